What follows belongs to an exercise in optimizing a design on an open flow for small area and a short achievable clock period; a production flow would make more cautious choices. At most, simulation tests tie the RTL to the original design; equivalence was not proved. The runs stand in the order in which they began. Some may have run side by side, so a run need not build on the results above it, and the first need not be the original design. Some runs may be left out. An edit can pass the tests and still lose a function that they never use. No functional check of the RTL was part of run 2.

<file path="design/flow/config.mk">
export PLATFORM = sky130hd
export DESIGN_NAME = aa
export DESIGN_NICKNAME = aa
export VERILOG_FILES = /design/flow/design.v
export SDC_FILE = /design/flow/constraint.sdc
export NUM_CORES = 4
export LEC_CHECK = 0
export CAP_MARGIN = 20
export CORE_MARGIN = 2
export CORE_UTILIZATION = 40
export SLEW_MARGIN = 20
</file>
<file path="design/flow/constraint.sdc">
create_clock -name core_clock -period 10.0 [get_ports {clk}]
set_input_delay 2.0000 -clock core_clock [delete_from_list [all_inputs] [get_ports {clk}]]
set_output_delay 2.0000 -clock core_clock [all_outputs]
set_load 0.01 [all_outputs]
</file>
<file path="design/flow/design.v">
module aa (
  input  logic        clk,
  input  logic        rst_n,
  input  logic        instr_valid,
  input  logic [31:0] instr,
  input  logic        ld_en,
  input  logic [4:0]  ld_addr,
  input  logic [15:0] ld_data,
  input  logic [4:0]  dbg_addr,
  output logic [15:0] dbg_data,
  output logic [15:0] sgpr,
  output logic        busy
);
  localparam logic [4:0] OP_MOVSGPR = 5'd0;
  localparam logic [4:0] OP_MOV     = 5'd1;
  localparam logic [4:0] OP_ADD     = 5'd2;
  localparam logic [4:0] OP_SUB     = 5'd3;
  localparam logic [4:0] OP_MUL     = 5'd4;
  logic [31:0] IR;
  logic [15:0] GPR [0:31];
  logic [15:0] SGPR;
  logic        r_exe;
  logic [4:0]  w_oper_type;
  logic [4:0]  w_rdst;
  logic [4:0]  w_rsrc1;
  logic        w_imm_mode;
  logic [4:0]  w_rsrc2;
  logic [15:0] w_isrc;
  assign w_oper_type = IR[31:27];
  assign w_rdst      = IR[26:22];
  assign w_rsrc1     = IR[21:17];
  assign w_imm_mode  = IR[16];
  assign w_rsrc2     = IR[15:11];
  assign w_isrc      = IR[15:0];
  logic [15:0] w_op_a;
  logic [15:0] w_op_b;
  logic [31:0] w_prod;
  assign w_op_a = GPR[w_rsrc1];
  assign w_op_b = w_imm_mode ? w_isrc : GPR[w_rsrc2];
  assign w_prod = w_op_a * w_op_b;
  logic        w_gpr_we;
  logic [15:0] w_gpr_wdata;
  logic        w_sgpr_we;
  always_comb begin
    w_gpr_we    = 1'b0;
    w_gpr_wdata = 16'd0;
    w_sgpr_we   = 1'b0;
    if (r_exe) begin
      case (w_oper_type)
        OP_MOVSGPR: begin
          w_gpr_we    = 1'b1;
          w_gpr_wdata = SGPR;
        end
        OP_MOV: begin
          w_gpr_we    = 1'b1;
          w_gpr_wdata = w_imm_mode ? w_isrc : w_op_a;
        end
        OP_ADD: begin
          w_gpr_we    = 1'b1;
          w_gpr_wdata = w_op_a + w_op_b;
        end
        OP_SUB: begin
          w_gpr_we    = 1'b1;
          w_gpr_wdata = w_op_a - w_op_b;
        end
        OP_MUL: begin
          w_gpr_we    = 1'b1;
          w_gpr_wdata = w_prod[15:0];
          w_sgpr_we   = 1'b1;
        end
        default: begin
        end
      endcase
    end
  end
  always_ff @(posedge clk) begin
    if (!rst_n) begin
      IR    <= 32'd0;
      SGPR  <= 16'd0;
      r_exe <= 1'b0;
      for (int i = 0; i < 32; i++) begin
        GPR[i] <= 16'd0;
      end
    end else begin
      if (instr_valid) begin
        IR <= instr;
      end
      r_exe <= instr_valid;
      if (ld_en) begin
        GPR[ld_addr] <= ld_data;
      end
      if (w_gpr_we) begin
        GPR[w_rdst] <= w_gpr_wdata;
      end
      if (w_sgpr_we) begin
        SGPR <= w_prod[31:16];
      end
    end
  end
  assign dbg_data = GPR[dbg_addr];
  assign sgpr     = SGPR;
  assign busy     = r_exe;
endmodule
</file>
<file path="design/flow/run.sh">
#!/bin/bash
# synth_recipe.tcl (not shown) runs the flow's synth.tcl, then flattens the netlist and writes it again
# the make line also repeats each setting of config.mk as NAME=value (left out here)
make -C /OpenROAD-flow-scripts/flow DESIGN_CONFIG=/design/flow/config.mk WORK_HOME=/design/flow/orfs CLKGATE_MAP_FILE= SYNTH_SCRIPT=/design/flow/synth_recipe.tcl finish
</file>
==> qor.csv, run 1 <==
metric;value;unit
cpMaxStageDelayCell;dfxtp_4;
final_nets;4499;
hold_ws;0.5105;ns
relSlewSlack;22.50;%
die_area;119100;um2
drcViolationCount;0;
status;timing/DRC/antenna clean;
cts.htree.levels;3;
yosysSeqAreaShare;35.58;%
synth_compound_area_share;9.923;%
hold_violations;0;
io_pins;95;
ant_nets;0;
ys.flop_type;edfxtp_1;
synthXorXnorAreaFrac;1.016;%
min_path_cells;2;
clockBufferDepth;3;
layout-drive-gt1-share;19.82;%
cts_tree;built;
fp.coreArea;115700;um2
grtUsageTotal;31.63;%
dieWidth;345.1;um
cts_resized;0;
maxCapViolCount;0;
drv_slew;0;
synth_area_per_cell;11.17;um2
syn_nets;4542;
vias;38400;
routed_via_density;6.740;
syn_inst;4165;
setup_violations;0;
cp.required;10.38;ns
synthAdderAreaFrac;11.66;%
rr_worst_depth;25;
clk-insertion-delay-late;0.67;ns
arrival;9.80;ns
crit_top_cell;fa_1;
period_share;94.26;%
grt_max_degree;71;
cts-root-buf;clkbuf_16;
cts_setup_buffers;0;
synth_simple_gate_area_share;12.38;%
ys_ff_latch;571;
yosysWarnings;1;
antenna_found_initial;7;
ys_types;84;
synth_comb_area_leader;multiplexers;
diodes;0;
worstMarginPinSlew;1.154;ns
die_h;345.1;um
overflow;0;
end_kind;flop;
finalWirelength;192000;um
syn_area;46530;um2
fillerInstances;10660;
tns;0;ns
synth-edff-count;512;
cp_max_fo;19;
dp_slack;0.7928;ns
wl_per_cell;33.70;um
clk_pin_slew;0.06;ns
layout_commonest_cell;o21ai_0;
num_rows;125;
syn_to_final_growth;11.05;%
rrSetupSlack;0.57;ns
grt_first_pass_wirelength;271000;um
clock_skew;0.04692;ns
first_pass_iters;8;
setup_ws;0.5742;ns
clock-sinks;571;
async_flop_share;0;%
slowest_delay;0.66;ns
r2r_end;GPR[21][15];
initial_utilization;40.20;%
worstHoldStart;IR[18];
start_kind;flop;
critPathKind;reg -> reg;
dp_hpwl;130000;um
drt_iter0_drc;5926;
postCtsHoldBufs;0;
rsz0062_at_grt;false;
layout_common_cells;540 x o21ai_0, 532 x nand3_1, 512 x edfxtp_1;
max_freq;106.1;MHz
synth_mux_area_share;23.39;%
fin_crit;9.426;ns
gp_congestion;1.005;
hold_path_class;reg -> reg;
cts_inserted_buffers;69;
grt_pass1_vias;37000;
port_buffers;94;
==> worst max-delay path, delay by kind of cell, from the launching register on <==
| family | cells | cell delay (ns) |
|---|---|---|
| AO/OA/AOI/OAI | 5 | 1.76 |
| multiplexers | 3 | 1.80 |
| XOR/XNOR | 1 | 0.27 |
| buffers and inverters | 7 | 1.30 |
| flip-flops | 1 | 0.66 |
| AND/OR/NAND/NOR | 2 | 0.34 |
| adder cells (fa/ha/maj) | 7 | 2.98 |
==> synth_stat cells, drive strengths merged (4+ instances only) <==
cell,count,area share (%)
o211ai,27,0.44
o21a,5,0.081
mux2,40,0.97
and2b,5,0.081
o21ai,566,6.3
fa,195,8.4
nor3b,7,0.11
buf,85,1.2
nand2,219,1.8
a221oi,6,0.11
nand3b,38,0.61
o221ai,13,0.24
mux4,408,20
clkbuf,331,2.7
o41ai,4,0.12
ha,120,3.2
nand3,532,5.7
inv,269,2.2
a21o,16,0.26
a222oi,5,0.11
xor2,17,0.32
xnor2,37,0.70
dfxtp,59,2.5
a21oi,56,0.63
edfxtp,512,33
nand4,7,0.094
mux2i,122,2.7
and2,54,0.73
and3,9,0.12
a211o,6,0.11
nor2,161,1.3
nand2b,42,0.56
or3,4,0.054
a31oi,5,0.067
a22o,4,0.075
or2,4,0.054
a21boi,7,0.12
a211oi,9,0.18
o21bai,4,0.065
nor2b,60,0.81
o22ai,18,0.24
a22oi,21,0.34
nor3,17,0.18
==> layout make-up <==
class / count / area, um2 / area share, %
repair buffers: 302 / 2636 / 5.102
flip-flops and latches: 571 / 16580 / 32.08
multi-input cells: 2906 / 27250 / 52.74
clock buffers: 89 / 1864 / 3.608
well taps: 1524 / 1907 / 3.690
clock inverters: 33 / 414.1 / 0.8015
inverters: 272 / 1021 / 1.976
==> worst max-delay path by stage <==
stage / startpoint / to / slack (ns) / cells after the start
5_1_grt: flop / SGPR[15] / 0.05 / 28
4_1_cts: flop / SGPR[15] / 0.78 / 28
6_report: flop / GPR[21][15] / 0.57 / 25
2_1_floorplan: flop / SGPR[14] / 1.61 / 33
3_3_place_gp: flop / SGPR[15] / 0.74 / 28
3_5_place_dp: flop / SGPR[15] / 0.79 / 28
==> layer usage <==
metal  GRT usage, %  up-vias  wire length (um)
li1               -    15490                 -
met1          39.98    18960             66690
met2          46.28     3262             81420
met3          12.12      676             30420
met4          18.28       10             13340
met5        0.08003        -                93
==> sequential cells by signal, summed over array words and instances, names as in the netlist, named ones only <==
name / count
r_exe: 1
GPR: 512
IR: 32
SGPR: 16
==> stage by stage <==
stage | cells | area [um2] | utilization (%)
floorplan | 4165 | 46530 | -
global placement | 5575 | 49390 | 42.67
detailed placement | 5575 | 49390 | 42.67
CTS | 5697 | 51670 | 44.64
global route | 5697 | 51670 | 44.65
finish | 5697 | 51670 | 44.65
==> logic make-up after synthesis <==
group | after synthesis
AOI/OAI and AO/OA | 796
xor gates and xnor gates | 54
adders and majority gates | 317
buffers and inverters | 688
DFF | 571
muxes | 570
and+or+nand+nor | 1169
Power of run 1 is not shown: the default activity estimate is doubtful for this run.
==> run 2, diff against run 1 <==
==> design/flow/design.v (replaced) <==
module aa (
  input  logic        clk,
  input  logic        rst_n,
  input  logic        instr_valid,
  input  logic [31:0] instr,
  input  logic        ld_en,
  input  logic [4:0]  ld_addr,
  input  logic [15:0] ld_data,
  input  logic [4:0]  dbg_addr,
  output logic [15:0] dbg_data,
  output logic [15:0] sgpr,
  output logic        busy
);
  logic [15:0] GPR [0:31];
  logic [15:0] SGPR;
  logic        r_exe;
  logic [15:0] x_a, x_b;       
  logic [4:0]  x_rdst;
  logic        x_we;           
  logic        x_mul;          
  logic        x_sgpr;         
  logic        x_sub;          
  logic [4:0]  i_op, i_rdst, i_rs1, i_rs2;
  logic        i_imm;
  logic [15:0] i_isrc;
  assign i_op   = instr[31:27];
  assign i_rdst = instr[26:22];
  assign i_rs1  = instr[21:17];
  assign i_imm  = instr[16];
  assign i_rs2  = instr[15:11];
  assign i_isrc = instr[15:0];
  logic i_movsg, i_mov, i_add, i_sub, i_mul, i_we;
  assign i_movsg = (i_op == 5'd0);
  assign i_mov   = (i_op == 5'd1);
  assign i_add   = (i_op == 5'd2);
  assign i_sub   = (i_op == 5'd3);
  assign i_mul   = (i_op == 5'd4);
  assign i_we    = i_movsg | i_mov | i_add | i_sub | i_mul;
  logic [15:0] rf_a, rf_b, rf_d;
  assign rf_a = GPR[i_rs1];
  assign rf_b = GPR[i_rs2];
  assign rf_d = GPR[dbg_addr];
  logic [31:0] prod;
  logic [15:0] sum;
  logic [15:0] res;
  mul16 u_mul (.a(x_a), .b(x_b), .p(prod));
  assign sum  = x_a + (x_b ^ {16{x_sub}}) + {15'd0, x_sub};
  assign res  = x_sgpr ? SGPR : (x_mul ? prod[15:0] : sum);
  logic fa_ex, fa_ld, fb_ex, fb_ld;
  assign fa_ex = x_we && (x_rdst == i_rs1);
  assign fa_ld = ld_en && (ld_addr == i_rs1);
  assign fb_ex = x_we && (x_rdst == i_rs2);
  assign fb_ld = ld_en && (ld_addr == i_rs2);
  logic sa_ex, sa_ld, sa_rf, sb_ex, sb_ld, sb_rf, sb_im;
  assign sa_ex = !(i_mov && i_imm) && fa_ex;
  assign sa_ld = !(i_mov && i_imm) && !fa_ex && fa_ld;
  assign sa_rf = !(i_mov && i_imm) && !fa_ex && !fa_ld;
  assign sb_im = i_imm;
  assign sb_ex = !i_imm && !i_mov && fb_ex;
  assign sb_ld = !i_imm && !i_mov && !fb_ex && fb_ld;
  assign sb_rf = !i_imm && !i_mov && !fb_ex && !fb_ld;
  logic [15:0] a_nx, b_nx;
  assign a_nx = (res & {16{sa_ex}}) | (ld_data & {16{sa_ld}}) | (rf_a & {16{sa_rf}});
  assign b_nx = (res & {16{sb_ex}}) | (ld_data & {16{sb_ld}}) | (rf_b & {16{sb_rf}})
              | (i_isrc & {16{sb_im}});
  logic [31:0] w_ex, w_ld, w_hold;
  always_comb begin
    for (int i = 0; i < 32; i++) begin
      w_ex[i]   = rst_n && x_we && (x_rdst == i);
      w_ld[i]   = rst_n && ld_en && (ld_addr == i) && !(x_we && (x_rdst == i));
      w_hold[i] = rst_n && !(ld_en && (ld_addr == i)) && !(x_we && (x_rdst == i));
    end
  end
  always_ff @(posedge clk) begin
    for (int i = 0; i < 32; i++)
      GPR[i] <= (res & {16{w_ex[i]}}) | (ld_data & {16{w_ld[i]}}) | (GPR[i] & {16{w_hold[i]}});
  end
  always_ff @(posedge clk) begin
    if (!rst_n) begin
      SGPR  <= 16'd0;
      r_exe <= 1'b0;
      x_we  <= 1'b0;
      x_mul <= 1'b0;
    end else begin
      if (x_mul) SGPR <= prod[31:16];
      r_exe <= instr_valid;
      x_we  <= instr_valid && i_we;
      x_mul <= instr_valid && i_mul;
    end
  end
  always_ff @(posedge clk) begin
    x_a    <= a_nx;
    x_b    <= b_nx;
    x_rdst <= i_rdst;
    x_sgpr <= i_movsg;
    x_sub  <= i_sub;
  end
  assign dbg_data = rf_d;
  assign sgpr     = SGPR;
  assign busy     = r_exe;
endmodule
module mul16 (input logic [15:0] a, input logic [15:0] b, output logic [31:0] p);
  logic t1;
  logic t2;
  logic t3;
  logic t4;
  logic t5;
  logic t6;
  logic t7;
  logic t8;
  logic t9;
  logic t10;
  logic t11;
  logic t12;
  logic t13;
  logic t14;
  logic t15;
  logic t16;
  logic t17;
  logic t18;
  logic t19;
  logic t20;
  logic t21;
  logic t22;
  logic t23;
  logic t24;
  logic t25;
  logic t26;
  logic t27;
  logic t28;
  logic t29;
  logic t30;
  logic t31;
  logic t32;
  logic t33;
  logic t34;
  logic t35;
  logic t36;
  logic t37;
  logic t38;
  logic t39;
  logic t40;
  logic t41;
  logic t42;
  logic t43;
  logic t44;
  logic t45;
  logic t46;
  logic t47;
  logic t48;
  logic t49;
  logic t50;
  logic t51;
  logic t52;
  logic t53;
  logic t54;
  logic t55;
  logic t56;
  logic t57;
  logic t58;
  logic t59;
  logic t60;
  logic t61;
  logic t62;
  logic t63;
  logic t64;
  logic t65;
  logic t66;
  logic t67;
  logic t68;
  logic t69;
  logic t70;
  logic t71;
  logic t72;
  logic t73;
  logic t74;
  logic t75;
  logic t76;
  logic t77;
  logic t78;
  logic t79;
  logic t80;
  logic t81;
  logic t82;
  logic t83;
  logic t84;
  logic t85;
  logic t86;
  logic t87;
  logic t88;
  logic t89;
  logic t90;
  logic t91;
  logic t92;
  logic t93;
  logic t94;
  logic t95;
  logic t96;
  logic t97;
  logic t98;
  logic t99;
  logic t100;
  logic t101;
  logic t102;
  logic t103;
  logic t104;
  logic t105;
  logic t106;
  logic t107;
  logic t108;
  logic t109;
  logic t110;
  logic t111;
  logic t112;
  logic t113;
  logic t114;
  logic t115;
  logic t116;
  logic t117;
  logic t118;
  logic t119;
  logic t120;
  logic t121;
  logic t122;
  logic t123;
  logic t124;
  logic t125;
  logic t126;
  logic t127;
  logic t128;
  logic t129;
  logic t130;
  logic t131;
  logic t132;
  logic t133;
  logic t134;
  logic t135;
  logic t136;
  logic t137;
  logic t138;
  logic t139;
  logic t140;
  logic t141;
  logic t142;
  logic t143;
  logic t144;
  logic t145;
  logic t146;
  logic t147;
  logic t148;
  logic t149;
  logic t150;
  logic t151;
  logic t152;
  logic t153;
  logic t154;
  logic t155;
  logic t156;
  logic t157;
  logic t158;
  logic t159;
  logic t160;
  logic t161;
  logic t162;
  logic t163;
  logic t164;
  logic t165;
  logic t166;
  logic t167;
  logic t168;
  logic t169;
  logic t170;
  logic t171;
  logic t172;
  logic t173;
  logic t174;
  logic t175;
  logic t176;
  logic t177;
  logic t178;
  logic t179;
  logic t180;
  logic t181;
  logic t182;
  logic t183;
  logic t184;
  logic t185;
  logic t186;
  logic t187;
  logic t188;
  logic t189;
  logic t190;
  logic t191;
  logic t192;
  logic t193;
  logic t194;
  logic t195;
  logic t196;
  logic t197;
  logic t198;
  logic t199;
  logic t200;
  logic t201;
  logic t202;
  logic t203;
  logic t204;
  logic t205;
  logic t206;
  logic t207;
  logic t208;
  logic t209;
  logic t210;
  logic t211;
  logic t212;
  logic t213;
  logic t214;
  logic t215;
  logic t216;
  logic t217;
  logic t218;
  logic t219;
  logic t220;
  logic t221;
  logic t222;
  logic t223;
  logic t224;
  logic t225;
  logic t226;
  logic t227;
  logic t228;
  logic t229;
  logic t230;
  logic t231;
  logic t232;
  logic t233;
  logic t234;
  logic t235;
  logic t236;
  logic t237;
  logic t238;
  logic t239;
  logic t240;
  logic t241;
  logic t242;
  logic t243;
  logic t244;
  logic t245;
  logic t246;
  logic t247;
  logic t248;
  logic t249;
  logic t250;
  logic t251;
  logic t252;
  logic t253;
  logic t254;
  logic t255;
  logic t256;
  logic t257;
  logic t258;
  logic t259;
  logic t260;
  logic t261;
  logic t262;
  logic t263;
  logic t264;
  logic t265;
  logic t266;
  logic t267;
  logic t268;
  logic t269;
  logic t270;
  logic t271;
  logic t272;
  logic t273;
  logic t274;
  logic t275;
  logic t276;
  logic t277;
  logic t278;
  logic t279;
  logic t280;
  logic t281;
  logic t282;
  logic t283;
  logic t284;
  logic t285;
  logic t286;
  logic t287;
  logic t288;
  logic t289;
  logic t290;
  logic t291;
  logic t292;
  logic t293;
  logic t294;
  logic t295;
  logic t296;
  logic t297;
  logic t298;
  logic t299;
  logic t300;
  logic t301;
  logic t302;
  logic t303;
  logic t304;
  logic t305;
  logic t306;
  logic t307;
  logic t308;
  logic t309;
  logic t310;
  logic t311;
  logic t312;
  logic t313;
  logic t314;
  logic t315;
  logic t316;
  logic t317;
  logic t318;
  logic t319;
  logic t320;
  logic t321;
  logic t322;
  logic t323;
  logic t324;
  logic t325;
  logic t326;
  logic t327;
  logic t328;
  logic t329;
  logic t330;
  logic t331;
  logic t332;
  logic t333;
  logic t334;
  logic t335;
  logic t336;
  logic t337;
  logic t338;
  logic t339;
  logic t340;
  logic t341;
  logic t342;
  logic t343;
  logic t344;
  logic t345;
  logic t346;
  logic t347;
  logic t348;
  logic t349;
  logic t350;
  logic t351;
  logic t352;
  logic t353;
  logic t354;
  logic t355;
  logic t356;
  logic t357;
  logic t358;
  logic t359;
  logic t360;
  logic t361;
  logic t362;
  logic t363;
  logic t364;
  logic t365;
  logic t366;
  logic t367;
  logic t368;
  logic t369;
  logic t370;
  logic t371;
  logic t372;
  logic t373;
  logic t374;
  logic t375;
  logic t376;
  logic t377;
  logic t378;
  logic t379;
  logic t380;
  logic t381;
  logic t382;
  logic t383;
  logic t384;
  logic t385;
  logic t386;
  logic t387;
  logic t388;
  logic t389;
  logic t390;
  logic t391;
  logic t392;
  logic t393;
  logic t394;
  logic t395;
  logic t396;
  logic t397;
  logic t398;
  logic t399;
  logic t400;
  logic t401;
  logic t402;
  logic t403;
  logic t404;
  logic t405;
  logic t406;
  logic t407;
  logic t408;
  logic t409;
  logic t410;
  logic t411;
  logic t412;
  logic t413;
  logic t414;
  logic t415;
  logic t416;
  logic t417;
  logic t418;
  logic t419;
  logic t420;
  assign t1 = (a[0] & b[13]) ^ (a[1] & b[12]);
  assign t2 = (a[0] & b[13]) & (a[1] & b[12]);
  assign t3 = (a[0] & b[14]) ^ (a[1] & b[13]) ^ (a[2] & b[12]);
  assign t4 = ((a[0] & b[14]) & (a[1] & b[13])) | ((a[0] & b[14]) & (a[2] & b[12])) | ((a[1] & b[13]) & (a[2] & b[12]));
  assign t5 = (a[3] & b[11]) ^ (a[4] & b[10]);
  assign t6 = (a[3] & b[11]) & (a[4] & b[10]);
  assign t7 = (a[0] & b[15]) ^ (a[1] & b[14]) ^ (a[2] & b[13]);
  assign t8 = ((a[0] & b[15]) & (a[1] & b[14])) | ((a[0] & b[15]) & (a[2] & b[13])) | ((a[1] & b[14]) & (a[2] & b[13]));
  assign t9 = (a[3] & b[12]) ^ (a[4] & b[11]) ^ (a[5] & b[10]);
  assign t10 = ((a[3] & b[12]) & (a[4] & b[11])) | ((a[3] & b[12]) & (a[5] & b[10])) | ((a[4] & b[11]) & (a[5] & b[10]));
  assign t11 = (a[6] & b[9]) ^ (a[7] & b[8]);
  assign t12 = (a[6] & b[9]) & (a[7] & b[8]);
  assign t13 = (a[1] & b[15]) ^ (a[2] & b[14]) ^ (a[3] & b[13]);
  assign t14 = ((a[1] & b[15]) & (a[2] & b[14])) | ((a[1] & b[15]) & (a[3] & b[13])) | ((a[2] & b[14]) & (a[3] & b[13]));
  assign t15 = (a[4] & b[12]) ^ (a[5] & b[11]) ^ (a[6] & b[10]);
  assign t16 = ((a[4] & b[12]) & (a[5] & b[11])) | ((a[4] & b[12]) & (a[6] & b[10])) | ((a[5] & b[11]) & (a[6] & b[10]));
  assign t17 = (a[7] & b[9]) ^ (a[8] & b[8]);
  assign t18 = (a[7] & b[9]) & (a[8] & b[8]);
  assign t19 = (a[2] & b[15]) ^ (a[3] & b[14]) ^ (a[4] & b[13]);
  assign t20 = ((a[2] & b[15]) & (a[3] & b[14])) | ((a[2] & b[15]) & (a[4] & b[13])) | ((a[3] & b[14]) & (a[4] & b[13]));
  assign t21 = (a[5] & b[12]) ^ (a[6] & b[11]) ^ (a[7] & b[10]);
  assign t22 = ((a[5] & b[12]) & (a[6] & b[11])) | ((a[5] & b[12]) & (a[7] & b[10])) | ((a[6] & b[11]) & (a[7] & b[10]));
  assign t23 = (a[3] & b[15]) ^ (a[4] & b[14]) ^ (a[5] & b[13]);
  assign t24 = ((a[3] & b[15]) & (a[4] & b[14])) | ((a[3] & b[15]) & (a[5] & b[13])) | ((a[4] & b[14]) & (a[5] & b[13]));
  assign t25 = (a[0] & b[9]) ^ (a[1] & b[8]);
  assign t26 = (a[0] & b[9]) & (a[1] & b[8]);
  assign t27 = (a[0] & b[10]) ^ (a[1] & b[9]) ^ (a[2] & b[8]);
  assign t28 = ((a[0] & b[10]) & (a[1] & b[9])) | ((a[0] & b[10]) & (a[2] & b[8])) | ((a[1] & b[9]) & (a[2] & b[8]));
  assign t29 = (a[3] & b[7]) ^ (a[4] & b[6]);
  assign t30 = (a[3] & b[7]) & (a[4] & b[6]);
  assign t31 = (a[0] & b[11]) ^ (a[1] & b[10]) ^ (a[2] & b[9]);
  assign t32 = ((a[0] & b[11]) & (a[1] & b[10])) | ((a[0] & b[11]) & (a[2] & b[9])) | ((a[1] & b[10]) & (a[2] & b[9]));
  assign t33 = (a[3] & b[8]) ^ (a[4] & b[7]) ^ (a[5] & b[6]);
  assign t34 = ((a[3] & b[8]) & (a[4] & b[7])) | ((a[3] & b[8]) & (a[5] & b[6])) | ((a[4] & b[7]) & (a[5] & b[6]));
  assign t35 = (a[6] & b[5]) ^ (a[7] & b[4]);
  assign t36 = (a[6] & b[5]) & (a[7] & b[4]);
  assign t37 = (a[0] & b[12]) ^ (a[1] & b[11]) ^ (a[2] & b[10]);
  assign t38 = ((a[0] & b[12]) & (a[1] & b[11])) | ((a[0] & b[12]) & (a[2] & b[10])) | ((a[1] & b[11]) & (a[2] & b[10]));
  assign t39 = (a[3] & b[9]) ^ (a[4] & b[8]) ^ (a[5] & b[7]);
  assign t40 = ((a[3] & b[9]) & (a[4] & b[8])) | ((a[3] & b[9]) & (a[5] & b[7])) | ((a[4] & b[8]) & (a[5] & b[7]));
  assign t41 = (a[6] & b[6]) ^ (a[7] & b[5]) ^ (a[8] & b[4]);
  assign t42 = ((a[6] & b[6]) & (a[7] & b[5])) | ((a[6] & b[6]) & (a[8] & b[4])) | ((a[7] & b[5]) & (a[8] & b[4]));
  assign t43 = (a[9] & b[3]) ^ (a[10] & b[2]);
  assign t44 = (a[9] & b[3]) & (a[10] & b[2]);
  assign t45 = t1 ^ (a[2] & b[11]) ^ (a[3] & b[10]);
  assign t46 = (t1 & (a[2] & b[11])) | (t1 & (a[3] & b[10])) | ((a[2] & b[11]) & (a[3] & b[10]));
  assign t47 = (a[4] & b[9]) ^ (a[5] & b[8]) ^ (a[6] & b[7]);
  assign t48 = ((a[4] & b[9]) & (a[5] & b[8])) | ((a[4] & b[9]) & (a[6] & b[7])) | ((a[5] & b[8]) & (a[6] & b[7]));
  assign t49 = (a[7] & b[6]) ^ (a[8] & b[5]) ^ (a[9] & b[4]);
  assign t50 = ((a[7] & b[6]) & (a[8] & b[5])) | ((a[7] & b[6]) & (a[9] & b[4])) | ((a[8] & b[5]) & (a[9] & b[4]));
  assign t51 = (a[10] & b[3]) ^ (a[11] & b[2]) ^ (a[12] & b[1]);
  assign t52 = ((a[10] & b[3]) & (a[11] & b[2])) | ((a[10] & b[3]) & (a[12] & b[1])) | ((a[11] & b[2]) & (a[12] & b[1]));
  assign t53 = t3 ^ t5 ^ (a[5] & b[9]);
  assign t54 = (t3 & t5) | (t3 & (a[5] & b[9])) | (t5 & (a[5] & b[9]));
  assign t55 = (a[6] & b[8]) ^ (a[7] & b[7]) ^ (a[8] & b[6]);
  assign t56 = ((a[6] & b[8]) & (a[7] & b[7])) | ((a[6] & b[8]) & (a[8] & b[6])) | ((a[7] & b[7]) & (a[8] & b[6]));
  assign t57 = (a[9] & b[5]) ^ (a[10] & b[4]) ^ (a[11] & b[3]);
  assign t58 = ((a[9] & b[5]) & (a[10] & b[4])) | ((a[9] & b[5]) & (a[11] & b[3])) | ((a[10] & b[4]) & (a[11] & b[3]));
  assign t59 = (a[12] & b[2]) ^ (a[13] & b[1]) ^ (a[14] & b[0]);
  assign t60 = ((a[12] & b[2]) & (a[13] & b[1])) | ((a[12] & b[2]) & (a[14] & b[0])) | ((a[13] & b[1]) & (a[14] & b[0]));
  assign t61 = t7 ^ t9 ^ t11;
  assign t62 = (t7 & t9) | (t7 & t11) | (t9 & t11);
  assign t63 = (a[8] & b[7]) ^ (a[9] & b[6]) ^ (a[10] & b[5]);
  assign t64 = ((a[8] & b[7]) & (a[9] & b[6])) | ((a[8] & b[7]) & (a[10] & b[5])) | ((a[9] & b[6]) & (a[10] & b[5]));
  assign t65 = (a[11] & b[4]) ^ (a[12] & b[3]) ^ (a[13] & b[2]);
  assign t66 = ((a[11] & b[4]) & (a[12] & b[3])) | ((a[11] & b[4]) & (a[13] & b[2])) | ((a[12] & b[3]) & (a[13] & b[2]));
  assign t67 = (a[14] & b[1]) ^ (a[15] & b[0]) ^ t4;
  assign t68 = ((a[14] & b[1]) & (a[15] & b[0])) | ((a[14] & b[1]) & t4) | ((a[15] & b[0]) & t4);
  assign t69 = t13 ^ t15 ^ t17;
  assign t70 = (t13 & t15) | (t13 & t17) | (t15 & t17);
  assign t71 = (a[9] & b[7]) ^ (a[10] & b[6]) ^ (a[11] & b[5]);
  assign t72 = ((a[9] & b[7]) & (a[10] & b[6])) | ((a[9] & b[7]) & (a[11] & b[5])) | ((a[10] & b[6]) & (a[11] & b[5]));
  assign t73 = (a[12] & b[4]) ^ (a[13] & b[3]) ^ (a[14] & b[2]);
  assign t74 = ((a[12] & b[4]) & (a[13] & b[3])) | ((a[12] & b[4]) & (a[14] & b[2])) | ((a[13] & b[3]) & (a[14] & b[2]));
  assign t75 = (a[15] & b[1]) ^ t8 ^ t10;
  assign t76 = ((a[15] & b[1]) & t8) | ((a[15] & b[1]) & t10) | (t8 & t10);
  assign t77 = t19 ^ t21 ^ (a[8] & b[9]);
  assign t78 = (t19 & t21) | (t19 & (a[8] & b[9])) | (t21 & (a[8] & b[9]));
  assign t79 = (a[9] & b[8]) ^ (a[10] & b[7]) ^ (a[11] & b[6]);
  assign t80 = ((a[9] & b[8]) & (a[10] & b[7])) | ((a[9] & b[8]) & (a[11] & b[6])) | ((a[10] & b[7]) & (a[11] & b[6]));
  assign t81 = (a[12] & b[5]) ^ (a[13] & b[4]) ^ (a[14] & b[3]);
  assign t82 = ((a[12] & b[5]) & (a[13] & b[4])) | ((a[12] & b[5]) & (a[14] & b[3])) | ((a[13] & b[4]) & (a[14] & b[3]));
  assign t83 = (a[15] & b[2]) ^ t14 ^ t16;
  assign t84 = ((a[15] & b[2]) & t14) | ((a[15] & b[2]) & t16) | (t14 & t16);
  assign t85 = t23 ^ (a[6] & b[12]) ^ (a[7] & b[11]);
  assign t86 = (t23 & (a[6] & b[12])) | (t23 & (a[7] & b[11])) | ((a[6] & b[12]) & (a[7] & b[11]));
  assign t87 = (a[8] & b[10]) ^ (a[9] & b[9]) ^ (a[10] & b[8]);
  assign t88 = ((a[8] & b[10]) & (a[9] & b[9])) | ((a[8] & b[10]) & (a[10] & b[8])) | ((a[9] & b[9]) & (a[10] & b[8]));
  assign t89 = (a[11] & b[7]) ^ (a[12] & b[6]) ^ (a[13] & b[5]);
  assign t90 = ((a[11] & b[7]) & (a[12] & b[6])) | ((a[11] & b[7]) & (a[13] & b[5])) | ((a[12] & b[6]) & (a[13] & b[5]));
  assign t91 = (a[14] & b[4]) ^ (a[15] & b[3]) ^ t20;
  assign t92 = ((a[14] & b[4]) & (a[15] & b[3])) | ((a[14] & b[4]) & t20) | ((a[15] & b[3]) & t20);
  assign t93 = (a[4] & b[15]) ^ (a[5] & b[14]) ^ (a[6] & b[13]);
  assign t94 = ((a[4] & b[15]) & (a[5] & b[14])) | ((a[4] & b[15]) & (a[6] & b[13])) | ((a[5] & b[14]) & (a[6] & b[13]));
  assign t95 = (a[7] & b[12]) ^ (a[8] & b[11]) ^ (a[9] & b[10]);
  assign t96 = ((a[7] & b[12]) & (a[8] & b[11])) | ((a[7] & b[12]) & (a[9] & b[10])) | ((a[8] & b[11]) & (a[9] & b[10]));
  assign t97 = (a[10] & b[9]) ^ (a[11] & b[8]) ^ (a[12] & b[7]);
  assign t98 = ((a[10] & b[9]) & (a[11] & b[8])) | ((a[10] & b[9]) & (a[12] & b[7])) | ((a[11] & b[8]) & (a[12] & b[7]));
  assign t99 = (a[13] & b[6]) ^ (a[14] & b[5]) ^ (a[15] & b[4]);
  assign t100 = ((a[13] & b[6]) & (a[14] & b[5])) | ((a[13] & b[6]) & (a[15] & b[4])) | ((a[14] & b[5]) & (a[15] & b[4]));
  assign t101 = (a[5] & b[15]) ^ (a[6] & b[14]) ^ (a[7] & b[13]);
  assign t102 = ((a[5] & b[15]) & (a[6] & b[14])) | ((a[5] & b[15]) & (a[7] & b[13])) | ((a[6] & b[14]) & (a[7] & b[13]));
  assign t103 = (a[8] & b[12]) ^ (a[9] & b[11]) ^ (a[10] & b[10]);
  assign t104 = ((a[8] & b[12]) & (a[9] & b[11])) | ((a[8] & b[12]) & (a[10] & b[10])) | ((a[9] & b[11]) & (a[10] & b[10]));
  assign t105 = (a[11] & b[9]) ^ (a[12] & b[8]) ^ (a[13] & b[7]);
  assign t106 = ((a[11] & b[9]) & (a[12] & b[8])) | ((a[11] & b[9]) & (a[13] & b[7])) | ((a[12] & b[8]) & (a[13] & b[7]));
  assign t107 = (a[6] & b[15]) ^ (a[7] & b[14]) ^ (a[8] & b[13]);
  assign t108 = ((a[6] & b[15]) & (a[7] & b[14])) | ((a[6] & b[15]) & (a[8] & b[13])) | ((a[7] & b[14]) & (a[8] & b[13]));
  assign t109 = (a[9] & b[12]) ^ (a[10] & b[11]) ^ (a[11] & b[10]);
  assign t110 = ((a[9] & b[12]) & (a[10] & b[11])) | ((a[9] & b[12]) & (a[11] & b[10])) | ((a[10] & b[11]) & (a[11] & b[10]));
  assign t111 = (a[7] & b[15]) ^ (a[8] & b[14]) ^ (a[9] & b[13]);
  assign t112 = ((a[7] & b[15]) & (a[8] & b[14])) | ((a[7] & b[15]) & (a[9] & b[13])) | ((a[8] & b[14]) & (a[9] & b[13]));
  assign t113 = (a[0] & b[6]) ^ (a[1] & b[5]);
  assign t114 = (a[0] & b[6]) & (a[1] & b[5]);
  assign t115 = (a[0] & b[7]) ^ (a[1] & b[6]) ^ (a[2] & b[5]);
  assign t116 = ((a[0] & b[7]) & (a[1] & b[6])) | ((a[0] & b[7]) & (a[2] & b[5])) | ((a[1] & b[6]) & (a[2] & b[5]));
  assign t117 = (a[3] & b[4]) ^ (a[4] & b[3]);
  assign t118 = (a[3] & b[4]) & (a[4] & b[3]);
  assign t119 = (a[0] & b[8]) ^ (a[1] & b[7]) ^ (a[2] & b[6]);
  assign t120 = ((a[0] & b[8]) & (a[1] & b[7])) | ((a[0] & b[8]) & (a[2] & b[6])) | ((a[1] & b[7]) & (a[2] & b[6]));
  assign t121 = (a[3] & b[5]) ^ (a[4] & b[4]) ^ (a[5] & b[3]);
  assign t122 = ((a[3] & b[5]) & (a[4] & b[4])) | ((a[3] & b[5]) & (a[5] & b[3])) | ((a[4] & b[4]) & (a[5] & b[3]));
  assign t123 = (a[6] & b[2]) ^ (a[7] & b[1]);
  assign t124 = (a[6] & b[2]) & (a[7] & b[1]);
  assign t125 = t25 ^ (a[2] & b[7]) ^ (a[3] & b[6]);
  assign t126 = (t25 & (a[2] & b[7])) | (t25 & (a[3] & b[6])) | ((a[2] & b[7]) & (a[3] & b[6]));
  assign t127 = (a[4] & b[5]) ^ (a[5] & b[4]) ^ (a[6] & b[3]);
  assign t128 = ((a[4] & b[5]) & (a[5] & b[4])) | ((a[4] & b[5]) & (a[6] & b[3])) | ((a[5] & b[4]) & (a[6] & b[3]));
  assign t129 = (a[7] & b[2]) ^ (a[8] & b[1]) ^ (a[9] & b[0]);
  assign t130 = ((a[7] & b[2]) & (a[8] & b[1])) | ((a[7] & b[2]) & (a[9] & b[0])) | ((a[8] & b[1]) & (a[9] & b[0]));
  assign t131 = t27 ^ t29 ^ (a[5] & b[5]);
  assign t132 = (t27 & t29) | (t27 & (a[5] & b[5])) | (t29 & (a[5] & b[5]));
  assign t133 = (a[6] & b[4]) ^ (a[7] & b[3]) ^ (a[8] & b[2]);
  assign t134 = ((a[6] & b[4]) & (a[7] & b[3])) | ((a[6] & b[4]) & (a[8] & b[2])) | ((a[7] & b[3]) & (a[8] & b[2]));
  assign t135 = (a[9] & b[1]) ^ (a[10] & b[0]) ^ t26;
  assign t136 = ((a[9] & b[1]) & (a[10] & b[0])) | ((a[9] & b[1]) & t26) | ((a[10] & b[0]) & t26);
  assign t137 = t31 ^ t33 ^ t35;
  assign t138 = (t31 & t33) | (t31 & t35) | (t33 & t35);
  assign t139 = (a[8] & b[3]) ^ (a[9] & b[2]) ^ (a[10] & b[1]);
  assign t140 = ((a[8] & b[3]) & (a[9] & b[2])) | ((a[8] & b[3]) & (a[10] & b[1])) | ((a[9] & b[2]) & (a[10] & b[1]));
  assign t141 = (a[11] & b[0]) ^ t28 ^ t30;
  assign t142 = ((a[11] & b[0]) & t28) | ((a[11] & b[0]) & t30) | (t28 & t30);
  assign t143 = t37 ^ t39 ^ t41;
  assign t144 = (t37 & t39) | (t37 & t41) | (t39 & t41);
  assign t145 = t43 ^ (a[11] & b[1]) ^ (a[12] & b[0]);
  assign t146 = (t43 & (a[11] & b[1])) | (t43 & (a[12] & b[0])) | ((a[11] & b[1]) & (a[12] & b[0]));
  assign t147 = t32 ^ t34 ^ t36;
  assign t148 = (t32 & t34) | (t32 & t36) | (t34 & t36);
  assign t149 = t45 ^ t47 ^ t49;
  assign t150 = (t45 & t47) | (t45 & t49) | (t47 & t49);
  assign t151 = t51 ^ (a[13] & b[0]) ^ t38;
  assign t152 = (t51 & (a[13] & b[0])) | (t51 & t38) | ((a[13] & b[0]) & t38);
  assign t153 = t40 ^ t42 ^ t44;
  assign t154 = (t40 & t42) | (t40 & t44) | (t42 & t44);
  assign t155 = t53 ^ t55 ^ t57;
  assign t156 = (t53 & t55) | (t53 & t57) | (t55 & t57);
  assign t157 = t59 ^ t2 ^ t46;
  assign t158 = (t59 & t2) | (t59 & t46) | (t2 & t46);
  assign t159 = t48 ^ t50 ^ t52;
  assign t160 = (t48 & t50) | (t48 & t52) | (t50 & t52);
  assign t161 = t61 ^ t63 ^ t65;
  assign t162 = (t61 & t63) | (t61 & t65) | (t63 & t65);
  assign t163 = t67 ^ t6 ^ t54;
  assign t164 = (t67 & t6) | (t67 & t54) | (t6 & t54);
  assign t165 = t56 ^ t58 ^ t60;
  assign t166 = (t56 & t58) | (t56 & t60) | (t58 & t60);
  assign t167 = t69 ^ t71 ^ t73;
  assign t168 = (t69 & t71) | (t69 & t73) | (t71 & t73);
  assign t169 = t75 ^ t12 ^ t62;
  assign t170 = (t75 & t12) | (t75 & t62) | (t12 & t62);
  assign t171 = t64 ^ t66 ^ t68;
  assign t172 = (t64 & t66) | (t64 & t68) | (t66 & t68);
  assign t173 = t77 ^ t79 ^ t81;
  assign t174 = (t77 & t79) | (t77 & t81) | (t79 & t81);
  assign t175 = t83 ^ t18 ^ t70;
  assign t176 = (t83 & t18) | (t83 & t70) | (t18 & t70);
  assign t177 = t72 ^ t74 ^ t76;
  assign t178 = (t72 & t74) | (t72 & t76) | (t74 & t76);
  assign t179 = t85 ^ t87 ^ t89;
  assign t180 = (t85 & t87) | (t85 & t89) | (t87 & t89);
  assign t181 = t91 ^ t22 ^ t78;
  assign t182 = (t91 & t22) | (t91 & t78) | (t22 & t78);
  assign t183 = t80 ^ t82 ^ t84;
  assign t184 = (t80 & t82) | (t80 & t84) | (t82 & t84);
  assign t185 = t93 ^ t95 ^ t97;
  assign t186 = (t93 & t95) | (t93 & t97) | (t95 & t97);
  assign t187 = t99 ^ t24 ^ t86;
  assign t188 = (t99 & t24) | (t99 & t86) | (t24 & t86);
  assign t189 = t88 ^ t90 ^ t92;
  assign t190 = (t88 & t90) | (t88 & t92) | (t90 & t92);
  assign t191 = t101 ^ t103 ^ t105;
  assign t192 = (t101 & t103) | (t101 & t105) | (t103 & t105);
  assign t193 = (a[14] & b[6]) ^ (a[15] & b[5]) ^ t94;
  assign t194 = ((a[14] & b[6]) & (a[15] & b[5])) | ((a[14] & b[6]) & t94) | ((a[15] & b[5]) & t94);
  assign t195 = t96 ^ t98 ^ t100;
  assign t196 = (t96 & t98) | (t96 & t100) | (t98 & t100);
  assign t197 = t107 ^ t109 ^ (a[12] & b[9]);
  assign t198 = (t107 & t109) | (t107 & (a[12] & b[9])) | (t109 & (a[12] & b[9]));
  assign t199 = (a[13] & b[8]) ^ (a[14] & b[7]) ^ (a[15] & b[6]);
  assign t200 = ((a[13] & b[8]) & (a[14] & b[7])) | ((a[13] & b[8]) & (a[15] & b[6])) | ((a[14] & b[7]) & (a[15] & b[6]));
  assign t201 = t102 ^ t104 ^ t106;
  assign t202 = (t102 & t104) | (t102 & t106) | (t104 & t106);
  assign t203 = t111 ^ (a[10] & b[12]) ^ (a[11] & b[11]);
  assign t204 = (t111 & (a[10] & b[12])) | (t111 & (a[11] & b[11])) | ((a[10] & b[12]) & (a[11] & b[11]));
  assign t205 = (a[12] & b[10]) ^ (a[13] & b[9]) ^ (a[14] & b[8]);
  assign t206 = ((a[12] & b[10]) & (a[13] & b[9])) | ((a[12] & b[10]) & (a[14] & b[8])) | ((a[13] & b[9]) & (a[14] & b[8]));
  assign t207 = (a[15] & b[7]) ^ t108 ^ t110;
  assign t208 = ((a[15] & b[7]) & t108) | ((a[15] & b[7]) & t110) | (t108 & t110);
  assign t209 = (a[8] & b[15]) ^ (a[9] & b[14]) ^ (a[10] & b[13]);
  assign t210 = ((a[8] & b[15]) & (a[9] & b[14])) | ((a[8] & b[15]) & (a[10] & b[13])) | ((a[9] & b[14]) & (a[10] & b[13]));
  assign t211 = (a[11] & b[12]) ^ (a[12] & b[11]) ^ (a[13] & b[10]);
  assign t212 = ((a[11] & b[12]) & (a[12] & b[11])) | ((a[11] & b[12]) & (a[13] & b[10])) | ((a[12] & b[11]) & (a[13] & b[10]));
  assign t213 = (a[14] & b[9]) ^ (a[15] & b[8]) ^ t112;
  assign t214 = ((a[14] & b[9]) & (a[15] & b[8])) | ((a[14] & b[9]) & t112) | ((a[15] & b[8]) & t112);
  assign t215 = (a[9] & b[15]) ^ (a[10] & b[14]) ^ (a[11] & b[13]);
  assign t216 = ((a[9] & b[15]) & (a[10] & b[14])) | ((a[9] & b[15]) & (a[11] & b[13])) | ((a[10] & b[14]) & (a[11] & b[13]));
  assign t217 = (a[12] & b[12]) ^ (a[13] & b[11]) ^ (a[14] & b[10]);
  assign t218 = ((a[12] & b[12]) & (a[13] & b[11])) | ((a[12] & b[12]) & (a[14] & b[10])) | ((a[13] & b[11]) & (a[14] & b[10]));
  assign t219 = (a[10] & b[15]) ^ (a[11] & b[14]) ^ (a[12] & b[13]);
  assign t220 = ((a[10] & b[15]) & (a[11] & b[14])) | ((a[10] & b[15]) & (a[12] & b[13])) | ((a[11] & b[14]) & (a[12] & b[13]));
  assign t221 = (a[0] & b[4]) ^ (a[1] & b[3]);
  assign t222 = (a[0] & b[4]) & (a[1] & b[3]);
  assign t223 = (a[0] & b[5]) ^ (a[1] & b[4]) ^ (a[2] & b[3]);
  assign t224 = ((a[0] & b[5]) & (a[1] & b[4])) | ((a[0] & b[5]) & (a[2] & b[3])) | ((a[1] & b[4]) & (a[2] & b[3]));
  assign t225 = (a[3] & b[2]) ^ (a[4] & b[1]);
  assign t226 = (a[3] & b[2]) & (a[4] & b[1]);
  assign t227 = t113 ^ (a[2] & b[4]) ^ (a[3] & b[3]);
  assign t228 = (t113 & (a[2] & b[4])) | (t113 & (a[3] & b[3])) | ((a[2] & b[4]) & (a[3] & b[3]));
  assign t229 = (a[4] & b[2]) ^ (a[5] & b[1]) ^ (a[6] & b[0]);
  assign t230 = ((a[4] & b[2]) & (a[5] & b[1])) | ((a[4] & b[2]) & (a[6] & b[0])) | ((a[5] & b[1]) & (a[6] & b[0]));
  assign t231 = t115 ^ t117 ^ (a[5] & b[2]);
  assign t232 = (t115 & t117) | (t115 & (a[5] & b[2])) | (t117 & (a[5] & b[2]));
  assign t233 = (a[6] & b[1]) ^ (a[7] & b[0]) ^ t114;
  assign t234 = ((a[6] & b[1]) & (a[7] & b[0])) | ((a[6] & b[1]) & t114) | ((a[7] & b[0]) & t114);
  assign t235 = t119 ^ t121 ^ t123;
  assign t236 = (t119 & t121) | (t119 & t123) | (t121 & t123);
  assign t237 = (a[8] & b[0]) ^ t116 ^ t118;
  assign t238 = ((a[8] & b[0]) & t116) | ((a[8] & b[0]) & t118) | (t116 & t118);
  assign t239 = t125 ^ t127 ^ t129;
  assign t240 = (t125 & t127) | (t125 & t129) | (t127 & t129);
  assign t241 = t120 ^ t122 ^ t124;
  assign t242 = (t120 & t122) | (t120 & t124) | (t122 & t124);
  assign t243 = t131 ^ t133 ^ t135;
  assign t244 = (t131 & t133) | (t131 & t135) | (t133 & t135);
  assign t245 = t126 ^ t128 ^ t130;
  assign t246 = (t126 & t128) | (t126 & t130) | (t128 & t130);
  assign t247 = t137 ^ t139 ^ t141;
  assign t248 = (t137 & t139) | (t137 & t141) | (t139 & t141);
  assign t249 = t132 ^ t134 ^ t136;
  assign t250 = (t132 & t134) | (t132 & t136) | (t134 & t136);
  assign t251 = t143 ^ t145 ^ t147;
  assign t252 = (t143 & t145) | (t143 & t147) | (t145 & t147);
  assign t253 = t138 ^ t140 ^ t142;
  assign t254 = (t138 & t140) | (t138 & t142) | (t140 & t142);
  assign t255 = t149 ^ t151 ^ t153;
  assign t256 = (t149 & t151) | (t149 & t153) | (t151 & t153);
  assign t257 = t144 ^ t146 ^ t148;
  assign t258 = (t144 & t146) | (t144 & t148) | (t146 & t148);
  assign t259 = t155 ^ t157 ^ t159;
  assign t260 = (t155 & t157) | (t155 & t159) | (t157 & t159);
  assign t261 = t150 ^ t152 ^ t154;
  assign t262 = (t150 & t152) | (t150 & t154) | (t152 & t154);
  assign t263 = t161 ^ t163 ^ t165;
  assign t264 = (t161 & t163) | (t161 & t165) | (t163 & t165);
  assign t265 = t156 ^ t158 ^ t160;
  assign t266 = (t156 & t158) | (t156 & t160) | (t158 & t160);
  assign t267 = t167 ^ t169 ^ t171;
  assign t268 = (t167 & t169) | (t167 & t171) | (t169 & t171);
  assign t269 = t162 ^ t164 ^ t166;
  assign t270 = (t162 & t164) | (t162 & t166) | (t164 & t166);
  assign t271 = t173 ^ t175 ^ t177;
  assign t272 = (t173 & t175) | (t173 & t177) | (t175 & t177);
  assign t273 = t168 ^ t170 ^ t172;
  assign t274 = (t168 & t170) | (t168 & t172) | (t170 & t172);
  assign t275 = t179 ^ t181 ^ t183;
  assign t276 = (t179 & t181) | (t179 & t183) | (t181 & t183);
  assign t277 = t174 ^ t176 ^ t178;
  assign t278 = (t174 & t176) | (t174 & t178) | (t176 & t178);
  assign t279 = t185 ^ t187 ^ t189;
  assign t280 = (t185 & t187) | (t185 & t189) | (t187 & t189);
  assign t281 = t180 ^ t182 ^ t184;
  assign t282 = (t180 & t182) | (t180 & t184) | (t182 & t184);
  assign t283 = t191 ^ t193 ^ t195;
  assign t284 = (t191 & t193) | (t191 & t195) | (t193 & t195);
  assign t285 = t186 ^ t188 ^ t190;
  assign t286 = (t186 & t188) | (t186 & t190) | (t188 & t190);
  assign t287 = t197 ^ t199 ^ t201;
  assign t288 = (t197 & t199) | (t197 & t201) | (t199 & t201);
  assign t289 = t192 ^ t194 ^ t196;
  assign t290 = (t192 & t194) | (t192 & t196) | (t194 & t196);
  assign t291 = t203 ^ t205 ^ t207;
  assign t292 = (t203 & t205) | (t203 & t207) | (t205 & t207);
  assign t293 = t198 ^ t200 ^ t202;
  assign t294 = (t198 & t200) | (t198 & t202) | (t200 & t202);
  assign t295 = t209 ^ t211 ^ t213;
  assign t296 = (t209 & t211) | (t209 & t213) | (t211 & t213);
  assign t297 = t204 ^ t206 ^ t208;
  assign t298 = (t204 & t206) | (t204 & t208) | (t206 & t208);
  assign t299 = t215 ^ t217 ^ (a[15] & b[9]);
  assign t300 = (t215 & t217) | (t215 & (a[15] & b[9])) | (t217 & (a[15] & b[9]));
  assign t301 = t210 ^ t212 ^ t214;
  assign t302 = (t210 & t212) | (t210 & t214) | (t212 & t214);
  assign t303 = t219 ^ (a[13] & b[12]) ^ (a[14] & b[11]);
  assign t304 = (t219 & (a[13] & b[12])) | (t219 & (a[14] & b[11])) | ((a[13] & b[12]) & (a[14] & b[11]));
  assign t305 = (a[15] & b[10]) ^ t216 ^ t218;
  assign t306 = ((a[15] & b[10]) & t216) | ((a[15] & b[10]) & t218) | (t216 & t218);
  assign t307 = (a[11] & b[15]) ^ (a[12] & b[14]) ^ (a[13] & b[13]);
  assign t308 = ((a[11] & b[15]) & (a[12] & b[14])) | ((a[11] & b[15]) & (a[13] & b[13])) | ((a[12] & b[14]) & (a[13] & b[13]));
  assign t309 = (a[14] & b[12]) ^ (a[15] & b[11]) ^ t220;
  assign t310 = ((a[14] & b[12]) & (a[15] & b[11])) | ((a[14] & b[12]) & t220) | ((a[15] & b[11]) & t220);
  assign t311 = (a[12] & b[15]) ^ (a[13] & b[14]) ^ (a[14] & b[13]);
  assign t312 = ((a[12] & b[15]) & (a[13] & b[14])) | ((a[12] & b[15]) & (a[14] & b[13])) | ((a[13] & b[14]) & (a[14] & b[13]));
  assign t313 = (a[0] & b[3]) ^ (a[1] & b[2]);
  assign t314 = (a[0] & b[3]) & (a[1] & b[2]);
  assign t315 = t221 ^ (a[2] & b[2]) ^ (a[3] & b[1]);
  assign t316 = (t221 & (a[2] & b[2])) | (t221 & (a[3] & b[1])) | ((a[2] & b[2]) & (a[3] & b[1]));
  assign t317 = t223 ^ t225 ^ (a[5] & b[0]);
  assign t318 = (t223 & t225) | (t223 & (a[5] & b[0])) | (t225 & (a[5] & b[0]));
  assign t319 = t227 ^ t229 ^ t224;
  assign t320 = (t227 & t229) | (t227 & t224) | (t229 & t224);
  assign t321 = t231 ^ t233 ^ t228;
  assign t322 = (t231 & t233) | (t231 & t228) | (t233 & t228);
  assign t323 = t235 ^ t237 ^ t232;
  assign t324 = (t235 & t237) | (t235 & t232) | (t237 & t232);
  assign t325 = t239 ^ t241 ^ t236;
  assign t326 = (t239 & t241) | (t239 & t236) | (t241 & t236);
  assign t327 = t243 ^ t245 ^ t240;
  assign t328 = (t243 & t245) | (t243 & t240) | (t245 & t240);
  assign t329 = t247 ^ t249 ^ t244;
  assign t330 = (t247 & t249) | (t247 & t244) | (t249 & t244);
  assign t331 = t251 ^ t253 ^ t248;
  assign t332 = (t251 & t253) | (t251 & t248) | (t253 & t248);
  assign t333 = t255 ^ t257 ^ t252;
  assign t334 = (t255 & t257) | (t255 & t252) | (t257 & t252);
  assign t335 = t259 ^ t261 ^ t256;
  assign t336 = (t259 & t261) | (t259 & t256) | (t261 & t256);
  assign t337 = t263 ^ t265 ^ t260;
  assign t338 = (t263 & t265) | (t263 & t260) | (t265 & t260);
  assign t339 = t267 ^ t269 ^ t264;
  assign t340 = (t267 & t269) | (t267 & t264) | (t269 & t264);
  assign t341 = t271 ^ t273 ^ t268;
  assign t342 = (t271 & t273) | (t271 & t268) | (t273 & t268);
  assign t343 = t275 ^ t277 ^ t272;
  assign t344 = (t275 & t277) | (t275 & t272) | (t277 & t272);
  assign t345 = t279 ^ t281 ^ t276;
  assign t346 = (t279 & t281) | (t279 & t276) | (t281 & t276);
  assign t347 = t283 ^ t285 ^ t280;
  assign t348 = (t283 & t285) | (t283 & t280) | (t285 & t280);
  assign t349 = t287 ^ t289 ^ t284;
  assign t350 = (t287 & t289) | (t287 & t284) | (t289 & t284);
  assign t351 = t291 ^ t293 ^ t288;
  assign t352 = (t291 & t293) | (t291 & t288) | (t293 & t288);
  assign t353 = t295 ^ t297 ^ t292;
  assign t354 = (t295 & t297) | (t295 & t292) | (t297 & t292);
  assign t355 = t299 ^ t301 ^ t296;
  assign t356 = (t299 & t301) | (t299 & t296) | (t301 & t296);
  assign t357 = t303 ^ t305 ^ t300;
  assign t358 = (t303 & t305) | (t303 & t300) | (t305 & t300);
  assign t359 = t307 ^ t309 ^ t304;
  assign t360 = (t307 & t309) | (t307 & t304) | (t309 & t304);
  assign t361 = t311 ^ (a[15] & b[12]) ^ t308;
  assign t362 = (t311 & (a[15] & b[12])) | (t311 & t308) | ((a[15] & b[12]) & t308);
  assign t363 = (a[13] & b[15]) ^ (a[14] & b[14]) ^ (a[15] & b[13]);
  assign t364 = ((a[13] & b[15]) & (a[14] & b[14])) | ((a[13] & b[15]) & (a[15] & b[13])) | ((a[14] & b[14]) & (a[15] & b[13]));
  assign t365 = (a[0] & b[2]) ^ (a[1] & b[1]);
  assign t366 = (a[0] & b[2]) & (a[1] & b[1]);
  assign t367 = t313 ^ (a[2] & b[1]) ^ (a[3] & b[0]);
  assign t368 = (t313 & (a[2] & b[1])) | (t313 & (a[3] & b[0])) | ((a[2] & b[1]) & (a[3] & b[0]));
  assign t369 = t315 ^ (a[4] & b[0]) ^ t314;
  assign t370 = (t315 & (a[4] & b[0])) | (t315 & t314) | ((a[4] & b[0]) & t314);
  assign t371 = t317 ^ t222 ^ t316;
  assign t372 = (t317 & t222) | (t317 & t316) | (t222 & t316);
  assign t373 = t319 ^ t226 ^ t318;
  assign t374 = (t319 & t226) | (t319 & t318) | (t226 & t318);
  assign t375 = t321 ^ t230 ^ t320;
  assign t376 = (t321 & t230) | (t321 & t320) | (t230 & t320);
  assign t377 = t323 ^ t234 ^ t322;
  assign t378 = (t323 & t234) | (t323 & t322) | (t234 & t322);
  assign t379 = t325 ^ t238 ^ t324;
  assign t380 = (t325 & t238) | (t325 & t324) | (t238 & t324);
  assign t381 = t327 ^ t242 ^ t326;
  assign t382 = (t327 & t242) | (t327 & t326) | (t242 & t326);
  assign t383 = t329 ^ t246 ^ t328;
  assign t384 = (t329 & t246) | (t329 & t328) | (t246 & t328);
  assign t385 = t331 ^ t250 ^ t330;
  assign t386 = (t331 & t250) | (t331 & t330) | (t250 & t330);
  assign t387 = t333 ^ t254 ^ t332;
  assign t388 = (t333 & t254) | (t333 & t332) | (t254 & t332);
  assign t389 = t335 ^ t258 ^ t334;
  assign t390 = (t335 & t258) | (t335 & t334) | (t258 & t334);
  assign t391 = t337 ^ t262 ^ t336;
  assign t392 = (t337 & t262) | (t337 & t336) | (t262 & t336);
  assign t393 = t339 ^ t266 ^ t338;
  assign t394 = (t339 & t266) | (t339 & t338) | (t266 & t338);
  assign t395 = t341 ^ t270 ^ t340;
  assign t396 = (t341 & t270) | (t341 & t340) | (t270 & t340);
  assign t397 = t343 ^ t274 ^ t342;
  assign t398 = (t343 & t274) | (t343 & t342) | (t274 & t342);
  assign t399 = t345 ^ t278 ^ t344;
  assign t400 = (t345 & t278) | (t345 & t344) | (t278 & t344);
  assign t401 = t347 ^ t282 ^ t346;
  assign t402 = (t347 & t282) | (t347 & t346) | (t282 & t346);
  assign t403 = t349 ^ t286 ^ t348;
  assign t404 = (t349 & t286) | (t349 & t348) | (t286 & t348);
  assign t405 = t351 ^ t290 ^ t350;
  assign t406 = (t351 & t290) | (t351 & t350) | (t290 & t350);
  assign t407 = t353 ^ t294 ^ t352;
  assign t408 = (t353 & t294) | (t353 & t352) | (t294 & t352);
  assign t409 = t355 ^ t298 ^ t354;
  assign t410 = (t355 & t298) | (t355 & t354) | (t298 & t354);
  assign t411 = t357 ^ t302 ^ t356;
  assign t412 = (t357 & t302) | (t357 & t356) | (t302 & t356);
  assign t413 = t359 ^ t306 ^ t358;
  assign t414 = (t359 & t306) | (t359 & t358) | (t306 & t358);
  assign t415 = t361 ^ t310 ^ t360;
  assign t416 = (t361 & t310) | (t361 & t360) | (t310 & t360);
  assign t417 = t363 ^ t312 ^ t362;
  assign t418 = (t363 & t312) | (t363 & t362) | (t312 & t362);
  assign t419 = (a[14] & b[15]) ^ (a[15] & b[14]) ^ t364;
  assign t420 = ((a[14] & b[15]) & (a[15] & b[14])) | ((a[14] & b[15]) & t364) | ((a[15] & b[14]) & t364);
  logic [31:0] r0, r1;
  assign r0 = {1'b0, (a[15] & b[15]), t419, t417, t415, t413, t411, t409, t407, t405, t403, t401, t399, t397, t395, t393, t391, t389, t387, t385, t383, t381, t379, t377, t375, t373, t371, t369, t367, t365, (a[0] & b[1]), (a[0] & b[0])};
  assign r1 = {1'b0, t420, t418, t416, t414, t412, t410, t408, t406, t404, t402, t400, t398, t396, t394, t392, t390, t388, t386, t384, t382, t380, t378, t376, t374, t372, t370, t368, t366, (a[2] & b[0]), (a[1] & b[0]), 1'b0};
  logic [31:0] g0, p0;
  assign g0 = r0 & r1;
  assign p0 = r0 ^ r1;
  logic [31:0] g1, p1;
  assign g1[0] = g0[0];
  assign p1[0] = p0[0];
  assign g1[1] = g0[1] | (p0[1] & g0[0]);
  assign p1[1] = p0[1] & p0[0];
  assign g1[2] = g0[2] | (p0[2] & g0[1]);
  assign p1[2] = p0[2] & p0[1];
  assign g1[3] = g0[3] | (p0[3] & g0[2]);
  assign p1[3] = p0[3] & p0[2];
  assign g1[4] = g0[4] | (p0[4] & g0[3]);
  assign p1[4] = p0[4] & p0[3];
  assign g1[5] = g0[5] | (p0[5] & g0[4]);
  assign p1[5] = p0[5] & p0[4];
  assign g1[6] = g0[6] | (p0[6] & g0[5]);
  assign p1[6] = p0[6] & p0[5];
  assign g1[7] = g0[7] | (p0[7] & g0[6]);
  assign p1[7] = p0[7] & p0[6];
  assign g1[8] = g0[8] | (p0[8] & g0[7]);
  assign p1[8] = p0[8] & p0[7];
  assign g1[9] = g0[9] | (p0[9] & g0[8]);
  assign p1[9] = p0[9] & p0[8];
  assign g1[10] = g0[10] | (p0[10] & g0[9]);
  assign p1[10] = p0[10] & p0[9];
  assign g1[11] = g0[11] | (p0[11] & g0[10]);
  assign p1[11] = p0[11] & p0[10];
  assign g1[12] = g0[12] | (p0[12] & g0[11]);
  assign p1[12] = p0[12] & p0[11];
  assign g1[13] = g0[13] | (p0[13] & g0[12]);
  assign p1[13] = p0[13] & p0[12];
  assign g1[14] = g0[14] | (p0[14] & g0[13]);
  assign p1[14] = p0[14] & p0[13];
  assign g1[15] = g0[15] | (p0[15] & g0[14]);
  assign p1[15] = p0[15] & p0[14];
  assign g1[16] = g0[16] | (p0[16] & g0[15]);
  assign p1[16] = p0[16] & p0[15];
  assign g1[17] = g0[17] | (p0[17] & g0[16]);
  assign p1[17] = p0[17] & p0[16];
  assign g1[18] = g0[18] | (p0[18] & g0[17]);
  assign p1[18] = p0[18] & p0[17];
  assign g1[19] = g0[19] | (p0[19] & g0[18]);
  assign p1[19] = p0[19] & p0[18];
  assign g1[20] = g0[20] | (p0[20] & g0[19]);
  assign p1[20] = p0[20] & p0[19];
  assign g1[21] = g0[21] | (p0[21] & g0[20]);
  assign p1[21] = p0[21] & p0[20];
  assign g1[22] = g0[22] | (p0[22] & g0[21]);
  assign p1[22] = p0[22] & p0[21];
  assign g1[23] = g0[23] | (p0[23] & g0[22]);
  assign p1[23] = p0[23] & p0[22];
  assign g1[24] = g0[24] | (p0[24] & g0[23]);
  assign p1[24] = p0[24] & p0[23];
  assign g1[25] = g0[25] | (p0[25] & g0[24]);
  assign p1[25] = p0[25] & p0[24];
  assign g1[26] = g0[26] | (p0[26] & g0[25]);
  assign p1[26] = p0[26] & p0[25];
  assign g1[27] = g0[27] | (p0[27] & g0[26]);
  assign p1[27] = p0[27] & p0[26];
  assign g1[28] = g0[28] | (p0[28] & g0[27]);
  assign p1[28] = p0[28] & p0[27];
  assign g1[29] = g0[29] | (p0[29] & g0[28]);
  assign p1[29] = p0[29] & p0[28];
  assign g1[30] = g0[30] | (p0[30] & g0[29]);
  assign p1[30] = p0[30] & p0[29];
  assign g1[31] = g0[31] | (p0[31] & g0[30]);
  assign p1[31] = p0[31] & p0[30];
  logic [31:0] g2, p2;
  assign g2[0] = g1[0];
  assign p2[0] = p1[0];
  assign g2[1] = g1[1];
  assign p2[1] = p1[1];
  assign g2[2] = g1[2] | (p1[2] & g1[0]);
  assign p2[2] = p1[2] & p1[0];
  assign g2[3] = g1[3] | (p1[3] & g1[1]);
  assign p2[3] = p1[3] & p1[1];
  assign g2[4] = g1[4] | (p1[4] & g1[2]);
  assign p2[4] = p1[4] & p1[2];
  assign g2[5] = g1[5] | (p1[5] & g1[3]);
  assign p2[5] = p1[5] & p1[3];
  assign g2[6] = g1[6] | (p1[6] & g1[4]);
  assign p2[6] = p1[6] & p1[4];
  assign g2[7] = g1[7] | (p1[7] & g1[5]);
  assign p2[7] = p1[7] & p1[5];
  assign g2[8] = g1[8] | (p1[8] & g1[6]);
  assign p2[8] = p1[8] & p1[6];
  assign g2[9] = g1[9] | (p1[9] & g1[7]);
  assign p2[9] = p1[9] & p1[7];
  assign g2[10] = g1[10] | (p1[10] & g1[8]);
  assign p2[10] = p1[10] & p1[8];
  assign g2[11] = g1[11] | (p1[11] & g1[9]);
  assign p2[11] = p1[11] & p1[9];
  assign g2[12] = g1[12] | (p1[12] & g1[10]);
  assign p2[12] = p1[12] & p1[10];
  assign g2[13] = g1[13] | (p1[13] & g1[11]);
  assign p2[13] = p1[13] & p1[11];
  assign g2[14] = g1[14] | (p1[14] & g1[12]);
  assign p2[14] = p1[14] & p1[12];
  assign g2[15] = g1[15] | (p1[15] & g1[13]);
  assign p2[15] = p1[15] & p1[13];
  assign g2[16] = g1[16] | (p1[16] & g1[14]);
  assign p2[16] = p1[16] & p1[14];
  assign g2[17] = g1[17] | (p1[17] & g1[15]);
  assign p2[17] = p1[17] & p1[15];
  assign g2[18] = g1[18] | (p1[18] & g1[16]);
  assign p2[18] = p1[18] & p1[16];
  assign g2[19] = g1[19] | (p1[19] & g1[17]);
  assign p2[19] = p1[19] & p1[17];
  assign g2[20] = g1[20] | (p1[20] & g1[18]);
  assign p2[20] = p1[20] & p1[18];
  assign g2[21] = g1[21] | (p1[21] & g1[19]);
  assign p2[21] = p1[21] & p1[19];
  assign g2[22] = g1[22] | (p1[22] & g1[20]);
  assign p2[22] = p1[22] & p1[20];
  assign g2[23] = g1[23] | (p1[23] & g1[21]);
  assign p2[23] = p1[23] & p1[21];
  assign g2[24] = g1[24] | (p1[24] & g1[22]);
  assign p2[24] = p1[24] & p1[22];
  assign g2[25] = g1[25] | (p1[25] & g1[23]);
  assign p2[25] = p1[25] & p1[23];
  assign g2[26] = g1[26] | (p1[26] & g1[24]);
  assign p2[26] = p1[26] & p1[24];
  assign g2[27] = g1[27] | (p1[27] & g1[25]);
  assign p2[27] = p1[27] & p1[25];
  assign g2[28] = g1[28] | (p1[28] & g1[26]);
  assign p2[28] = p1[28] & p1[26];
  assign g2[29] = g1[29] | (p1[29] & g1[27]);
  assign p2[29] = p1[29] & p1[27];
  assign g2[30] = g1[30] | (p1[30] & g1[28]);
  assign p2[30] = p1[30] & p1[28];
  assign g2[31] = g1[31] | (p1[31] & g1[29]);
  assign p2[31] = p1[31] & p1[29];
  logic [31:0] g3, p3;
  assign g3[0] = g2[0];
  assign p3[0] = p2[0];
  assign g3[1] = g2[1];
  assign p3[1] = p2[1];
  assign g3[2] = g2[2];
  assign p3[2] = p2[2];
  assign g3[3] = g2[3];
  assign p3[3] = p2[3];
  assign g3[4] = g2[4] | (p2[4] & g2[0]);
  assign p3[4] = p2[4] & p2[0];
  assign g3[5] = g2[5] | (p2[5] & g2[1]);
  assign p3[5] = p2[5] & p2[1];
  assign g3[6] = g2[6] | (p2[6] & g2[2]);
  assign p3[6] = p2[6] & p2[2];
  assign g3[7] = g2[7] | (p2[7] & g2[3]);
  assign p3[7] = p2[7] & p2[3];
  assign g3[8] = g2[8] | (p2[8] & g2[4]);
  assign p3[8] = p2[8] & p2[4];
  assign g3[9] = g2[9] | (p2[9] & g2[5]);
  assign p3[9] = p2[9] & p2[5];
  assign g3[10] = g2[10] | (p2[10] & g2[6]);
  assign p3[10] = p2[10] & p2[6];
  assign g3[11] = g2[11] | (p2[11] & g2[7]);
  assign p3[11] = p2[11] & p2[7];
  assign g3[12] = g2[12] | (p2[12] & g2[8]);
  assign p3[12] = p2[12] & p2[8];
  assign g3[13] = g2[13] | (p2[13] & g2[9]);
  assign p3[13] = p2[13] & p2[9];
  assign g3[14] = g2[14] | (p2[14] & g2[10]);
  assign p3[14] = p2[14] & p2[10];
  assign g3[15] = g2[15] | (p2[15] & g2[11]);
  assign p3[15] = p2[15] & p2[11];
  assign g3[16] = g2[16] | (p2[16] & g2[12]);
  assign p3[16] = p2[16] & p2[12];
  assign g3[17] = g2[17] | (p2[17] & g2[13]);
  assign p3[17] = p2[17] & p2[13];
  assign g3[18] = g2[18] | (p2[18] & g2[14]);
  assign p3[18] = p2[18] & p2[14];
  assign g3[19] = g2[19] | (p2[19] & g2[15]);
  assign p3[19] = p2[19] & p2[15];
  assign g3[20] = g2[20] | (p2[20] & g2[16]);
  assign p3[20] = p2[20] & p2[16];
  assign g3[21] = g2[21] | (p2[21] & g2[17]);
  assign p3[21] = p2[21] & p2[17];
  assign g3[22] = g2[22] | (p2[22] & g2[18]);
  assign p3[22] = p2[22] & p2[18];
  assign g3[23] = g2[23] | (p2[23] & g2[19]);
  assign p3[23] = p2[23] & p2[19];
  assign g3[24] = g2[24] | (p2[24] & g2[20]);
  assign p3[24] = p2[24] & p2[20];
  assign g3[25] = g2[25] | (p2[25] & g2[21]);
  assign p3[25] = p2[25] & p2[21];
  assign g3[26] = g2[26] | (p2[26] & g2[22]);
  assign p3[26] = p2[26] & p2[22];
  assign g3[27] = g2[27] | (p2[27] & g2[23]);
  assign p3[27] = p2[27] & p2[23];
  assign g3[28] = g2[28] | (p2[28] & g2[24]);
  assign p3[28] = p2[28] & p2[24];
  assign g3[29] = g2[29] | (p2[29] & g2[25]);
  assign p3[29] = p2[29] & p2[25];
  assign g3[30] = g2[30] | (p2[30] & g2[26]);
  assign p3[30] = p2[30] & p2[26];
  assign g3[31] = g2[31] | (p2[31] & g2[27]);
  assign p3[31] = p2[31] & p2[27];
  logic [31:0] g4, p4;
  assign g4[0] = g3[0];
  assign p4[0] = p3[0];
  assign g4[1] = g3[1];
  assign p4[1] = p3[1];
  assign g4[2] = g3[2];
  assign p4[2] = p3[2];
  assign g4[3] = g3[3];
  assign p4[3] = p3[3];
  assign g4[4] = g3[4];
  assign p4[4] = p3[4];
  assign g4[5] = g3[5];
  assign p4[5] = p3[5];
  assign g4[6] = g3[6];
  assign p4[6] = p3[6];
  assign g4[7] = g3[7];
  assign p4[7] = p3[7];
  assign g4[8] = g3[8] | (p3[8] & g3[0]);
  assign p4[8] = p3[8] & p3[0];
  assign g4[9] = g3[9] | (p3[9] & g3[1]);
  assign p4[9] = p3[9] & p3[1];
  assign g4[10] = g3[10] | (p3[10] & g3[2]);
  assign p4[10] = p3[10] & p3[2];
  assign g4[11] = g3[11] | (p3[11] & g3[3]);
  assign p4[11] = p3[11] & p3[3];
  assign g4[12] = g3[12] | (p3[12] & g3[4]);
  assign p4[12] = p3[12] & p3[4];
  assign g4[13] = g3[13] | (p3[13] & g3[5]);
  assign p4[13] = p3[13] & p3[5];
  assign g4[14] = g3[14] | (p3[14] & g3[6]);
  assign p4[14] = p3[14] & p3[6];
  assign g4[15] = g3[15] | (p3[15] & g3[7]);
  assign p4[15] = p3[15] & p3[7];
  assign g4[16] = g3[16] | (p3[16] & g3[8]);
  assign p4[16] = p3[16] & p3[8];
  assign g4[17] = g3[17] | (p3[17] & g3[9]);
  assign p4[17] = p3[17] & p3[9];
  assign g4[18] = g3[18] | (p3[18] & g3[10]);
  assign p4[18] = p3[18] & p3[10];
  assign g4[19] = g3[19] | (p3[19] & g3[11]);
  assign p4[19] = p3[19] & p3[11];
  assign g4[20] = g3[20] | (p3[20] & g3[12]);
  assign p4[20] = p3[20] & p3[12];
  assign g4[21] = g3[21] | (p3[21] & g3[13]);
  assign p4[21] = p3[21] & p3[13];
  assign g4[22] = g3[22] | (p3[22] & g3[14]);
  assign p4[22] = p3[22] & p3[14];
  assign g4[23] = g3[23] | (p3[23] & g3[15]);
  assign p4[23] = p3[23] & p3[15];
  assign g4[24] = g3[24] | (p3[24] & g3[16]);
  assign p4[24] = p3[24] & p3[16];
  assign g4[25] = g3[25] | (p3[25] & g3[17]);
  assign p4[25] = p3[25] & p3[17];
  assign g4[26] = g3[26] | (p3[26] & g3[18]);
  assign p4[26] = p3[26] & p3[18];
  assign g4[27] = g3[27] | (p3[27] & g3[19]);
  assign p4[27] = p3[27] & p3[19];
  assign g4[28] = g3[28] | (p3[28] & g3[20]);
  assign p4[28] = p3[28] & p3[20];
  assign g4[29] = g3[29] | (p3[29] & g3[21]);
  assign p4[29] = p3[29] & p3[21];
  assign g4[30] = g3[30] | (p3[30] & g3[22]);
  assign p4[30] = p3[30] & p3[22];
  assign g4[31] = g3[31] | (p3[31] & g3[23]);
  assign p4[31] = p3[31] & p3[23];
  logic [31:0] g5, p5;
  assign g5[0] = g4[0];
  assign p5[0] = p4[0];
  assign g5[1] = g4[1];
  assign p5[1] = p4[1];
  assign g5[2] = g4[2];
  assign p5[2] = p4[2];
  assign g5[3] = g4[3];
  assign p5[3] = p4[3];
  assign g5[4] = g4[4];
  assign p5[4] = p4[4];
  assign g5[5] = g4[5];
  assign p5[5] = p4[5];
  assign g5[6] = g4[6];
  assign p5[6] = p4[6];
  assign g5[7] = g4[7];
  assign p5[7] = p4[7];
  assign g5[8] = g4[8];
  assign p5[8] = p4[8];
  assign g5[9] = g4[9];
  assign p5[9] = p4[9];
  assign g5[10] = g4[10];
  assign p5[10] = p4[10];
  assign g5[11] = g4[11];
  assign p5[11] = p4[11];
  assign g5[12] = g4[12];
  assign p5[12] = p4[12];
  assign g5[13] = g4[13];
  assign p5[13] = p4[13];
  assign g5[14] = g4[14];
  assign p5[14] = p4[14];
  assign g5[15] = g4[15];
  assign p5[15] = p4[15];
  assign g5[16] = g4[16] | (p4[16] & g4[0]);
  assign p5[16] = p4[16] & p4[0];
  assign g5[17] = g4[17] | (p4[17] & g4[1]);
  assign p5[17] = p4[17] & p4[1];
  assign g5[18] = g4[18] | (p4[18] & g4[2]);
  assign p5[18] = p4[18] & p4[2];
  assign g5[19] = g4[19] | (p4[19] & g4[3]);
  assign p5[19] = p4[19] & p4[3];
  assign g5[20] = g4[20] | (p4[20] & g4[4]);
  assign p5[20] = p4[20] & p4[4];
  assign g5[21] = g4[21] | (p4[21] & g4[5]);
  assign p5[21] = p4[21] & p4[5];
  assign g5[22] = g4[22] | (p4[22] & g4[6]);
  assign p5[22] = p4[22] & p4[6];
  assign g5[23] = g4[23] | (p4[23] & g4[7]);
  assign p5[23] = p4[23] & p4[7];
  assign g5[24] = g4[24] | (p4[24] & g4[8]);
  assign p5[24] = p4[24] & p4[8];
  assign g5[25] = g4[25] | (p4[25] & g4[9]);
  assign p5[25] = p4[25] & p4[9];
  assign g5[26] = g4[26] | (p4[26] & g4[10]);
  assign p5[26] = p4[26] & p4[10];
  assign g5[27] = g4[27] | (p4[27] & g4[11]);
  assign p5[27] = p4[27] & p4[11];
  assign g5[28] = g4[28] | (p4[28] & g4[12]);
  assign p5[28] = p4[28] & p4[12];
  assign g5[29] = g4[29] | (p4[29] & g4[13]);
  assign p5[29] = p4[29] & p4[13];
  assign g5[30] = g4[30] | (p4[30] & g4[14]);
  assign p5[30] = p4[30] & p4[14];
  assign g5[31] = g4[31] | (p4[31] & g4[15]);
  assign p5[31] = p4[31] & p4[15];
  assign p = p0 ^ {g5[30:0], 1'b0};
endmodule
--- a/design/flow/config.mk
+++ b/design/flow/config.mk
@@ -9,3 +9,4 @@
 export CORE_MARGIN = 2
-export CORE_UTILIZATION = 40
+export CORE_UTILIZATION = 25
+export PLACE_DENSITY = 0.35
 export SLEW_MARGIN = 20
==> run 2 against run 1 <==
Compared with the run above:
- still clean
- synthesized cell count grew 10%
- critical path depth fell by 15
- cell count is 19% higher
- highest routed layer unchanged
==> qor.csv, run 2 <==
metric;value;unit;change
status;timing/DRC/antenna clean;;
final_nets;4955;;+10%
period_share;81.41;%;-13 points
drcViolationCount;0;;unchanged
clk_pin_slew;0.05;ns;about the same
overflow;0;;unchanged
cts.htree.levels;3;;unchanged
seq_area;11410;um2;-31%
fin_crit;8.141;ns;-1.285 ns
synth-edff-count;0;;-100%
syn_area;38880;um2;-16%
layout_common_cells;825 x a22oi_1, 569 x dfxtp_1, 508 x o21ai_0;;
cts-root-buf;clkbuf_16;;
setup_violations;0;;unchanged
start_kind;primary input;;
hold_path_class;reg -> reg;;
syn_to_final_growth;21.59;%;
clk-insertion-delay-late;0.74;ns;+0.07 ns
routed_via_density;7.194;;+6.7%
cp_max_fo;11;;-8
ys_ff_latch;570;;-0.18%
netlist.area_leader.share;29.35;%;-3.7 points
rrSetupSlack;3.22;ns;+2.65 ns
async_flop_share;0;%;unchanged
wl_per_cell;53.71;um;+59%
layout_commonest_cell;a22oi_1;;
worstHoldEndpoint;SGPR[6];;
largest-register;GPR;;
synth_area_per_cell;8.449;um2;-24%
port_buffers;94;;unchanged
clock_skew;0.06166;ns;+0.01473 ns
largest_reg_flops;512;;unchanged
fp.coreArea;154200;um2;+33%
cpMaxStageDelayCell;nor2_2;;
grtUsageTotal;44.68;%;+13 points
synth_most_common_cell;a22oi_1;;
critPathKind;in -> out;;
drt_iter0_drc;8462;;+43%
rr_worst_depth;18;;-28%
grt_max_degree;46;;-35%
cts_inserted_buffers;77;;+12%
relSlewSlack;7.731;%;-15 points
num_rows;144;;+15%
r2r_end;SGPR[11];;
synth.largest_area_cell;dfxtp_1;;
dieWidth;398.4;um;+15%
max_freq;122.8;MHz;+16%
antenna_found_initial;56;;+49
die_h;398.4;um;+15%
initial_utilization;25.21;%;-15 points
postCtsHoldBufs;0;;unchanged
min_path_cells;2;;unchanged
cts_tree;built;;
dp_hpwl;234500;um;+80%
syn_inst;4602;;+10%
die_area;158700;um2;+33%
worstHoldStart;SGPR[6];;
cts_resized;0;;unchanged
ys.flop_type;dfxtp_1;;
cp_top_family;buffers and inverters;;
vias;48880;;+27%
drv_slew;0;;unchanged
clock-sinks;570;;-0.18%
fillerInstances;16500;;+55%
layout-drive-gt1-share;14.13;%;-5.7 points
cts_setup_buffers;0;;unchanged
hold_violations;0;;unchanged
arrival;6.14;ns;-3.66 ns
grt_first_pass_wirelength;466300;um;+72%
maxCapViolCount;0;;unchanged
worstSetupStartpoint;dbg_addr[4];;
gp_congestion;1.016;;+1.1%
io_pins;95;;unchanged
end_kind;output port;;
crit_path_cell_trace;clkdlybuf4s50_1 -> nand2b_1 -> nor2_2 -> buf_4 -> a22o_1 -> a221oi_1 -> nand4_1 -> nor3_1 -> a21oi_1 -> clkdlybuf4s50_1;;
synthTopCellsByCount;825 x a22oi_1, 570 x dfxtp_1, 509 x o21ai_0;;
clockBufferDepth;3;;unchanged
crit_top_cell;clkdlybuf4s50_1;;
syn_nets;4920;;+8.3%
worstMarginPinSlew;1.383;ns;+0.2289 ns
ys_types;74;;-12%
first_pass_iters;9;;+1
finalWirelength;364900;um;+90%
yosysWarnings;2;;+1
yosysSeqAreaShare;29.35;%;-6.2 points
multiInputGateArea;26440;um2;-3.0%
ant_nets;0;;unchanged
r2r-start;x_b[13];;
tns;0;ns;unchanged
rsz0062_at_grt;false;;
cp.buffers_inverters;3;;-4
cp.required;8.00;ns;-2.38 ns
slowest_delay;0.99;ns;+0.33 ns
grt_pass1_vias;44610;;+21%
synthTopCellsByArea;dfxtp_1 29%, a22oi_1 16%, fa_1 10%;;
## run 2: cell type report
class / instances / area share [%]
antenna: 57 / 0.3017
tap: 2044 / 5.410
clock buffer: 107 / 4.700
timing repair buffer: 382 / 6.765
sequential: 570 / 24.14
inverter: 236 / 1.876
clock inverter: 28 / 0.8813
multi-input combinational: 3370 / 55.93
## run 2: worst max path at each step
| stage | endpoint | cells after the start | slack, ns |
|---|---|---|---|
| 2_1_floorplan | dbg_data[13] | 8 | 4.12 |
| 3_3_place_gp | dbg_data[4] | 10 | 2.07 |
| 3_5_place_dp | dbg_data[4] | 9 | 1.96 |
| 4_1_cts | dbg_data[4] | 9 | 1.96 |
| 5_1_grt | dbg_data[4] | 10 | 1.81 |
| 6_report | dbg_data[4] | 10 | 1.86 |
## run 2: routing by layer
metal	vias to the layer above	part of all wire, %	GRT usage, %
met4	38	9.2	33.67
met1	24880	38	53.11
li1	17840	-	-
met2	4615	41	63.35
met5	-	0.18	2.573
met3	1505	12	18.79
## run 2: logic make-up after synthesis
| logic type | share of synthesized area (%) |
|---|---|
| AOI/OAI and AO/OA | 38.42 |
| and+or+nand+nor | 11.66 |
| buffers and inverters | 6.510 |
| DFF | 29.35 |
| adders and majority gates | 12.04 |
| xor gates and xnor gates | 1.532 |
| muxes | 0.4826 |
## run 2: stage by stage
step	cell area [um2]	setup slack, ns	utilization [%]	instances	hold slack, ns
3_3_place_gp	44280	2.067	28.71	6594	0.5145
3_5_place_dp	44340	1.957	28.75	6597	0.5235
4_1_cts	46980	1.958	30.46	6732	0.5311
5_1_grt	47140	1.806	30.57	6741	0.5547
2_1_floorplan	38880	4.123	-	4602	0.4895
6_report	47280	1.859	30.65	6794	0.5199
## run 2: worst reg2reg max path, stage by stage, from the launching register on
cell and delay (ns):
dfxtp_1 0.78, buf_4 0.29, nand2_1 0.09, fa_1 0.50, fa_1 0.53, fa_1 0.44, fa_1 0.53, fa_1 0.45
fa_1 0.50, inv_1 0.04, ha_1 0.36, a21oi_1 0.30, o21ai_0 0.17, a211oi_1 0.29, nor2_1 0.11, o31ai_1 0.58
o31ai_1 0.24, xnor2_1 0.32, a21oi_1 0.11
Power of run 2 is not shown: the default activity estimate is doubtful for this run.
==> run 3, diff against run 2 <==
--- a/design/flow/design.v
+++ b/design/flow/design.v
@@ -39,5 +39,12 @@
   logic [15:0] rf_a, rf_b, rf_d;
-  assign rf_a = GPR[i_rs1];
-  assign rf_b = GPR[i_rs2];
-  assign rf_d = GPR[dbg_addr];
+  always_comb begin
+    rf_a = '0;
+    rf_b = '0;
+    rf_d = '0;
+    for (int i = 0; i < 32; i++) begin
+      rf_a = rf_a | (GPR[i] & {16{i_rs1 == i}});
+      rf_b = rf_b | (GPR[i] & {16{i_rs2 == i}});
+      rf_d = rf_d | (GPR[i] & {16{dbg_addr == i}});
+    end
+  end
   logic [31:0] prod;
==> run 3 against run 2 <==
Compared with the run above:
- cell count fell by 2.4%
- via count decreased by 6.0%
- non-clock buffer count fell by 6
- sequential share of layout area increased by 0.52 points
- wire length decreased by 7.9%
- area after synthesis is 1.1% lower
- critical path depth fell by 1
- global-route usage decreased by 3.1 points
- fmax rose by 6.8%
- worst setup slack better by 0.52 ns
- first-iteration DRC count shrank 18%
- clock-buffer cell count fell by 5
- highest routed layer unchanged
==> qor.csv, run 3 <==
metric;value;unit;change
status;timing/DRC/antenna clean;;
finalWirelength;336200;um;-7.9%
period_share;76.21;%;-5.2 points
maxCapViolCount;0;;unchanged
r2r_end;GPR[14][15];;
final_nets;4845;;-2.2%
routed_via_density;6.926;;-3.7%
synthTopCellsByArea;dfxtp_1 30%, a22oi_1 18%, fa_1 10%;;
fp.coreArea;152400;um2;-1.2%
synth-edff-count;0;;unchanged
largest-register;GPR;;
clock-sinks;570;;unchanged
cp.required;8.00;ns;about the same
rsz0062_at_grt;false;;
drt_iter0_drc;6970;;-18%
grt_pass1_vias;42650;;-4.4%
setup_violations;0;;unchanged
yosysWarnings;2;;unchanged
crit_path_cell_trace;clkdlybuf4s50_1 -> or3b_2 -> nor2_2 -> buf_4 -> a22o_1 -> a221oi_1 -> nand4_1 -> or3_1 -> clkdlybuf4s50_1;;
ys_ff_latch;570;;unchanged
cts.htree.levels;3;;unchanged
end_kind;output port;;
crit_top_cell;clkdlybuf4s50_1;;
fin_crit;7.621;ns;-0.5206 ns
cts_setup_buffers;0;;unchanged
drcViolationCount;0;;unchanged
fillerInstances;16180;;-1.9%
overflow;0;;unchanged
die_area;157000;um2;-1.1%
cp_top_family;simple AND/OR/NAND/NOR gates;;
dieWidth;396.2;um;-0.54%
ys.flop_type;dfxtp_1;;
hold_path_class;reg -> reg;;
cts_tree;built;;
first_pass_iters;10;;+1
cp_max_fo;9;;-2
postPlaceCellArea;43780;um2;-1.3%
wl_per_cell;50.68;um;-5.6%
largest_reg_flops;512;;unchanged
port_buffers;94;;unchanged
slowest_delay;0.79;ns;-0.20 ns
clock_skew;0.04137;ns;-0.02029 ns
yosysSeqAreaShare;29.67;%;+0.32 points
netlist.area_leader.share;29.67;%;+0.32 points
post-route-util;30.36;%;-0.29 points
cpMaxStageDelayCell;nor2_2;;
cts_resized;0;;unchanged
clk-insertion-delay-late;0.72;ns;-0.02 ns
critPathKind;in -> out;;
syn_to_final_growth;20.34;%;
worstHoldEndpoint;SGPR[0];;
layout_common_cells;933 x a22oi_1, 569 x dfxtp_1, 495 x o21ai_0;;
syn_area;38460;um2;-1.1%
relSlewSlack;10.31;%;+2.6 points
synth_area_per_cell;8.592;um2;+1.7%
rrSetupSlack;3.11;ns;-0.11 ns
cts-root-buf;clkbuf_16;;
hold_violations;0;;unchanged
synthTopCellsByCount;933 x a22oi_1, 570 x dfxtp_1, 495 x o21ai_0;;
min_path_cells;2;;unchanged
rr_worst_depth;17;;-1
postCtsHoldBufs;0;;unchanged
clk_pin_slew;0.05;ns;about the same
async_flop_share;0;%;unchanged
drv_slew;0;;unchanged
grtUsageTotal;41.60;%;-3.1 points
antenna_found_initial;30;;-46%
worstHoldStart;SGPR[0];;
num_rows;143;;-0.69%
dp_hpwl;223900;um;-4.5%
io_pins;95;;unchanged
cts_inserted_buffers;72;;-6.5%
clockBufferDepth;3;;unchanged
gp_congestion;1.041;;+2.5%
r2r-start;x_b[12];;
cp.buffers_inverters;3;;unchanged
syn_inst;4476;;-2.7%
layout-drive-gt1-share;13.73;%;-0.40 points
max_freq;131.2;MHz;+6.8%
worstMarginPinSlew;1.333;ns;-0.04943 ns
grt_first_pass_wirelength;435300;um;-6.7%
start_kind;primary input;;
tns;0;ns;unchanged
layout_commonest_cell;a22oi_1;;
syn_nets;4794;;-2.6%
synth_most_common_cell;a22oi_1;;
arrival;5.62;ns;-0.52 ns
initial_utilization;25.23;%;about the same
vias;45950;;-6.0%
final_area;46280;um2;-2.1%
ys_types;79;;+6.8%
die_h;396.2;um;-0.54%
ant_nets;0;;unchanged
grt_max_degree;40;;-13%
synth.largest_area_cell;dfxtp_1;;
-- run 3: cell types whose count changed in the layout (fill, tap and decap cells not counted), sizes merged, moves of 35 or more --
| cell | delta |
|---|---|
| nand3 | +50 |
| a221oi | -41 |
| a22oi | +108 |
| diode | -35 |
| and2 | +89 |
| nand2 | -142 |
| a21oi | -44 |
-- run 3: cell type report --
cell class	instances	area [um2]	area share, %
antenna	22	55.05	0.1190
multi-input combinational	3278	25940	56.04
timing repair buffer	376	3103	6.705
tap	2030	2540	5.488
clock inverter	27	286.5	0.6191
clock buffer	102	2087	4.509
inverter	229	860.8	1.860
sequential	570	11410	24.66
-- run 3: metrics by stage --
step / cells / setup slack, ns / hold WS (ns)
2_1_floorplan: 4476 / 4.409 / 0.4883
3_3_place_gp: 6475 / 2.543 / 0.5490
3_5_place_dp: 6480 / 2.543 / 0.5522
4_1_cts: 6609 / 2.534 / 0.5665
5_1_grt: 6615 / 2.413 / 0.6000
6_report: 6634 / 2.379 / 0.5605
-- run 3: worst max path at each step --
| stage | from | to | slack, ns | cells after the start |
|---|---|---|---|---|
| final | dbg_addr[3] | dbg_data[2] | 2.38 | 9 |
| after global routing | dbg_addr[3] | dbg_data[1] | 2.41 | 9 |
| after CTS | dbg_addr[3] | dbg_data[1] | 2.53 | 9 |
| after detailed placement | dbg_addr[2] | dbg_data[5] | 2.54 | 8 |
| after global placement | dbg_addr[3] | dbg_data[1] | 2.54 | 9 |
| after floorplan | dbg_addr[1] | dbg_data[13] | 4.41 | 7 |
-- run 3: kinds of logic after synthesis --
kind of cell             share of synthesized area, %
flip-flops                                      29.67
AND/OR/NAND/NOR                                 12.15
XOR/XNOR                                        1.321
multiplexers                                   0.4099
buffers and inverters                           6.285
adder cells (fa/ha/maj)                         12.17
AO/OA/AOI/OAI                                   37.99
-- run 3: routing by layer --
metal | GRT usage (%) | wire, um | up-vias
li1 | - | - | 17340
met1 | 49.54 | 127400 | 23360
met2 | 61.43 | 140900 | 3907
met3 | 15.58 | 39210 | 1334
met4 | 29.39 | 28620 | 6
met5 | 0.2155 | 46 | -
-- run 3: worst reg2reg max path: stages (launching register included) --
cell and delay [ns]:
dfxtp_1 1.00, and2_1 0.25, ha_1 0.23, inv_1 0.07, fa_1 0.45, fa_1 0.47, fa_1 0.56, fa_1 0.45
fa_1 0.52, inv_1 0.05, ha_1 0.36, nand3_1 0.09, o32ai_1 0.86, o31ai_1 0.22, xnor2_1 0.23, o311ai_4 0.24
buf_4 0.48, o21ai_0 0.22
Power of run 3 is not shown: the default activity estimate is doubtful for this run.
==> run 4, diff against run 3 <==
--- a/design/flow/config.mk
+++ b/design/flow/config.mk
@@ -10,3 +10,5 @@
 export CORE_UTILIZATION = 25
+export CTS_BUF_LIST = sky130_fd_sc_hd__clkbuf_4 sky130_fd_sc_hd__clkbuf_8
 export PLACE_DENSITY = 0.35
+export SETUP_SLACK_MARGIN = 4.2
 export SLEW_MARGIN = 20
==> run 4 against run 3 <==
Compared with the run above:
- sequential share of layout area fell by 1.5 points
- global-route usage rose by 0.52 points
- clock skew rose by 0.026 ns
- synthesized cell count did not move
- highest routed layer unchanged
- critical path depth rose by 2
- register-to-register slack improved by 1.1 ns
==> qor.csv, run 4 <==
metric;value;unit;change
clock_skew;0.06705;ns;+0.02569 ns
synth-edff-count;0;;unchanged
grtUsageTotal;42.13;%;+0.52 points
cp.required;8.00;ns;about the same
layout-drive-gt1-share;21.32;%;+7.6 points
yosysSeqAreaShare;29.67;%;unchanged
worstMarginPinSlew;1.277;ns;-0.05583 ns
wl_per_cell;50.08;um;-1.2%
syn_area;38460;um2;unchanged
maxCapViolCount;0;;unchanged
clock-sinks;570;;unchanged
use_met1;50.19;%;+0.65 points
synth.largest_area_cell;dfxtp_1;;
grt_pass1_vias;43360;;+1.7%
rsz0062_at_grt;true;;
max_freq;167.3;MHz;+28%
layout_commonest_cell;a22oi_1;;
cts-root-buf;clkbuf_8;;
first_pass_iters;9;;-1
cts_inserted_buffers;108;;+50%
clockBufferDepth;3;;unchanged
netlist.area_leader.share;29.67;%;unchanged
syn_to_final_growth;28.42;%;
setup_violations;0;;unchanged
largest_reg_flops;512;;unchanged
io_pins;95;;unchanged
start_kind;primary input;;
num_rows;143;;unchanged
drt_iter0_drc;7183;;+3.1%
fin_crit;5.976;ns;-1.645 ns
hold_path_class;reg -> reg;;
critPathKind;in -> out;;
syn_nets;4794;;unchanged
ant_nets;0;;unchanged
grt_first_pass_wirelength;440600;um;+1.2%
hold_violations;0;;unchanged
status;timing/DRC/antenna clean;;
cp.buffers_inverters;6;;+3
crit_path_cell_trace;buf_12 -> nand2b_4 -> buf_4 -> buf_4 -> nor2_4 -> buf_12 -> buf_12 -> a22oi_2 -> nand3_1 -> or4_4 -> buf_6;;
relSlewSlack;13.95;%;+3.6 points
drv_slew;0;;unchanged
crit_top_cell;buf_12;;
tns;0;ns;unchanged
ys_types;79;;unchanged
drcViolationCount;0;;unchanged
dieWidth;396.2;um;unchanged
largest-register;GPR;;
routed_via_density;6.893;;-0.48%
dp_hpwl;223900;um;unchanged
yosysWarnings;2;;unchanged
clk-insertion-delay-late;0.91;ns;+0.19 ns
async_flop_share;0;%;unchanged
grt_max_degree;40;;unchanged
antenna_found_initial;33;;+10%
synth_most_common_cell;a22oi_1;;
clk_pin_slew;0.06;ns;about the same
cts.htree.levels;3;;unchanged
slowest_delay;0.61;ns;-0.18 ns
overflow;0;;unchanged
vias;47200;;+2.7%
gp_congestion;1.041;;unchanged
end_kind;output port;;
syn_inst;4476;;unchanged
fp.coreArea;152400;um2;unchanged
ys_ff_latch;570;;unchanged
cts_tree;built;;
cp_top_family;simple AND/OR/NAND/NOR gates;;
die_h;396.2;um;unchanged
met2_usage;62.18;%;+0.76 points
cpMaxStageDelayCell;or4_4;;
synthTopCellsByArea;dfxtp_1 30%, a22oi_1 18%, fa_1 10%;;
layout_common_cells;926 x a22oi_1, 558 x dfxtp_1, 469 x o21ai_0;;
grt.busiest_layer;met2;;
arrival;3.98;ns;-1.64 ns
ys.flop_type;dfxtp_1;;
use_met3;15.79;%;+0.21 points
synthTopCellsByCount;933 x a22oi_1, 570 x dfxtp_1, 495 x o21ai_0;;
initial_utilization;25.23;%;unchanged
port_buffers;94;;unchanged
final_nets;5021;;+3.6%
synth_area_per_cell;8.592;um2;unchanged
cp_max_fo;7;;-2
die_area;157000;um2;unchanged
period_share;59.76;%;-16 points
finalWirelength;342900;um;+2.0%
run 4: changes by cell type in the layout (fill, tap and decap cells not counted), sizes merged:
cell	before	now
clkbuf	102	176
bufbuf	0	2
clkinvlp	5	3
clkdlybuf4s50	94	73
buf	282	436
bufinv	3	6
diode	22	29
clkinv	19	13
inv	229	231
run 4: worst paths after layout:
| check | start | to | slack, ns | cells after the start |
|---|---|---|---|---|
| worst min-delay path | SGPR[0] | SGPR[0] | 0.55 | 2 |
| worst min register to register | SGPR[0] | SGPR[0] | 0.55 | 2 |
| worst max-delay path | dbg_addr[1] | dbg_data[8] | 4.02 | 11 |
| worst max register to register | x_a[0] | x_a[15] | 4.25 | 21 |
run 4: final cells by class:
type / instances / area (um2)
fillers: 16000 / 103100
multi-input cells: 3278 / 26860
flip-flops and latches: 570 / 11440
repair buffers: 516 / 5110
well taps: 2030 / 2540
clock buffers: 171 / 2203
inverters: 229 / 860.8
clock inverters: 24 / 305.3
diodes: 29 / 72.57
run 4: what timing repair did:
| action | CTS | global route |
|---|---|---|
| pin swaps | 54 | 81 |
| endpoints found under the setup margin | 236 | 163 |
| resized for setup | 323 | 143 |
| gates cloned | 5 | 7 |
| hold buffers | 0 | 0 |
| endpoints found under the hold margin | 0 | 0 |
| setup buffers | 81 | 47 |
run 4: cell families (layout without fill, tap and decap cells):
logic type | count (synthesis) | count (layout) | synth area share (%)
mux | 15 | 15 | 0.4099
other cells | 0 | 29 | 0
buf+inv | 628 | 940 | 6.285
simple gates | 890 | 890 | 12.15
xor+xnor | 58 | 58 | 1.321
flops | 570 | 570 | 29.67
compound gates | 2059 | 2059 | 37.99
fa+ha+maj | 256 | 256 | 12.17
run 4: layer usage:
layer | vias to the layer above | routed length (um)
met2 | 4113 | 143800
met3 | 1407 | 40350
li1 | 17720 | -
met1 | 23940 | 128600
met5 | - | 227
met4 | 14 | 29890
run 4: metrics by stage:
stage	util, %	cell area (um2)	cells	hold WS [ns]	worst slack, ns
floorplan	-	38460	4476	0.4883	4.409
global placement	28.67	43710	6475	0.5490	2.543
detailed placement	28.72	43780	6480	0.5522	2.543
CTS	31.61	48180	6761	0.5673	4.053
global route	32.36	49330	6822	0.6012	4.005
finish	32.40	49390	6847	0.5538	4.024
run 4: worst register-to-register path, stage by stage, from the launching register on:
cell and delay, ns:
dfxtp_2 0.32, buf_12 0.14, buf_6 0.12, and2_4 0.13
fa_1 0.54, inv_2 0.05, fa_1 0.52, fa_1 0.62
fa_1 0.47, fa_1 0.54, inv_2 0.05, ha_4 0.30
and3_4 0.23, nand3_4 0.08, o32ai_4 0.24, buf_12 0.15
o31ai_4 0.08, xnor2_2 0.18, o311ai_4 0.31, buf_12 0.23
buf_16 0.19, o221ai_2 0.10
Power of run 4 is not shown: the default activity estimate is doubtful for this run.
==> run 5, diff against run 4 <==
--- a/design/flow/design.v
+++ b/design/flow/design.v
@@ -42,3 +42,2 @@
     rf_b = '0;
-    rf_d = '0;
     for (int i = 0; i < 32; i++) begin
@@ -46,5 +45,19 @@
       rf_b = rf_b | (GPR[i] & {16{i_rs2 == i}});
-      rf_d = rf_d | (GPR[i] & {16{dbg_addr == i}});
     end
   end
+  logic [15:0] dgrp [0:3];
+  logic [2:0]  dbg_lo;
+  logic [1:0]  dbg_hi;
+  assign dbg_lo = dbg_addr[2:0];
+  assign dbg_hi = dbg_addr[4:3];
+  always_comb begin
+    for (int g = 0; g < 4; g++) begin
+      dgrp[g] = '0;
+      for (int k = 0; k < 8; k++)
+        dgrp[g] = dgrp[g] | (GPR[8*g+k] & {16{dbg_lo == k}});
+    end
+    rf_d = '0;
+    for (int g = 0; g < 4; g++)
+      rf_d = rf_d | (dgrp[g] & {16{dbg_hi == g}});
+  end
   logic [31:0] prod;
--- a/design/flow/config.mk
+++ b/design/flow/config.mk
@@ -7,3 +7,3 @@
 export LEC_CHECK = 0
-export CAP_MARGIN = 20
+export CAP_MARGIN = 10
 export CORE_MARGIN = 2
@@ -11,4 +11,6 @@
 export CTS_BUF_LIST = sky130_fd_sc_hd__clkbuf_4 sky130_fd_sc_hd__clkbuf_8
+export CTS_CLUSTER_DIAMETER = 60
+export CTS_CLUSTER_SIZE = 20
 export PLACE_DENSITY = 0.35
 export SETUP_SLACK_MARGIN = 4.2
-export SLEW_MARGIN = 20
+export SLEW_MARGIN = 10
==> run 5 against run 4 <==
Compared with the run above:
- non-clock buffer count is 63 lower
- area after synthesis grew 1.8%
- cell count is 1.7% higher
- critical path type is now reg -> reg
- hold slack better by 0.0036 ns
- design area is 2.4% lower
- via count is 2.7% higher
==> qor.csv, run 5 <==
metric;value;unit;change
layout_common_cells;1169 x a22oi_1, 557 x dfxtp_1, 510 x o21ai_0;;
synthTopCellsByCount;1172 x a22oi_1, 570 x dfxtp_1, 548 x o21ai_0;;
ys_types;83;;+5.1%
final_nets;5117;;+1.9%
overflow;0;;unchanged
ant_nets;0;;unchanged
vias;48470;;+2.7%
dp_hpwl;196500;um;-12%
cts-root-buf;clkbuf_8;;
worstHoldEndpoint;GPR[2][15];;
clock_skew;0.08030;ns;+0.01325 ns
ys_ff_latch;570;;unchanged
r2r-start;x_b[11];;
syn_nets;5008;;+4.5%
tns;0;ns;unchanged
routed_via_density;6.958;;+0.93%
postCtsHoldBufs;0;;unchanged
cts_tree;built;;
fillerInstances;16580;;+3.7%
setup_violations;0;;unchanged
gp_congestion;0.9586;;-7.9%
synth_area_per_cell;8.351;um2;-2.8%
synth.largest_area_cell;dfxtp_1;;
cts.htree.levels;3;;unchanged
relSlewSlack;5.406;%;-8.5 points
antenna_found_initial;56;;+70%
hold_ws;0.5574;ns;+0.003557 ns
rsz0062_at_grt;true;;
fp.coreArea;155800;um2;+2.2%
initial_utilization;25.13;%;-0.096 points
grt_max_degree;47;;+18%
status;timing/DRC/antenna clean;;
rrSetupSlack;4.06;ns;-0.19 ns
die_area;159900;um2;+1.8%
die_h;399.8;um;+0.91%
drcViolationCount;0;;unchanged
synthTopCellsByArea;dfxtp_1 29%, a22oi_1 22%, fa_1 10%;;
grt_pass1_vias;44230;;+2.0%
yosysWarnings;3;;+1
fin_crit;5.936;ns;-0.03974 ns
first_pass_iters;10;;+1
maxCapViolCount;0;;unchanged
largest-register;GPR;;
cp_max_fo;4;;-3
seq_area;11440;um2;about the same
async_flop_share;0;%;unchanged
grt_first_pass_wirelength;436500;um;-0.93%
max_freq;168.5;MHz;+0.67%
syn_area;39170;um2;+1.8%
syn_inst;4690;;+4.8%
clock-sinks;570;;unchanged
ys.flop_type;dfxtp_1;;
clockBufferDepth;3;;unchanged
drt_iter0_drc;8321;;+16%
multiInputGateArea;26790;um2;-0.28%
hold_path_class;reg -> reg;;
end_kind;flop;;
synth_most_common_cell;a22oi_1;;
wl_per_cell;48.80;um;-2.6%
clk-insertion-delay-late;0.86;ns;-0.05 ns
arrival;6.68;ns;+2.70 ns
netlist.area_leader.share;29.13;%;-0.54 points
io_pins;95;;unchanged
largest_reg_flops;512;;unchanged
finalWirelength;339900;um;-0.87%
clk_pin_slew;0.08;ns;+0.02 ns
cts_inserted_buffers;75;;-31%
rr_worst_depth;20;;-4.8%
layout-drive-gt1-share;17.02;%;-4.3 points
dieWidth;399.8;um;+0.91%
hold_violations;0;;unchanged
drv_slew;0;;unchanged
yosysSeqAreaShare;29.13;%;-0.54 points
syn_to_final_growth;23.05;%;
port_buffers;94;;unchanged
grtUsageTotal;40.84;%;-1.3 points
num_rows;145;;+1.4%
min_path_cells;2;;unchanged
start_kind;flop;;
critPathKind;reg -> reg;;
period_share;59.36;%;-0.40 points
r2r_end;SGPR[14];;
worstMarginPinSlew;1.414;ns;+0.1366 ns
synth-edff-count;0;;unchanged
cp.required;10.74;ns;+2.74 ns
worstHoldStart;GPR[2][15];;
layout_commonest_cell;a22oi_1;;
-- run 5: metrics by stage --
| step | std cells | worst slack [ns] | utilization, % | cell area [um2] |
|---|---|---|---|---|
| 2_1_floorplan | 4690 | 4.223 | - | 39170 |
| 3_3_place_gp | 6647 | 1.976 | 28.17 | 43900 |
| 3_5_place_dp | 6648 | 2.014 | 28.18 | 43920 |
| 4_1_cts | 6885 | 4.003 | 30.36 | 47310 |
| 5_1_grt | 6928 | 3.868 | 30.86 | 48100 |
| 6_report | 6966 | 4.064 | 30.93 | 48200 |
-- run 5: worst max-delay path by stage --
| stage | slack [ns] | cells after the start | startpoint | end |
|---|---|---|---|---|
| 2_1_floorplan | 4.22 | 21 | x_a[6] | SGPR[14] |
| 3_3_place_gp | 1.98 | 9 | dbg_addr[0] | dbg_data[3] |
| 3_5_place_dp | 2.01 | 9 | dbg_addr[0] | dbg_data[3] |
| 4_1_cts | 4.00 | 20 | x_b[11] | SGPR[14] |
| 5_1_grt | 3.87 | 23 | x_b[13] | SGPR[12] |
| 6_report | 4.06 | 20 | x_b[11] | SGPR[14] |
-- run 5: timing repair --
action	in CTS	in global routing
cloned	18	9
endpoints found under the setup margin	235	231
pin swaps	37	38
gates resized for setup	255	81
setup buffers	82	23
-- run 5: logic make-up after synthesis --
logic type	after synthesis	share of synthesized area [%]
AO/OA/AOI/OAI	2120	37.49
AND/OR/NAND/NOR	992	13.01
buffers and inverters	684	6.820
flip-flops	570	29.13
adder cells (fa/ha/maj)	256	11.95
XOR/XNOR	60	1.342
multiplexers	8	0.2460
-- run 5: cell type report --
type / count / area share, %
timing repair buffer: 453 / 9.375
clock inverter: 55 / 1.407
inverter: 254 / 1.978
antenna: 49 / 0.2544
multi-input combinational: 3445 / 55.58
clock buffer: 82 / 2.329
sequential: 570 / 23.74
tap: 2058 / 5.343
-- run 5: layer usage --
layer	global-route usage, %	up-vias	part of all wire, %
li1	-	18060	-
met3	16.90	1520	13
met4	29.04	32	8.5
met2	59.36	4551	42
met1	48.24	24300	37
met5	1.574	-	0.18
-- run 5: critical path, stage by stage (launching register included) --
cell and delay, ns:
dfxtp_4 0.39, buf_8 0.14, buf_4 0.14, and2_4 0.15, fa_1 0.51, fa_1 0.43, fa_1 0.50, inv_1 0.06
fa_1 0.50, fa_1 0.46, fa_1 0.52, inv_2 0.05, ha_4 0.23, a21oi_2 0.15, o21ai_2 0.07, a211o_1 0.27
or3_4 0.39, o211ai_1 0.23, a21oi_1 0.12, or3_1 0.32, a31o_2 0.23
Power of run 5 is not shown: the default activity estimate is doubtful for this run.
==> run 6, diff against run 5 <==
--- a/design/flow/design.v
+++ b/design/flow/design.v
@@ -42,2 +42,3 @@
     rf_b = '0;
+    rf_d = '0;
     for (int i = 0; i < 32; i++) begin
@@ -45,19 +46,5 @@
       rf_b = rf_b | (GPR[i] & {16{i_rs2 == i}});
+      rf_d = rf_d | (GPR[i] & {16{dbg_addr == i}});
     end
   end
-  logic [15:0] dgrp [0:3];
-  logic [2:0]  dbg_lo;
-  logic [1:0]  dbg_hi;
-  assign dbg_lo = dbg_addr[2:0];
-  assign dbg_hi = dbg_addr[4:3];
-  always_comb begin
-    for (int g = 0; g < 4; g++) begin
-      dgrp[g] = '0;
-      for (int k = 0; k < 8; k++)
-        dgrp[g] = dgrp[g] | (GPR[8*g+k] & {16{dbg_lo == k}});
-    end
-    rf_d = '0;
-    for (int g = 0; g < 4; g++)
-      rf_d = rf_d | (dgrp[g] & {16{dbg_hi == g}});
-  end
   logic [31:0] prod;
==> run 6 against run 5 <==
Compared with the run above:
- fmax fell by 0.38%
- sequential cell count unchanged
- first-iteration DRC count is 8.5% lower
- via count shrank 3.0%
- wire length up 1.0%
- critical path type is now in -> out
- clock skew down 0.0098 ns
- global-route usage rose by 1.3 points
- worst setup slack got worse by 0.023 ns
- hold slack improved by 0.0028 ns
- die area shrank 1.8%
==> qor.csv, run 6 <==
metric;value;unit;change
status;timing/DRC/antenna clean;;
synth_most_common_cell;a22oi_1;;
seq_area;11440;um2;about the same
fp.coreArea;152400;um2;-2.2%
final_area;48450;um2;+0.53%
relSlewSlack;3.401;%;-2.0 points
synth_compound_area_share;37.99;%;+0.49 points
grtUsageTotal;42.19;%;+1.3 points
fin_crit;5.959;ns;+0.02264 ns
end_kind;output port;;
largest_reg_flops;512;;unchanged
clock_skew;0.07053;ns;-0.009774 ns
grt_first_pass_wirelength;440900;um;+1.0%
largest-register;GPR;;
first_pass_iters;7;;-3
rsz0062_at_grt;true;;
layout_commonest_cell;a22oi_1;;
overflow;0;;unchanged
maxCapViolCount;0;;unchanged
num_rows;143;;-1.4%
max_freq;167.8;MHz;-0.38%
cts_tree;built;;
arrival;3.96;ns;-2.72 ns
setup_violations;0;;unchanged
fillerInstances;16200;;-2.3%
drcViolationCount;0;;unchanged
ys_types;79;;-4.8%
netlist.area_leader.share;29.67;%;+0.54 points
hold_path_class;reg -> reg;;
die_area;157000;um2;-1.8%
synthTopCellsByCount;933 x a22oi_1, 570 x dfxtp_1, 495 x o21ai_0;;
syn_area;38460;um2;-1.8%
clock-sinks;570;;unchanged
ant_nets;0;;unchanged
postPlaceCellArea;43730;um2;-0.43%
synth_mux_area_share;0.4099;%;+0.16 points
yosysWarnings;2;;-1
final_nets;4998;;-2.3%
ys_ff_latch;570;;unchanged
port_buffers;94;;unchanged
syn_nets;4794;;-4.3%
drt_iter0_drc;7612;;-8.5%
cts-root-buf;clkbuf_8;;
async_flop_share;0;%;unchanged
clk-insertion-delay-late;0.86;ns;about the same
routed_via_density;6.924;;-0.48%
hold_violations;0;;unchanged
clk_pin_slew;0.08;ns;about the same
synth_area_per_cell;8.592;um2;+2.9%
antenna_found_initial;48;;-14%
grt_max_degree;40;;-15%
synth-edff-count;0;;unchanged
initial_utilization;25.23;%;+0.096 points
cts_inserted_buffers;71;;-5.3%
synth.largest_area_cell;dfxtp_1;;
tns;0;ns;unchanged
synth_comb_area_leader;compound AO/OA/AOI/OAI gates;;
syn_inst;4476;;-4.6%
yosysSeqAreaShare;29.67;%;+0.54 points
post-route-util;31.78;%;+0.86 points
vias;47000;;-3.0%
synthAdderAreaFrac;12.17;%;+0.22 points
drv_slew;0;;unchanged
cp_max_fo;8;;+4
dieWidth;396.2;um;-0.90%
multiInputGateArea;26810;um2;about the same
grt_pass1_vias;43460;;-1.8%
synthXorXnorAreaFrac;1.321;%;-0.021 points
io_pins;95;;unchanged
cp.required;8.00;ns;-2.74 ns
rrSetupSlack;4.29;ns;+0.23 ns
dp_hpwl;223400;um;+14%
critPathKind;in -> out;;
layout-drive-gt1-share;20.01;%;+3.0 points
wl_per_cell;50.57;um;+3.6%
gp_congestion;1.041;;+8.6%
start_kind;primary input;;
synth_simple_gate_area_share;12.15;%;-0.86 points
finalWirelength;343300;um;+1.0%
ys.flop_type;dfxtp_1;;
syn_to_final_growth;25.98;%;
synthTopCellsByArea;dfxtp_1 30%, a22oi_1 18%, fa_1 10%;;
clockBufferDepth;3;;unchanged
worstMarginPinSlew;1.449;ns;+0.03509 ns
period_share;59.59;%;+0.23 points
layout_common_cells;925 x a22oi_1, 559 x dfxtp_1, 490 x o21ai_0;;
die_h;396.2;um;-0.90%
cts.htree.levels;3;;unchanged
==> run 6: cell types whose count changed after synthesis, sizes merged, moves of 20 or more <==
cell    delta
a22oi    -239
buf       -30
nand3     +71
o21ai     -20
a21oi     -33
a22o     +140
inv       -26
nand2    -166
a221oi   +154
nor4      -26
a222oi    -32
==> run 6: cells by family (layout without fill, tap and decap cells) <==
family / after synthesis / in the layout
AO/OA/AOI/OAI: 2059 / 2059
AND/OR/NAND/NOR: 890 / 890
buffers and inverters: 628 / 884
flip-flops: 570 / 570
adder cells (fa/ha/maj): 256 / 256
XOR/XNOR: 58 / 58
multiplexers: 15 / 15
other: 0 / 26
==> run 6: area by class of cell <==
| cell class | count | share of cell area (%) |
|---|---|---|
| antenna | 26 | 0.1343 |
| clock buffer | 81 | 2.249 |
| clock inverter | 44 | 1.103 |
| inverter | 229 | 1.777 |
| multi-input combinational | 3278 | 55.33 |
| sequential | 570 | 23.61 |
| tap | 2030 | 5.242 |
| timing repair buffer | 530 | 10.55 |
==> run 6: what timing repair did <==
item                                    in CTS  in global routing
endpoints found under the setup margin     252                143
gates cloned                                 3                  4
hold buffers                                 0                  0
resized for setup                          326                105
setup buffers                               95                 56
pin swaps                                   56                 67
==> run 6: layer usage <==
metal / global-route usage [%] / vias up / routed length [um]
met5: 0.1232 / - / 295
met4: 31.44 / 20 / 31760
met3: 15.40 / 1379 / 39710
met2: 61.25 / 4072 / 142900
met1: 50.74 / 23870 / 128600
li1: - / 17670 / -
==> run 6: worst paths after layout <==
kind / start / endpoint / cells after the start
min: SGPR[0] / SGPR[0] / 2
max: dbg_addr[2] / dbg_data[8] / 10
max reg2reg: x_a[0] / x_b[14] / 22
min reg2reg: SGPR[0] / SGPR[0] / 2
==> run 6: stage by stage <==
stage	hold WS (ns)	worst slack [ns]	cells
after floorplan	0.4883	4.409	4476
after global placement	0.5490	2.543	6475
after detailed placement	0.5452	2.527	6476
after CTS	0.5707	4.124	6699
after global routing	0.5986	4.019	6763
final	0.5601	4.041	6788
==> run 6: worst max-delay path, cell delays in order <==
cell and delay, ns:
buf_12 0.11, nand3b_1 0.19, buf_4 0.17, nor2_4 0.08
buf_6 0.15, a22o_1 0.19, a221oi_2 0.21, nand3_1 0.12
or4_4 0.58, buf_6 0.16
Power of run 6 is not shown: the default activity estimate is doubtful for this run.
==> run 7, diff against run 6 <==
==> design/flow/flow/run.sh (new file) <==
#!/bin/bash
set -e
export CTS_ARGS="-sink_clustering_enable -repair_clock_nets -sink_clustering_size 20 -sink_clustering_max_diameter 60 -buf_list {sky130_fd_sc_hd__clkbuf_4 sky130_fd_sc_hd__clkbuf_8} -dont_use_dummy_load"
bash standard.sh > standard.log 2>&1
==> design/flow/standard.sh (new file) <==
#!/bin/bash
# synth_recipe.tcl (not shown) runs the flow's synth.tcl, then flattens the netlist and writes it again
# the make line also repeats each setting of config.mk as NAME=value (left out here)
make -C /OpenROAD-flow-scripts/flow DESIGN_CONFIG=/design/flow/config.mk WORK_HOME=/design/flow/orfs CLKGATE_MAP_FILE= SYNTH_SCRIPT=/design/flow/synth_recipe.tcl "${@:-finish}"
removed: design/flow/run.sh
==> run 7 against run 6 <==
Compared with the run above:
- the layout now fails its checks (max-capacitance violations, max-slew violations)
- die area stayed put
- area after synthesis stayed put
- design area shrank 1.4%
- fmax shrank 0.22%
- wire length rose by 0.26%
- via count decreased by 0.68%
- register-to-register slack got worse by 0.03 ns
- non-clock buffer count shrank 18
- worst setup slack worse by 0.013 ns
- first-iteration DRC count down 0.29%
- sequential share of layout area is 0.33 points higher
- critical path type unchanged
- critical endpoint unchanged
==> qor.csv, run 7 <==
metric;value;unit;change
grtUsageTotal;42.20;%;about the same
postCtsHoldBufs;0;;unchanged
hold_ws;0.5561;ns;-0.004037 ns
syn_inst;4476;;unchanged
clk-insertion-delay-late;0.83;ns;-0.03 ns
cpMaxStageDelayCell;or4_4;;
clock-sinks;570;;unchanged
ys_types;79;;unchanged
arrival;3.97;ns;about the same
rrSetupSlack;4.26;ns;-0.03 ns
fin_crit;5.972;ns;+0.01305 ns
cp_max_fo;8;;unchanged
synthTopCellsByArea;dfxtp_1 30%, a22oi_1 18%, fa_1 10%;;
hold_violations;0;;unchanged
maxCapViolCount;1;;+1
worstHoldStart;SGPR[0];;
io_pins;95;;unchanged
yosysSeqAreaShare;29.67;%;unchanged
relSlewSlack;-3.030;%;-6.4 points
ys_ff_latch;570;;unchanged
rr_worst_depth;22;;unchanged
drt_iter0_drc;7590;;-0.29%
r2r_end;GPR[6][14];;
syn_nets;4794;;unchanged
dp_slack;2.527;ns;unchanged
grt_max_degree;40;;unchanged
cts.htree.levels;3;;unchanged
final_area;47790;um2;-1.4%
synth.largest_area_cell;dfxtp_1;;
setup_ws;4.028;ns;-0.01305 ns
r2r-start;x_a[0];;
postPlaceCellArea;43730;um2;unchanged
cp.required;8.00;ns;about the same
syn_to_final_growth;24.26;%;
cts_inserted_buffers;71;;unchanged
overflow;0;;unchanged
tns;0;ns;unchanged
slowest_delay;0.61;ns;+0.03 ns
antenna_found_initial;45;;-6.3%
worstSetupStartpoint;dbg_addr[4];;
rsz0062_at_grt;true;;
synth-edff-count;0;;unchanged
clk_pin_slew;0.06;ns;-0.02 ns
crit_path_cell_trace;buf_12 -> nand3b_1 -> buf_4 -> nor2_4 -> buf_6 -> a22o_1 -> a221oi_2 -> nand3_1 -> or4_4 -> buf_6;;
cts_tree;built;;
synth_most_common_cell;a22oi_1;;
largest-register;GPR;;
routed_via_density;6.957;;+0.47%
ys.flop_type;dfxtp_1;;
dieWidth;396.2;um;unchanged
period_share;59.72;%;+0.13 points
finalWirelength;344200;um;+0.26%
async_flop_share;0;%;unchanged
clock_skew;0.09381;ns;+0.02328 ns
wl_per_cell;51.29;um;+1.4%
min_path_cells;2;;unchanged
cts-root-buf;clkbuf_8;;
die_h;396.2;um;unchanged
yosysWarnings;2;;unchanged
vias;46680;;-0.68%
start_kind;primary input;;
layout_commonest_cell;a22oi_1;;
final_nets;4980;;-0.36%
gp_congestion;1.041;;unchanged
max_freq;167.5;MHz;-0.22%
die_area;157000;um2;unchanged
clockBufferDepth;3;;unchanged
first_pass_iters;7;;unchanged
grt_first_pass_wirelength;440900;um;about the same
setup_violations;0;;unchanged
layout-drive-gt1-share;18.84;%;-1.2 points
worstHoldEndpoint;SGPR[0];;
dp_hpwl;223400;um;unchanged
ant_nets;0;;unchanged
fp.coreArea;152400;um2;unchanged
initial_utilization;25.23;%;unchanged
layout_common_cells;922 x a22oi_1, 559 x dfxtp_1, 490 x o21ai_0;;
syn_area;38460;um2;unchanged
port_buffers;94;;unchanged
end_kind;output port;;
status;complete, but fails checks;;
so_faults;max-capacitance violations, max-slew violations;;
synth_area_per_cell;8.592;um2;unchanged
grt_pass1_vias;43270;;-0.43%
hold_path_class;reg -> reg;;
largest_reg_flops;512;;unchanged
netlist.area_leader.share;29.67;%;unchanged
worstMarginPinSlew;1.540;ns;+0.09151 ns
synthTopCellsByCount;933 x a22oi_1, 570 x dfxtp_1, 495 x o21ai_0;;
drcViolationCount;0;;unchanged
num_rows;143;;unchanged
crit_top_cell;buf_6;;
critPathKind;in -> out;;
drv_slew;9;;+9
[run 7: worst max-delay path: cells and delay by family]
kind | cells | cell delay, ns
compound gates | 2 | 0.38
buf+inv | 4 | 0.56
simple gates | 4 | 1.00
[run 7: final cells by class]
class / count / area [um2]
Multi-Input combinational cell: 3278 / 26850
Clock buffer: 71 / 977.2
Tap cell: 2030 / 2540
Sequential cell: 570 / 11440
Timing Repair Buffer: 512 / 5074
Inverter: 229 / 860.8
Antenna cell: 20 / 50.05
Fill cell: 16210 / 104700
[run 7: worst max-delay path by stage]
stage	end	cells after the start
6_report	dbg_data[8]	10
5_1_grt	dbg_data[8]	10
4_1_cts	dbg_data[8]	10
3_5_place_dp	dbg_data[5]	8
3_3_place_gp	dbg_data[1]	9
2_1_floorplan	dbg_data[13]	7
[run 7: through the flow]
step	std cells	util [%]
after floorplan	4476	-
after global placement	6475	28.67
after detailed placement	6476	28.68
after CTS	6639	30.64
after global routing	6691	31.32
final	6710	31.35
[run 7: timing repair]
action / 4_1_cts / 5_1_grt
resized for setup: 345 / 99
endpoints found under the setup margin: 243 / 155
setup buffers: 86 / 41
pin swaps: 59 / 67
cloned: 6 / 7
[run 7: metal layers]
| metal | track usage (%) | share of wire, % | routed length, um |
|---|---|---|---|
| met1 | 50.22 | 37 | 128500 |
| met2 | 61.38 | 41 | 142100 |
| met3 | 16.03 | 12 | 41610 |
| met4 | 31.36 | 9.2 | 31610 |
| met5 | 1.232 | 0.091 | 312 |
[run 7: cell families (layout without fill, tap and decap cells)]
family	Yosys count	after routing	share of synthesized area (%)
compound gates	2059	2059	37.99
fa+ha+maj	256	256	12.17
buf+inv	628	812	6.285
simple gates	890	890	12.15
flops	570	570	29.67
other cells	0	20	0
xor+xnor	58	58	1.321
mux	15	15	0.4099
Power of run 7 is not shown: the default activity estimate is doubtful for this run.
==> run 8, diff against run 7 <==
==> design/flow/run.sh (new file) <==
#!/bin/bash
# synth_recipe.tcl (not shown) runs the flow's synth.tcl, then flattens the netlist and writes it again
# the make line also repeats each setting of config.mk as NAME=value (left out here)
make -C /OpenROAD-flow-scripts/flow DESIGN_CONFIG=/design/flow/config.mk WORK_HOME=/design/flow/orfs CLKGATE_MAP_FILE= SYNTH_SCRIPT=/design/flow/synth_recipe.tcl finish
--- a/design/flow/config.mk
+++ b/design/flow/config.mk
@@ -14,3 +14,3 @@
 export PLACE_DENSITY = 0.35
-export SETUP_SLACK_MARGIN = 4.2
+export SETUP_SLACK_MARGIN = 4.0
 export SLEW_MARGIN = 10
removed: design/flow/flow/run.sh
removed: design/flow/standard.sh
==> run 8 against run 7 <==
Compared with the run above:
- fails the layout checks on max-capacitance violations
- fmax down 0.78%
- wire length down 1.1%
- hold slack better by 0.0040 ns
- cell count down 0.19%
- critical endpoint is now dbg_data[4]
- design area down 1.5%
- via count down 0.14%
==> qor.csv, run 8 <==
metric;value;unit;change
critPathKind;in -> out;;
cp_max_fo;7;;-1
synth_area_per_cell;8.592;um2;unchanged
synth_simple_gate_area_share;12.15;%;unchanged
largest-register;GPR;;
vias;46620;;-0.14%
rsz0062_at_grt;true;;
clock-sinks;570;;unchanged
die_h;396.2;um;unchanged
finalWirelength;340300;um;-1.1%
ys.flop_type;dfxtp_1;;
start_kind;primary input;;
synth.largest_area_cell;dfxtp_1;;
layout_commonest_cell;a22oi_1;;
rrSetupSlack;4.19;ns;-0.07 ns
max_freq;166.1;MHz;-0.78%
async_flop_share;0;%;unchanged
die_area;157000;um2;unchanged
clock_skew;0.05811;ns;-0.03570 ns
fin_crit;6.019;ns;+0.04706 ns
cp_top_family;simple AND/OR/NAND/NOR gates;;
drv_slew;0;;-9
syn_to_final_growth;22.40;%;
final_cells;6697;;-0.19%
tns;0;ns;unchanged
post-route-util;30.88;%;-0.47 points
synth_comb_area_leader;compound AO/OA/AOI/OAI gates;;
netlist.area_leader.share;29.67;%;unchanged
cp.required;8.00;ns;about the same
synth_compound_area_share;37.99;%;unchanged
initial_utilization;25.23;%;unchanged
period_share;60.19;%;+0.47 points
drt_iter0_drc;7617;;+0.36%
yosysWarnings;2;;unchanged
clk_pin_slew;0.08;ns;+0.02 ns
fp.coreArea;152400;um2;unchanged
dp_hpwl;223400;um;unchanged
clockBufferDepth;3;;unchanged
clk-insertion-delay-late;0.86;ns;+0.03 ns
dieWidth;396.2;um;unchanged
hold_violations;0;;unchanged
maxCapViolCount;1;;unchanged
synth_mux_area_share;0.4099;%;unchanged
port_buffers;94;;unchanged
layout-drive-gt1-share;17.61;%;-1.2 points
yosysSeqAreaShare;29.67;%;unchanged
end_kind;output port;;
cts_inserted_buffers;71;;unchanged
synth-edff-count;0;;unchanged
layout_common_cells;933 x a22oi_1, 561 x dfxtp_1, 493 x o21ai_0;;
grt_pass1_vias;43020;;-0.60%
worstMarginPinSlew;1.479;ns;-0.06138 ns
postCtsHoldBufs;0;;unchanged
first_pass_iters;10;;+3
syn_inst;4476;;unchanged
setup_violations;0;;unchanged
status;complete, but fails checks;;
synthTopCellsByArea;dfxtp_1 30%, a22oi_1 18%, fa_1 10%;;
grt_first_pass_wirelength;437300;um;-0.82%
so_faults;max-capacitance violations;;
io_pins;95;;unchanged
cts-root-buf;clkbuf_8;;
synthXorXnorAreaFrac;1.321;%;unchanged
largest_reg_flops;512;;unchanged
wl_per_cell;50.82;um;-0.93%
grtUsageTotal;41.81;%;-0.40 points
antenna_found_initial;42;;-6.7%
cp.buffers_inverters;4;;unchanged
slowest_delay;0.45;ns;-0.16 ns
ant_nets;0;;unchanged
routed_via_density;6.961;;about the same
syn_nets;4794;;unchanged
cpMaxStageDelayCell;or3_4;;
dp_cells;6476;;unchanged
final_nets;4911;;-1.4%
synthTopCellsByCount;933 x a22oi_1, 570 x dfxtp_1, 495 x o21ai_0;;
cts.htree.levels;3;;unchanged
syn_area;38460;um2;unchanged
synthAdderAreaFrac;12.17;%;unchanged
num_rows;143;;unchanged
gp_congestion;1.041;;unchanged
synth_most_common_cell;a22oi_1;;
arrival;4.02;ns;+0.05 ns
relSlewSlack;1.075;%;+4.1 points
overflow;0;;unchanged
drcViolationCount;0;;unchanged
cts_tree;built;;
hold_path_class;reg -> reg;;
ys_ff_latch;570;;unchanged
crit_path_cell_trace;buf_6 -> or2_4 -> buf_4 -> nor2_4 -> buf_4 -> a22o_1 -> a221oi_2 -> nand4_1 -> or3_4 -> clkdlybuf4s15_2;;
crit_top_cell;buf_4;;
ys_types;79;;unchanged
grt_max_degree;40;;unchanged
## run 8: cell types whose count changed in the layout (fill, tap and decap cells not counted), sizes merged
cell / previous run / this run
clkbuf: 80 / 90
buf: 427 / 359
clkinvlp: 0 / 8
clkdlybuf4s15: 0 / 2
bufbuf: 3 / 0
diode: 20 / 22
clkinv: 2 / 14
inv: 227 / 246
bufinv: 0 / 5
## run 8: worst paths after layout
path,from,to,cells past startpoint
worst max-delay path,dbg_addr[0],dbg_data[4],10
worst min-delay path,SGPR[0],SGPR[0],2
worst max register to register,x_a[0],GPR[17][14],23
worst min register to register,SGPR[0],SGPR[0],2
## run 8: final cells by class
type                    count  area (um2)
inverters                 229       860.8
clock inverters            44       534.3
repair buffers            443        4061
fillers                 16280      105400
clock buffers              81        1090
diodes                     22       55.05
multi-input cells        3278       26500
flip-flops and latches    570       11430
well taps                2030        2540
## run 8: routing by layer
metal / global-route usage (%) / wire (um) / vias to the layer above
met5: 0.2155 / 181 / -
met4: 31.64 / 31640 / 22
met3: 15.05 / 41030 / 1391
met2: 60.46 / 140700 / 4102
met1: 50.40 / 126800 / 23630
li1: - / - / 17480
## run 8: per-stage QoR
step / setup slack, ns / cell area, um2 / hold slack (ns)
2_1_floorplan: 4.409 / 38460 / 0.4883
3_3_place_gp: 2.543 / 43710 / 0.5490
3_5_place_dp: 2.527 / 43730 / 0.5452
4_1_cts: 3.985 / 46270 / 0.5707
5_1_grt: 3.977 / 47020 / 0.5986
6_report: 3.981 / 47080 / 0.5601
## run 8: timing repair
item / CTS / global route
setup buffers: 37 / 31
resized for setup: 220 / 88
setup endpoints to repair: 169 / 125
gates cloned: 0 / 3
pin swaps: 31 / 35
## run 8: cell families after synthesis
family,after synthesis
muxes,15
and+or+nand+nor,890
buffers and inverters,628
xor gates and xnor gates,58
AOI/OAI and AO/OA,2059
DFF,570
adders and majority gates,256
## run 8: tightest hold or removal path: cells and delay by family (launching register included)
family          cells  cell delay, ns
compound gates      1            0.05
simple gates        1            0.11
flops               1            0.35
Power of run 8 is not shown: the default activity estimate is doubtful for this run.
==> run 9, diff against run 8 <==
--- a/design/flow/design.v
+++ b/design/flow/design.v
@@ -42,3 +42,2 @@
     rf_b = '0;
-    rf_d = '0;
     for (int i = 0; i < 32; i++) begin
@@ -46,5 +45,19 @@
       rf_b = rf_b | (GPR[i] & {16{i_rs2 == i}});
-      rf_d = rf_d | (GPR[i] & {16{dbg_addr == i}});
     end
   end
+  logic [15:0] dgrp [0:3];
+  logic [2:0]  dbg_lo;
+  logic [1:0]  dbg_hi;
+  assign dbg_lo = dbg_addr[2:0];
+  assign dbg_hi = dbg_addr[4:3];
+  always_comb begin
+    for (int g = 0; g < 4; g++) begin
+      dgrp[g] = '0;
+      for (int k = 0; k < 8; k++)
+        dgrp[g] = dgrp[g] | (GPR[8*g+k] & {16{dbg_lo == k}});
+    end
+    rf_d = '0;
+    for (int g = 0; g < 4; g++)
+      rf_d = rf_d | (dgrp[g] & {16{dbg_hi == g}});
+  end
   logic [31:0] prod;
--- a/design/flow/config.mk
+++ b/design/flow/config.mk
@@ -7,3 +7,3 @@
 export LEC_CHECK = 0
-export CAP_MARGIN = 10
+export CAP_MARGIN = 20
 export CORE_MARGIN = 2
@@ -15,2 +15,3 @@
 export SETUP_SLACK_MARGIN = 4.0
-export SLEW_MARGIN = 10
+export SLEW_MARGIN = 20
+export TNS_END_PERCENT = 20
==> run 9 against run 8 <==
Compared with the run above:
- core utilization down 0.50 points
- critical endpoint is now dbg_data[14]
- design area up 0.57%
- critical path type unchanged
- clock-buffer cell count up 14
- wire length down 2.2%
- area after synthesis up 1.8%
- synthesized cell count up 4.8%
- fmax down 1.6%
- non-clock buffer count down 37
- global-route usage down 1.3 points
- via count up 1.6%
- now clean on timing, DRC and antenna
- cell count up 3.6%
==> qor.csv, run 9 <==
metric;value;unit;change
synthTopCellsByCount;1172 x a22oi_1, 570 x dfxtp_1, 548 x o21ai_0;;
yosysWarnings;3;;+1
grtUsageTotal;40.53;%;-1.3 points
clk-insertion-delay-late;0.89;ns;+0.03 ns
syn_to_final_growth;20.88;%;
cp.required;8.00;ns;about the same
hold_violations;0;;unchanged
layout_commonest_cell;a22oi_1;;
async_flop_share;0;%;unchanged
ant_nets;0;;unchanged
finalWirelength;332900;um;-2.2%
final_area;47350;um2;+0.57%
max_freq;163.5;MHz;-1.6%
end_kind;output port;;
layout_common_cells;1172 x a22oi_1, 560 x dfxtp_1, 523 x o21ai_0;;
fillerInstances;16650;;+2.3%
rr_worst_depth;21;;-8.7%
drcViolationCount;0;;unchanged
grt_pass1_vias;43610;;+1.4%
synth.largest_area_cell;dfxtp_1;;
ys_ff_latch;570;;unchanged
final_nets;5078;;+3.4%
routed_via_density;6.826;;-1.9%
ys_types;83;;+5.1%
port_buffers;94;;unchanged
maxCapViolCount;0;;-1
cts.htree.levels;3;;unchanged
rrSetupSlack;4.00;ns;-0.19 ns
grt_first_pass_wirelength;432900;um;-1.0%
dp_hpwl;201600;um;-9.7%
antenna_found_initial;41;;-2.4%
synth_most_common_cell;a22oi_1;;
synth_area_per_cell;8.351;um2;-2.8%
cp_max_fo;16;;+9
status;timing/DRC/antenna clean;;
largest-register;GPR;;
postPlaceCellArea;44030;um2;+0.70%
syn_area;39170;um2;+1.8%
layout-drive-gt1-share;15.33;%;-2.3 points
yosysSeqAreaShare;29.13;%;-0.54 points
period_share;61.15;%;+0.96 points
die_area;159900;um2;+1.8%
num_rows;145;;+1.4%
synthTopCellsByArea;dfxtp_1 29%, a22oi_1 22%, fa_1 10%;;
post-route-util;30.38;%;-0.50 points
worstMarginPinSlew;1.267;ns;-0.2121 ns
gp_congestion;0.9879;;-5.1%
hold_ws;0.5740;ns;+0.01386 ns
vias;47360;;+1.6%
hold_path_class;reg -> reg;;
postCtsHoldBufs;0;;unchanged
clk_pin_slew;0.06;ns;-0.02 ns
drt_iter0_drc;8171;;+7.3%
r2r-start;x_b[13];;
first_pass_iters;9;;-1
fin_crit;6.115;ns;+0.09622 ns
largest_reg_flops;512;;unchanged
r2r_end;SGPR[14];;
netlist.area_leader.share;29.13;%;-0.54 points
drv_slew;0;;unchanged
ys.flop_type;dfxtp_1;;
syn_nets;5008;;+4.5%
start_kind;primary input;;
critPathKind;in -> out;;
clock-sinks;570;;unchanged
worstHoldEndpoint;SGPR[2];;
cts-root-buf;clkbuf_8;;
tns;0;ns;unchanged
min_path_cells;2;;unchanged
overflow;0;;unchanged
relSlewSlack;15.53;%;+14 points
rsz0062_at_grt;true;;
grt_max_degree;44;;+10%
io_pins;95;;unchanged
die_h;399.8;um;+0.91%
cts_inserted_buffers;85;;+20%
setup_violations;0;;unchanged
cts_tree;built;;
clock_skew;0.08755;ns;+0.02944 ns
fp.coreArea;155800;um2;+2.2%
syn_inst;4690;;+4.8%
synth-edff-count;0;;unchanged
clockBufferDepth;3;;unchanged
arrival;4.11;ns;+0.09 ns
initial_utilization;25.13;%;-0.096 points
dieWidth;399.8;um;+0.91%
worstHoldStart;SGPR[2];;
wl_per_cell;47.98;um;-5.6%
[run 9: changes by cell type after synthesis, sizes merged, moves of 32 or more]
cell | previous run | this run
a22o | 172 | 32
a21oi | 41 | 74
a22oi | 933 | 1172
nand2 | 140 | 306
a221oi | 202 | 48
a222oi | 11 | 43
nand3 | 93 | 22
[run 9: cell families (layout without fill, tap and decap cells)]
group	Yosys count	in the layout	share of synthesized area, %
AOI/OAI and AO/OA	2120	2120	37.49
xor gates and xnor gates	60	60	1.342
adders and majority gates	256	256	11.95
buffers and inverters	684	820	6.820
DFF	570	570	29.13
muxes	8	8	0.2460
other	0	47	0
and+or+nand+nor	992	999	13.01
[run 9: stage by stage]
| stage | instances | worst slack, ns |
|---|---|---|
| 2_1_floorplan | 4690 | 4.193 |
| 3_3_place_gp | 6662 | 2.071 |
| 3_5_place_dp | 6666 | 2.099 |
| 4_1_cts | 6886 | 3.956 |
| 5_1_grt | 6900 | 3.778 |
| 6_report | 6938 | 3.885 |
[run 9: worst max-delay path, cell delays in order]
cell and delay, ns:
buf_8 0.15, nor3b_4 0.16, buf_4 0.17, buf_6 0.16, buf_8 0.18, a22o_1 0.24, a221oi_1 0.21, nand4_1 0.17
o211ai_1 0.18, o21ai_2 0.12, dlygate4sd2_1 0.33
[run 9: layout make-up]
cell class              instances  area [um2]  area share (%)
flip-flops and latches        570       11430           24.14
well taps                    2058        2575           5.439
clock inverters                65       753.2           1.591
repair buffers                406        3755           7.931
inverters                     254       953.4           2.014
diodes                         47       117.6          0.2484
clock buffers                  95        1295           2.735
multi-input cells            3443       26470           55.90
[run 9: timing repair]
action,in CTS,in global routing
endpoints found under the setup margin,132,90
setup buffers,48,4
gates cloned,12,0
pin swaps,25,12
resized for setup,186,25
[run 9: worst max-delay path by stage]
stage                start           end  slack [ns]  cells after the start
2_1_floorplan  dbg_addr[0]   dbg_data[1]        4.19                      8
3_3_place_gp   dbg_addr[2]   dbg_data[1]        2.07                      8
3_5_place_dp   dbg_addr[2]   dbg_data[1]        2.10                      8
4_1_cts            x_b[13]      SGPR[14]        3.96                     21
5_1_grt             x_a[6]      SGPR[14]        3.78                     21
6_report       dbg_addr[2]  dbg_data[14]        3.89                     11
[run 9: metal layers]
metal  share of wire (%)  global-route usage (%)  vias to the layer above
met4                 8.4                   29.12                       18
met3                  12                   17.13                     1429
met1                  37                   47.80                    23740
met5               0.041                  0.2724                        -
met2                  42                   58.71                     4169
li1                    -                       -                    18000
Power of run 9 is not shown: the default activity estimate is doubtful for this run.
==> run 10, diff against run 9 <==
==> design/flow/flow/run.sh (new file) <==
#!/bin/bash
set -e
export CTS_ARGS="-sink_clustering_enable -repair_clock_nets -sink_clustering_size 16 -sink_clustering_max_diameter 50 -buf_list {sky130_fd_sc_hd__clkbuf_4 sky130_fd_sc_hd__clkbuf_8} -dont_use_dummy_load"
bash standard.sh > standard.log 2>&1
==> design/flow/standard.sh (new file) <==
#!/bin/bash
# synth_recipe.tcl (not shown) runs the flow's synth.tcl, then flattens the netlist and writes it again
# the make line also repeats each setting of config.mk as NAME=value (left out here)
make -C /OpenROAD-flow-scripts/flow DESIGN_CONFIG=/design/flow/config.mk WORK_HOME=/design/flow/orfs CLKGATE_MAP_FILE= SYNTH_SCRIPT=/design/flow/synth_recipe.tcl "${@:-finish}"
--- a/design/flow/config.mk
+++ b/design/flow/config.mk
@@ -11,7 +11,6 @@
 export CTS_BUF_LIST = sky130_fd_sc_hd__clkbuf_4 sky130_fd_sc_hd__clkbuf_8
-export CTS_CLUSTER_DIAMETER = 60
-export CTS_CLUSTER_SIZE = 20
+export CTS_CLUSTER_DIAMETER = 50
+export CTS_CLUSTER_SIZE = 16
 export PLACE_DENSITY = 0.35
-export SETUP_SLACK_MARGIN = 4.0
+export SETUP_SLACK_MARGIN = 4.2
 export SLEW_MARGIN = 20
-export TNS_END_PERCENT = 20
removed: design/flow/run.sh
==> run 10 against run 9 <==
Compared with the run above:
- highest routed layer unchanged
- fmax up 2.0%
- wire length up 1.4%
- global-route usage up 0.26 points
- hold slack worse by 0.024 ns
- largest cell class unchanged
==> qor.csv, run 10 <==
metric;value;unit;change
tns;0;ns;unchanged
die_area;159900;um2;unchanged
synthTopCellsByArea;dfxtp_1 29%, a22oi_1 22%, fa_1 10%;;
r2r-start;x_b[14];;
netlist.area_leader.share;29.13;%;unchanged
rsz0062_at_grt;true;;
worstMarginPinSlew;1.364;ns;+0.09655 ns
antenna_found_initial;49;;+20%
r2r_end;SGPR[14];;
postCtsHoldBufs;0;;unchanged
final_cells;6895;;-0.62%
seq_area;11440;um2;about the same
io_pins;95;;unchanged
synthTopCellsByCount;1172 x a22oi_1, 570 x dfxtp_1, 548 x o21ai_0;;
postPlaceCellArea;43920;um2;-0.26%
slowest_delay;1.06;ns;+0.73 ns
hold_path_class;reg -> reg;;
cts-root-buf;clkbuf_8;;
synth_most_common_cell;a22oi_1;;
cts_inserted_buffers;95;;+12%
fillerInstances;16490;;-0.97%
layout_common_cells;1172 x a22oi_1, 557 x dfxtp_1, 508 x o21ai_0;;
setup_violations;0;;unchanged
clk_pin_slew;0.06;ns;about the same
grt_first_pass_wirelength;435500;um;+0.61%
layout_commonest_cell;a22oi_1;;
arrival;6.62;ns;+2.51 ns
cp.required;10.63;ns;+2.63 ns
period_share;59.94;%;-1.2 points
syn_to_final_growth;21.38;%;
largest-register;GPR;;
drt_iter0_drc;7859;;-3.8%
ys_ff_latch;570;;unchanged
die_h;399.8;um;unchanged
drv_slew;0;;unchanged
clock_skew;0.09732;ns;+0.009770 ns
syn_nets;5008;;unchanged
layout-drive-gt1-share;16.05;%;+0.71 points
largest_reg_flops;512;;unchanged
routed_via_density;6.920;;+1.4%
rr_worst_depth;20;;-4.8%
clock-sinks;570;;unchanged
first_pass_iters;13;;+4
relSlewSlack;9.095;%;-6.4 points
fin_crit;5.994;ns;-0.1209 ns
grtUsageTotal;40.79;%;+0.26 points
start_kind;primary input;;
multiInputGateArea;26850;um2;+1.5%
ant_nets;0;;unchanged
final_area;47540;um2;+0.41%
synth.largest_area_cell;dfxtp_1;;
ys_types;83;;unchanged
cts_tree;built;;
vias;47720;;+0.75%
syn_inst;4690;;unchanged
end_kind;flop;;
dieWidth;399.8;um;unchanged
syn_area;39170;um2;unchanged
status;timing/DRC/antenna clean;;
dp_hpwl;196600;um;-2.5%
worstHoldStart;GPR[29][7];;
worstHoldEndpoint;GPR[29][7];;
maxCapViolCount;0;;unchanged
num_rows;145;;unchanged
clk-insertion-delay-late;0.87;ns;-0.02 ns
critPathKind;in -> reg;;
cts.htree.levels;3;;unchanged
rrSetupSlack;4.06;ns;+0.06 ns
hold_ws;0.5504;ns;-0.02358 ns
overflow;0;;unchanged
yosysSeqAreaShare;29.13;%;unchanged
hold_violations;0;;unchanged
min_path_cells;2;;unchanged
port_buffers;94;;unchanged
gp_congestion;0.9586;;-3.0%
drcViolationCount;0;;unchanged
yosysWarnings;3;;unchanged
fp.coreArea;155800;um2;unchanged
async_flop_share;0;%;unchanged
ys.flop_type;dfxtp_1;;
synth-edff-count;0;;unchanged
grt_pass1_vias;44310;;+1.6%
cp_max_fo;11;;-5
clockBufferDepth;3;;unchanged
crit_path_cell_trace;clkdlybuf4s50_1 -> nand3_1 -> nor2_2 -> buf_4 -> a22oi_1 -> nand2_1 -> nor4_1 -> or4b_1 -> a222oi_1 -> o21ai_0;;
finalWirelength;337700;um;+1.4%
synth_area_per_cell;8.351;um2;unchanged
final_nets;5119;;+0.81%
max_freq;166.8;MHz;+2.0%
wl_per_cell;48.98;um;+2.1%
initial_utilization;25.13;%;unchanged
dp_cells;6647;;-0.29%
grt_max_degree;47;;+6.8%
cpMaxStageDelayCell;clkdlybuf4s50_1;;
==> run 10: cell count changes in the layout (fill, tap and decap cells not counted), sizes merged <==
| cell | change |
|---|---|
| buf | +34 |
| clkdlybuf4s15 | -1 |
| bufbuf | -1 |
| nor2 | +1 |
| clkinv | -19 |
| inv | -31 |
| clkbuf | +2 |
| and3 | +1 |
| and3b | +1 |
| o22ai | +1 |
| diode | -9 |
| clkinvlp | -12 |
| dlygate4sd2 | -7 |
| bufinv | -3 |
==> run 10: per-layer routing <==
layer / routed length, um / global-route usage, %
met5: 318 / 0.5145
met4: 28940 / 29.83
met3: 42240 / 16.62
met2: 140600 / 59.07
met1: 125600 / 48.30
==> run 10: through the flow <==
stage / utilization (%) / worst slack, ns
floorplan: - / 4.223
global placement: 28.17 / 1.976
detailed placement: 28.18 / 1.992
CTS: 29.97 / 3.997
global route: 30.46 / 3.881
finish: 30.51 / 4.006
==> run 10: layout make-up <==
cell class / count / share of cell area (%)
sequential: 570 / 24.06
multi-input combinational: 3447 / 56.48
inverter: 254 / 2.005
tap: 2058 / 5.416
clock buffer: 95 / 2.750
timing repair buffer: 433 / 9.082
antenna: 38 / 0.2000
==> run 10: logic make-up after synthesis <==
logic type               synth area share [%]
adder cells (fa/ha/maj)                 11.95
multiplexers                           0.2460
flip-flops                              29.13
AO/OA/AOI/OAI                           37.49
XOR/XNOR                                1.342
buffers and inverters                   6.820
AND/OR/NAND/NOR                         13.01
==> run 10: how the worst max path moves through the flow <==
stage	start	end	cells past startpoint	slack [ns]
finish	instr[15]	x_b[6]	10	4.01
global route	x_b[12]	SGPR[14]	21	3.88
global placement	dbg_addr[0]	dbg_data[3]	9	1.98
CTS	x_b[14]	SGPR[14]	19	4.00
floorplan	x_a[6]	SGPR[14]	21	4.22
detailed placement	dbg_addr[0]	dbg_data[3]	9	1.99
==> run 10: what timing repair did <==
action                     4_1_cts  5_1_grt
setup buffers                   66       23
cloned                          19        6
gates resized for setup        237      113
setup endpoints to repair      235      189
pin swaps                       27       38
==> run 10: critical path, delay by kind of cell <==
family	cells	cell delay [ns]
AND/OR/NAND/NOR	5	2.26
buffers and inverters	2	1.45
AO/OA/AOI/OAI	3	0.83
Power of run 10 is not shown: the default activity estimate is doubtful for this run.
==> run 11, diff against run 10 <==
==> design/flow/run.sh (new file) <==
#!/bin/bash
# synth_recipe.tcl (not shown) runs the flow's synth.tcl, then flattens the netlist and writes it again
# the make line also repeats each setting of config.mk as NAME=value (left out here)
make -C /OpenROAD-flow-scripts/flow DESIGN_CONFIG=/design/flow/config.mk WORK_HOME=/design/flow/orfs CLKGATE_MAP_FILE= SYNTH_SCRIPT=/design/flow/synth_recipe.tcl finish
--- a/design/flow/config.mk
+++ b/design/flow/config.mk
@@ -11,6 +11,6 @@
 export CTS_BUF_LIST = sky130_fd_sc_hd__clkbuf_4 sky130_fd_sc_hd__clkbuf_8
-export CTS_CLUSTER_DIAMETER = 50
-export CTS_CLUSTER_SIZE = 16
+export CTS_CLUSTER_DIAMETER = 60
+export CTS_CLUSTER_SIZE = 20
 export PLACE_DENSITY = 0.35
-export SETUP_SLACK_MARGIN = 4.2
+export SETUP_SLACK_MARGIN = 4.0
 export SLEW_MARGIN = 20
removed: design/flow/flow/run.sh
removed: design/flow/standard.sh
==> run 11 against run 10 <==
Compared with the run above:
- hold slack improved by 0.019 ns
- area after synthesis unchanged
- design area decreased by 0.43%
- register-to-register slack got worse by 0.06 ns
- clock-buffer cell count unchanged
- largest cell class unchanged
- sequential cell count unchanged
- fmax decreased by 0.61%
- first-iteration DRC count increased by 4.0%
- clock skew decreased by 0.015 ns
- sequential share of layout area increased by 0.085 points
- worst setup slack got worse by 0.037 ns
- wire length decreased by 1.2%
==> qor.csv, run 11 <==
metric;value;unit;change
dp_hpwl;201600;um;+2.6%
cp_max_fo;19;;+8
worstMarginPinSlew;1.264;ns;-0.09950 ns
die_area;159900;um2;unchanged
relSlewSlack;15.33;%;+6.2 points
rr_worst_depth;21;;+5.0%
clock-sinks;570;;unchanged
clockBufferDepth;3;;unchanged
rsz0062_at_grt;true;;
syn_to_final_growth;20.86;%;
die_h;399.8;um;unchanged
start_kind;primary input;;
fp.coreArea;155800;um2;unchanged
ys_types;83;;unchanged
wl_per_cell;48.18;um;-1.6%
cpMaxStageDelayCell;o21ai_1;;
synthTopCellsByArea;dfxtp_1 29%, a22oi_1 22%, fa_1 10%;;
slowest_delay;0.30;ns;-0.76 ns
syn_nets;5008;;unchanged
ant_nets;0;;unchanged
layout_common_cells;1172 x a22oi_1, 560 x dfxtp_1, 520 x o21ai_0;;
routed_via_density;6.875;;-0.66%
cts.htree.levels;3;;unchanged
drcViolationCount;0;;unchanged
overflow;0;;unchanged
syn_area;39170;um2;unchanged
gp_congestion;0.9879;;+3.1%
period_share;60.31;%;+0.37 points
antenna_found_initial;40;;-18%
grt_first_pass_wirelength;432900;um;-0.61%
synth_most_common_cell;a22oi_1;;
clock_skew;0.08202;ns;-0.01529 ns
layout_commonest_cell;a22oi_1;;
layout-drive-gt1-share;15.44;%;-0.61 points
dieWidth;399.8;um;unchanged
fin_crit;6.031;ns;+0.03710 ns
final_nets;5078;;-0.80%
tns;0;ns;unchanged
end_kind;output port;;
drt_iter0_drc;8171;;+4.0%
cts_tree;built;;
vias;47620;;-0.19%
clk_pin_slew;0.08;ns;+0.02 ns
async_flop_share;0;%;unchanged
io_pins;95;;unchanged
ys_ff_latch;570;;unchanged
first_pass_iters;10;;-3
status;timing/DRC/antenna clean;;
syn_inst;4690;;unchanged
grt_pass1_vias;43610;;-1.6%
cts_inserted_buffers;85;;-11%
largest_reg_flops;512;;unchanged
cp.required;8.00;ns;-2.63 ns
synth.largest_area_cell;dfxtp_1;;
initial_utilization;25.13;%;unchanged
num_rows;145;;unchanged
hold_ws;0.5692;ns;+0.01876 ns
hold_violations;0;;unchanged
min_path_cells;2;;unchanged
synth-edff-count;0;;unchanged
maxCapViolCount;0;;unchanged
ys.flop_type;dfxtp_1;;
seq_area;11430;um2;about the same
netlist.area_leader.share;29.13;%;unchanged
crit_path_cell_trace;buf_8 -> nor3b_4 -> buf_4 -> buf_12 -> buf_8 -> a22oi_1 -> nand4_1 -> o21ai_0 -> o21ai_1 -> clkdlybuf4s15_1;;
largest-register;GPR;;
yosysSeqAreaShare;29.13;%;unchanged
synthTopCellsByCount;1172 x a22oi_1, 570 x dfxtp_1, 548 x o21ai_0;;
critPathKind;in -> out;;
synth_area_per_cell;8.351;um2;unchanged
port_buffers;94;;unchanged
setup_violations;0;;unchanged
crit_top_cell;buf_8;;
finalWirelength;333700;um;-1.2%
grtUsageTotal;40.53;%;-0.26 points
max_freq;165.8;MHz;-0.61%
hold_path_class;reg -> reg;;
grt_max_degree;44;;-6.4%
clk-insertion-delay-late;0.91;ns;+0.04 ns
postCtsHoldBufs;0;;unchanged
drv_slew;0;;unchanged
yosysWarnings;3;;unchanged
cts-root-buf;clkbuf_8;;
arrival;4.03;ns;-2.59 ns
multiInputGateArea;26480;um2;-1.4%
fillerInstances;16660;;+0.99%
[run 11: cell counts after synthesis]
No cell type changed its count.
[run 11: final timing paths]
check / start / to / slack (ns)
max: dbg_addr[2] / dbg_data[12] / 3.97
min: GPR[2][13] / GPR[2][13] / 0.57
max reg2reg: x_b[13] / SGPR[14] / 4.00
min reg2reg: GPR[2][13] / GPR[2][13] / 0.57
[run 11: cells by family (layout without fill, tap and decap cells)]
kind of cell | count (synthesis) | in the layout | share of synthesized area (%)
compound gates | 2120 | 2120 | 37.49
xor+xnor | 60 | 60 | 1.342
simple gates | 992 | 999 | 13.01
flops | 570 | 570 | 29.13
buf+inv | 684 | 820 | 6.820
mux | 8 | 8 | 0.2460
other cells | 0 | 36 | 0
fa+ha+maj | 256 | 256 | 11.95
[run 11: repair_timing]
action	in CTS	in global routing
cloned	12	0
setup buffers	48	4
endpoints found under the setup margin	132	90
gates resized for setup	186	43
endpoints found under the hold margin	0	0
pin swaps	25	14
[run 11: cell type report]
class / instances / share of cell area, %
antenna: 36 / 0.1903
clock buffer: 95 / 2.736
clock inverter: 65 / 1.591
inverter: 254 / 2.014
multi-input combinational: 3443 / 55.94
sequential: 570 / 24.15
tap: 2058 / 5.440
timing repair buffer: 406 / 7.945
[run 11: per-layer routing]
layer,GRT usage [%],part of all wire (%)
met1,47.80,37
met2,58.71,42
met3,17.13,13
met4,29.12,8.5
met5,0.2724,0.034
[run 11: worst max-delay path, delay by kind of cell]
kind                   cells  cell delay, ns
and+or+nand+nor            2            0.32
AOI/OAI and AO/OA          3            0.57
buffers and inverters      5            1.09
[run 11: through the flow]
stage | utilization (%) | instances | area, um2 | setup WS [ns]
after detailed placement | 28.26 | 6666 | 44030 | 2.099
final | 30.38 | 6927 | 47340 | 3.969
after floorplan | - | 4690 | 39170 | 4.193
after global routing | 30.33 | 6900 | 47270 | 3.778
after global placement | 28.21 | 6662 | 43960 | 2.071
after CTS | 30.25 | 6886 | 47140 | 3.956
Power of run 11 is not shown: the default activity estimate is doubtful for this run.
==> run 12, diff against run 11 <==
--- a/design/flow/config.mk
+++ b/design/flow/config.mk
@@ -9,3 +9,3 @@
 export CORE_MARGIN = 2
-export CORE_UTILIZATION = 25
+export CORE_UTILIZATION = 30
 export CTS_BUF_LIST = sky130_fd_sc_hd__clkbuf_4 sky130_fd_sc_hd__clkbuf_8
@@ -13,4 +13,4 @@
 export CTS_CLUSTER_SIZE = 20
-export PLACE_DENSITY = 0.35
-export SETUP_SLACK_MARGIN = 4.0
+export PLACE_DENSITY = 0.36
+export SETUP_SLACK_MARGIN = 4.1
 export SLEW_MARGIN = 20
==> run 12 against run 11 <==
Compared with the run above:
- still clean
- global-route usage is 6.4 points higher
- via count is 0.97% higher
- critical path depth stayed put
- area after synthesis stayed put
- non-clock buffer count is 13 higher
- design area is 0.30% lower
- clock skew is 0.032 ns higher
- sequential share of layout area is 0.074 points higher
- highest routed layer unchanged
==> qor.csv, run 12 <==
metric;value;unit;change
seq_area;11430;um2;about the same
largest_reg_flops;512;;unchanged
end_kind;output port;;
clk-insertion-delay-late;0.90;ns;about the same
overflow;0;;unchanged
initial_utilization;30.25;%;+5.1 points
rsz0062_at_grt;true;;
synth_area_per_cell;8.351;um2;unchanged
arrival;3.96;ns;-0.07 ns
dp_hpwl;187700;um;-6.9%
grt_max_degree;37;;-16%
antenna_found_initial;53;;+33%
first_pass_iters;9;;-1
vias;48080;;+0.97%
ys_ff_latch;570;;unchanged
synth_most_common_cell;a22oi_1;;
grt_first_pass_wirelength;419900;um;-3.0%
yosysWarnings;3;;unchanged
synth.largest_area_cell;dfxtp_1;;
layout-drive-gt1-share;15.82;%;+0.39 points
cts-root-buf;clkbuf_8;;
largest-register;GPR;;
dieWidth;365.3;um;-8.6%
max_freq;167.9;MHz;+1.2%
finalWirelength;321400;um;-3.7%
hold_violations;0;;unchanged
grtUsageTotal;46.97;%;+6.4 points
die_h;365.3;um;-8.6%
io_pins;95;;unchanged
ant_nets;0;;unchanged
cts_inserted_buffers;84;;-1.2%
port_buffers;94;;unchanged
synthTopCellsByCount;1172 x a22oi_1, 570 x dfxtp_1, 548 x o21ai_0;;
fin_crit;5.957;ns;-0.07364 ns
multiInputGateArea;26570;um2;+0.35%
clk_pin_slew;0.08;ns;about the same
syn_area;39170;um2;unchanged
syn_inst;4690;;unchanged
clock_skew;0.1143;ns;+0.03224 ns
hold_path_class;reg -> reg;;
status;timing/DRC/antenna clean;;
layout_commonest_cell;a22oi_1;;
worstMarginPinSlew;1.360;ns;+0.09589 ns
postPlaceCellArea;43720;um2;-0.72%
clockBufferDepth;3;;unchanged
cts.htree.levels;3;;unchanged
final_nets;5089;;+0.22%
wl_per_cell;48.43;um;+0.53%
drcViolationCount;0;;unchanged
async_flop_share;0;%;unchanged
period_share;59.57;%;-0.74 points
num_rows;132;;-9.0%
critPathKind;in -> out;;
start_kind;primary input;;
maxCapViolCount;0;;unchanged
synthTopCellsByArea;dfxtp_1 29%, a22oi_1 22%, fa_1 10%;;
cp.required;8.00;ns;about the same
setup_violations;0;;unchanged
tns;0;ns;unchanged
ys.flop_type;dfxtp_1;;
final_area;47200;um2;-0.30%
grt_pass1_vias;43960;;+0.81%
post-route-util;36.45;%;+6.1 points
relSlewSlack;9.335;%;-6.0 points
fillerInstances;13720;;-18%
drv_slew;0;;unchanged
layout_common_cells;1172 x a22oi_1, 559 x dfxtp_1, 521 x o21ai_0;;
gp_congestion;1.014;;+2.7%
ys_types;83;;unchanged
netlist.area_leader.share;29.13;%;unchanged
syn_nets;5008;;unchanged
yosysSeqAreaShare;29.13;%;unchanged
clock-sinks;570;;unchanged
cts_tree;built;;
syn_to_final_growth;20.50;%;
synth-edff-count;0;;unchanged
drt_iter0_drc;8600;;+5.3%
cp_max_fo;16;;-3
fp.coreArea;129500;um2;-17%
die_area;133500;um2;-17%
routed_via_density;7.246;;+5.4%
postCtsHoldBufs;0;;unchanged
==> run 12: repair_timing <==
action                                  CTS  global route
endpoints found under the setup margin  114            90
setup buffers                            49            12
pin swaps                                30            17
gates cloned                             11             4
resized for setup                       198            46
==> run 12: logic make-up after synthesis <==
kind of cell	share of synthesized area, %
adder cells (fa/ha/maj)	11.95
buffers and inverters	6.820
AO/OA/AOI/OAI	37.49
XOR/XNOR	1.342
flip-flops	29.13
multiplexers	0.2460
AND/OR/NAND/NOR	13.01
==> run 12: final timing paths <==
| path | from | endpoint | slack, ns | depth (start not counted) |
|---|---|---|---|---|
| max | dbg_addr[1] | dbg_data[7] | 4.04 | 10 |
| min | GPR[29][7] | GPR[29][7] | 0.57 | 2 |
| max reg2reg | x_b[13] | SGPR[14] | 4.07 | 20 |
| min reg2reg | GPR[29][7] | GPR[29][7] | 0.57 | 2 |
==> run 12: metrics by stage <==
stage | worst slack (ns) | hold slack [ns] | instances
after global routing | 3.872 | 0.6037 | 6588
after detailed placement | 2.268 | 0.5377 | 6351
after CTS | 4.008 | 0.5640 | 6567
final | 4.043 | 0.5654 | 6636
after floorplan | 4.193 | 0.4826 | 4690
after global placement | 2.307 | 0.5425 | 6350
==> run 12: worst max-delay path: stages <==
cell and delay, ns:
buf_12 0.16, nor3b_4 0.22, buf_4 0.25, buf_16 0.24
a22o_1 0.20, a221oi_1 0.05, nand4_1 0.14, o21ai_2 0.09
o21ai_2 0.34, buf_2 0.21
==> run 12: layout make-up <==
cell class                 instances  area share, %
clock buffer                      93          2.672
inverter                         254          2.020
multi-input combinational       3442          56.30
timing repair buffer             419          8.282
antenna                           53         0.2810
tap                             1742          4.618
sequential                       570          24.22
clock inverter                    63          1.604
==> run 12: routing by layer <==
metal	GRT usage (%)	routed length (um)	vias to the layer above
met5	1.707	455	-
met4	39.23	31680	26
met3	21.28	42990	1554
met2	65.31	129400	4455
met1	54.64	116900	24040
li1	-	-	18010
Power of run 12 is not shown: the default activity estimate is doubtful for this run.
==> run 13, diff against run 12 <==
==> design/flow/flow/run.sh (new file) <==
#!/bin/bash
set -e
export CTS_ARGS="-sink_clustering_enable -repair_clock_nets -sink_clustering_size 16 -sink_clustering_max_diameter 50 -buf_list {sky130_fd_sc_hd__clkbuf_4 sky130_fd_sc_hd__clkbuf_8} -dont_use_dummy_load"
bash standard.sh > standard.log 2>&1
==> design/flow/standard.sh (new file) <==
#!/bin/bash
# synth_recipe.tcl (not shown) runs the flow's synth.tcl, then flattens the netlist and writes it again
# the make line also repeats each setting of config.mk as NAME=value (left out here)
make -C /OpenROAD-flow-scripts/flow DESIGN_CONFIG=/design/flow/config.mk WORK_HOME=/design/flow/orfs CLKGATE_MAP_FILE= SYNTH_SCRIPT=/design/flow/synth_recipe.tcl "${@:-finish}"
--- a/design/flow/config.mk
+++ b/design/flow/config.mk
@@ -11,4 +11,4 @@
 export CTS_BUF_LIST = sky130_fd_sc_hd__clkbuf_4 sky130_fd_sc_hd__clkbuf_8
-export CTS_CLUSTER_DIAMETER = 60
-export CTS_CLUSTER_SIZE = 20
+export CTS_CLUSTER_DIAMETER = 50
+export CTS_CLUSTER_SIZE = 16
 export PLACE_DENSITY = 0.36
removed: design/flow/run.sh
==> run 13 against run 12 <==
Compared with the run above:
- via count shrank 0.42%
- design area down 1.4%
- sequential cell count is the same
- clock-buffer cell count is 2 lower
- cell count shrank 0.99%
- non-clock buffer count rose by 11
- worst setup slack better by 0.0080 ns
- core utilization down 0.51 points
- sequential share of layout area grew 0.33 points
- hold slack worse by 0.0017 ns
- clock skew up 0.018 ns
- wire length about the same
- largest cell class unchanged
- highest routed layer unchanged
==> qor.csv, run 13 <==
metric;value;unit;change
status;timing/DRC/antenna clean;;
io_pins;95;;unchanged
syn_area;39170;um2;unchanged
ys.flop_type;dfxtp_1;;
final_cells;6570;;-0.99%
synthTopCellsByArea;dfxtp_1 29%, a22oi_1 22%, fa_1 10%;;
synthTopCellsByCount;1172 x a22oi_1, 570 x dfxtp_1, 548 x o21ai_0;;
post-route-util;35.95;%;-0.51 points
cp.required;10.70;ns;+2.70 ns
largest-register;GPR;;
ys_ff_latch;570;;unchanged
final_area;46540;um2;-1.4%
netlist.area_leader.share;29.13;%;unchanged
cp_max_fo;11;;-5
drv_slew;0;;unchanged
fin_crit;5.949;ns;-0.008010 ns
synth_comb_area_leader;compound AO/OA/AOI/OAI gates;;
hold_path_class;reg -> reg;;
rsz0062_at_grt;true;;
port_buffers;94;;unchanged
tns;0;ns;unchanged
cts.htree.levels;3;;unchanged
overflow;0;;unchanged
first_pass_iters;11;;+2
largest_reg_flops;512;;unchanged
synth_most_common_cell;a22oi_1;;
initial_utilization;30.25;%;unchanged
synth-edff-count;0;;unchanged
maxCapViolCount;0;;unchanged
clock-sinks;570;;unchanged
cpMaxStageDelayCell;nor2_2;;
syn_to_final_growth;18.83;%;
dp_cells;6351;;unchanged
end_kind;flop;;
cts_tree;built;;
cts-root-buf;clkbuf_8;;
ant_nets;0;;unchanged
syn_inst;4690;;unchanged
worstSetupStartpoint;instr[15];;
synth_simple_gate_area_share;13.01;%;unchanged
fillerInstances;13760;;+0.26%
grt_pass1_vias;44150;;+0.43%
num_rows;132;;unchanged
crit_path_cell_trace;clkdlybuf4s50_1 -> or3b_2 -> nor2_2 -> buf_4 -> a22oi_1 -> nand2_1 -> nor4_1 -> or4b_1 -> a222oi_1 -> o21ai_0;;
clk-insertion-delay-late;0.92;ns;+0.02 ns
wl_per_cell;48.95;um;+1.1%
rrSetupSlack;4.08;ns;about the same
hold_violations;0;;unchanged
drcViolationCount;0;;unchanged
synthAdderAreaFrac;11.95;%;unchanged
die_area;133500;um2;unchanged
period_share;59.49;%;-0.080 points
relSlewSlack;6.655;%;-2.7 points
postPlaceCellArea;43720;um2;unchanged
synth_compound_area_share;37.49;%;unchanged
worstMarginPinSlew;1.399;ns;+0.03869 ns
clockBufferDepth;3;;unchanged
max_freq;168.1;MHz;+0.13%
min_path_cells;2;;unchanged
r2r-start;x_b[10];;
synth.largest_area_cell;dfxtp_1;;
yosysSeqAreaShare;29.13;%;unchanged
synthXorXnorAreaFrac;1.342;%;unchanged
synth_area_per_cell;8.351;um2;unchanged
layout_common_cells;1172 x a22oi_1, 562 x dfxtp_1, 519 x o21ai_0;;
grt_first_pass_wirelength;419600;um;about the same
rr_worst_depth;19;;-5.0%
r2r_end;SGPR[14];;
antenna_found_initial;56;;+5.7%
clk_pin_slew;0.05;ns;-0.03 ns
arrival;6.65;ns;+2.69 ns
slowest_delay;1.07;ns;+0.73 ns
ys_types;83;;unchanged
fp.coreArea;129500;um2;unchanged
layout-drive-gt1-share;14.83;%;-0.99 points
drt_iter0_drc;8692;;+1.1%
worstHoldStart;GPR[22][3];;
yosysWarnings;3;;unchanged
layout_commonest_cell;a22oi_1;;
final_nets;5107;;+0.35%
cts_inserted_buffers;91;;+8.3%
dp_hpwl;187700;um;unchanged
critPathKind;in -> reg;;
grt_max_degree;37;;unchanged
start_kind;primary input;;
gp_congestion;1.014;;unchanged
synth_mux_area_share;0.2460;%;unchanged
syn_nets;5008;;unchanged
worstHoldEndpoint;GPR[22][3];;
finalWirelength;321600;um;about the same
setup_violations;0;;unchanged
die_h;365.3;um;unchanged
async_flop_share;0;%;unchanged
dieWidth;365.3;um;unchanged
clock_skew;0.1327;ns;+0.01843 ns
grtUsageTotal;46.98;%;about the same
vias;47880;;-0.42%
routed_via_density;7.288;;+0.58%
postCtsHoldBufs;0;;unchanged
run 13: cell counts after synthesis:
No cell type changed its count.
run 13: kinds of logic after synthesis:
family                   Yosys count
buffers and inverters            684
adder cells (fa/ha/maj)          256
AO/OA/AOI/OAI                   2120
XOR/XNOR                          60
AND/OR/NAND/NOR                  992
multiplexers                       8
flip-flops                       570
run 13: what timing repair did:
item                                    in CTS  in global routing
gates resized for setup                    196                 48
cloned                                      11                  4
setup buffers                               64                  6
hold endpoints to repair                     0                  0
pin swaps                                   35                 14
endpoints found under the setup margin     129                 74
run 13: critical path: cells and delay by family:
kind	cells	cell delay [ns]
AND/OR/NAND/NOR	5	2.54
buffers and inverters	2	1.57
AO/OA/AOI/OAI	3	0.48
run 13: how the worst max path moves through the flow:
stage                         endpoint  cells past startpoint
after detailed placement  dbg_data[15]                      8
after CTS                 dbg_data[11]                      9
final                           x_b[6]                     10
after global routing          SGPR[14]                     19
after floorplan            dbg_data[1]                      8
after global placement    dbg_data[15]                      8
run 13: cell type report:
type                            instances  area, um2  share of cell area (%)
Multi-Input combinational cell       3442      26620                   57.18
Sequential cell                       570      11430                   24.55
Timing Repair Buffer                  430       4011                   8.619
Tap cell                             1742       2180                   4.683
Clock buffer                           91       1252                   2.691
Inverter                              254      953.4                   2.048
Antenna cell                           41      102.6                  0.2204
run 13: metal layers:
layer	GRT usage, %	part of all wire, %	up-vias	wire [um]
met5	0	0.084	-	270
met4	38.56	9.7	24	31160
met3	21.69	14	1573	43900
met2	65.43	40	4496	129400
met1	54.72	36	23860	116900
li1	-	-	17930	-
run 13: per-stage QoR:
stage	hold slack (ns)	setup slack (ns)
floorplan	0.4826	4.193
global placement	0.5425	2.307
detailed placement	0.5377	2.268
CTS	0.5608	4.029
global route	0.5967	3.880
finish	0.5637	4.051
Power of run 13 is not shown: the default activity estimate is doubtful for this run.

## port drivers added, routing unchanged
The results above use ideal ports. As a check the final layouts listed here were re-extracted and re-timed, cells and wires unchanged. Step 1 (the two cells are an assumption about what drives the block):
set clk [get_ports {clk}]
set_driving_cell -lib_cell sky130_fd_sc_hd__clkbuf_16 $clk
set_driving_cell -lib_cell sky130_fd_sc_hd__buf_2 [delete_from_list [all_inputs] $clk]
Step 2 also shifts input and output timing later by t, the mid clock arrival at the registers, as if the neighbouring blocks saw the same clock. a / b / c = ideal / step 1 / step 2; a / b = the first two.
run | t, ns | slack for setup (ns) | worst register clock-pin slew, ns | cell pins on the clock port's net
run 1 | 0.720 | 0.574 / 0.574 / 0.574 | 0.08 / 0.08 | 1
run 2 | 0.797 | 1.859 / 1.784 / 1.784 | 0.07 / 0.07 | 1
run 3 | 0.774 | 2.379 / 2.355 / 2.355 | 0.07 / 0.07 | 1
run 4 | 0.944 | 4.024 / 3.962 / 3.701 | 0.09 / 0.09 | 1
run 5 | 0.899 | 4.064 / 3.891 / 3.327 | 0.12 / 0.12 | 1
run 6 | 0.902 | 4.041 / 3.965 / 3.743 | 0.12 / 0.12 | 1
run 7 | 0.857 | 4.028 / 3.948 / 3.548 | 0.12 / 0.12 | 1
run 8 | 0.894 | 3.981 / 3.943 / 3.570 | 0.11 / 0.11 | 1
run 9 | 0.926 | 3.885 / 3.748 / 3.470 | 0.12 / 0.12 | 1
run 10 | 0.892 | 4.006 / 3.925 / 3.145 | 0.10 / 0.10 | 1
run 11 | 0.943 | 3.969 / 3.833 / 3.428 | 0.12 / 0.12 | 1
run 12 | 0.912 | 4.043 / 3.961 / 3.417 | 0.12 / 0.12 | 1
run 13 | 0.928 | 4.051 / 3.984 / 3.175 | 0.09 / 0.09 | 1
For run 13, which loses most, drivers alone change the setup slack by -0.067 ns; drivers and shift together by -0.876 ns.
